Context: an optimization exercise on an open-source flow, tuned for small area, a short achievable clock period and few clock cycles. The choices shown serve that exercise and are no tape-out recipe. RTL that was checked went through simulation tests only; none was proved equivalent to the original. Runs are listed by start time; runs that overlapped did not see each other's results, and the first one shown may already differ from the original design. The series may have gaps, and a smaller design here may also do less where the tests do not look. The RTL of runs 4 to 9, 21 to 26 and 31 was laid out without a check of its function. The clock input has no modelled driver; a real chip could not lean on it and would need a root buffer or a full tree.

File: design/flow/run.sh
#!/bin/bash
# synth_recipe.tcl (not shown) runs the flow's synth.tcl, then flattens the netlist and writes it again
# the make line also repeats each setting of config.mk as NAME=value (left out here)
make -C /OpenROAD-flow-scripts/flow DESIGN_CONFIG=/design/flow/config.mk WORK_HOME=/design/flow/orfs CLKGATE_MAP_FILE= SYNTH_SCRIPT=/design/flow/synth_recipe.tcl finish
File: design/flow/config.mk
export PLATFORM = sky130hd
export DESIGN_NAME = mem_loop_top
export DESIGN_NICKNAME = mem_loop_top
export VERILOG_FILES = /design/flow/design.v
export SDC_FILE = /design/flow/constraint.sdc
export NUM_CORES = 4
export LEC_CHECK = 0
export CAP_MARGIN = 20
export CORE_MARGIN = 2
export CORE_UTILIZATION = 30
export PLACE_DENSITY = 0.35
export SLEW_MARGIN = 20
export SYNTH_MEMORY_MAX_BITS = 16384
File: design/flow/constraint.sdc
create_clock -name core_clock -period 8.0 [get_ports {clk0_tb}]
set_input_delay 1.6000 -clock core_clock [delete_from_list [all_inputs] [get_ports {clk0_tb}]]
set_output_delay 1.6000 -clock core_clock [all_outputs]
set_load 0.01 [all_outputs]
File: design/flow/design.v
package mem_pkg;
  typedef enum logic [1:0] {
    CMD_NOP   = 2'd0,
    CMD_WRITE = 2'd1,
    CMD_READ  = 2'd2
  } mem_cmd_t;
  typedef enum logic [1:0] {
    ST_WAIT_INIT = 2'd0,
    ST_IDLE      = 2'd1,
    ST_WRITE     = 2'd2,
    ST_READ      = 2'd3
  } sched_state_t;
endpackage
package stream_pkg;
  typedef enum logic {
    HALF_LO = 1'b0,
    HALF_HI = 1'b1
  } half_t;
endpackage
`timescale 1ns/1ps
module mem_loop_top
#(
  parameter int DATA_WIDTH  = 32,
  parameter int BURST_LEN   = 4,
  parameter int ADDR_WIDTH  = 6,
  parameter int FIFO_DEPTH  = 16,
  parameter int READ_LAT    = 2,
  parameter int INIT_CYCLES = 32
) (
  input  logic                  clk0_tb,
  input  logic                  locked,
  input  logic                  in_valid,
  input  logic [DATA_WIDTH-1:0] in_data,
  output logic                  in_ready,
  output logic                  out_valid,
  output logic [DATA_WIDTH-1:0] out_data,
  input  logic                  out_ready,
  output logic                  init_done
);
  localparam int DEPTH = 8;
  localparam int IW    = $clog2(INIT_CYCLES) + 1;
  logic [IW-1:0] init_cnt;
  always_ff @(posedge clk0_tb or negedge locked) begin
    if (!locked) begin
      init_cnt <= '0;
    end else if (!init_cnt[IW-1]) begin
      init_cnt <= init_cnt + 1'b1;
    end
  end
  assign init_done = init_cnt[IW-1];
  logic [DATA_WIDTH-1:0] buf_q [0:DEPTH-1];
  logic [DEPTH-1:0]      vld;       
  logic [DEPTH-1:0]      rd_oh;     
  logic [2:0]            wp;        
  logic                  in_take;
  logic                  complete;  
  logic                  out_hold;
  logic                  load;
  logic [DEPTH-1:0]      vld_nxt;
  logic [2:0]            wp_nxt;
  logic [DATA_WIDTH-1:0] head;
  assign in_take  = in_valid && in_ready;
  assign complete = vld[DEPTH-1] || (in_take && (wp == 3'(DEPTH - 1)));
  assign out_hold = out_valid && !out_ready;
  assign load     = complete && !out_hold;
  always_comb begin
    vld_nxt = vld;
    if (in_take) begin
      vld_nxt[wp] = 1'b1;
    end
    if (load) begin
      vld_nxt = vld_nxt & ~rd_oh;
    end
  end
  assign wp_nxt = wp + 3'(in_take);
  always_ff @(posedge clk0_tb or negedge locked) begin
    if (!locked) begin
      vld       <= '0;
      rd_oh     <= DEPTH'(1);
      wp        <= '0;
      in_ready  <= 1'b0;
      out_valid <= 1'b0;
    end else begin
      vld       <= vld_nxt;
      wp        <= wp_nxt;
      if (load) begin
        rd_oh <= {rd_oh[DEPTH-2:0], rd_oh[DEPTH-1]};
      end
      in_ready  <= (init_cnt[IW-1] || (init_cnt == IW'(INIT_CYCLES - 1))) && !vld_nxt[wp_nxt];
      out_valid <= out_hold || complete;
    end
  end
  always_ff @(posedge clk0_tb) begin
    for (int i = 0; i < DEPTH; i++) begin
      if (!vld[i]) begin
        buf_q[i] <= in_data;
      end
    end
  end
  always_comb begin
    head = '0;
    for (int i = 0; i < DEPTH; i++) begin
      head = head | (buf_q[i] & {DATA_WIDTH{rd_oh[i]}});
    end
  end
  always_ff @(posedge clk0_tb) begin
    if (!out_hold) begin
      out_data <= head;
    end
  end
endmodule
==> run_results.csv, run 1 <==
group,metric,value,unit
route,drcViolationCount,0,
route,ant_nets,0,
floorplanning,core_area,37400,µm²
placement,port_buffers,70,
worst_hold_path,holdPathEnd,"init_cnt[4]",
route,viasPerCell,4.87,
worst_setup_path,critPathArrivalTime,3.88,ns
clock_tree,cts_buffers,38,
floorplanning,fp-row-count,71,
route,drtIter0Drc,361,
yosys,ys.flop_type,"edfxtp_1",
yosys,ys_async_sr_fraction,8.57,%
yosys,synth_cells,611,
placement,hpwl,14700,µm
placement,gp_congestion,0.770,
yosys,synth_top_area_cell,"edfxtp_1",
grt,grt_first_pass_wirelength,43700,µm
yosys,ys_seq_area_share,82.6,%
clock_tree,post_cts_resized,0,
layout,num-nets-final,745,
sta,tns,0,ns
yosys,synth-edff-count,288,
layout,drive_above_1_share,10.5,%
floorplanning,dieWidth,198,µm
floorplanning,die_area,39200,µm²
yosys,synth_fp_nets,654,
sta,max-slew-margin-rel,49.5,%
clock_tree,clock-root-buffer,"clkbuf_16",
sta,setup_violations,0,
status,status,"timing/DRC/antenna clean",
worst_setup_path,critical_path_class,"primary input to register",
clock_tree,post-cts-setup-buffers,0,
yosys,syn_avg_cell_area,18.5,µm²
flow_run,maxCapViolations,0,
worst_setup_path,path_cells,"clkdlybuf4s50_1 > nand2b_2 > buf_4 > and2_4 > a2111oi_0 > or4b_1 > o311ai_1",
clock_tree,htree_levels,2,
clock_tree,clock_sinks,315,
clock_tree,cts_hold_buf,0,
worst_setup_path,critPathLaunchType,"primary input",
yosys,ys_warn_count,2,
worst_setup_path,worstPathRequired,8.40,ns
sta,worst_pin_slew,0.758,ns
floorplanning,io_pins,71,
worst_hold_path,hold_start,"init_cnt[4]",
layout,area_delta_synth_final,21.5,%
worst_hold_path,holdPathStages,1,
worst_setup_path,critPathSlowestCell,"buf_4",
worst_setup_path,worstSetupEndpointType,"register",
sta,period_needed,3.48,ns
yosys,synth_seq_cells,315,
floorplanning,start_util,30.2,%
grt,grt_max_degree,38,
yosys,syn_area,11300,µm²
grt,grt_pass1_vias,6413,
floorplanning,chipHeight,198,µm
worst_hold_path,min_path_type,"register to register",
yosys,synth_top_area_share,76.6,%
sta,fmax,0.288,GHz
sta,min_period_over_period,43.5,%
sta,fin_worst_skew,0.0111,ns
worst_setup_path,reg2regPathDepth,6,
grt,track_usage,15.7,%
route,dr.pass1.iters,6,
placement,postPlaceCellArea,12600,µm²
clock_tree,clockBufferDepth,3,
sta,slew_violations,0,
clock_tree,clk_pin_slew,0.05,ns
worst_setup_path,crit_fanout,37,
grt,antenna_found_initial,1,
sta,finalHoldViolCount,0,
worst_setup_path,rr_startpoint,"out_valid",
sta,rsz0062_at_grt,"no",
clock_tree,clkLatencyLatePin,0.51,ns
worst_setup_path,slowest_delay,0.59,ns
route,totalWireLength,30100,µm
worst_setup_path,rrSetupSlack,5.71,ns
clock_tree,tritoncts,"built",
worst_setup_path,r2r_end,"in_ready",
route,wire_per_inst,24.4,µm
layout,stdcell_area,13700,µm²
grt,grt_overflow,0,
yosys,synth_cell_types,39,
route,vias,6024,
yosys,synth_area_leaders,"edfxtp_1 77%, a22oi_1 8.5%, dfrtp_1 5.8%",
metrics by stage:
stage	utilization, %	instances	setup WS (ns)	hold WS (ns)
6_report	36.7	1236	4.52	0.511
5_1_grt	36.7	1235	4.38	0.548
4_1_cts	36.7	1235	4.52	0.510
3_5_place_dp	33.7	1173	3.99	0.500
3_3_place_gp	33.7	1173	3.97	0.492
2_1_floorplan	-	611	4.37	0.459
synth_stat cells (2+ instances only):
cell       number
and2_1          3
a2111oi_0       2
buf_2           2
xor2_1          2
nand4b_1        2
ha_1            7
nand2_1        26
dfrtp_1        26
edfxtp_1      288
a22oi_1       128
nor2_1          2
nand2b_1        4
buf_6           2
xnor2_1         5
a21oi_1         7
nand3_1         3
a41oi_1         2
nand4_1        32
inv_1          12
clkbuf_1       32
a31oi_1         4
nor3b_1         2
mux2_2          2
critical path, delay by kind of cell:
kind / cells / cell delay, ns
AO/OA/AOI/OAI: 2 / 0.20
buffers and inverters: 2 / 1.04
AND/OR/NAND/NOR: 3 / 1.01
kinds of logic after synthesis:
family | synth area share [%]
flops | 82.6
compound gates | 10.2
simple gates | 3.88
buf+inv | 1.80
xor+xnor | 0.543
fa+ha+maj | 0.776
mux | 0.199
per-layer routing:
layer / global-route usage [%] / part of all wire, % / up-vias / wire length (µm)
met1: 21.7 / 46 / 3167 / 13900
met4: 3.79 / 1.6 / 2 / 476
met2: 25.9 / 48 / 126 / 14400
met3: 2.64 / 4.3 / 39 / 1290
met5: 0 / 0.053 / - / 16
li1: - / - / 2690 / -
layout by cell type, fill, tap and decap left out, types with 2 or more instances in the layout:
cell type,count
edfxtp_1,288
a22oi_1,128
clkdlybuf4s50_1,70
clkbuf_16,39
nand4_1,32
nand2_1,26
dfrtp_1,21
buf_4,18
inv_1,12
clkbuf_1,10
a21oi_1,7
ha_1,7
clkinv_1,7
xnor2_1,5
dfrtp_2,5
a31oi_1,4
clkinv_2,4
and2_1,3
nand3_1,3
nand2b_1,3
nor2_1,2
xor2_1,2
nor3b_1,2
a41oi_1,2
mux2_2,2
a2111oi_0,2
nand4b_1,2
flip-flops by register name, indices dropped and copies added, names as in the netlist:
| register | count |
|---|---|
| in_ready | 1 |
| init_cnt | 6 |
| vld | 8 |
| buf_q | 256 |
| wp | 3 |
| out_valid | 1 |
| rd_oh | 8 |
| out_data | 32 |
how the worst max path moves through the flow:
| stage | from | endpoint | slack, ns | cells past startpoint |
|---|---|---|---|---|
| after CTS | out_ready | in_ready | 4.52 | 7 |
| after detailed placement | out_ready | in_ready | 3.99 | 7 |
| after floorplan | out_ready | in_ready | 4.37 | 6 |
| after global routing | out_ready | in_ready | 4.38 | 7 |
| after global placement | out_ready | in_ready | 3.97 | 7 |
| final | out_ready | in_ready | 4.52 | 7 |
layout make-up:
cell class / count / area, µm²
fill: 3484 / 23700
sequential: 315 / 9330
multi-input combinational: 247 / 1760
clock buffer: 49 / 1010
timing repair buffer: 88 / 836
tap: 511 / 639
clock inverter: 13 / 85.1
inverter: 12 / 45.0
antenna: 1 / 2.50
Testbench counts, summed over its fixed seeds: cycles 7,339.
Power of run 1 is not shown: the default activity estimate is doubtful for this run.
==> inputs of run 2 (changes only) <==
--- a/design/flow/config.mk
+++ b/design/flow/config.mk
@@ -6,8 +6,10 @@
 export NUM_CORES = 4
 export LEC_CHECK = 0
+export ABC_CLOCK_PERIOD_IN_PS = 2500
 export CAP_MARGIN = 20
 export CORE_MARGIN = 2
-export CORE_UTILIZATION = 30
-export PLACE_DENSITY = 0.35
+export CORE_UTILIZATION = 55
+export PLACE_DENSITY = 0.65
+export SETUP_SLACK_MARGIN = 5
 export SLEW_MARGIN = 20
 export SYNTH_MEMORY_MAX_BITS = 16384
==> run 2 against run 1 <==
  * Synthesized cell count is the same
  * Register-to-register slack better by 0.03 ns
  * Non-clock buffer count decreased by 4
  * Clock-buffer cell count down 12
  * Area after synthesis unchanged
  * Die area is 45% lower
  * Global-route usage is 6.5 points higher
  * Cell count is 20% lower
  * Setup slack better by 0.58 ns
  * Clock skew down 0.0027 ns
  * Maximum frequency is 20% higher
  * Hold slack worse by 0.0029 ns
==> run_results.csv, run 2 <==
group,metric,value,unit
worst_setup_path,cp-startpoint,"init_cnt[5]",
route,totalWireLength,24100,µm
clock_tree,clk_pin_slew,0.06,ns
layout,layout_common_cells,"288 x edfxtp_1, 128 x a22oi_1, 35 x dlygate4sd2_1, 33 x clkdlybuf4s50_1",
placement,gp_congestion,0.843,
worst_setup_path,slowest_delay,0.45,ns
sta,tns,0,ns
worst_setup_path,worstPathRequired,6.40,ns
yosys,synth_top_area_cell,"edfxtp_1",
clock_tree,cts_hold_buf,0,
worst_hold_path,min_path_type,"register to register",
yosys,synth_area_leaders,"edfxtp_1 77%, a22oi_1 8.5%, dfrtp_1 5.8%",
floorplanning,core_area,20200,µm²
flow_run,maxCapViolations,0,
clock_tree,clockBufferDepth,3,
route,wire_per_inst,24.5,µm
clock_tree,cts_buffers,31,
yosys,synth_cell_types,39,
layout,largest_reg_flops,256,
clock_tree,clock_sinks,315,
layout,final_common_cell,"edfxtp_1",
worst_setup_path,r2r_end,"in_ready",
layout,area_delta_synth_final,17.2,%
worst_setup_path,critPathLaunchType,"register",
worst_setup_path,path_cells,"dlygate4sd2_1",
yosys,ys.flop_type,"edfxtp_1",
clock_tree,htree_levels,1,
layout,num_antenna_cells,0,
worst_setup_path,reg2regPathDepth,7,
layout,reg_top3,"buf_q x256, out_data x32",
yosys,ys_warn_count,2,
placement,port_buffers,70,
route,drtIter0Drc,390,
worst_setup_path,crit_fanout,8,
yosys,ys_seq_area_share,82.6,%
sta,finalHoldViolCount,0,
floorplanning,fp-row-count,52,
yosys,synth_top_area_share,76.6,%
layout,drive_above_1_share,11.3,%
worst_setup_path,cp_top_family,"flip-flops",
sta,slew_violations,0,
route,viasPerCell,6.15,
grt,antenna_found_initial,0,
yosys,synth_common_cells,"288 x edfxtp_1, 128 x a22oi_1, 32 x clkbuf_1, 32 x nand4_1",
floorplanning,dieWidth,147,µm
grt,grt_first_pass_wirelength,36000,µm
worst_setup_path,setup.worst_path.end,"init_done",
sta,rsz0062_at_grt,"no",
route,vias,6054,
worst_setup_path,cp.buffers_inverters,1,
worst_setup_path,worstSetupEndpointType,"output port",
layout,num-nets-final,734,
yosys,syn_area,11300,µm²
sta,fin_worst_skew,0.00837,ns
clock_tree,clock-root-buffer,"clkbuf_16",
placement,hpwl,11200,µm
yosys,synth_most_common_cell,"edfxtp_1",
grt,grt_overflow,0,
route,dr.pass1.iters,4,
grt,grt_pass1_vias,6217,
sta,setup_violations,0,
grt,track_usage,22.2,%
yosys,synth_cells,611,
sta,period_needed,2.90,ns
sta,min_period_over_period,36.2,%
worst_setup_path,critical_path_class,"register to output port",
yosys,synth-edff-count,288,
sta,worst_pin_slew,1.02,ns
route,drcViolationCount,0,
worst_setup_path,critPathSlowestCell,"dfrtp_2",
worst_setup_path,rr_startpoint,"wp[1]",
yosys,synth_seq_cells,315,
worst_setup_path,rrSetupSlack,5.74,ns
floorplanning,io_pins,71,
floorplanning,die_area,21700,µm²
yosys,syn_avg_cell_area,18.5,µm²
layout,top_register,"buf_q",
worst_setup_path,cp.depth,1,
floorplanning,chipHeight,147,µm
floorplanning,start_util,56.0,%
clock_tree,tritoncts,"built",
worst_setup_path,critPathArrivalTime,1.30,ns
route,ant_nets,0,
yosys,synth_fp_nets,654,
sta,max-slew-margin-rel,32.1,%
grt,grt_max_degree,38,
clock_tree,clkLatencyLatePin,0.55,ns
yosys,ys_async_sr_fraction,8.57,%
status,status,"timing/DRC/antenna clean",
sta,fmax,0.345,GHz
## run 2: worst min-delay path by stage
| stage | from | slack, ns | endpoint | cells past startpoint |
|---|---|---|---|---|
| 3_5_place_dp | init_cnt[4] | 0.49 | init_cnt[4] | 1 |
| 6_report | init_cnt[4] | 0.51 | init_cnt[4] | 1 |
| 3_3_place_gp | init_cnt[4] | 0.48 | init_cnt[4] | 1 |
| 4_1_cts | init_cnt[4] | 0.51 | init_cnt[4] | 1 |
| 5_1_grt | init_cnt[4] | 0.53 | init_cnt[4] | 1 |
| 2_1_floorplan | init_cnt[4] | 0.46 | init_cnt[4] | 1 |
## run 2: cells by family (layout without fill, tap and decap cells)
family	Yosys count	in the layout	share of synthesized area (%)
DFF	315	315	82.6
buffers and inverters	49	152	1.80
AOI/OAI and AO/OA	152	152	10.2
muxes	2	2	0.199
adders and majority gates	7	7	0.776
and+or+nand+nor	79	79	3.88
xor gates and xnor gates	7	7	0.543
## run 2: metal layers
| layer | share of wire (%) | global-route usage [%] | vias up |
|---|---|---|---|
| met3 | 6.4 | 3.73 | 45 |
| met5 | 0 | 0 | - |
| met2 | 50 | 37.1 | 225 |
| met4 | 1.8 | 6.35 | 0 |
| met1 | 42 | 30.7 | 3120 |
| li1 | - | - | 2664 |
## run 2: area by class of cell
type,count,area (µm²)
clock buffers,37,798
clock inverters,19,116
inverters,12,45.0
well taps,270,338
fillers,1423,6940
repair buffers,84,790
multi-input cells,247,1810
flip-flops and latches,315,9340
## run 2: repair_timing
| item | in CTS | in global routing |
|---|---|---|
| resized for setup | 38 | 4 |
| pin swaps | 0 | 1 |
| endpoints found under the setup margin | 36 | 1 |
| setup buffers | 1 | 4 |
| cloned | 0 | 1 |
## run 2: metrics by stage
step / worst slack, ns / instances / instance area [µm²] / util [%] / hold WS, ns
after global routing: 5.05 / 984 / 13200 / 65.6 / 0.535
after detailed placement: 4.08 / 922 / 12300 / 60.8 / 0.495
after global placement: 4.12 / 922 / 12300 / 60.9 / 0.478
after CTS: 4.86 / 979 / 13200 / 65.2 / 0.509
after floorplan: 4.78 / 611 / 11300 / - / 0.459
final: 5.10 / 984 / 13200 / 65.6 / 0.508
Power of run 2 is not shown: the default activity estimate is doubtful for this run.
==> inputs of run 3 (changes only) <==
--- a/design/flow/config.mk
+++ b/design/flow/config.mk
@@ -6,9 +6,8 @@
 export NUM_CORES = 4
 export LEC_CHECK = 0
-export ABC_CLOCK_PERIOD_IN_PS = 2500
 export CAP_MARGIN = 20
 export CORE_MARGIN = 2
-export CORE_UTILIZATION = 55
-export PLACE_DENSITY = 0.65
+export CORE_UTILIZATION = 30
+export PLACE_DENSITY = 0.35
 export SETUP_SLACK_MARGIN = 5
 export SLEW_MARGIN = 20
==> run 3 against run 2 <==
  * Still clean on timing, DRC and antenna
  * Clock-buffer cell count grew 11
  * Setup slack lost 0.097 ns
  * Via count shrank 0.21%
  * Cell area grew 4.9%
  * Cell count grew 26%
  * Clock skew grew 0.0078 ns
  * Sequential cell count is the same
  * Synthesized cell count is the same
  * First-iteration DRC count shrank 7.2%
  * Critical path type is now primary input to register
==> run_results.csv, run 3 <==
group,metric,value,unit
route,drcViolationCount,0,
worst_setup_path,worstPathRequired,8.40,ns
grt,grt_overflow,0,
floorplanning,die_area,39200,µm²
grt,met3_usage,2.69,%
status,status,"timing/DRC/antenna clean",
floorplanning,fp-row-count,71,
grt,grt_max_degree,37,
yosys,synth_comb_area_leader,"compound AO/OA/AOI/OAI gates",
layout,fillers,3468,
clock_tree,clk_pin_slew,0.06,ns
layout,drive_above_1_share,12.3,%
clock_tree,clockBufferDepth,3,
worst_hold_path,hold_start,"init_cnt[4]",
yosys,syn_area,11300,µm²
route,wire_per_inst,24.2,µm
worst_setup_path,crit_fanout,4,
yosys,synth_seq_cells,315,
yosys,synth-edff-count,288,
worst_setup_path,cp_top_family,"simple AND/OR/NAND/NOR gates",
sta,fin_ws,5.01,ns
worst_setup_path,critical_path_class,"primary input to register",
grt,grt_first_pass_wirelength,43600,µm
grt,antenna_found_initial,1,
yosys,ys_warn_count,2,
sta,rsz0062_at_grt,"yes",
clock_tree,htree_levels,2,
yosys,synth_common_cells,"288 x edfxtp_1, 128 x a22oi_1, 32 x clkbuf_1, 32 x nand4_1",
clock_tree,clkLatencyLatePin,0.51,ns
yosys,synth_top_area_share,76.6,%
clock_tree,clock_sinks,315,
yosys,synth_most_common_cell,"edfxtp_1",
sta,setup_violations,0,
yosys,synthXorXnorAreaFrac,0.543,%
placement,hpwl,14100,µm
layout,final_common_cell,"edfxtp_1",
floorplanning,start_util,30.2,%
placement,gp_congestion,0.730,
clock_tree,cts_hold_buf,0,
route,drtIter0Drc,362,
grt,track_usage,15.7,%
worst_setup_path,cp.buffers_inverters,1,
sta,worst_pin_slew,1.11,ns
route,totalWireLength,30100,µm
yosys,synth.mux.area_fraction,0.200,%
layout,top_register,"buf_q",
sta,fin_worst_skew,0.0162,ns
route,dr.pass1.iters,4,
worst_hold_path,min_path_type,"register to register",
yosys,syn_avg_cell_area,18.5,µm²
worst_setup_path,path_cells,"dlygate4sd2_1 > and2_4 > ha_4 > ha_4 > xor2_2 > nand2b_4 > a41oi_2 > or4b_1 > o311ai_1",
grt,grt_pass1_vias,6367,
floorplanning,dieWidth,198,µm
worst_setup_path,critPathLaunchType,"primary input",
route,vias,6041,
grt,grt_busiest_layer,"met2",
floorplanning,io_pins,71,
yosys,synth_compound_area_share,10.2,%
layout,final-seq-area,9330,µm²
floorplanning,chipHeight,198,µm
layout,largest_reg_flops,256,
worst_setup_path,slowest_delay,0.46,ns
route,viasPerCell,4.86,
route,ant_nets,0,
sta,max-slew-margin-rel,25.9,%
layout,multi_input_area,1810,µm²
worst_setup_path,critPathSlowestCell,"or4b_1",
yosys,synth_cells,611,
clock_tree,clock-root-buffer,"clkbuf_16",
yosys,synth_top_area_cell,"edfxtp_1",
yosys,synth-simple-area-share,3.88,%
worst_setup_path,worstSetupEndpointType,"register",
sta,min_period_over_period,37.4,%
flow_run,maxCapViolations,0,
clock_tree,tritoncts,"built",
sta,period_needed,2.99,ns
layout,num-nets-final,749,
worst_setup_path,cpMostUsedCell,"ha_4",
worst_setup_path,critPathArrivalTime,3.40,ns
yosys,ys.flop_type,"edfxtp_1",
layout,layout_common_cells,"288 x edfxtp_1, 128 x a22oi_1, 39 x clkbuf_16, 36 x clkdlybuf4s50_1, 32 x nand4_1",
grt,use_met2,26.3,%
yosys,synth_area_leaders,"edfxtp_1 77%, a22oi_1 8.5%, dfrtp_1 5.8%",
grt,met1_usage,21.1,%
yosys,ys_seq_area_share,82.6,%
placement,port_buffers,70,
floorplanning,core_area,37400,µm²
worst_setup_path,rr_startpoint,"wp[1]",
clock_tree,cts_buffers,37,
yosys,synth_fp_nets,654,
layout,num_antenna_cells,0,
yosys,ys_async_sr_fraction,8.57,%
yosys,synth_cell_types,39,
sta,fmax,0.334,GHz
layout,area_delta_synth_final,23.0,%
sta,finalHoldViolCount,0,
sta,slew_violations,0,
worst_setup_path,cp-startpoint,"in_valid",
sta,tns,0,ns
placement,post-place-ws,3.98,ns
layout,reg_top3,"buf_q x256, out_data x32",
yosys,synthAdderAreaFrac,0.776,%
run 3: timing repair:
| action | 4_1_cts | 5_1_grt |
|---|---|---|
| endpoints found under the setup margin | 26 | 9 |
| pin swaps | 0 | 1 |
| setup buffers | 2 | 5 |
| cloned | 1 | 0 |
| endpoints found under the hold margin | 0 | 0 |
| gates resized for setup | 30 | 10 |
run 3: cell families (layout without fill, tap and decap cells):
group / after synthesis / in the layout
and+or+nand+nor: 79 / 79
AOI/OAI and AO/OA: 152 / 152
muxes: 2 / 2
xor gates and xnor gates: 7 / 7
buffers and inverters: 49 / 170
DFF: 315 / 315
adders and majority gates: 7 / 7
run 3: per-layer routing:
layer  vias up  wire length (µm)
met2       141             14900
met1      3154             13400
met5         -                16
met3        43              1130
met4         2               617
li1       2701                 -
run 3: area by class of cell:
cell class | count | share of cell area, %
multi-input combinational | 247 | 13.1
clock inverter | 17 | 0.937
clock buffer | 48 | 7.27
inverter | 12 | 0.325
tap | 511 | 4.61
timing repair buffer | 93 | 6.56
sequential | 315 | 67.2
run 3: stage by stage:
stage	hold slack [ns]	instances	util (%)	instance area (µm²)
2_1_floorplan	0.459	611	-	11300
3_3_place_gp	0.486	1170	33.8	12600
3_5_place_dp	0.497	1170	33.8	12600
4_1_cts	0.508	1238	36.9	13800
5_1_grt	0.545	1243	37.1	13900
6_report	0.503	1243	37.1	13900
run 3: final timing paths:
path / to / slack, ns / depth (start not counted)
setup reg to reg: in_ready / 5.67 / 7
hold / removal: init_cnt[4] / 0.50 / 1
max in group asynchronous: rd_oh[0] / 6.21 / 2
hold reg to reg: init_cnt[4] / 0.50 / 1
min in group asynchronous: vld[0] / 1.48 / 2
setup / recovery: in_ready / 5.01 / 9
Power of run 3 is not shown: the default activity estimate is doubtful for this run.
==> inputs of run 4 (changes only) <==
--- a/design/flow/design.v
+++ b/design/flow/design.v
@@ -52,40 +52,36 @@
   logic [DEPTH-1:0]      vld;       
   logic [DEPTH-1:0]      rd_oh;     
-  logic [2:0]            wp;        
+  logic [DEPTH-1:0]      wr_oh;     
+  logic                  init_nxt;
+  logic                  take7;     
+  logic                  last_room;  
   logic                  in_take;
   logic                  complete;  
   logic                  out_hold;
   logic                  load;
-  logic [DEPTH-1:0]      vld_nxt;
-  logic [2:0]            wp_nxt;
   logic [DATA_WIDTH-1:0] head;
+  assign init_nxt  = init_cnt[IW-1] || (init_cnt == IW'(INIT_CYCLES - 1));
+  assign take7     = in_ready && wr_oh[DEPTH-1];
+  assign last_room = |(vld & {wr_oh[DEPTH-2:0], wr_oh[DEPTH-1]});
   assign in_take  = in_valid && in_ready;
-  assign complete = vld[DEPTH-1] || (in_take && (wp == 3'(DEPTH - 1)));
+  assign complete = vld[DEPTH-1] || (in_valid && take7);
   assign out_hold = out_valid && !out_ready;
   assign load     = complete && !out_hold;
-  always_comb begin
-    vld_nxt = vld;
-    if (in_take) begin
-      vld_nxt[wp] = 1'b1;
-    end
-    if (load) begin
-      vld_nxt = vld_nxt & ~rd_oh;
-    end
-  end
-  assign wp_nxt = wp + 3'(in_take);
   always_ff @(posedge clk0_tb or negedge locked) begin
     if (!locked) begin
       vld       <= '0;
       rd_oh     <= DEPTH'(1);
-      wp        <= '0;
+      wr_oh     <= DEPTH'(1);
       in_ready  <= 1'b0;
       out_valid <= 1'b0;
     end else begin
-      vld       <= vld_nxt;
-      wp        <= wp_nxt;
+      vld <= (vld & ~(rd_oh & {DEPTH{load}})) | (wr_oh & {DEPTH{in_take}});
       if (load) begin
         rd_oh <= {rd_oh[DEPTH-2:0], rd_oh[DEPTH-1]};
       end
-      in_ready  <= (init_cnt[IW-1] || (init_cnt == IW'(INIT_CYCLES - 1))) && !vld_nxt[wp_nxt];
+      if (in_take) begin
+        wr_oh <= {wr_oh[DEPTH-2:0], wr_oh[DEPTH-1]};
+      end
+      in_ready  <= init_nxt && (load || (in_take ? !last_room : (in_ready || !init_cnt[IW-1])));
       out_valid <= out_hold || complete;
     end
--- a/design/flow/config.mk
+++ b/design/flow/config.mk
@@ -6,8 +6,9 @@
 export NUM_CORES = 4
 export LEC_CHECK = 0
+export ABC_CLOCK_PERIOD_IN_PS = 2500
 export CAP_MARGIN = 20
 export CORE_MARGIN = 2
-export CORE_UTILIZATION = 30
-export PLACE_DENSITY = 0.35
+export CORE_UTILIZATION = 55
+export PLACE_DENSITY = 0.65
 export SETUP_SLACK_MARGIN = 5
 export SLEW_MARGIN = 20
==> run 4 against run 3 <==
  * Synthesized cell count down 3.1%
  * Clock-buffer cell count fell by 13
  * Still clean
  * Cell count shrank 23%
  * Largest cell class unchanged
  * Critical endpoint is now out_data[13]
  * Register-to-register slack better by 0.53 ns
  * Sequential share of layout area up 4.5 points
  * Area after synthesis about the same
  * Critical path depth shrank 8
  * Clock skew about the same
==> run_results.csv, run 4 <==
group,metric,value,unit
worst_setup_path,critPathSlowestCell,"edfxtp_1",
worst_setup_path,critPathArrivalTime,1.29,ns
yosys,synth_comb_area_leader,"compound AO/OA/AOI/OAI gates",
yosys,synth_fp_nets,629,
route,wire_per_inst,25.1,µm
sta,fin_worst_skew,0.0162,ns
sta,worst_pin_slew,1.00,ns
sta,max-slew-margin-rel,33.2,%
yosys,synthAdderAreaFrac,0.111,%
yosys,synth-edff-count,288,
layout,stdcell_area,13200,µm²
grt,grt_first_pass_wirelength,36400,µm
worst_hold_path,holdPathEnd,"init_cnt[0]",
grt,grt_pass1_vias,5978,
floorplanning,io_pins,71,
floorplanning,core_area,20200,µm²
yosys,ys_async_sr_fraction,10.0,%
worst_setup_path,critical_path_class,"register to output port",
grt,antenna_found_initial,0,
route,viasPerCell,6.18,
placement,hpwl,11000,µm
layout,num_antenna_cells,0,
sta,tns,0,ns
worst_setup_path,cp.buffers_inverters,1,
clock_tree,htree_levels,1,
placement,port_buffers,70,
clock_tree,clkLatencyLatePin,0.56,ns
clock_tree,clk_pin_slew,0.06,ns
layout,multi_input_area,1610,µm²
clock_tree,cts_hold_buf,0,
yosys,synth_most_common_cell,"edfxtp_1",
clock_tree,clockBufferDepth,3,
grt,track_usage,22.6,%
route,dr.pass1.iters,5,
worst_setup_path,rr_startpoint,"rd_oh[0]",
yosys,synth-simple-area-share,2.59,%
worst_hold_path,hold_start,"init_cnt[5]",
yosys,synthXorXnorAreaFrac,0.311,%
sta,min_period_over_period,36.2,%
yosys,synth_seq_cells,320,
layout,reg_top3,"buf_q x256, out_data x32",
floorplanning,start_util,55.9,%
clock_tree,clock_sinks,320,
worst_setup_path,cp.depth,1,
placement,postPlaceCellArea,12200,µm²
route,vias,5931,
clock_tree,clock-root-buffer,"clkbuf_16",
yosys,synth_cell_types,26,
yosys,synth_compound_area_share,10.2,%
layout,layout_common_cells,"288 x edfxtp_1, 132 x a22oi_1, 35 x clkdlybuf4s50_1, 35 x dlygate4sd2_1, 34 x nand4_1",
yosys,synth_cells,592,
yosys,syn_avg_cell_area,19.0,µm²
yosys,synth.mux.area_fraction,1.03,%
yosys,synth_common_cells,"288 x edfxtp_1, 132 x a22oi_1, 34 x nand4_1",
yosys,synth_area_leaders,"edfxtp_1 77%, a22oi_1 8.8%, dfrtp_1 6.7%",
clock_tree,tritoncts,"built",
flow_run,maxCapViolations,0,
yosys,synth_top_area_cell,"edfxtp_1",
route,ant_nets,0,
route,drtIter0Drc,397,
sta,period_needed,2.89,ns
worst_hold_path,min_path_type,"register to register",
status,status,"timing/DRC/antenna clean",
worst_setup_path,reg2regPathDepth,2,
layout,final_common_cell,"edfxtp_1",
worst_setup_path,cp_top_family,"flip-flops",
layout,top_register,"buf_q",
yosys,ys_seq_area_share,83.8,%
floorplanning,die_area,21700,µm²
worst_setup_path,r2r_end,"out_data[24]",
layout,drive_above_1_share,11.0,%
layout,largest_reg_flops,256,
sta,finalHoldViolCount,0,
worst_setup_path,critPathLaunchType,"register",
floorplanning,fp-row-count,52,
worst_hold_path,holdPathStages,1,
sta,rsz0062_at_grt,"no",
layout,fillers,1400,
yosys,synth_top_area_share,76.7,%
worst_setup_path,path_cells,"dlygate4sd2_1",
grt,grt_max_degree,45,
worst_setup_path,rrSetupSlack,6.20,ns
yosys,syn_area,11300,µm²
route,totalWireLength,24100,µm
worst_setup_path,worstSetupEndpointType,"output port",
grt,grt_overflow,0,
layout,area_delta_synth_final,17.0,%
route,drcViolationCount,0,
floorplanning,chipHeight,147,µm
yosys,ys.flop_type,"edfxtp_1",
worst_setup_path,slowest_delay,0.43,ns
clock_tree,cts_buffers,31,
floorplanning,dieWidth,147,µm
sta,slew_violations,0,
layout,final-seq-area,9460,µm²
sta,fmax,0.346,GHz
sta,setup_violations,0,
yosys,ys_warn_count,2,
placement,gp_congestion,0.723,
worst_setup_path,worstPathRequired,6.40,ns
layout,num-nets-final,706,
worst_setup_path,crit_fanout,1,
-- run 4: cell types whose count changed after synthesis, moves of 6 or more --
cell,change
a21oi_1,-6
mux2_2,+7
o21ai_0,+7
ha_1,-6
nand2_1,-23
a22o_1,+7
-- run 4: final cells by class --
class,instances,area share [%]
clock inverter,19,1.48
clock buffer,35,5.99
tap,270,2.56
multi-input combinational,218,12.2
inverter,17,0.484
timing repair buffer,81,5.60
sequential,320,71.7
-- run 4: repair_timing --
item                       CTS  global route
gates resized for setup     36             0
setup buffers                1             0
setup endpoints to repair   35             0
-- run 4: how the worst max path moves through the flow --
stage / startpoint / to / slack (ns)
5_1_grt: out_ready / rd_oh[0] / 5.06
2_1_floorplan: out_ready / vld[1] / 5.26
3_5_place_dp: out_ready / rd_oh[0] / 4.55
6_report: out_data[13] / out_data[13] / 5.11
3_3_place_gp: out_ready / rd_oh[0] / 4.56
4_1_cts: out_data[13] / out_data[13] / 5.09
-- run 4: kinds of logic (layout without fill, tap and decap cells) --
family / after synthesis / after routing
AO/OA/AOI/OAI: 154 / 154
buffers and inverters: 54 / 152
XOR/XNOR: 4 / 4
AND/OR/NAND/NOR: 49 / 49
adder cells (fa/ha/maj): 1 / 1
flip-flops: 320 / 320
multiplexers: 10 / 10
-- run 4: metrics by stage --
stage               hold WS (ns)  instances  utilization (%)  worst slack [ns]
floorplan                  0.468        592                -              5.26
global placement           0.487        905             60.7              4.56
detailed placement         0.513        905             60.7              4.55
CTS                        0.529        960             65.4              5.09
global route               0.558        960             65.4              5.06
finish                     0.516        960             65.4              5.11
-- run 4: worst register-to-register path, cell delays in order, from the launching register on --
cell     delay, ns
dfstp_2       1.19
a22oi_1       0.27
nand4_1       0.19
-- run 4: metal layers --
metal	vias to the layer above	track usage [%]	wire length [µm]
met5	-	0	0
met4	0	5.96	420
met3	36	4.01	1790
met2	237	37.1	12000
met1	3062	32.0	9920
li1	2596	-	-
Power of run 4 is not shown: the default activity estimate is doubtful for this run.
==> inputs of run 5 (changes only) <==
==> design/flow/flow/run.sh (new file) <==
#!/bin/bash
set -euo pipefail
cd "$(dirname "$0")/.."
export SETUP_SLACK_MARGIN="${MY_SETUP_MARGIN:-5.6}"
export BUFFER_PORTS_ARGS="-buffer_cell sky130_fd_sc_hd__buf_2"
export CTS_ARGS="-sink_clustering_enable -repair_clock_nets -dont_use_dummy_load"
bash standard.sh > standard.log 2>&1
==> design/flow/standard.sh (new file) <==
#!/bin/bash
# synth_recipe.tcl (not shown) runs the flow's synth.tcl, then flattens the netlist and writes it again
# the make line also repeats each setting of config.mk as NAME=value (left out here)
make -C /OpenROAD-flow-scripts/flow DESIGN_CONFIG=/design/flow/config.mk WORK_HOME=/design/flow/orfs CLKGATE_MAP_FILE= SYNTH_SCRIPT=/design/flow/synth_recipe.tcl "${@:-finish}"
--- a/design/flow/config.mk
+++ b/design/flow/config.mk
@@ -11,5 +11,4 @@
 export CORE_UTILIZATION = 55
 export PLACE_DENSITY = 0.65
-export SETUP_SLACK_MARGIN = 5
 export SLEW_MARGIN = 20
 export SYNTH_MEMORY_MAX_BITS = 16384
removed: design/flow/run.sh
==> run 5 against run 4 <==
  * Non-clock buffer count is the same
  * Core utilization decreased by 2.4 points
  * Highest routed layer is now met5
  * Global-route usage shrank 0.50 points
  * Critical path type unchanged
  * Clock-buffer cell count shrank 4
==> run_results.csv, run 5 <==
group,metric,value,unit
floorplanning,fp-row-count,52,
yosys,synth_common_cells,"288 x edfxtp_1, 132 x a22oi_1, 34 x nand4_1",
placement,postPlaceCellArea,11900,µm²
sta,slew_violations,0,
clock_tree,clk_pin_slew,0.06,ns
layout,stdcell_area,12700,µm²
worst_setup_path,worstPathRequired,6.40,ns
route,totalWireLength,23500,µm
floorplanning,die_area,21700,µm²
sta,worst_pin_slew,0.984,ns
route,vias,5843,
grt,grt_first_pass_wirelength,35500,µm
sta,max-slew-margin-rel,34.4,%
yosys,synth_fp_nets,629,
route,drtIter0Drc,473,
placement,hpwl,11000,µm
grt,grt_max_degree,36,
sta,fin_worst_skew,0.0379,ns
worst_setup_path,worstSetupEndpointType,"output port",
sta,min_period_over_period,33.9,%
clock_tree,clock-root-buffer,"clkbuf_16",
floorplanning,chipHeight,147,µm
layout,drive_above_1_share,20.5,%
clock_tree,clkLatencyLatePin,0.56,ns
yosys,synth_seq_cells,320,
grt,grt_overflow,0,
flow_run,maxCapViolations,0,
clock_tree,tritoncts,"built",
yosys,synth_most_common_cell,"edfxtp_1",
worst_hold_path,min_path_type,"register to register",
worst_setup_path,critical_path_class,"register to output port",
sta,tns,0,ns
yosys,synth_top_area_cell,"edfxtp_1",
yosys,syn_area,11300,µm²
placement,port_buffers,70,
worst_setup_path,critPathSlowestCell,"edfxtp_1",
grt,track_usage,22.1,%
floorplanning,io_pins,71,
layout,num-nets-final,707,
worst_setup_path,critPathLaunchType,"register",
clock_tree,cts_hold_buf,0,
layout,area_delta_synth_final,12.7,%
layout,reg_top3,"buf_q x256, out_data x32",
sta,rsz0062_at_grt,"yes",
route,viasPerCell,6.23,
layout,num_antenna_cells,0,
clock_tree,clock_sinks,320,
clock_tree,cts_buffers,31,
yosys,ys.flop_type,"edfxtp_1",
route,dr.pass1.iters,4,
yosys,syn_avg_cell_area,19.0,µm²
layout,layout_common_cells,"288 x edfxtp_1, 132 x a22oi_1, 69 x buf_2, 34 x nand4_1, 31 x clkbuf_16",
yosys,synth_cells,592,
yosys,ys_async_sr_fraction,10.0,%
worst_setup_path,critPathArrivalTime,1.11,ns
yosys,synth_cell_types,26,
yosys,ys_seq_area_share,83.8,%
layout,final_common_cell,"edfxtp_1",
route,ant_nets,0,
yosys,synth-edff-count,288,
sta,period_needed,2.71,ns
layout,top_register,"buf_q",
grt,antenna_found_initial,1,
clock_tree,clockBufferDepth,3,
worst_setup_path,crit_fanout,1,
sta,setup_violations,0,
worst_setup_path,slowest_delay,0.40,ns
layout,largest_reg_flops,256,
yosys,synth_area_leaders,"edfxtp_1 77%, a22oi_1 8.8%, dfrtp_1 6.7%",
floorplanning,dieWidth,147,µm
clock_tree,htree_levels,1,
sta,finalHoldViolCount,0,
worst_setup_path,cp_top_family,"flip-flops",
yosys,synth_top_area_share,76.7,%
placement,gp_congestion,0.728,
worst_setup_path,path_cells,"buf_2",
sta,fmax,0.369,GHz
floorplanning,start_util,55.9,%
worst_setup_path,cp.buffers_inverters,1,
route,drcViolationCount,0,
floorplanning,core_area,20200,µm²
grt,grt_pass1_vias,5922,
route,wire_per_inst,25.1,µm
status,status,"timing/DRC/antenna clean",
yosys,ys_warn_count,2,
[run 5: repair_timing]
item                       CTS  global route
gates resized for setup      1             1
hold endpoints to repair     0             0
setup endpoints to repair   36            35
setup buffers                2             1
cloned                       1             0
[run 5: cell type report]
cell class              instances  area (µm²)
clock buffers                  31         776
fillers                      1417        7460
well taps                     270         338
flip-flops and latches        320        9460
repair buffers                 81         439
inverters                      17        63.8
multi-input cells             219        1630
[run 5: routing by layer]
layer	up-vias	wire length (µm)	track usage, %
met2	188	11600	36.3
li1	2574	-	-
met4	2	472	5.24
met5	-	13	0
met1	3043	10000	31.8
met3	36	1460	3.60
[run 5: cells by family after synthesis]
family	count (synthesis)	share of synthesized area (%)
xor+xnor	4	0.311
mux	10	1.03
compound gates	154	10.2
fa+ha+maj	1	0.111
buf+inv	54	1.96
simple gates	49	2.59
flops	320	83.8
[run 5: worst paths after layout]
path / startpoint / to / slack, ns / depth (start not counted)
setup / recovery: out_data[30] / out_data[30] / 5.29 / 1
hold / removal: init_cnt[4] / init_cnt[4] / 0.53 / 1
setup reg to reg: rd_oh[0] / vld[0] / 6.27 / 2
hold reg to reg: init_cnt[4] / init_cnt[4] / 0.53 / 1
max in group asynchronous: locked / rd_oh[5] / 6.39 / 1
min in group asynchronous: locked / init_cnt[2] / 1.12 / 1
[run 5: per-stage QoR]
stage	std cells	hold WS, ns	utilization (%)	worst slack (ns)
floorplan	592	0.468	-	5.48
global placement	903	0.486	59.0	5.03
detailed placement	903	0.505	59.0	4.99
CTS	937	0.527	62.9	5.26
global route	938	0.541	63.0	5.25
finish	938	0.528	63.0	5.29
Power of run 5 is not shown: the default activity estimate is doubtful for this run.
==> inputs of run 6 (changes only) <==
--- a/design/flow/design.v
+++ b/design/flow/design.v
@@ -101,7 +101,5 @@
   end
   always_ff @(posedge clk0_tb) begin
-    if (!out_hold) begin
-      out_data <= head;
-    end
+    out_data <= (out_data & {DATA_WIDTH{out_hold}}) | (head & {DATA_WIDTH{!out_hold}});
   end
 endmodule
==> design/flow/flow/run.sh (replaced) <==
#!/bin/bash
set -euo pipefail
cd "$(dirname "$0")/.."
export SETUP_SLACK_MARGIN="${MY_SETUP_MARGIN:-5.8}"
export BUFFER_PORTS_ARGS="-buffer_cell sky130_fd_sc_hd__buf_2"
export CTS_ARGS="-sink_clustering_enable -repair_clock_nets -dont_use_dummy_load"
bash standard.sh > standard.log 2>&1
--- a/design/flow/config.mk
+++ b/design/flow/config.mk
@@ -10,4 +10,6 @@
 export CORE_MARGIN = 2
 export CORE_UTILIZATION = 55
+export CTS_CLUSTER_DIAMETER = 100
+export CTS_CLUSTER_SIZE = 30
 export PLACE_DENSITY = 0.65
 export SLEW_MARGIN = 20
==> run 6 against run 5 <==
  * Clock-buffer cell count stayed put
  * Core utilization increased by 0.27 points
  * Largest cell class unchanged
  * Sequential share of layout area is 0.31 points lower
  * Area after synthesis barely moved
  * Setup slack got worse by 0.019 ns
  * Still clean
  * Clock skew rose by 0.0088 ns
  * Register-to-register slack better by 0.03 ns
  * Synthesized cell count shrank 0.17%
  * Wire length up 0.85%
  * Non-clock buffer count unchanged
==> run_results.csv, run 6 <==
group,metric,value,unit
route,drcViolationCount,0,
floorplanning,dieWidth,147,µm
clock_tree,htree_levels,1,
grt,grt_pass1_vias,5858,
worst_setup_path,critPathSlowestCell,"edfxtp_1",
placement,post-place-ws,5.02,ns
flow_run,maxCapViolations,0,
floorplanning,start_util,56.0,%
floorplanning,chipHeight,147,µm
yosys,syn_avg_cell_area,19.1,µm²
worst_setup_path,critical_path_class,"register to output port",
sta,finalHoldViolCount,0,
sta,period_needed,2.73,ns
clock_tree,clockBufferDepth,3,
clock_tree,tritoncts,"built",
route,wire_per_inst,25.3,µm
route,viasPerCell,6.21,
clock_tree,cts_buffers,31,
sta,max-slew-margin-rel,35.5,%
clock_tree,clock_sinks,320,
route,dr.pass1.iters,5,
worst_setup_path,critPathArrivalTime,1.13,ns
sta,timing.hold.ws,0.507,ns
worst_setup_path,critPathLaunchType,"register",
yosys,synth.mux.area_fraction,1.03,%
layout,area_delta_synth_final,13.0,%
yosys,synth_most_common_cell,"edfxtp_1",
clock_tree,clkLatencyLatePin,0.56,ns
layout,top_register,"buf_q",
sta,min_period_over_period,34.2,%
yosys,synth_cells,591,
sta,worst_pin_slew,0.968,ns
yosys,ys_warn_count,2,
clock_tree,clk_pin_slew,0.06,ns
route,drtIter0Drc,486,
yosys,ys.flop_type,"edfxtp_1",
grt,grt_max_degree,44,
yosys,synth_top_area_cell,"edfxtp_1",
yosys,synthAdderAreaFrac,0.111,%
status,status,"timing/DRC/antenna clean",
yosys,synth_comb_area_leader,"compound AO/OA/AOI/OAI gates",
floorplanning,fp-row-count,52,
route,ant_nets,0,
grt,antenna_found_initial,1,
worst_setup_path,worstSetupEndpointType,"output port",
yosys,synthXorXnorAreaFrac,0.310,%
grt,track_usage,21.7,%
sta,setup_violations,0,
worst_setup_path,slowest_delay,0.41,ns
yosys,synth_seq_cells,320,
layout,final_common_cell,"edfxtp_1",
layout,layout_common_cells,"288 x edfxtp_1, 132 x a22oi_1, 68 x buf_2, 32 x nand4_1, 31 x clkbuf_16",
grt,grt_overflow,0,
worst_setup_path,cp.buffers_inverters,1,
yosys,synth-simple-area-share,2.74,%
layout,drive_above_1_share,21.0,%
sta,fin_ws,5.27,ns
yosys,synth_cell_types,29,
route,totalWireLength,23700,µm
grt,grt_first_pass_wirelength,35100,µm
placement,port_buffers,70,
worst_setup_path,cp_top_family,"flip-flops",
route,vias,5826,
layout,largest_reg_flops,256,
layout,num-nets-final,706,
worst_setup_path,path_cells,"buf_2",
floorplanning,core_area,20200,µm²
yosys,synth_fp_nets,628,
sta,tns,0,ns
sta,fmax,0.366,GHz
yosys,synth_top_area_share,76.6,%
yosys,ys_async_sr_fraction,10.0,%
floorplanning,io_pins,71,
placement,hpwl,11000,µm
yosys,synth_compound_area_share,10.1,%
worst_setup_path,worstPathRequired,6.40,ns
worst_hold_path,min_path_type,"register to register",
sta,slew_violations,0,
worst_setup_path,crit_fanout,1,
sta,rsz0062_at_grt,"yes",
yosys,synth_common_cells,"288 x edfxtp_1, 132 x a22oi_1, 34 x clkbuf_1",
yosys,ys_seq_area_share,83.7,%
yosys,synth-edff-count,288,
placement,gp_congestion,0.727,
sta,fin_worst_skew,0.0467,ns
floorplanning,die_area,21700,µm²
clock_tree,clock-root-buffer,"clkbuf_16",
yosys,synth_area_leaders,"edfxtp_1 77%, a22oi_1 8.8%, dfrtp_1 6.7%",
yosys,syn_area,11300,µm²
run 6: path summary, 6_finish.rpt:
| kind | slack [ns] | endpoint | start | cells after the start |
|---|---|---|---|---|
| setup reg to reg | 6.30 | register | rd_oh[0] | 2 |
| hold reg to reg | 0.51 | init_cnt[4] | init_cnt[4] | 1 |
| max in group asynchronous | 6.38 | rd_oh[3] | locked | 1 |
| hold / removal | 0.51 | init_cnt[4] | init_cnt[4] | 1 |
| min in group asynchronous | 1.12 | init_cnt[0] | locked | 1 |
| setup / recovery | 5.27 | out_data[18] | register | 1 |
run 6: repair_timing:
action,4_1_cts,5_1_grt
cloned,0,2
resized for setup,1,4
hold buffers,0,0
setup endpoints to repair,50,51
endpoints found under the hold margin,0,0
setup buffers,2,1
pin swaps,0,0
run 6: layer usage:
layer / track usage [%] / part of all wire, % / up-vias
li1: - / - / 2572
met1: 30.4 / 42 / 3010
met2: 36.4 / 50 / 217
met3: 4.04 / 6.8 / 27
met4: 4.47 / 1.3 / 0
met5: 0 / 0 / -
run 6: final cells by class:
| type | count | area [µm²] |
|---|---|---|
| sequential | 320 | 9460 |
| fill | 1430 | 7410 |
| multi-input combinational | 220 | 1680 |
| clock buffer | 31 | 776 |
| timing repair buffer | 81 | 445 |
| tap | 270 | 338 |
| inverter | 15 | 56.3 |
| antenna | 1 | 2.50 |
run 6: logic make-up after synthesis:
kind of cell	count (synthesis)
compound gates	153
xor+xnor	4
fa+ha+maj	1
buf+inv	53
flops	320
mux	10
simple gates	50
run 6: worst reg2reg max path, cell delays in order, from the launching register on:
cell     delay (ns)
dfstp_2        1.15
a22oi_1        0.23
nand4_1        0.17
run 6: per-stage QoR:
step	std cells	instance area, µm²	utilization (%)
3_3_place_gp	901	11900	59.1
4_1_cts	934	12700	63.1
5_1_grt	937	12800	63.2
2_1_floorplan	591	11400	-
3_5_place_dp	901	11900	59.1
6_report	938	12800	63.3
Power of run 6 is not shown: the default activity estimate is doubtful for this run.
==> inputs of run 7 (changes only) <==
--- a/design/flow/design.v
+++ b/design/flow/design.v
@@ -101,5 +101,7 @@
   end
   always_ff @(posedge clk0_tb) begin
-    out_data <= (out_data & {DATA_WIDTH{out_hold}}) | (head & {DATA_WIDTH{!out_hold}});
+    if (!out_hold) begin
+      out_data <= head;
+    end
   end
 endmodule
==> run 7 against run 6 <==
  * Still clean
  * Non-clock buffer count down 1
  * Register-to-register slack worse by 0.03 ns
  * Cell area is 0.32% lower
  * Critical path depth is the same
  * Setup slack better by 0.015 ns
  * Cell count down 0.21%
  * Wire length shrank 1.4%
  * Maximum frequency grew 0.55%
  * Synthesized cell count increased by 0.17%
  * Clock-buffer cell count is the same
  * Largest cell class unchanged
==> run_results.csv, run 7 <==
group,metric,value,unit
status,status,"timing/DRC/antenna clean",
clock_tree,clk_pin_slew,0.06,ns
clock_tree,tritoncts,"built",
grt,grt_overflow,0,
yosys,synth_seq_cells,320,
layout,final_common_cell,"edfxtp_1",
worst_setup_path,worstPathRequired,6.40,ns
clock_tree,cts_buffers,31,
worst_setup_path,rr_startpoint,"rd_oh[0]",
clock_tree,clkLatencyLatePin,0.56,ns
worst_setup_path,cp-startpoint,"out_data[30]",
yosys,synth_cell_types,26,
worst_setup_path,slowest_delay,0.40,ns
yosys,synth_common_cells,"288 x edfxtp_1, 132 x a22oi_1, 34 x nand4_1",
clock_tree,cts_hold_buf,0,
worst_setup_path,critical_path_class,"register to output port",
layout,reg_top3,"buf_q x256, out_data x32",
route,wire_per_inst,25.0,µm
placement,hpwl,11000,µm
worst_setup_path,cp_top_family,"flip-flops",
floorplanning,start_util,55.9,%
sta,fin_worst_skew,0.0381,ns
yosys,synth_fp_nets,629,
flow_run,maxCapViolations,0,
route,drtIter0Drc,442,
floorplanning,io_pins,71,
sta,setup_violations,0,
yosys,synth_top_area_share,76.7,%
floorplanning,fp-row-count,52,
yosys,ys_seq_area_share,83.8,%
yosys,ys.flop_type,"edfxtp_1",
sta,tns,0,ns
sta,period_needed,2.72,ns
route,totalWireLength,23400,µm
worst_setup_path,path_cells,"buf_2",
sta,max-slew-margin-rel,35.9,%
sta,worst_pin_slew,0.961,ns
floorplanning,die_area,21700,µm²
grt,grt_pass1_vias,5971,
sta,rsz0062_at_grt,"yes",
worst_setup_path,critPathArrivalTime,1.12,ns
yosys,synth_cells,592,
floorplanning,chipHeight,147,µm
sta,finalHoldViolCount,0,
route,dr.pass1.iters,4,
placement,gp_congestion,0.717,
worst_setup_path,cp.buffers_inverters,1,
sta,min_period_over_period,34.0,%
route,ant_nets,0,
clock_tree,clock-root-buffer,"clkbuf_16",
yosys,synth_area_leaders,"edfxtp_1 77%, a22oi_1 8.8%, dfrtp_1 6.7%",
worst_setup_path,critPathLaunchType,"register",
clock_tree,clockBufferDepth,3,
grt,grt_first_pass_wirelength,35300,µm
worst_hold_path,hold_start,"init_cnt[4]",
layout,area_delta_synth_final,12.8,%
yosys,synth-edff-count,288,
worst_setup_path,critPathSlowestCell,"edfxtp_1",
layout,layout_common_cells,"288 x edfxtp_1, 132 x a22oi_1, 69 x buf_2, 34 x nand4_1, 31 x clkbuf_16",
yosys,synth_top_area_cell,"edfxtp_1",
grt,track_usage,21.9,%
placement,port_buffers,70,
grt,grt_max_degree,45,
worst_setup_path,crit_fanout,1,
sta,slew_violations,0,
clock_tree,htree_levels,1,
yosys,syn_area,11300,µm²
layout,drive_above_1_share,20.3,%
layout,top_register,"buf_q",
grt,antenna_found_initial,1,
worst_setup_path,worstSetupEndpointType,"output port",
layout,num_antenna_cells,0,
yosys,synth_most_common_cell,"edfxtp_1",
floorplanning,core_area,20200,µm²
worst_hold_path,min_path_type,"register to register",
route,vias,5845,
route,drcViolationCount,0,
route,viasPerCell,6.24,
layout,largest_reg_flops,256,
sta,fmax,0.368,GHz
floorplanning,dieWidth,147,µm
yosys,ys_warn_count,2,
yosys,ys_async_sr_fraction,10.0,%
clock_tree,clock_sinks,320,
layout,num-nets-final,705,
yosys,syn_avg_cell_area,19.0,µm²
==> run 7: cell types whose count changed in the layout (fill, tap and decap cells not counted), moves of 2 or more <==
| cell | before | now |
|---|---|---|
| a31o_2 | 2 | 0 |
| a41oi_1 | 0 | 2 |
| inv_1 | 15 | 17 |
| nand2_1 | 0 | 3 |
| nand2b_2 | 2 | 0 |
| nand4_1 | 32 | 34 |
| nand4b_1 | 2 | 0 |
| o2bb2ai_1 | 2 | 0 |
==> run 7: final cells by class <==
class,instances,area [µm²]
fill,1421,7450
multi-input combinational,218,1650
clock buffer,31,776
sequential,320,9460
inverter,17,63.8
timing repair buffer,80,432
tap,270,338
==> run 7: kinds of logic (layout without fill, tap and decap cells) <==
logic type      after synthesis  in the layout  share of synthesized area [%]
fa+ha+maj                     1              1                          0.111
buf+inv                      54            128                           1.96
mux                          10             10                           1.03
flops                       320            320                           83.8
compound gates              154            154                           10.2
xor+xnor                      4              4                          0.311
simple gates                 49             49                           2.59
==> run 7: through the flow <==
step | utilization, % | setup WS, ns | instances | hold WS (ns) | instance area [µm²]
final | 63.1 | 5.28 | 936 | 0.517 | 12700
after global routing | 63.1 | 5.25 | 936 | 0.546 | 12700
after CTS | 63.0 | 5.27 | 936 | 0.521 | 12700
after detailed placement | 59.1 | 5.01 | 903 | 0.512 | 11900
after global placement | 59.1 | 5.01 | 903 | 0.489 | 11900
after floorplan | - | 5.48 | 592 | 0.468 | 11300
==> run 7: routing by layer <==
layer / up-vias / part of all wire (%) / global-route usage [%] / wire length (µm)
met4: 2 / 2.3 / 5.38 / 542
met5: - / 0.068 / 0 / 16
li1: 2562 / - / - / -
met1: 3009 / 41 / 30.3 / 9600
met2: 225 / 49 / 36.5 / 11600
met3: 47 / 7.2 / 4.16 / 1690
==> run 7: path summary, 6_finish.rpt <==
path	endpoint	slack (ns)	depth (start not counted)
max	out_data[30]	5.28	1
min	init_cnt[4]	0.52	1
max reg2reg	out_data[0]	6.27	2
min reg2reg	init_cnt[4]	0.52	1
max in group asynchronous	rd_oh[1]	6.38	1
min in group asynchronous	out_valid	1.12	1
==> run 7: what timing repair did <==
item	4_1_cts	5_1_grt
resized for setup	0	1
endpoints found under the setup margin	51	52
pin swaps	0	0
setup buffers	2	0
Power of run 7 is not shown: the default activity estimate is doubtful for this run.
==> inputs of run 8 (changes only) <==
==> design/flow/flow/run.sh (replaced) <==
#!/bin/bash
set -euo pipefail
cd "$(dirname "$0")/.."
export SETUP_SLACK_MARGIN=5.5
export BUFFER_PORTS_ARGS="-buffer_cell sky130_fd_sc_hd__buf_2"
export CTS_ARGS="-sink_clustering_enable -sink_clustering_size 30 -sink_clustering_max_diameter 120 -repair_clock_nets -dont_use_dummy_load"
export POST_CTS_TCL="$PWD/flow/bypass_root.tcl"
bash standard.sh > standard.log 2>&1
==> design/flow/flow/bypass_root.tcl (new file) <==
proc bypass_clock_root {} {
  set block [ord::get_db_block]
  set port_net [$block findNet clk0_tb]
  set loads [$port_net getITerms]
  if {[llength $loads] != 1} { puts "BYPASS: port feeds [llength $loads] pins, skipped"; return }
  set root [[lindex $loads 0] getInst]
  set out_net ""
  foreach it [$root getITerms] {
    if {[$it isOutputSignal]} { set out_net [$it getNet] }
  }
  set sinks {}
  foreach it [$out_net getITerms] { if {[$it getInst] != $root} { lappend sinks $it } }
  if {[llength $sinks] > 4} { puts "BYPASS: root feeds [llength $sinks] pins, skipped"; return }
  foreach it $sinks { $it disconnect; $it connect $port_net }
  puts "BYPASS: removed [$root getName], port now feeds [llength $sinks] pins"
  odb::dbInst_destroy $root
  odb::dbNet_destroy $out_net
}

bypass_clock_root
estimate_parasitics -placement
--- a/design/flow/config.mk
+++ b/design/flow/config.mk
@@ -10,6 +10,4 @@
 export CORE_MARGIN = 2
 export CORE_UTILIZATION = 55
-export CTS_CLUSTER_DIAMETER = 100
-export CTS_CLUSTER_SIZE = 30
 export PLACE_DENSITY = 0.65
 export SLEW_MARGIN = 20
==> run 8 against run 7 <==
  * Critical endpoint is now out_data[31]
  * Die area unchanged
  * Sequential share of layout area increased by 2.8 points
  * Highest routed layer is now met4
  * Core utilization decreased by 2.3 points
  * Via count decreased by 1.6%
  * Still clean on timing, DRC and antenna
  * Wire length decreased by 0.15%
  * Synthesized cell count unchanged
==> run_results.csv, run 8 <==
group,metric,value,unit
layout,reg_top3,"buf_q x256, out_data x32",
grt,antenna_found_initial,1,
sta,setup_violations,0,
yosys,synth_top_area_share,76.7,%
placement,port_buffers,70,
sta,worst_pin_slew,0.984,ns
yosys,syn_avg_cell_area,19.0,µm²
grt,grt_pass1_vias,5787,
placement,hpwl,11500,µm
layout,top_register,"buf_q",
worst_setup_path,critPathSlowestCell,"edfxtp_1",
yosys,ys_seq_area_share,83.8,%
layout,area_delta_synth_final,8.63,%
yosys,synth_most_common_cell,"edfxtp_1",
flow_run,maxCapViolations,0,
sta,tns,0,ns
worst_setup_path,slowest_delay,0.45,ns
yosys,ys_warn_count,2,
sta,slew_violations,0,
route,totalWireLength,23400,µm
yosys,synth_cells,592,
layout,largest_reg_flops,256,
yosys,ys_async_sr_fraction,10.0,%
layout,drive_above_1_share,18.0,%
layout,final_common_cell,"edfxtp_1",
layout,fillers,1453,
clock_tree,clkLatencyLatePin,0.37,ns
floorplanning,io_pins,71,
yosys,synth_top_area_cell,"edfxtp_1",
worst_setup_path,path_cells,"buf_2",
route,dr.pass1.iters,4,
sta,finalHoldViolCount,0,
sta,period_needed,2.57,ns
yosys,synth_cell_types,26,
grt,grt_first_pass_wirelength,34900,µm
layout,layout_common_cells,"288 x edfxtp_1, 132 x a22oi_1, 69 x buf_2, 34 x nand4_1, 23 x dfrtp_1",
sta,min_period_over_period,32.1,%
floorplanning,chipHeight,147,µm
worst_setup_path,critical_path_class,"register to output port",
route,viasPerCell,6.25,
sta,fmax,0.389,GHz
yosys,synth_area_leaders,"edfxtp_1 77%, a22oi_1 8.8%, dfrtp_1 6.7%",
sta,rsz0062_at_grt,"yes",
sta,max-slew-margin-rel,34.4,%
status,status,"timing/DRC/antenna clean",
yosys,syn_area,11300,µm²
yosys,synth_seq_cells,320,
route,wire_per_inst,25.4,µm
worst_setup_path,cp.buffers_inverters,1,
placement,gp_congestion,0.787,
route,vias,5753,
worst_setup_path,critPathArrivalTime,0.97,ns
clock_tree,clock_sinks,320,
floorplanning,fp-row-count,52,
worst_setup_path,worstPathRequired,6.40,ns
yosys,synth-edff-count,288,
route,drcViolationCount,0,
grt,grt_overflow,0,
clock_tree,clk_pin_slew,0.11,ns
worst_setup_path,cp_top_family,"flip-flops",
worst_hold_path,min_path_type,"register to register",
grt,track_usage,21.6,%
floorplanning,die_area,21700,µm²
floorplanning,dieWidth,147,µm
worst_setup_path,crit_fanout,1,
layout,num-nets-final,689,
yosys,synth_common_cells,"288 x edfxtp_1, 132 x a22oi_1, 34 x nand4_1",
route,drtIter0Drc,500,
worst_setup_path,worstSetupEndpointType,"output port",
floorplanning,start_util,55.9,%
grt,grt_max_degree,45,
yosys,ys.flop_type,"edfxtp_1",
worst_setup_path,critPathLaunchType,"register",
sta,fin_worst_skew,0.0426,ns
floorplanning,core_area,20200,µm²
yosys,synth_fp_nets,629,
route,ant_nets,0,
[run 8: cells by family (layout without fill, tap and decap cells)]
family          Yosys count  after routing  share of synthesized area [%]
mux                      10             10                           1.03
buf+inv                  54            112                           1.96
fa+ha+maj                 1              1                          0.111
other cells               0              1                              0
simple gates             49             49                           2.59
compound gates          154            154                           10.2
xor+xnor                  4              4                          0.311
flops                   320            320                           83.8
[run 8: routing by layer]
metal	vias to the layer above	global-route usage [%]	wire length [µm]
met5	-	0	0
met1	3027	30.9	9980
met3	21	3.04	1360
li1	2533	-	-
met2	172	36.3	11700
met4	0	4.47	291
[run 8: path summary, 6_finish.rpt]
check / start / endpoint / slack (ns) / cells past startpoint
worst max register to register: vld[2] / buf_q[2][10] / 6.24 / 2
worst min register to register: init_cnt[4] / init_cnt[4] / 0.52 / 1
worst max-delay path: out_data[31] / out_data[31] / 5.43 / 1
max in group asynchronous: locked / rd_oh[1] / 6.25 / 1
worst min-delay path: init_cnt[4] / init_cnt[4] / 0.52 / 1
min in group asynchronous: locked / vld[1] / 1.27 / 1
[run 8: cell type report]
cell class	count	area (µm²)	area share [%]
flip-flops and latches	320	9460	77.2
diodes	1	2.50	0.0204
multi-input cells	218	1610	13.1
clock buffers	13	325	2.66
well taps	270	338	2.76
repair buffers	82	454	3.71
inverters	17	63.8	0.521
[run 8: through the flow]
step	utilization (%)	instances	hold slack (ns)	instance area (µm²)	worst slack (ns)
2_1_floorplan	-	592	0.468	11300	5.46
3_3_place_gp	58.9	904	0.485	11900	4.96
3_5_place_dp	58.9	904	0.496	11900	4.90
5_1_grt	60.7	920	0.543	12200	5.40
6_report	60.7	921	0.516	12300	5.43
Power of run 8 is not shown: the default activity estimate is doubtful for this run.
==> inputs of run 9 (changes only) <==
==> design/flow/flow/run.sh (replaced) <==
#!/bin/bash
set -euo pipefail
cd "$(dirname "$0")/.."
export SETUP_SLACK_MARGIN=5.7
export BUFFER_PORTS_ARGS="-buffer_cell sky130_fd_sc_hd__buf_2"
export CTS_ARGS="-sink_clustering_enable -sink_clustering_size 30 -sink_clustering_max_diameter 120 -repair_clock_nets -dont_use_dummy_load"
export POST_CTS_TCL="$PWD/flow/bypass_root.tcl"
bash standard.sh > standard.log 2>&1
==> run 9 against run 8 <==
  * Critical path depth unchanged
  * Via count increased by 0.94%
  * Still clean on timing, DRC and antenna
  * Highest routed layer unchanged
  * Sequential cell count unchanged
==> run_results.csv, run 9 <==
group,metric,value,unit
sta,worst_pin_slew,1.00,ns
layout,reg_top3,"buf_q x256, out_data x32",
yosys,synth_seq_cells,320,
yosys,synth_top_area_cell,"edfxtp_1",
worst_setup_path,path_cells,"buf_2",
floorplanning,die_area,21700,µm²
layout,final_common_cell,"edfxtp_1",
grt,grt_overflow,0,
yosys,synth-edff-count,288,
layout,num-nets-final,697,
route,drtIter0Drc,600,
floorplanning,dieWidth,147,µm
layout,largest_reg_flops,256,
status,status,"timing/DRC/antenna clean",
grt,grt_max_degree,36,
flow_run,maxCapViolations,0,
route,dr.pass1.iters,5,
floorplanning,io_pins,71,
sta,tns,0,ns
sta,setup_violations,0,
sta,max-slew-margin-rel,33.1,%
worst_setup_path,worstPathRequired,6.40,ns
worst_setup_path,worstSetupEndpointType,"output port",
placement,hpwl,12200,µm
sta,fmax,0.389,GHz
placement,port_buffers,70,
route,drcViolationCount,0,
clock_tree,clk_pin_slew,0.11,ns
grt,grt_first_pass_wirelength,35900,µm
layout,layout_common_cells,"288 x edfxtp_1, 132 x a22oi_1, 69 x buf_2, 34 x nand4_1, 30 x dfrtp_1",
yosys,syn_avg_cell_area,19.0,µm²
yosys,synth_cell_types,26,
yosys,synth_most_common_cell,"edfxtp_1",
route,totalWireLength,23800,µm
layout,area_delta_synth_final,9.23,%
route,viasPerCell,6.26,
yosys,synth_area_leaders,"edfxtp_1 77%, a22oi_1 8.8%, dfrtp_1 6.7%",
yosys,ys_warn_count,2,
floorplanning,chipHeight,147,µm
layout,drive_above_1_share,18.4,%
worst_setup_path,critPathArrivalTime,0.97,ns
sta,fin_worst_skew,0.0275,ns
sta,finalHoldViolCount,0,
floorplanning,core_area,20200,µm²
placement,gp_congestion,0.754,
grt,grt_pass1_vias,5889,
yosys,synth_common_cells,"288 x edfxtp_1, 132 x a22oi_1, 34 x nand4_1",
worst_setup_path,cp_top_family,"flip-flops",
worst_setup_path,cp.buffers_inverters,1,
sta,min_period_over_period,32.1,%
floorplanning,fp-row-count,52,
yosys,synth_top_area_share,76.7,%
route,wire_per_inst,25.6,µm
worst_setup_path,critical_path_class,"register to output port",
worst_setup_path,critPathLaunchType,"register",
layout,fillers,1460,
yosys,synth_fp_nets,629,
yosys,ys_async_sr_fraction,10.0,%
sta,period_needed,2.57,ns
worst_setup_path,slowest_delay,0.44,ns
sta,rsz0062_at_grt,"yes",
layout,num_antenna_cells,0,
yosys,synth_cells,592,
worst_setup_path,critPathSlowestCell,"edfxtp_1",
sta,slew_violations,0,
route,ant_nets,0,
route,vias,5807,
yosys,ys.flop_type,"edfxtp_1",
floorplanning,start_util,55.9,%
yosys,syn_area,11300,µm²
yosys,ys_seq_area_share,83.8,%
clock_tree,clock_sinks,320,
worst_setup_path,crit_fanout,1,
layout,top_register,"buf_q",
worst_hold_path,min_path_type,"register to register",
grt,antenna_found_initial,0,
grt,track_usage,22.1,%
clock_tree,clkLatencyLatePin,0.36,ns
run 9: cell count changes in the layout (fill, tap and decap cells not counted), moves of 2 or more:
cell	delta
buf_4	+7
dfrtp_1	+7
dfrtp_2	-7
mux2_2	-2
mux2_4	+2
nand2b_4	+2
run 9: cell type report:
cell class | instances | area (µm²) | area share, %
Tap cell | 270 | 338 | 2.74
Multi-Input combinational cell | 220 | 1650 | 13.4
Timing Repair Buffer | 88 | 492 | 3.99
Sequential cell | 320 | 9450 | 76.7
Clock buffer | 13 | 325 | 2.64
Inverter | 17 | 63.8 | 0.518
run 9: worst paths after layout:
path,startpoint,to,slack [ns],cells past startpoint
setup reg to reg,vld[2],buf_q[2][10],6.10,2
hold / removal,buf_q[6][21],out_data[21],0.54,2
min in group asynchronous,locked,init_cnt[5],1.27,1
setup / recovery,out_data[18],out_data[18],5.43,1
hold reg to reg,buf_q[6][21],out_data[21],0.54,2
max in group asynchronous,locked,vld[2],6.29,1
run 9: cells by family after synthesis:
logic type      share of synthesized area [%]
xor+xnor                                0.311
mux                                      1.03
compound gates                           10.2
flops                                    83.8
fa+ha+maj                               0.111
simple gates                             2.59
buf+inv                                  1.96
run 9: per-layer routing:
metal | routed length [µm] | share of wire [%] | track usage (%) | vias to the layer above
met5 | 0 | 0 | 0 | -
li1 | - | - | - | 2547
met4 | 226 | 0.95 | 3.13 | 0
met1 | 9920 | 42 | 32.1 | 3006
met2 | 11800 | 49 | 37.3 | 233
met3 | 1860 | 7.8 | 3.20 | 21
run 9: through the flow:
step           worst slack (ns)  instances  hold slack (ns)  utilization (%)  instance area [µm²]
3_5_place_dp               5.00        910            0.515             59.2                11900
5_1_grt                    5.40        928            0.553             61.1                12300
6_report                   5.43        928            0.538             61.1                12300
3_3_place_gp               5.04        910            0.484             59.2                11900
2_1_floorplan              5.48        592            0.468                -                11300
run 9: worst reg2reg max path: cells and delay by family, from the launching register on:
family / cells / cell delay [ns]
buf+inv: 2 / 1.17
flops: 1 / 0.41
Power of run 9 is not shown: the default activity estimate is doubtful for this run.
==> inputs of run 10 (changes only) <==
--- a/design/flow/design.v
+++ b/design/flow/design.v
@@ -53,4 +53,6 @@
   logic [DEPTH-1:0]      rd_oh;     
   logic [DEPTH-1:0]      wr_oh;     
+  logic [DEPTH-1:0]      vld_prev;  
+  logic                  empty;
   logic                  init_nxt;
   logic                  take7;     
@@ -62,4 +64,7 @@
   logic [DATA_WIDTH-1:0] head;
   assign init_nxt  = init_cnt[IW-1] || (init_cnt == IW'(INIT_CYCLES - 1));
+  assign vld_prev  = {vld[DEPTH-2:0], vld[DEPTH-1]};
+  assign empty     = !(|vld);
+  assign wr_oh     = ~vld & (vld_prev | (rd_oh & {DEPTH{empty}}));
   assign take7     = in_ready && wr_oh[DEPTH-1];
   assign last_room = |(vld & {wr_oh[DEPTH-2:0], wr_oh[DEPTH-1]});
@@ -72,5 +77,4 @@
       vld       <= '0;
       rd_oh     <= DEPTH'(1);
-      wr_oh     <= DEPTH'(1);
       in_ready  <= 1'b0;
       out_valid <= 1'b0;
@@ -79,7 +83,4 @@
       if (load) begin
         rd_oh <= {rd_oh[DEPTH-2:0], rd_oh[DEPTH-1]};
-      end
-      if (in_take) begin
-        wr_oh <= {wr_oh[DEPTH-2:0], wr_oh[DEPTH-1]};
       end
       in_ready  <= init_nxt && (load || (in_take ? !last_room : (in_ready || !init_cnt[IW-1])));
==> design/flow/flow/run.sh (replaced) <==
#!/bin/bash
set -euo pipefail
cd "$(dirname "$0")/.."
export SETUP_SLACK_MARGIN=5.5
export BUFFER_PORTS_ARGS="-buffer_cell sky130_fd_sc_hd__buf_2"
export CTS_ARGS="-sink_clustering_enable -sink_clustering_size 30 -sink_clustering_max_diameter 120 -repair_clock_nets -dont_use_dummy_load"
export POST_CTS_TCL="$PWD/flow/bypass_root.tcl"
bash standard.sh > standard.log 2>&1
==> run 10 against run 9 <==
  * Still clean
  * Wire length shrank 1.9%
  * Clock skew is 0.013 ns higher
  * Cell count down 2.2%
  * Via count down 0.74%
  * Non-clock buffer count shrank 3
==> run_results.csv, run 10 <==
group,metric,value,unit
route,drcViolationCount,0,
route,dr.pass1.iters,5,
floorplanning,die_area,21300,µm²
worst_hold_path,min_path_type,"register to register",
grt,grt_max_degree,38,
yosys,synth_common_cells,"288 x edfxtp_1, 129 x a22oi_1, 32 x nand4_1",
sta,min_period_over_period,31.8,%
yosys,synth_most_common_cell,"edfxtp_1",
route,drtIter0Drc,633,
route,wire_per_inst,25.7,µm
floorplanning,chipHeight,146,µm
worst_setup_path,crit_fanout,1,
yosys,synth_cell_types,41,
route,ant_nets,0,
sta,fin_ws,5.45,ns
worst_setup_path,path_cells,"buf_2",
worst_setup_path,critPathLaunchType,"register",
placement,place_inst,887,
worst_setup_path,worstPathRequired,6.40,ns
placement,hpwl,11400,µm
worst_setup_path,critPathSlowestCell,"edfxtp_1",
sta,tns,0,ns
layout,reg_top3,"buf_q x256, out_data x32",
worst_hold_path,holdPathStages,1,
sta,setup_violations,0,
yosys,synth_top_area_share,77.9,%
yosys,ys.flop_type,"edfxtp_1",
yosys,syn_avg_cell_area,19.1,µm²
floorplanning,core_area,19700,µm²
layout,top_register,"buf_q",
floorplanning,start_util,56.5,%
worst_setup_path,critical_path_class,"register to output port",
worst_setup_path,r2r_end,"in_ready",
clock_tree,clock_sinks,312,
worst_setup_path,worstSetupEndpointType,"output port",
floorplanning,fp-row-count,51,
placement,gp_congestion,0.823,
yosys,synth_seq_cells,312,
clock_tree,clk_pin_slew,0.11,ns
sta,rsz0062_at_grt,"yes",
grt,grt_first_pass_wirelength,34900,µm
worst_setup_path,critPathArrivalTime,0.95,ns
worst_setup_path,reg2regPathDepth,6,
clock_tree,clkLatencyLatePin,0.36,ns
placement,postPlaceCellArea,11700,µm²
worst_hold_path,holdPathEnd,"init_cnt[4]",
yosys,synth_cells,581,
placement,post-place-ws,4.71,ns
sta,finalHoldViolCount,0,
worst_setup_path,rrSetupSlack,5.72,ns
yosys,synth_area_leaders,"edfxtp_1 78%, a22oi_1 8.7%, dfrtp_1 5.2%",
layout,final_common_cell,"edfxtp_1",
floorplanning,dieWidth,146,µm
yosys,synth-edff-count,288,
layout,largest_reg_flops,256,
worst_hold_path,hold_start,"init_cnt[4]",
layout,fin_cells,908,
sta,fmax,0.393,GHz
yosys,ys_warn_count,2,
placement,port_buffers,70,
grt,grt_overflow,0,
route,totalWireLength,23300,µm
worst_setup_path,rr_startpoint,"vld[6]",
yosys,ys_async_sr_fraction,7.69,%
sta,period_needed,2.55,ns
layout,drive_above_1_share,19.6,%
layout,stdcell_area,12100,µm²
flow_run,maxCapViolations,0,
layout,num-nets-final,682,
sta,max-slew-margin-rel,32.2,%
route,viasPerCell,6.35,
layout,layout_common_cells,"288 x edfxtp_1, 129 x a22oi_1, 67 x buf_2, 32 x nand4_1",
yosys,synth_top_area_cell,"edfxtp_1",
sta,worst_pin_slew,1.02,ns
route,vias,5764,
grt,track_usage,21.6,%
floorplanning,io_pins,71,
yosys,ys_seq_area_share,83.4,%
worst_setup_path,cp_top_family,"flip-flops",
yosys,syn_area,11100,µm²
worst_setup_path,slowest_delay,0.43,ns
grt,antenna_found_initial,1,
worst_setup_path,cp.buffers_inverters,1,
layout,num_antenna_cells,0,
grt,grt_pass1_vias,5660,
status,status,"timing/DRC/antenna clean",
sta,slew_violations,0,
layout,area_delta_synth_final,9.35,%
sta,fin_worst_skew,0.0405,ns
yosys,synth_fp_nets,618,
==> run 10: cell count changes in the layout (fill, tap and decap cells not counted), moves of 3 or more <==
cell,delta
nand3_1,-8
a21oi_1,+4
a31oi_1,+9
o21ai_0,-6
a221oi_1,+5
buf_4,-4
o22ai_1,+3
dfrtp_1,-16
a22oi_1,-3
inv_1,-9
a22o_1,-7
dfrtp_2,+9
==> run 10: final cells by class <==
class | instances | area [µm²]
fillers | 1447 | 7520
inverters | 8 | 30.0
repair buffers | 85 | 494
flip-flops and latches | 312 | 9260
multi-input cells | 225 | 1690
well taps | 265 | 332
clock buffers | 13 | 325
==> run 10: metal layers <==
metal	GRT usage [%]	vias to the layer above	part of all wire, %
li1	-	2526	-
met1	31.5	2988	42
met3	3.00	27	7.2
met4	3.45	2	1.4
met5	0	-	0.056
met2	36.3	221	50
==> run 10: kinds of logic after synthesis <==
kind of cell | Yosys count | share of synthesized area, %
flip-flops | 312 | 83.4
AO/OA/AOI/OAI | 158 | 10.5
AND/OR/NAND/NOR | 53 | 3.14
buffers and inverters | 45 | 1.74
multiplexers | 8 | 0.812
XOR/XNOR | 4 | 0.316
adder cells (fa/ha/maj) | 1 | 0.113
==> run 10: metrics by stage <==
| stage | hold WS (ns) | util, % |
|---|---|---|
| 3_5_place_dp | 0.456 | 59.6 |
| 2_1_floorplan | 0.438 | - |
| 3_3_place_gp | 0.463 | 59.6 |
| 5_1_grt | 0.497 | 61.7 |
| 6_report | 0.475 | 61.7 |
==> run 10: worst max path at each step <==
| stage | start | endpoint | cells after the start |
|---|---|---|---|
| floorplan | out_ready | rd_oh[6] | 5 |
| global placement | out_ready | rd_oh[5] | 5 |
| global route | out_data[0] | out_data[0] | 1 |
| detailed placement | out_ready | rd_oh[5] | 5 |
| finish | out_data[0] | out_data[0] | 1 |
Testbench counts for the RTL of run 10, summed over its fixed seeds: cycles 7,339.
Power of run 10 is not shown: the default activity estimate is doubtful for this run.
==> inputs of run 11 (changes only) <==
--- a/design/flow/design.v
+++ b/design/flow/design.v
@@ -39,16 +39,9 @@
 );
   localparam int DEPTH = 8;
-  localparam int IW    = $clog2(INIT_CYCLES) + 1;
-  logic [IW-1:0] init_cnt;
-  always_ff @(posedge clk0_tb or negedge locked) begin
-    if (!locked) begin
-      init_cnt <= '0;
-    end else if (!init_cnt[IW-1]) begin
-      init_cnt <= init_cnt + 1'b1;
-    end
-  end
-  assign init_done = init_cnt[IW-1];
+  localparam int REVS  = INIT_CYCLES / DEPTH;
+  localparam int RW    = $clog2(REVS);
   logic [DATA_WIDTH-1:0] buf_q [0:DEPTH-1];
   logic [DEPTH-1:0]      vld;       
+  logic [RW-1:0]         rev;       
   logic [DEPTH-1:0]      rd_oh;     
   logic [DEPTH-1:0]      wr_oh;     
@@ -63,5 +56,5 @@
   logic                  load;
   logic [DATA_WIDTH-1:0] head;
-  assign init_nxt  = init_cnt[IW-1] || (init_cnt == IW'(INIT_CYCLES - 1));
+  assign init_nxt  = init_done || (rd_oh[DEPTH-1] && (rev == RW'(REVS - 1)));
   assign vld_prev  = {vld[DEPTH-2:0], vld[DEPTH-1]};
   assign empty     = !(|vld);
@@ -79,10 +72,16 @@
       in_ready  <= 1'b0;
       out_valid <= 1'b0;
+      rev       <= '0;
+      init_done <= 1'b0;
     end else begin
+      init_done <= init_nxt;
+      if (!init_done && rd_oh[DEPTH-1]) begin
+        rev <= rev + 1'b1;
+      end
       vld <= (vld & ~(rd_oh & {DEPTH{load}})) | (wr_oh & {DEPTH{in_take}});
-      if (load) begin
+      if (load || !init_done) begin
         rd_oh <= {rd_oh[DEPTH-2:0], rd_oh[DEPTH-1]};
       end
-      in_ready  <= init_nxt && (load || (in_take ? !last_room : (in_ready || !init_cnt[IW-1])));
+      in_ready  <= init_nxt && (load || (in_take ? !last_room : (in_ready || !init_done)));
       out_valid <= out_hold || complete;
     end
==> run 11 against run 10 <==
  * Critical path depth unchanged
  * Synthesized cell count is 0.86% lower
  * Still clean
  * Via count decreased by 1.2%
  * Register-to-register slack better by 0.08 ns
  * Critical endpoint is now out_data[14]
  * Die area fell by 0.90%
  * Hold slack improved by 0.027 ns
==> run_results.csv, run 11 <==
group,metric,value,unit
worst_setup_path,cp.buffers_inverters,1,
yosys,ys_warn_count,2,
yosys,synth_common_cells,"288 x edfxtp_1, 129 x a22oi_1, 32 x nand4_1",
worst_hold_path,min_path_type,"register to register",
clock_tree,clk_pin_slew,0.10,ns
floorplanning,fp-row-count,51,
grt,grt_pass1_vias,5637,
grt,grt_overflow,0,
layout,final-seq-area,9180,µm²
grt,grt_first_pass_wirelength,34100,µm
yosys,synth_seq_cells,309,
floorplanning,start_util,56.3,%
yosys,synth_cell_types,32,
sta,rsz0062_at_grt,"yes",
flow_run,maxCapViolations,0,
sta,finalHoldViolCount,0,
sta,period_needed,2.56,ns
sta,max-slew-margin-rel,36.2,%
route,ant_nets,0,
placement,gp_congestion,0.779,
route,vias,5697,
worst_hold_path,hold_start,"rev[0]",
yosys,syn_area,11000,µm²
yosys,ys_seq_area_share,83.5,%
yosys,synth_cells,576,
yosys,ys_async_sr_fraction,6.80,%
sta,fmax,0.391,GHz
worst_setup_path,crit_fanout,1,
worst_setup_path,cp_top_family,"flip-flops",
sta,slew_violations,0,
worst_setup_path,rrSetupSlack,5.80,ns
route,wire_per_inst,25.1,µm
route,viasPerCell,6.27,
layout,top_register,"buf_q",
worst_setup_path,critPathLaunchType,"register",
sta,setup_violations,0,
layout,fillers,1440,
sta,tns,0,ns
grt,track_usage,21.3,%
layout,fin_cells,909,
grt,antenna_found_initial,0,
worst_setup_path,slowest_delay,0.44,ns
worst_setup_path,worstSetupEndpointType,"output port",
clock_tree,clock_sinks,309,
layout,multi_input_area,1670,µm²
layout,final_common_cell,"edfxtp_1",
yosys,synth-edff-count,288,
worst_setup_path,critical_path_class,"register to output port",
yosys,synth_area_leaders,"edfxtp_1 79%, a22oi_1 8.8%, dfrtp_1 4.6%",
route,drcViolationCount,0,
route,totalWireLength,22800,µm
floorplanning,die_area,21100,µm²
worst_setup_path,critPathSlowestCell,"edfxtp_1",
status,status,"timing/DRC/antenna clean",
layout,reg_top3,"buf_q x256, out_data x32",
placement,place_inst,886,
yosys,synth_most_common_cell,"edfxtp_1",
layout,area_delta_synth_final,9.71,%
worst_setup_path,path_cells,"buf_2",
floorplanning,io_pins,71,
yosys,synth_fp_nets,613,
layout,drive_above_1_share,20.2,%
worst_setup_path,worstPathRequired,6.40,ns
placement,port_buffers,70,
yosys,syn_avg_cell_area,19.1,µm²
yosys,synth_top_area_share,78.7,%
yosys,synth_top_area_cell,"edfxtp_1",
route,drtIter0Drc,429,
worst_hold_path,holdPathStages,1,
worst_hold_path,holdPathEnd,"rev[0]",
sta,fin_worst_skew,0.0526,ns
floorplanning,dieWidth,145,µm
worst_setup_path,reg2regPathDepth,4,
layout,largest_reg_flops,256,
route,dr.pass1.iters,5,
clock_tree,clkLatencyLatePin,0.36,ns
sta,worst_pin_slew,0.957,ns
worst_setup_path,rr_startpoint,"vld[6]",
placement,hpwl,11200,µm
grt,grt_max_degree,39,
layout,layout_common_cells,"288 x edfxtp_1, 129 x a22oi_1, 70 x buf_2, 32 x nand4_1, 16 x buf_4",
sta,min_period_over_period,32.0,%
yosys,ys.flop_type,"edfxtp_1",
layout,num-nets-final,682,
floorplanning,core_area,19500,µm²
worst_setup_path,r2r_end,"out_valid",
worst_setup_path,critPathArrivalTime,0.96,ns
floorplanning,chipHeight,145,µm
## run 11: final cells by class
class	instances	area share, %
Sequential cell	309	76.1
Multi-Input combinational cell	221	13.9
Timing Repair Buffer	87	4.07
Tap cell	265	2.75
Clock buffer	13	2.70
Inverter	12	0.405
Timing Repair inverter	1	0.0622
Antenna cell	1	0.0207
## run 11: stage by stage
stage / worst slack [ns] / hold slack (ns) / utilization, % / instance area, µm²
after global placement: 4.69 / 0.468 / 59.6 / 11600
after floorplan: 5.34 / 0.453 / - / 11000
after global routing: 5.41 / 0.516 / 61.8 / 12100
after detailed placement: 4.64 / 0.490 / 59.6 / 11600
final: 5.44 / 0.502 / 61.8 / 12100
## run 11: worst max path at each step
stage | cells after the start | to | from | slack [ns]
6_report | 1 | out_data[14] | out_data[14] | 5.44
5_1_grt | 1 | out_data[31] | out_data[31] | 5.41
3_5_place_dp | 5 | in_ready | out_ready | 4.64
3_3_place_gp | 3 | out_data[10] | out_ready | 4.69
2_1_floorplan | 4 | rd_oh[1] | in_valid | 5.34
## run 11: cell families after synthesis
family | after synthesis | share of synthesized area [%]
buffers and inverters | 46 | 1.64
flip-flops | 309 | 83.5
adder cells (fa/ha/maj) | 1 | 0.114
XOR/XNOR | 1 | 0.0797
multiplexers | 9 | 0.922
AO/OA/AOI/OAI | 159 | 10.7
AND/OR/NAND/NOR | 51 | 3.10
## run 11: routing by layer
metal / vias to the layer above / GRT usage, % / routed length [µm] / share of wire [%]
met5: - / 0 / 0 / 0
met4: 0 / 2.89 / 141 / 0.62
met3: 12 / 2.85 / 1320 / 5.8
met2: 181 / 36.3 / 11600 / 51
met1: 2987 / 30.8 / 9760 / 43
li1: 2517 / - / - / -
Testbench counts for the RTL of run 11, summed over its fixed seeds: cycles 7,339.
Power of run 11 is not shown: the default activity estimate is doubtful for this run.
==> inputs of run 12 (changes only) <==
--- a/design/flow/flow/run.sh
+++ b/design/flow/flow/run.sh
@@ -5,4 +5,5 @@
 export BUFFER_PORTS_ARGS="-buffer_cell sky130_fd_sc_hd__buf_2"
 export CTS_ARGS="-sink_clustering_enable -sink_clustering_size 30 -sink_clustering_max_diameter 120 -repair_clock_nets -dont_use_dummy_load"
+export POST_GLOBAL_PLACE_TCL="$PWD/flow/inbuf.tcl"
 export POST_CTS_TCL="$PWD/flow/bypass_root.tcl"
 bash standard.sh > standard.log 2>&1
==> design/flow/flow/inbuf.tcl (new file) <==
# in_data port buffers as buf_1: each drives only the 8 buffer entries.
proc shrink_input_buffers {} {
  set db [ord::get_db]
  set block [ord::get_db_block]
  set m [$db findMaster sky130_fd_sc_hd__buf_1]
  set n 0
  foreach bt [$block getBTerms] {
    if {[$bt getIoType] ne "INPUT"} { continue }
    set net [$bt getNet]
    if {$net eq "NULL" || ![string match "in_data*" [$bt getName]]} { continue }
    foreach it [$net getITerms] {
      set inst [$it getInst]
      if {[[$inst getMaster] getName] eq "sky130_fd_sc_hd__buf_2"} {
        $inst swapMaster $m
        incr n
      }
    }
  }
  puts "shrink_input_buffers: $n input buffers now buf_1"
}
shrink_input_buffers
==> run 12 against run 11 <==
  * Setup slack improved by 0.0024 ns
  * Hold slack worse by 0.016 ns
  * Wire length decreased by 0.85%
  * Register-to-register slack barely moved
  * Die area is the same
  * Sequential share of layout area up 0.16 points
  * Clock skew barely moved
  * Sequential cell count stayed put
  * Area after synthesis is the same
  * Critical endpoint is now out_data[31]
  * Highest routed layer is now met5
==> run_results.csv, run 12 <==
group,metric,value,unit
yosys,synth_common_cells,"288 x edfxtp_1, 129 x a22oi_1, 32 x nand4_1",
sta,period_needed,2.56,ns
grt,antenna_found_initial,1,
route,drtIter0Drc,504,
worst_setup_path,critical_path_class,"register to output port",
yosys,ys_warn_count,2,
route,ant_nets,0,
sta,tns,0,ns
floorplanning,io_pins,71,
yosys,synth_top_area_share,78.7,%
yosys,syn_avg_cell_area,19.1,µm²
clock_tree,clkLatencyLatePin,0.36,ns
worst_setup_path,worstSetupEndpointType,"output port",
status,status,"timing/DRC/antenna clean",
yosys,synth_fp_nets,613,
layout,area_delta_synth_final,9.48,%
layout,post-route-util,61.6,%
clock_tree,clock_sinks,309,
flow_run,maxCapViolations,0,
sta,slew_violations,0,
worst_setup_path,cp_top_family,"flip-flops",
placement,port_buffers,70,
worst_setup_path,critPathLaunchType,"register",
yosys,synth-edff-count,288,
worst_setup_path,rrSetupSlack,5.81,ns
yosys,synth_cells,576,
worst_setup_path,cp.buffers_inverters,1,
worst_setup_path,critPathArrivalTime,0.96,ns
floorplanning,dieWidth,145,µm
sta,fmax,0.391,GHz
sta,timing.hold.ws,0.486,ns
floorplanning,core_area,19500,µm²
placement,hpwl,11100,µm
yosys,ys_seq_area_share,83.5,%
sta,rsz0062_at_grt,"yes",
sta,worst_pin_slew,0.971,ns
floorplanning,fp-row-count,51,
floorplanning,start_util,56.3,%
grt,grt_pass1_vias,5650,
worst_setup_path,path_cells,"buf_2",
route,viasPerCell,6.27,
yosys,synth_most_common_cell,"edfxtp_1",
sta,fin_worst_skew,0.0526,ns
yosys,synth_top_area_cell,"edfxtp_1",
layout,top_register,"buf_q",
route,wire_per_inst,24.8,µm
worst_setup_path,crit_fanout,1,
layout,final_common_cell,"edfxtp_1",
floorplanning,chipHeight,145,µm
sta,setup_violations,0,
yosys,synth_cell_types,32,
grt,grt_overflow,0,
worst_setup_path,slowest_delay,0.43,ns
clock_tree,clk_pin_slew,0.11,ns
worst_setup_path,critPathSlowestCell,"edfxtp_1",
layout,fillers,1417,
sta,min_period_over_period,32.0,%
floorplanning,die_area,21100,µm²
layout,num-nets-final,686,
yosys,ys.flop_type,"edfxtp_1",
route,totalWireLength,22600,µm
grt,track_usage,21.1,%
layout,drive_above_1_share,15.5,%
worst_setup_path,worstPathRequired,6.40,ns
layout,reg_top3,"buf_q x256, out_data x32",
yosys,ys_async_sr_fraction,6.80,%
sta,max-slew-margin-rel,35.3,%
route,vias,5720,
route,drcViolationCount,0,
layout,num_antenna_cells,0,
grt,grt_max_degree,39,
layout,layout_common_cells,"288 x edfxtp_1, 129 x a22oi_1, 37 x buf_2, 32 x nand4_1, 32 x buf_1",
yosys,synth_area_leaders,"edfxtp_1 79%, a22oi_1 8.8%, dfrtp_1 4.6%",
yosys,syn_area,11000,µm²
sta,finalHoldViolCount,0,
route,dr.pass1.iters,4,
grt,grt_first_pass_wirelength,33900,µm
worst_hold_path,min_path_type,"register to register",
yosys,synth_seq_cells,309,
layout,largest_reg_flops,256,
## run 12: area by class of cell
class	instances	area, µm²	share of cell area, %
Timing Repair Buffer	91	487	4.04
Sequential cell	309	9180	76.3
Inverter	12	48.8	0.405
Timing Repair inverter	1	7.51	0.0624
Multi-Input combinational cell	221	1650	13.7
Clock buffer	13	325	2.70
Tap cell	265	332	2.75
## run 12: final timing paths
| kind | from | end | cells after the start |
|---|---|---|---|
| worst min-delay path | buf_q[6][26] | out_data[26] | 2 |
| worst max register to register | vld[6] | out_valid | 4 |
| worst min register to register | buf_q[6][26] | out_data[26] | 2 |
| max in group asynchronous | locked | rd_oh[5] | 1 |
| worst max-delay path | out_data[31] | out_data[31] | 1 |
| min in group asynchronous | locked | init_done | 1 |
## run 12: stage by stage
stage,cells,worst slack [ns],cell area (µm²)
after floorplan,576,5.34,11000
after global placement,886,4.69,11600
after detailed placement,886,4.64,11600
after global routing,912,5.40,12000
final,912,5.44,12000
## run 12: layer usage
layer  global-route usage [%]  wire length (µm)  vias to the layer above
met3                     2.76              1550                       16
li1                         -                 -                     2532
met4                     3.82               155                        2
met1                     31.0              9690                     2959
met5                        0                12                        -
met2                     35.1             11200                      211
## run 12: logic make-up (layout without fill, tap and decap cells)
logic type | after synthesis | in the layout | synth area share, %
AOI/OAI and AO/OA | 159 | 159 | 10.7
buffers and inverters | 46 | 117 | 1.64
and+or+nand+nor | 51 | 51 | 3.10
adders and majority gates | 1 | 1 | 0.114
muxes | 9 | 9 | 0.922
xor gates and xnor gates | 1 | 1 | 0.0797
DFF | 309 | 309 | 83.5
Power of run 12 is not shown: the default activity estimate is doubtful for this run.
==> inputs of run 13 (changes only) <==
==> design/flow/design.v (replaced) <==
package mem_pkg;
  typedef enum logic [1:0] {
    CMD_NOP   = 2'd0,
    CMD_WRITE = 2'd1,
    CMD_READ  = 2'd2
  } mem_cmd_t;
  typedef enum logic [1:0] {
    ST_WAIT_INIT = 2'd0,
    ST_IDLE      = 2'd1,
    ST_WRITE     = 2'd2,
    ST_READ      = 2'd3
  } sched_state_t;
endpackage
package stream_pkg;
  typedef enum logic {
    HALF_LO = 1'b0,
    HALF_HI = 1'b1
  } half_t;
endpackage
`timescale 1ns/1ps
module mem_loop_top
#(
  parameter int DATA_WIDTH  = 32,
  parameter int BURST_LEN   = 4,
  parameter int ADDR_WIDTH  = 6,
  parameter int FIFO_DEPTH  = 16,
  parameter int READ_LAT    = 2,
  parameter int INIT_CYCLES = 32
) (
  input  logic                  clk0_tb,
  input  logic                  locked,
  input  logic                  in_valid,
  input  logic [DATA_WIDTH-1:0] in_data,
  output logic                  in_ready,
  output logic                  out_valid,
  output logic [DATA_WIDTH-1:0] out_data,
  input  logic                  out_ready,
  output logic                  init_done
);
  localparam int NS    = 8;                   
  localparam int GROUP = 8;                   
  localparam int PW    = $clog2(GROUP);
  localparam int REVS  = INIT_CYCLES / GROUP;
  localparam int RW    = $clog2(REVS);
  localparam int AW    = $clog2(NS + 1);
  logic [DATA_WIDTH-1:0] slot [0:NS-1];
  logic [NS-1:0]         v;          
  logic [PW-1:0]         in_pos;     
  logic [RW-1:0]         rev;        
  logic [AW-1:0]         avail;      
  logic                  init_nxt;
  logic                  in_take;
  logic                  group_in;   
  logic                  out_free;   
  logic                  gate;       
  logic                  to_out;
  logic [NS-1:0]         load;       
  logic [NS-1:0]         v_nxt;
  assign init_nxt = init_done || ((in_pos == PW'(GROUP - 1)) && (rev == RW'(REVS - 1)));
  assign in_take  = in_valid && in_ready;
  assign group_in = in_take && (in_pos == PW'(GROUP - 1));
  assign out_free = !out_valid || out_ready;
  assign gate     = ((avail != '0) || group_in) && out_free;
  assign to_out   = v[NS-1] && gate;
  always_comb begin
    load[NS-1] = !v[NS-1] || gate;
    for (int i = NS - 2; i >= 1; i--) begin
      load[i] = !v[i] || load[i+1];
    end
    load[0] = !v[0];
  end
  always_comb begin
    v_nxt[0] = (v[0] || in_take) && !load[1];
    v_nxt[1] = load[1] ? (v[0] || in_take) : v[1];
    for (int i = 2; i < NS; i++) begin
      v_nxt[i] = load[i] ? v[i-1] : v[i];
    end
  end
  always_ff @(posedge clk0_tb or negedge locked) begin
    if (!locked) begin
      v         <= '0;
      in_pos    <= '0;
      rev       <= '0;
      avail     <= '0;
      in_ready  <= 1'b0;
      out_valid <= 1'b0;
      init_done <= 1'b0;
    end else begin
      v         <= v_nxt;
      init_done <= init_nxt;
      if (in_take || !init_done) begin
        in_pos <= in_pos + 1'b1;
      end
      if (!init_done && (in_pos == PW'(GROUP - 1))) begin
        rev <= rev + 1'b1;
      end
      avail     <= avail + (group_in ? AW'(GROUP) : '0) - AW'(to_out);
      in_ready  <= init_nxt && !v_nxt[0];
      out_valid <= (out_valid && !out_ready) || to_out;
    end
  end
  always_ff @(posedge clk0_tb) begin
    if (load[0]) begin
      slot[0] <= in_data;
    end
    if (load[1]) begin
      slot[1] <= v[0] ? slot[0] : in_data;
    end
    for (int i = 2; i < NS; i++) begin
      if (load[i]) begin
        slot[i] <= slot[i-1];
      end
    end
    if (out_free) begin
      out_data <= slot[NS-1];
    end
  end
endmodule
==> run 13 against run 12 <==
  * Still clean on timing, DRC and antenna
  * Setup slack worse by 0.47 ns
  * Non-clock buffer count rose by 1
  * Sequential cell count down 1
  * Wire length fell by 57%
  * Global-route usage decreased by 10 points
  * Cell count fell by 21%
  * Clock-buffer cell count is the same
  * Synthesized cell count decreased by 31%
  * Critical path depth rose by 11
  * Clock skew increased by 0.0025 ns
  * Largest cell class unchanged
==> run_results.csv, run 13 <==
group,metric,value,unit
clock_tree,clk_pin_slew,0.10,ns
worst_setup_path,worstPathRequired,8.26,ns
layout,drive_above_1_share,25.7,%
worst_setup_path,path_cells,"buf_6 > and3_4 > o21ai_4 > nor2_1 > ha_2 > inv_2 > ha_4 > inv_2 > fa_2 > xor2_2 > xnor2_2 > xnor2_1",
route,totalWireLength,9750,µm
worst_setup_path,critPathArrivalTime,3.29,ns
route,drtIter0Drc,248,
yosys,ys_warn_count,2,
layout,largest_reg_flops,256,
clock_tree,clkLatencyLatePin,0.35,ns
sta,period_needed,3.03,ns
layout,num_antenna_cells,0,
grt,antenna_found_initial,0,
floorplanning,die_area,18600,µm²
status,status,"timing/DRC/antenna clean",
flow_run,maxCapViolations,0,
layout,top_register,"slot",
worst_setup_path,slowest_delay,0.35,ns
placement,port_buffers,70,
floorplanning,core_area,17200,µm²
route,drcViolationCount,0,
worst_setup_path,cp_top_family,"adder cells",
worst_setup_path,critPathSlowestCell,"fa_2",
placement,hpwl,5850,µm
sta,min_period_over_period,37.9,%
route,viasPerCell,4.73,
sta,fin_worst_skew,0.0550,ns
floorplanning,start_util,56.1,%
sta,worst_pin_slew,0.652,ns
sta,rsz0062_at_grt,"yes",
grt,grt_pass1_vias,3412,
yosys,synth-edff-count,256,
worst_setup_path,worstSetupEndpointType,"register",
grt,grt_first_pass_wirelength,16400,µm
worst_setup_path,critical_path_class,"primary input to register",
yosys,synth_top_area_share,79.8,%
layout,reg_top3,"slot x256, out_data x32, v x8",
floorplanning,dieWidth,136,µm
sta,setup_violations,0,
sta,max-slew-margin-rel,56.4,%
layout,area_delta_synth_final,13.2,%
worst_hold_path,min_path_type,"register to register",
route,vias,3418,
yosys,syn_avg_cell_area,24.2,µm²
grt,track_usage,11.1,%
layout,fillers,1205,
placement,postPlaceCellArea,10300,µm²
sta,fin_ws,4.97,ns
route,ant_nets,0,
worst_setup_path,crit_fanout,2,
yosys,synth_most_common_cell,"edfxtp_1",
layout,final_common_cell,"edfxtp_1",
layout,stdcell_area,10900,µm²
worst_setup_path,cpMostUsedCell,"inv_2",
grt,grt_overflow,0,
grt,grt_max_degree,34,
yosys,syn_area,9630,µm²
placement,post-place-ws,4.12,ns
yosys,synth_cells,398,
yosys,ys.flop_type,"edfxtp_1",
yosys,ys_seq_area_share,91.7,%
layout,num-nets-final,542,
sta,tns,0,ns
worst_setup_path,critPathLaunchType,"primary input",
sta,fmax,0.330,GHz
clock_tree,clock_sinks,308,
yosys,synth_common_cells,"256 x edfxtp_1, 35 x mux2_2, 32 x dfxtp_1",
floorplanning,io_pins,71,
floorplanning,chipHeight,136,µm
yosys,synth_cell_types,31,
layout,layout_common_cells,"256 x edfxtp_1, 36 x buf_2, 35 x mux2_2, 32 x buf_1, 32 x dfxtp_1",
yosys,synth_seq_cells,308,
route,dr.pass1.iters,4,
yosys,synth_area_leaders,"edfxtp_1 80%, dfxtp_1 6.7%, dfrtp_1 5.2%",
sta,finalHoldViolCount,0,
floorplanning,fp-row-count,48,
yosys,synth_top_area_cell,"edfxtp_1",
sta,slew_violations,0,
yosys,ys_async_sr_fraction,6.49,%
route,wire_per_inst,13.5,µm
yosys,synth_fp_nets,440,
worst_setup_path,cp.buffers_inverters,3,
-- run 13: cell count changes after synthesis, moves of 4 or more --
cell / previous run / this run
a31oi_1: 8 / 1
inv_1: 12 / 8
edfxtp_1: 288 / 256
dfxtp_1: 0 / 32
nor2b_1: 6 / 1
nand4_1: 32 / 2
a31o_2: 0 / 4
mux2_2: 9 / 35
ha_1: 1 / 5
nand3_1: 0 / 4
a221oi_1: 6 / 0
clkbuf_1: 31 / 2
a22oi_1: 129 / 0
a21oi_1: 5 / 1
-- run 13: cell type report --
class | instances | area (µm²) | area share (%)
clock buffers | 13 | 325 | 2.99
inverters | 8 | 30.0 | 0.276
multi-input cells | 77 | 792 | 7.27
flip-flops and latches | 308 | 8830 | 81.0
well taps | 225 | 282 | 2.58
repair buffers | 92 | 638 | 5.86
-- run 13: final timing paths --
| kind | startpoint | cells after the start | slack, ns | endpoint |
|---|---|---|---|---|
| max in group asynchronous | locked | 1 | 6.47 | out_valid |
| min | slot[1][2] | 0 | 0.36 | slot[2][2] |
| min in group asynchronous | locked | 1 | 1.17 | in_pos[1] |
| min reg2reg | slot[1][2] | 0 | 0.36 | slot[2][2] |
| max reg2reg | in_pos[0] | 13 | 5.45 | avail[3] |
| max | in_valid | 12 | 4.97 | avail[3] |
-- run 13: logic make-up (layout without fill, tap and decap cells) --
logic type / Yosys count / in the layout / synth area share [%]
DFF: 308 / 308 / 91.7
muxes: 35 / 35 / 4.09
and+or+nand+nor: 17 / 18 / 1.09
buffers and inverters: 14 / 113 / 0.663
AOI/OAI and AO/OA: 13 / 13 / 1.14
adders and majority gates: 6 / 6 / 0.858
xor gates and xnor gates: 5 / 5 / 0.455
-- run 13: layer usage --
| metal | wire (µm) | share of wire (%) | vias to the layer above | global-route usage (%) |
|---|---|---|---|---|
| met1 | 4430 | 45 | 1603 | 16.2 |
| met5 | 0 | 0 | - | 0 |
| met3 | 421 | 4.3 | 17 | 1.90 |
| li1 | - | - | 1727 | - |
| met2 | 4620 | 47 | 71 | 17.2 |
| met4 | 274 | 2.8 | 0 | 4.28 |
-- run 13: stage by stage --
step                util (%)  hold WS [ns]  cells
floorplan                  -         0.400    398
global placement        59.9         0.407    694
detailed placement      59.7         0.405    694
global route            63.4         0.356    723
finish                  63.4         0.360    723
Testbench counts for the RTL of run 13, summed over its fixed seeds: cycles 7,339.
Power of run 13 is not shown: the default activity estimate is doubtful for this run.
==> inputs of run 14 (changes only) <==
--- a/design/flow/config.mk
+++ b/design/flow/config.mk
@@ -9,6 +9,6 @@
 export CAP_MARGIN = 20
 export CORE_MARGIN = 2
-export CORE_UTILIZATION = 55
-export PLACE_DENSITY = 0.65
+export CORE_UTILIZATION = 70
+export PLACE_DENSITY = 0.8
 export SLEW_MARGIN = 20
 export SYNTH_MEMORY_MAX_BITS = 16384
==> run 14 against run 13 <==
  * The run now fails in global routing
  * Area after synthesis unchanged
  * Synthesized cell count stayed put
==> run_results.csv, run 14 <==
group,metric,value,unit
status,status,"did not finish",
status,stop_stage,"global routing",
status,error,"[ERROR DPL-0033] detailed placement checks failed during check placement.",
yosys,synth-edff-count,256,
placement,port_buffers,70,
floorplanning,chipHeight,121,µm
yosys,synth_fp_nets,440,
yosys,syn_avg_cell_area,24.2,µm²
yosys,syn_area,9630,µm²
yosys,synth_area_leaders,"edfxtp_1 80%, dfxtp_1 6.7%, dfrtp_1 5.2%",
yosys,synth_seq_cells,308,
yosys,synth_common_cells,"256 x edfxtp_1, 35 x mux2_2, 32 x dfxtp_1",
yosys,ys_warn_count,2,
floorplanning,io_pins,71,
placement,hpwl,6750,µm
floorplanning,fp-row-count,42,
floorplanning,dieWidth,121,µm
yosys,ys.flop_type,"edfxtp_1",
yosys,ys_async_sr_fraction,6.49,%
yosys,synth_cells,398,
yosys,synth_most_common_cell,"edfxtp_1",
yosys,synth_cell_types,31,
grt,antenna_found_initial,0,
yosys,synth_top_area_share,79.8,%
sta,worstEpCategory,"register data pin",
yosys,ys_seq_area_share,91.7,%
floorplanning,start_util,72.1,%
clock_tree,clock_sinks,308,
yosys,synth_top_area_cell,"edfxtp_1",
sta,grt-worst-endpoint,"avail[3]$_DFF_PN0_/D",
grt,grt_max_degree,34,
-- run 14: cell counts after synthesis --
Identical to the previous run, type by type.
-- run 14: cells by family after synthesis --
group | synth area share, %
mux | 4.09
flops | 91.7
simple gates | 1.09
fa+ha+maj | 0.858
buf+inv | 0.663
compound gates | 1.14
xor+xnor | 0.455
-- run 14: worst max-delay path by stage --
stage | slack, ns | end | from | cells after the start
after floorplan | 4.22 | slot[5][0] | out_ready | 4
after global placement | 4.23 | avail[3] | in_valid | 12
after detailed placement | 4.11 | avail[3] | in_valid | 12
-- run 14: metrics by stage --
stage / setup WS, ns / utilization, % / cell area (µm²) / hold slack [ns] / std cells
detailed placement: 4.11 / 76.3 / 10200 / 0.405 / 644
floorplan: 4.22 / - / 9640 / 0.400 / 398
global placement: 4.23 / 76.6 / 10200 / 0.402 / 644
==> inputs of run 15 (changes only) <==
--- a/design/flow/design.v
+++ b/design/flow/design.v
@@ -95,5 +95,9 @@
         rev <= rev + 1'b1;
       end
-      avail     <= avail + (group_in ? AW'(GROUP) : '0) - AW'(to_out);
+      if (group_in) begin
+        avail <= to_out ? AW'(GROUP - 1) : AW'(GROUP);
+      end else if (to_out) begin
+        avail <= avail - 1'b1;
+      end
       in_ready  <= init_nxt && !v_nxt[0];
       out_valid <= (out_valid && !out_ready) || to_out;
--- a/design/flow/config.mk
+++ b/design/flow/config.mk
@@ -9,6 +9,6 @@
 export CAP_MARGIN = 20
 export CORE_MARGIN = 2
-export CORE_UTILIZATION = 70
-export PLACE_DENSITY = 0.8
+export CORE_UTILIZATION = 45
+export PLACE_DENSITY = 0.55
 export SLEW_MARGIN = 20
 export SYNTH_MEMORY_MAX_BITS = 16384
==> run 15 against run 14 <==
  * Now clean on timing, DRC and antenna
  * Synthesized cell count grew 3.5%
  * Area after synthesis grew 0.87%
==> run_results.csv, run 15 <==
group,metric,value,unit
route,wire_per_inst,13.5,µm
layout,stdcell_area,11000,µm²
yosys,synth-edff-count,256,
floorplanning,start_util,46.1,%
layout,top_register,"slot",
worst_hold_path,hold_start,"slot[1][2]",
route,dr.pass1.iters,4,
worst_hold_path,holdPathStages,0,
layout,area_delta_synth_final,13.1,%
layout,reg_top3,"slot x256, out_data x32, v x8",
layout,fillers,1662,
clock_tree,clkLatencyLatePin,0.35,ns
yosys,synth_cell_types,37,
worst_setup_path,rr_startpoint,"avail[0]",
route,vias,3468,
flow_run,maxCapViolations,0,
sta,min_period_over_period,32.4,%
layout,final-seq-area,8830,µm²
yosys,synth_area_leaders,"edfxtp_1 79%, dfxtp_1 6.6%, dfrtp_1 5.2%",
placement,postPlaceCellArea,10400,µm²
worst_setup_path,critPathLaunchType,"primary input",
grt,grt_max_degree,34,
grt,track_usage,9.81,%
route,ant_nets,0,
worst_setup_path,cp.buffers_inverters,4,
grt,use_met2,15.0,%
sta,setup_violations,0,
worst_setup_path,worstSetupEndpointType,"register",
layout,layout_common_cells,"256 x edfxtp_1, 35 x mux2_2, 35 x buf_2, 32 x buf_1, 32 x dfxtp_1",
sta,tns,0,ns
placement,post-place-ws,4.31,ns
floorplanning,dieWidth,151,µm
sta,fmax,0.386,GHz
layout,multi_input_area,873,µm²
layout,final_common_cell,"edfxtp_1",
floorplanning,io_pins,71,
floorplanning,core_area,21100,µm²
sta,slew_violations,0,
worst_setup_path,cpMostUsedCell,"buf_12",
worst_setup_path,cp_top_family,"buffers and inverters",
worst_hold_path,min_path_type,"register to register",
sta,fin_ws,5.41,ns
worst_setup_path,critPathArrivalTime,2.64,ns
worst_setup_path,critPathSlowestCell,"buf_6",
grt,grt_overflow,0,
sta,worst_pin_slew,0.527,ns
clock_tree,clock_sinks,308,
layout,largest_reg_flops,256,
clock_tree,clk_pin_slew,0.10,ns
layout,drive_above_1_share,25.3,%
floorplanning,fp-row-count,53,
sta,finalHoldViolCount,0,
worst_setup_path,r2r_end,"slot[1][31]",
worst_setup_path,slowest_delay,0.19,ns
grt,antenna_found_initial,0,
sta,max-slew-margin-rel,64.8,%
yosys,ys_async_sr_fraction,6.49,%
grt,grt_pass1_vias,3459,
grt,met3_usage,1.60,%
yosys,synth_top_area_share,79.2,%
yosys,synth_fp_nets,453,
worst_setup_path,critical_path_class,"primary input to register",
sta,period_needed,2.59,ns
route,viasPerCell,4.42,
yosys,ys_warn_count,2,
route,totalWireLength,10600,µm
yosys,ys_seq_area_share,90.9,%
yosys,synth_top_area_cell,"edfxtp_1",
grt,grt_busiest_layer,"met2",
status,status,"timing/DRC/antenna clean",
sta,rsz0062_at_grt,"yes",
layout,post-route-util,52.1,%
yosys,ys.flop_type,"edfxtp_1",
floorplanning,die_area,22800,µm²
sta,fin_worst_skew,0.0651,ns
worst_setup_path,reg2regPathDepth,8,
layout,num_antenna_cells,0,
yosys,synth_most_common_cell,"edfxtp_1",
yosys,synth_common_cells,"256 x edfxtp_1, 36 x mux2_2, 32 x dfxtp_1",
grt,grt_first_pass_wirelength,17700,µm
worst_hold_path,holdPathEnd,"slot[2][2]",
yosys,synth_cells,412,
worst_setup_path,crit_fanout,8,
yosys,syn_area,9710,µm²
placement,port_buffers,70,
route,drtIter0Drc,166,
worst_setup_path,worstPathRequired,8.06,ns
yosys,syn_avg_cell_area,23.6,µm²
yosys,synth_seq_cells,308,
placement,hpwl,6450,µm
worst_setup_path,rrSetupSlack,5.79,ns
worst_setup_path,path_cells,"buf_8 > and3_4 > o21ai_4 > buf_12 > nand4_1 > buf_6 > buf_12",
layout,num-nets-final,552,
route,drcViolationCount,0,
floorplanning,chipHeight,151,µm
grt,met1_usage,14.5,%
## run 15: changes by cell type after synthesis, sizes merged, moves of 2 or more
cell and delta:
and3 +3, buf +3, inv -4, nand2 +4, nor3 +2, o211ai +2
## run 15: worst max-delay path by stage
stage / from / endpoint / slack [ns] / cells after the start
6_report: in_valid / slot[1][31] / 5.41 / 7
5_1_grt: in_valid / slot[1][31] / 5.38 / 7
3_5_place_dp: out_ready / slot[7][24] / 4.31 / 4
3_3_place_gp: out_ready / slot[7][24] / 4.36 / 4
2_1_floorplan: in_valid / slot[1][0] / 4.24 / 5
## run 15: through the flow
step	instances	hold WS, ns
detailed placement	753	0.405
global placement	753	0.407
floorplan	412	0.400
global route	784	0.375
finish	784	0.367
## run 15: kinds of logic after synthesis
group	after synthesis	share of synthesized area, %
DFF	308	90.9
muxes	36	4.17
and+or+nand+nor	27	1.57
AOI/OAI and AO/OA	19	1.69
buffers and inverters	14	0.747
adders and majority gates	5	0.644
xor gates and xnor gates	3	0.271
## run 15: routing by layer
metal	routed length (µm)	vias to the layer above
met5	0	-
met4	327	0
met3	456	17
met2	4700	70
met1	5120	1600
li1	-	1781
## run 15: area by class of cell
cell class	instances	share of cell area, %
Sequential cell	308	80.4
Multi-Input combinational cell	92	7.95
Timing Repair Buffer	92	5.39
Tap cell	275	3.13
Clock buffer	13	2.96
Inverter	4	0.137
Testbench counts for the RTL of run 15, summed over its fixed seeds: cycles 7,339.
Power of run 15 is not shown: the default activity estimate is doubtful for this run.
==> inputs of run 16 (changes only) <==
--- a/design/flow/config.mk
+++ b/design/flow/config.mk
@@ -9,6 +9,6 @@
 export CAP_MARGIN = 20
 export CORE_MARGIN = 2
-export CORE_UTILIZATION = 45
-export PLACE_DENSITY = 0.55
+export CORE_UTILIZATION = 55
+export PLACE_DENSITY = 0.65
 export SLEW_MARGIN = 20
 export SYNTH_MEMORY_MAX_BITS = 16384
==> run 16 against run 15 <==
  * Setup slack better by 0.038 ns
  * Via count is 1.9% higher
  * Cell area is 0.51% lower
  * Critical endpoint is now slot[1][5]
  * Still clean
  * Non-clock buffer count is 3 higher
  * Clock-buffer cell count stayed put
  * Die area is 18% lower
==> run_results.csv, run 16 <==
group,metric,value,unit
status,status,"timing/DRC/antenna clean",
floorplanning,io_pins,71,
clock_tree,clock_sinks,308,
worst_setup_path,worstSetupEndpointType,"register",
placement,port_buffers,70,
worst_setup_path,critPathArrivalTime,2.61,ns
sta,tns,0,ns
sta,fmax,0.392,GHz
worst_setup_path,setup.worst_path.end,"slot[1][5]",
yosys,synth_cells,412,
worst_setup_path,rrSetupSlack,5.85,ns
sta,setup_violations,0,
yosys,synth-edff-count,256,
yosys,synth_most_common_cell,"edfxtp_1",
layout,layout_common_cells,"256 x edfxtp_1, 36 x buf_2, 35 x mux2_2, 32 x buf_1, 32 x dfxtp_1",
sta,worst_pin_slew,0.630,ns
worst_setup_path,crit_fanout,8,
sta,period_needed,2.55,ns
sta,fin_worst_skew,0.0513,ns
grt,grt_overflow,0,
route,dr.pass1.iters,6,
yosys,ys.flop_type,"edfxtp_1",
worst_hold_path,min_path_type,"register to register",
grt,grt_max_degree,34,
route,viasPerCell,4.79,
floorplanning,die_area,18700,µm²
clock_tree,clkLatencyLatePin,0.35,ns
sta,max-slew-margin-rel,58.0,%
yosys,synth_area_leaders,"edfxtp_1 79%, dfxtp_1 6.6%, dfrtp_1 5.2%",
yosys,synth_top_area_share,79.2,%
floorplanning,chipHeight,137,µm
grt,grt_pass1_vias,3382,
yosys,synth_cell_types,37,
placement,place_inst,703,
worst_setup_path,critical_path_class,"primary input to register",
worst_hold_path,hold_start,"slot[1][3]",
floorplanning,core_area,17300,µm²
floorplanning,fp-row-count,48,
layout,num_antenna_cells,0,
worst_setup_path,r2r_end,"slot[1][5]",
worst_setup_path,cp-startpoint,"in_valid",
floorplanning,start_util,56.1,%
flow_run,maxCapViolations,0,
route,drtIter0Drc,217,
clock_tree,clk_pin_slew,0.09,ns
yosys,ys_seq_area_share,90.9,%
yosys,synth_top_area_cell,"edfxtp_1",
yosys,synth_common_cells,"256 x edfxtp_1, 36 x mux2_2, 32 x dfxtp_1",
yosys,ys_warn_count,2,
route,totalWireLength,10300,µm
yosys,syn_area,9710,µm²
layout,area_delta_synth_final,12.5,%
layout,final_common_cell,"edfxtp_1",
worst_setup_path,critPathLaunchType,"primary input",
route,drcViolationCount,0,
layout,largest_reg_flops,256,
placement,hpwl,6290,µm
layout,top_register,"slot",
grt,antenna_found_initial,0,
sta,finalHoldViolCount,0,
grt,track_usage,11.4,%
route,wire_per_inst,13.9,µm
yosys,ys_async_sr_fraction,6.49,%
route,vias,3533,
sta,slew_violations,0,
yosys,synth_fp_nets,453,
worst_setup_path,worstPathRequired,8.06,ns
grt,grt_first_pass_wirelength,16900,µm
layout,fin_cells,738,
sta,min_period_over_period,31.9,%
worst_setup_path,reg2regPathDepth,7,
layout,num-nets-final,556,
worst_setup_path,rr_startpoint,"avail[0]",
floorplanning,dieWidth,137,µm
yosys,syn_avg_cell_area,23.6,µm²
route,ant_nets,0,
sta,rsz0062_at_grt,"yes",
layout,drive_above_1_share,25.9,%
layout,reg_top3,"slot x256, out_data x32, v x8",
yosys,synth_seq_cells,308,
## run 16: cell counts after synthesis
No cell type changed its count.
## run 16: worst min path at each step
stage	cells past startpoint	end	slack, ns
finish	0	slot[2][3]	0.37
global route	0	slot[2][3]	0.36
detailed placement	0	out_data[0]	0.40
global placement	0	slot[3][18]	0.40
floorplan	0	out_data[0]	0.40
## run 16: routing by layer
| metal | global-route usage, % | vias up | wire, µm |
|---|---|---|---|
| met3 | 1.78 | 19 | 436 |
| li1 | - | 1790 | - |
| met1 | 17.1 | 1651 | 4710 |
| met2 | 17.3 | 73 | 4850 |
| met4 | 4.12 | 0 | 276 |
| met5 | 0 | - | 0 |
## run 16: final cells by class
class | instances | area [µm²]
Inverter | 4 | 15.0
Tap cell | 225 | 282
Multi-Input combinational cell | 93 | 882
Clock buffer | 13 | 325
Timing Repair Buffer | 95 | 589
Fill cell | 1224 | 6370
Sequential cell | 308 | 8830
## run 16: logic make-up after synthesis
logic type	after synthesis	synth area share (%)
DFF	308	90.9
muxes	36	4.17
and+or+nand+nor	27	1.57
AOI/OAI and AO/OA	19	1.69
buffers and inverters	14	0.747
adders and majority gates	5	0.644
xor gates and xnor gates	3	0.271
## run 16: critical path: stages
cell and delay, ns:
buf_8 0.09, and3_4 0.20, o21ai_4 0.22, nand4_1 0.16
buf_6 0.20, buf_12 0.14
## run 16: through the flow
step / setup WS [ns] / cell area, µm² / hold WS, ns / util (%)
after floorplan: 4.24 / 9750 / 0.400 / -
after global placement: 4.38 / 10400 / 0.405 / 59.9
after detailed placement: 4.29 / 10300 / 0.405 / 59.6
after global routing: 5.42 / 10900 / 0.360 / 63.2
final: 5.45 / 10900 / 0.370 / 63.2
Power of run 16 is not shown: the default activity estimate is doubtful for this run.
==> inputs of run 17 (changes only) <==
--- a/design/flow/flow/run.sh
+++ b/design/flow/flow/run.sh
@@ -2,5 +2,5 @@
 set -euo pipefail
 cd "$(dirname "$0")/.."
-export SETUP_SLACK_MARGIN=5.5
+export SETUP_SLACK_MARGIN=5.65
 export BUFFER_PORTS_ARGS="-buffer_cell sky130_fd_sc_hd__buf_2"
 export CTS_ARGS="-sink_clustering_enable -sink_clustering_size 30 -sink_clustering_max_diameter 120 -repair_clock_nets -dont_use_dummy_load"
==> run 17 against run 16 <==
  * Still clean
  * Largest cell class unchanged
  * First-iteration DRC count increased by 4.1%
  * Critical path depth is 3 higher
  * Critical endpoint is now slot[4][19]
  * Setup slack lost 0.18 ns
  * Highest routed layer unchanged
  * Hold slack improved by 0.017 ns
==> run_results.csv, run 17 <==
group,metric,value,unit
sta,slew_violations,0,
worst_setup_path,cp-startpoint,"in_valid",
layout,final_common_cell,"edfxtp_1",
worst_setup_path,rr_startpoint,"v[7]",
worst_setup_path,crit_fanout,16,
yosys,synth_comb_area_leader,"multiplexers",
yosys,synth.mux.area_fraction,4.17,%
yosys,synth_common_cells,"256 x edfxtp_1, 36 x mux2_2, 32 x dfxtp_1",
yosys,synth_top_area_cell,"edfxtp_1",
layout,num-nets-final,588,
route,drtIter0Drc,226,
route,viasPerCell,4.87,
worst_setup_path,rrSetupSlack,5.40,ns
status,status,"timing/DRC/antenna clean",
floorplanning,start_util,56.1,%
layout,drive_above_1_share,30.8,%
sta,fin_worst_skew,0.0618,ns
placement,port_buffers,70,
yosys,synth-edff-count,256,
yosys,syn_area,9710,µm²
route,ant_nets,0,
yosys,synth_top_area_share,79.2,%
layout,area_delta_synth_final,20.1,%
sta,max-slew-margin-rel,30.4,%
worst_hold_path,min_path_type,"register to register",
flow_run,maxCapViolations,0,
worst_setup_path,worstPathRequired,8.10,ns
yosys,synth_most_common_cell,"edfxtp_1",
sta,worst_pin_slew,1.04,ns
route,wire_per_inst,16.7,µm
layout,reg_top3,"slot x256, out_data x32, v x8",
clock_tree,clock_sinks,308,
sta,setup_violations,0,
worst_setup_path,setup.worst_path.end,"slot[4][19]",
route,vias,3747,
yosys,synth-simple-area-share,1.57,%
sta,period_needed,2.73,ns
sta,rsz0062_at_grt,"yes",
floorplanning,fp-row-count,48,
sta,finalHoldViolCount,0,
yosys,synthAdderAreaFrac,0.644,%
yosys,ys_warn_count,2,
route,totalWireLength,12800,µm
worst_setup_path,r2r_end,"slot[4][19]",
worst_setup_path,critical_path_class,"primary input to register",
yosys,syn_avg_cell_area,23.6,µm²
layout,largest_reg_flops,256,
yosys,synth_cells,412,
worst_setup_path,reg2regPathDepth,4,
grt,grt_pass1_vias,3712,
yosys,synth_area_leaders,"edfxtp_1 79%, dfxtp_1 6.6%, dfrtp_1 5.2%",
yosys,synth_cell_types,37,
floorplanning,io_pins,71,
worst_hold_path,hold_start,"slot[1][30]",
sta,min_period_over_period,34.1,%
floorplanning,dieWidth,137,µm
layout,layout_common_cells,"256 x edfxtp_1, 35 x mux2_2, 35 x buf_2, 32 x buf_1, 32 x dfxtp_1",
clock_tree,clk_pin_slew,0.10,ns
yosys,ys_async_sr_fraction,6.49,%
yosys,synth_seq_cells,308,
grt,grt_max_degree,34,
placement,postPlaceCellArea,10300,µm²
yosys,synth_compound_area_share,1.69,%
worst_setup_path,worstSetupEndpointType,"register",
floorplanning,die_area,18700,µm²
yosys,synthXorXnorAreaFrac,0.271,%
grt,antenna_found_initial,0,
clock_tree,clkLatencyLatePin,0.35,ns
layout,num_antenna_cells,0,
grt,track_usage,14.3,%
route,dr.pass1.iters,4,
worst_setup_path,critPathLaunchType,"primary input",
layout,top_register,"slot",
sta,tns,0,ns
floorplanning,chipHeight,137,µm
placement,hpwl,6190,µm
yosys,ys_seq_area_share,90.9,%
yosys,synth_fp_nets,453,
layout,post-route-util,67.4,%
floorplanning,core_area,17300,µm²
sta,fmax,0.367,GHz
route,drcViolationCount,0,
grt,grt_overflow,0,
grt,grt_first_pass_wirelength,20200,µm
layout,stdcell_area,11700,µm²
yosys,ys.flop_type,"edfxtp_1",
worst_setup_path,critPathArrivalTime,2.83,ns
==> run 17: cell types whose count changed in the layout (fill, tap and decap cells not counted), sizes merged <==
cell	change
nand2	+2
o21ai	-1
clkbuf	-2
buf	+33
==> run 17: critical path, stage by stage <==
cell and delay (ns):
buf_8 0.09, and3_4 0.18, o21ai_4 0.15, buf_12 0.12, buf_4 0.10, buf_6 0.09
nand4_1 0.13, buf_4 0.21, buf_12 0.14
==> run 17: area by class of cell <==
cell class              instances  area [µm²]
well taps                     225         282
multi-input cells              94         972
inverters                       4        15.0
repair buffers                126        1240
flip-flops and latches        308        8830
clock buffers                  13         325
fillers                      1126        5640
==> run 17: kinds of logic (layout without fill, tap and decap cells) <==
logic type,after synthesis,count (layout)
xor+xnor,3,3
fa+ha+maj,5,5
flops,308,308
simple gates,27,31
mux,36,36
buf+inv,14,143
compound gates,19,19
==> run 17: per-layer routing <==
metal | up-vias | wire length (µm) | track usage, %
met3 | 20 | 529 | 2.15
met4 | 0 | 283 | 3.95
met2 | 82 | 6710 | 24.4
li1 | 1864 | - | -
met5 | - | 0 | 0
met1 | 1781 | 5310 | 19.4
==> run 17: how the worst min path moves through the flow <==
stage	end	slack [ns]	depth (start not counted)
finish	slot[2][30]	0.39	0
global route	slot[2][30]	0.40	0
detailed placement	out_data[18]	0.40	0
global placement	slot[3][4]	0.41	0
floorplan	out_data[0]	0.40	0
==> run 17: stage by stage <==
step / setup slack [ns] / hold slack, ns / std cells
3_5_place_dp: 4.29 / 0.405 / 703
6_report: 5.27 / 0.386 / 770
5_1_grt: 5.26 / 0.397 / 770
2_1_floorplan: 4.24 / 0.400 / 412
3_3_place_gp: 4.38 / 0.407 / 703
Power of run 17 is not shown: the default activity estimate is doubtful for this run.
==> inputs of run 18 (changes only) <==
==> design/flow/flow/run.sh (replaced) <==
#!/bin/bash
set -euo pipefail
cd "$(dirname "$0")/.."
export SETUP_SLACK_MARGIN=5.5
export BUFFER_PORTS_ARGS="-buffer_cell sky130_fd_sc_hd__buf_2"
export CTS_ARGS="-sink_clustering_enable -sink_clustering_size 20 -sink_clustering_max_diameter 80 -repair_clock_nets -dont_use_dummy_load"
export POST_GLOBAL_PLACE_TCL="$PWD/flow/inbuf.tcl"
export POST_CTS_TCL="$PWD/flow/bypass_root.tcl"
bash standard.sh > standard.log 2>&1
==> run 18 against run 17 <==
  * Area after synthesis did not move
  * Wire length decreased by 17%
  * Setup slack improved by 0.17 ns
  * Register-to-register slack better by 0.41 ns
  * Sequential cell count unchanged
  * Clock-buffer cell count rose by 5
  * Die area did not move
  * Critical path type unchanged
  * Highest routed layer unchanged
==> run_results.csv, run 18 <==
group,metric,value,unit
flow_run,maxCapViolations,0,
placement,post-place-ws,4.29,ns
grt,grt_max_degree,34,
layout,final-seq-area,8830,µm²
yosys,syn_avg_cell_area,23.6,µm²
sta,max-slew-margin-rel,57.9,%
worst_setup_path,rrSetupSlack,5.81,ns
grt,grt_first_pass_wirelength,17000,µm
sta,min_period_over_period,32.0,%
layout,largest_reg_flops,256,
yosys,synth_top_area_share,79.2,%
layout,drive_above_1_share,26.5,%
placement,port_buffers,70,
layout,reg_top3,"slot x256, out_data x32, v x8",
worst_setup_path,critPathArrivalTime,2.67,ns
floorplanning,dieWidth,137,µm
layout,num_antenna_cells,0,
worst_setup_path,critPathSlowestCell,"o21ai_4",
layout,fillers,1209,
yosys,ys.flop_type,"edfxtp_1",
sta,period_needed,2.56,ns
sta,fin_ws,5.44,ns
layout,multi_input_area,890,µm²
sta,rsz0062_at_grt,"yes",
clock_tree,clk_pin_slew,0.07,ns
worst_hold_path,holdPathEnd,"slot[2][3]",
worst_setup_path,path_cells,"buf_8 > and3_4 > o21ai_4 > nand4_1 > buf_6 > buf_12",
floorplanning,io_pins,71,
worst_setup_path,worstSetupEndpointType,"register",
worst_setup_path,reg2regPathDepth,7,
yosys,synth_most_common_cell,"edfxtp_1",
grt,grt_busiest_layer,"met2",
yosys,synth-edff-count,256,
route,drtIter0Drc,199,
worst_setup_path,cp_top_family,"buffers and inverters",
route,totalWireLength,10600,µm
route,ant_nets,0,
floorplanning,start_util,56.1,%
worst_setup_path,slowest_delay,0.25,ns
yosys,syn_area,9710,µm²
yosys,synth_common_cells,"256 x edfxtp_1, 36 x mux2_2, 32 x dfxtp_1",
layout,top_register,"slot",
sta,fin_worst_skew,0.0371,ns
grt,grt_overflow,0,
grt,met1_usage,16.9,%
worst_setup_path,critPathLaunchType,"primary input",
layout,layout_common_cells,"256 x edfxtp_1, 36 x buf_2, 35 x mux2_2, 32 x buf_1, 32 x dfxtp_1",
floorplanning,core_area,17300,µm²
worst_hold_path,holdPathStages,0,
worst_setup_path,r2r_end,"slot[1][5]",
grt,grt_pass1_vias,3417,
worst_setup_path,cp.buffers_inverters,3,
clock_tree,clock_sinks,308,
yosys,synth_area_leaders,"edfxtp_1 79%, dfxtp_1 6.6%, dfrtp_1 5.2%",
sta,setup_violations,0,
layout,area_delta_synth_final,13.9,%
route,viasPerCell,4.83,
worst_setup_path,worstPathRequired,8.11,ns
grt,use_met2,17.3,%
floorplanning,chipHeight,137,µm
sta,tns,0,ns
sta,slew_violations,0,
sta,fmax,0.390,GHz
floorplanning,die_area,18700,µm²
yosys,ys_warn_count,2,
route,dr.pass1.iters,4,
yosys,ys_seq_area_share,90.9,%
grt,met3_usage,1.96,%
worst_hold_path,hold_start,"slot[1][3]",
layout,num-nets-final,560,
route,vias,3582,
status,status,"timing/DRC/antenna clean",
route,wire_per_inst,14.3,µm
yosys,synth_cell_types,37,
worst_setup_path,rr_startpoint,"avail[0]",
floorplanning,fp-row-count,48,
yosys,synth_cells,412,
route,drcViolationCount,0,
grt,track_usage,11.4,%
worst_hold_path,min_path_type,"register to register",
yosys,synth_top_area_cell,"edfxtp_1",
placement,place_inst,703,
clock_tree,clkLatencyLatePin,0.37,ns
sta,finalHoldViolCount,0,
sta,worst_pin_slew,0.632,ns
worst_setup_path,critical_path_class,"primary input to register",
layout,fin_cells,742,
grt,antenna_found_initial,0,
yosys,synth_seq_cells,308,
yosys,synth_fp_nets,453,
layout,final_common_cell,"edfxtp_1",
worst_setup_path,crit_fanout,8,
yosys,ys_async_sr_fraction,6.49,%
placement,hpwl,6290,µm
[run 18: kinds of logic (layout without fill, tap and decap cells)]
| kind of cell | after synthesis | count (layout) | synth area share (%) |
|---|---|---|---|
| flops | 308 | 308 | 90.9 |
| mux | 36 | 36 | 4.17 |
| simple gates | 27 | 29 | 1.57 |
| compound gates | 19 | 20 | 1.69 |
| buf+inv | 14 | 116 | 0.747 |
| fa+ha+maj | 5 | 5 | 0.644 |
| xor+xnor | 3 | 3 | 0.271 |
[run 18: metrics by stage]
stage | area, µm² | hold WS [ns] | util (%)
global placement | 10400 | 0.405 | 59.9
global route | 11100 | 0.388 | 64.0
detailed placement | 10300 | 0.405 | 59.6
floorplan | 9750 | 0.400 | -
finish | 11100 | 0.389 | 64.0
[run 18: cell type report]
cell class,count,area share [%]
multi-input combinational,93,8.04
tap,225,2.54
sequential,308,79.8
inverter,4,0.136
clock buffer,18,4.07
timing repair buffer,94,5.38
[run 18: layer usage]
layer | part of all wire [%] | vias up | routed length (µm)
met4 | 3.0 | 0 | 318
li1 | - | 1797 | -
met5 | 0 | - | 0
met3 | 4.5 | 21 | 480
met2 | 47 | 78 | 5000
met1 | 45 | 1686 | 4810
[run 18: how the worst max path moves through the flow]
stage,from,to,depth (start not counted)
6_report,in_valid,slot[1][5],6
5_1_grt,in_valid,slot[1][5],6
3_5_place_dp,out_ready,slot[7][17],4
3_3_place_gp,out_ready,slot[7][15],4
2_1_floorplan,in_valid,slot[1][0],5
Power of run 18 is not shown: the default activity estimate is doubtful for this run.
==> inputs of run 19 (changes only) <==
==> design/flow/flow/run.sh (replaced) <==
#!/bin/bash
set -euo pipefail
cd "$(dirname "$0")/.."
export SETUP_SLACK_MARGIN=5.5
export BUFFER_PORTS_ARGS="-buffer_cell sky130_fd_sc_hd__buf_2"
export CTS_ARGS="-sink_clustering_enable -sink_clustering_size 30 -sink_clustering_max_diameter 120 -repair_clock_nets -dont_use_dummy_load"
export POST_GLOBAL_PLACE_TCL="$PWD/flow/inbuf.tcl"
export POST_CTS_TCL="$PWD/flow/bypass_root.tcl"
bash standard.sh > standard.log 2>&1
--- a/design/flow/config.mk
+++ b/design/flow/config.mk
@@ -9,6 +9,6 @@
 export CAP_MARGIN = 20
 export CORE_MARGIN = 2
-export CORE_UTILIZATION = 55
-export PLACE_DENSITY = 0.65
+export CORE_UTILIZATION = 60
+export PLACE_DENSITY = 0.7
 export SLEW_MARGIN = 20
 export SYNTH_MEMORY_MAX_BITS = 16384
==> run 19 against run 18 <==
  * Wire length is 7.5% lower
  * Area after synthesis stayed put
  * Critical path depth is 1 higher
  * Clock skew is 0.011 ns higher
  * Non-clock buffer count stayed put
  * Largest cell class unchanged
  * Sequential share of layout area is 0.46 points higher
  * Hold slack worse by 0.0046 ns
  * Critical path type unchanged
==> run_results.csv, run 19 <==
group,metric,value,unit
status,status,"timing/DRC/antenna clean",
clock_tree,clock_sinks,308,
route,wire_per_inst,13.5,µm
layout,largest_reg_flops,256,
layout,area_delta_synth_final,13.2,%
clock_tree,clk_pin_slew,0.10,ns
sta,setup_violations,0,
layout,final_common_cell,"edfxtp_1",
floorplanning,core_area,15800,µm²
yosys,synth_most_common_cell,"edfxtp_1",
grt,grt_pass1_vias,3104,
worst_setup_path,worstSetupEndpointType,"register",
yosys,synth_top_area_cell,"edfxtp_1",
layout,layout_common_cells,"256 x edfxtp_1, 36 x buf_2, 35 x mux2_2, 32 x buf_1, 32 x dfxtp_1",
clock_tree,clkLatencyLatePin,0.35,ns
grt,track_usage,10.6,%
route,dr.pass1.iters,4,
layout,drive_above_1_share,25.8,%
worst_setup_path,rrSetupSlack,5.78,ns
layout,final-seq-area,8830,µm²
worst_setup_path,path_cells,"buf_8 > and3_4 > o21ai_4 > buf_12 > nand4_1 > buf_6 > buf_12",
worst_setup_path,critPathArrivalTime,2.68,ns
floorplanning,chipHeight,131,µm
flow_run,maxCapViolations,0,
route,drcViolationCount,0,
worst_hold_path,holdPathStages,0,
yosys,synth_cell_types,37,
worst_setup_path,cp.buffers_inverters,4,
sta,rsz0062_at_grt,"yes",
sta,finalHoldViolCount,0,
yosys,synth-edff-count,256,
layout,fillers,1045,
yosys,synth_cells,412,
route,ant_nets,0,
yosys,syn_area,9710,µm²
floorplanning,die_area,17200,µm²
yosys,synth_top_area_share,79.2,%
worst_hold_path,min_path_type,"register to register",
placement,port_buffers,70,
floorplanning,dieWidth,131,µm
sta,slew_violations,0,
worst_setup_path,worstPathRequired,8.06,ns
worst_setup_path,reg2regPathDepth,8,
route,drtIter0Drc,164,
worst_setup_path,critical_path_class,"primary input to register",
worst_setup_path,critPathSlowestCell,"o21ai_4",
worst_setup_path,slowest_delay,0.20,ns
yosys,synth_seq_cells,308,
worst_hold_path,holdPathEnd,"slot[3][3]",
yosys,ys_warn_count,2,
layout,multi_input_area,886,µm²
placement,hpwl,5590,µm
layout,num_antenna_cells,0,
grt,antenna_found_initial,0,
floorplanning,fp-row-count,46,
grt,grt_overflow,0,
worst_setup_path,rr_startpoint,"avail[0]",
yosys,syn_avg_cell_area,23.6,µm²
floorplanning,io_pins,71,
sta,fin_worst_skew,0.0482,ns
layout,reg_top3,"slot x256, out_data x32, v x8",
yosys,synth_fp_nets,453,
layout,num-nets-final,554,
yosys,ys_async_sr_fraction,6.49,%
worst_setup_path,critPathLaunchType,"primary input",
sta,min_period_over_period,32.7,%
grt,grt_first_pass_wirelength,14900,µm
sta,period_needed,2.62,ns
route,viasPerCell,4.68,
worst_setup_path,cpMostUsedCell,"buf_12",
route,totalWireLength,9810,µm
yosys,ys.flop_type,"edfxtp_1",
worst_setup_path,cp_top_family,"buffers and inverters",
sta,max-slew-margin-rel,63.0,%
floorplanning,start_util,61.4,%
sta,tns,0,ns
worst_hold_path,hold_start,"slot[2][3]",
yosys,ys_seq_area_share,90.9,%
yosys,synth_common_cells,"256 x edfxtp_1, 36 x mux2_2, 32 x dfxtp_1",
route,vias,3403,
sta,fmax,0.382,GHz
worst_setup_path,crit_fanout,8,
sta,worst_pin_slew,0.555,ns
yosys,synth_area_leaders,"edfxtp_1 79%, dfxtp_1 6.6%, dfrtp_1 5.2%",
layout,top_register,"slot",
worst_setup_path,r2r_end,"slot[1][8]",
grt,grt_max_degree,34,
run 19: final cells by class:
cell class,instances,area share [%]
well taps,216,2.46
multi-input cells,92,8.05
flip-flops and latches,308,80.3
repair buffers,94,6.11
clock buffers,13,2.96
inverters,4,0.137
run 19: worst max path at each step:
stage / startpoint / to / cells past startpoint
after global placement: out_ready / slot[7][13] / 4
after floorplan: in_valid / slot[1][0] / 5
after global routing: in_valid / slot[1][8] / 7
final: in_valid / slot[1][8] / 7
after detailed placement: out_ready / slot[7][16] / 4
run 19: kinds of logic (layout without fill, tap and decap cells):
family / Yosys count / count (layout) / share of synthesized area (%)
DFF: 308 / 308 / 90.9
muxes: 36 / 36 / 4.17
adders and majority gates: 5 / 5 / 0.644
and+or+nand+nor: 27 / 29 / 1.57
xor gates and xnor gates: 3 / 3 / 0.271
AOI/OAI and AO/OA: 19 / 19 / 1.69
buffers and inverters: 14 / 111 / 0.747
run 19: routing by layer:
| layer | share of wire, % | GRT usage (%) |
|---|---|---|
| met5 | 0 | 0 |
| met4 | 2.4 | 3.62 |
| met3 | 4.3 | 1.81 |
| met2 | 48 | 17.7 |
| met1 | 45 | 14.5 |
run 19: per-stage QoR:
step / utilization (%) / cell area [µm²] / hold slack, ns / worst slack (ns) / std cells
floorplan: - / 9750 / 0.400 / 4.24 / 412
detailed placement: 65.1 / 10300 / 0.405 / 4.35 / 694
finish: 69.5 / 11000 / 0.385 / 5.38 / 727
global placement: 65.3 / 10300 / 0.405 / 4.41 / 694
global route: 69.5 / 11000 / 0.396 / 5.36 / 727
Power of run 19 is not shown: the default activity estimate is doubtful for this run.
==> inputs of run 20 (changes only) <==
--- a/design/flow/flow/run.sh
+++ b/design/flow/flow/run.sh
@@ -2,5 +2,5 @@
 set -euo pipefail
 cd "$(dirname "$0")/.."
-export SETUP_SLACK_MARGIN=5.5
+export SETUP_SLACK_MARGIN=5.4
 export BUFFER_PORTS_ARGS="-buffer_cell sky130_fd_sc_hd__buf_2"
 export CTS_ARGS="-sink_clustering_enable -sink_clustering_size 30 -sink_clustering_max_diameter 120 -repair_clock_nets -dont_use_dummy_load"
--- a/design/flow/config.mk
+++ b/design/flow/config.mk
@@ -9,6 +9,6 @@
 export CAP_MARGIN = 20
 export CORE_MARGIN = 2
-export CORE_UTILIZATION = 60
-export PLACE_DENSITY = 0.7
+export CORE_UTILIZATION = 55
+export PLACE_DENSITY = 0.65
 export SLEW_MARGIN = 20
 export SYNTH_MEMORY_MAX_BITS = 16384
==> run 20 against run 19 <==
  * Cell area is 1.2% lower
  * Critical path depth decreased by 1
  * Core utilization is 6.7 points lower
  * Global-route usage up 0.40 points
  * Clock skew up 0.0089 ns
  * Wire length rose by 3.6%
  * Sequential share of layout area grew 1.0 points
  * Highest routed layer unchanged
==> run_results.csv, run 20 <==
group,metric,value,unit
worst_setup_path,rrSetupSlack,5.81,ns
layout,drive_above_1_share,24.9,%
floorplanning,io_pins,71,
route,viasPerCell,4.74,
status,status,"timing/DRC/antenna clean",
clock_tree,clkLatencyLatePin,0.34,ns
grt,grt_pass1_vias,3338,
sta,fmax,0.392,GHz
worst_setup_path,cpMostUsedCell,"buf_6",
sta,max-slew-margin-rel,58.8,%
worst_setup_path,path_cells,"buf_6 > and3_4 > o21ai_4 > nand4_1 > buf_6 > buf_12",
sta,worst_pin_slew,0.618,ns
floorplanning,core_area,17300,µm²
sta,fin_ws,5.45,ns
route,drtIter0Drc,229,
floorplanning,fp-row-count,48,
sta,timing.hold.ws,0.379,ns
route,vias,3469,
flow_run,maxCapViolations,0,
layout,post-route-util,62.8,%
yosys,synth-edff-count,256,
grt,grt_first_pass_wirelength,16400,µm
yosys,synth_top_area_cell,"edfxtp_1",
route,drcViolationCount,0,
worst_setup_path,crit_fanout,8,
yosys,synth_common_cells,"256 x edfxtp_1, 36 x mux2_2, 32 x dfxtp_1",
sta,fin_worst_skew,0.0572,ns
layout,num-nets-final,550,
yosys,synth_cell_types,37,
route,ant_nets,0,
sta,rsz0062_at_grt,"yes",
worst_setup_path,worstSetupEndpointType,"register",
grt,track_usage,11.0,%
grt,grt_overflow,0,
yosys,synth_top_area_share,79.2,%
grt,grt_max_degree,34,
route,totalWireLength,10200,µm
clock_tree,clk_pin_slew,0.09,ns
placement,port_buffers,70,
worst_setup_path,critPathArrivalTime,2.61,ns
floorplanning,dieWidth,137,µm
yosys,synth_cells,412,
yosys,synth_most_common_cell,"edfxtp_1",
route,wire_per_inst,13.9,µm
worst_setup_path,slowest_delay,0.23,ns
layout,area_delta_synth_final,11.8,%
yosys,synth_area_leaders,"edfxtp_1 79%, dfxtp_1 6.6%, dfrtp_1 5.2%",
placement,hpwl,6100,µm
clock_tree,clock_sinks,308,
route,dr.pass1.iters,5,
yosys,ys_async_sr_fraction,6.49,%
sta,period_needed,2.55,ns
layout,reg_top3,"slot x256, out_data x32, v x8",
yosys,ys_warn_count,2,
sta,finalHoldViolCount,0,
layout,largest_reg_flops,256,
worst_hold_path,min_path_type,"register to register",
sta,slew_violations,0,
layout,top_register,"slot",
sta,tns,0,ns
sta,setup_violations,0,
yosys,ys.flop_type,"edfxtp_1",
layout,final_common_cell,"edfxtp_1",
yosys,synth_fp_nets,453,
worst_setup_path,critPathLaunchType,"primary input",
worst_setup_path,critPathSlowestCell,"o21ai_4",
grt,antenna_found_initial,0,
yosys,syn_avg_cell_area,23.6,µm²
layout,layout_common_cells,"256 x edfxtp_1, 36 x mux2_2, 36 x buf_2, 32 x buf_1, 32 x dfxtp_1",
worst_setup_path,worstPathRequired,8.05,ns
sta,min_period_over_period,31.9,%
layout,num_antenna_cells,0,
worst_setup_path,critical_path_class,"primary input to register",
floorplanning,chipHeight,137,µm
floorplanning,start_util,56.1,%
layout,fillers,1191,
yosys,synth_seq_cells,308,
floorplanning,die_area,18700,µm²
yosys,syn_area,9710,µm²
yosys,ys_seq_area_share,90.9,%
placement,post-place-ws,3.94,ns
-- run 20: cell types whose count changed in the layout (fill, tap and decap cells not counted), moves of 2 or more --
cell       before  now
clkbuf_16      18   15
buf_12          5    1
buf_6           3    6
buf_8           2    0
-- run 20: final cells by class --
class / count / area (µm²) / area share, %
flip-flops and latches: 308 / 8830 / 81.3
multi-input cells: 93 / 882 / 8.12
repair buffers: 89 / 528 / 4.86
clock buffers: 13 / 325 / 3.00
well taps: 225 / 282 / 2.59
inverters: 4 / 15.0 / 0.138
-- run 20: kinds of logic after synthesis --
family / count (synthesis) / synth area share [%]
AOI/OAI and AO/OA: 19 / 1.69
DFF: 308 / 90.9
buffers and inverters: 14 / 0.747
adders and majority gates: 5 / 0.644
and+or+nand+nor: 27 / 1.57
xor gates and xnor gates: 3 / 0.271
muxes: 36 / 4.17
-- run 20: worst paths after layout --
kind,end,from,cells past startpoint
max in group asynchronous,out_valid,locked,1
min in group asynchronous,in_pos[0],locked,1
min reg2reg,slot[2][2],slot[1][2],0
max reg2reg,slot[1][2],avail[0],7
max,slot[1][2],in_valid,6
min,slot[2][2],slot[1][2],0
-- run 20: critical path: cells and delay by family --
family / cells / cell delay, ns
buffers and inverters: 3 / 0.43
and+or+nand+nor: 2 / 0.33
AOI/OAI and AO/OA: 1 / 0.23
-- run 20: layer usage --
metal | part of all wire (%) | global-route usage [%] | vias to the layer above | routed length [µm]
met2 | 46 | 15.7 | 82 | 4690
met1 | 46 | 17.7 | 1593 | 4710
met3 | 4.9 | 1.74 | 17 | 500
met5 | 0 | 0 | - | 0
li1 | - | - | 1777 | -
met4 | 2.6 | 3.72 | 0 | 265
-- run 20: stage by stage --
step	instances	cell area (µm²)
finish	732	10900
global route	732	10900
detailed placement	703	10300
global placement	703	10300
floorplan	412	9720
Power of run 20 is not shown: the default activity estimate is doubtful for this run.
==> inputs of run 21 (changes only) <==
--- a/design/flow/design.v
+++ b/design/flow/design.v
@@ -49,4 +49,6 @@
   logic [RW-1:0]         rev;        
   logic [AW-1:0]         avail;      
+  logic                  avail_nz;   
+  logic                  last_pos;   
   logic                  init_nxt;
   logic                  in_take;
@@ -57,9 +59,12 @@
   logic [NS-1:0]         load;       
   logic [NS-1:0]         v_nxt;
+  logic                  in_ready_nxt;
+  logic [PW-1:0]         in_pos_nxt;
+  logic [AW-1:0]         avail_nxt;
   assign init_nxt = init_done || ((in_pos == PW'(GROUP - 1)) && (rev == RW'(REVS - 1)));
   assign in_take  = in_valid && in_ready;
-  assign group_in = in_take && (in_pos == PW'(GROUP - 1));
+  assign group_in = in_valid && last_pos;
   assign out_free = !out_valid || out_ready;
-  assign gate     = ((avail != '0) || group_in) && out_free;
+  assign gate     = (avail_nz || group_in) && out_free;
   assign to_out   = v[NS-1] && gate;
   always_comb begin
@@ -77,4 +82,13 @@
     end
   end
+  always_comb begin
+    in_pos_nxt = in_pos + PW'(in_take || !init_done);
+    if (group_in) begin
+      avail_nxt = to_out ? AW'(GROUP - 1) : AW'(GROUP);
+    end else begin
+      avail_nxt = avail - AW'(to_out);
+    end
+    in_ready_nxt = init_nxt && !v_nxt[0];
+  end
   always_ff @(posedge clk0_tb or negedge locked) begin
     if (!locked) begin
@@ -83,4 +97,6 @@
       rev       <= '0;
       avail     <= '0;
+      avail_nz  <= 1'b0;
+      last_pos  <= 1'b0;
       in_ready  <= 1'b0;
       out_valid <= 1'b0;
@@ -89,16 +105,12 @@
       v         <= v_nxt;
       init_done <= init_nxt;
-      if (in_take || !init_done) begin
-        in_pos <= in_pos + 1'b1;
-      end
+      in_pos    <= in_pos_nxt;
       if (!init_done && (in_pos == PW'(GROUP - 1))) begin
         rev <= rev + 1'b1;
       end
-      if (group_in) begin
-        avail <= to_out ? AW'(GROUP - 1) : AW'(GROUP);
-      end else if (to_out) begin
-        avail <= avail - 1'b1;
-      end
-      in_ready  <= init_nxt && !v_nxt[0];
+      avail     <= avail_nxt;
+      avail_nz  <= avail_nxt != '0;
+      last_pos  <= in_ready_nxt && (in_pos_nxt == PW'(GROUP - 1));
+      in_ready  <= in_ready_nxt;
       out_valid <= (out_valid && !out_ready) || to_out;
     end
==> run 21 against run 20 <==
  * Die area is 0.41% lower
  * Setup slack worse by 0.12 ns
  * Synthesized cell count is 2.7% lower
  * Clock skew is 0.011 ns higher
  * Core utilization is 0.54 points higher
  * Global-route usage hardly changed
  * Register-to-register slack better by 0.28 ns
  * Cell count is 0.41% lower
  * Area after synthesis is 0.43% lower
  * Clock-buffer cell count stayed put
  * Hold slack worse by 0.0039 ns
  * Still clean on timing, DRC and antenna
  * Critical path depth is 1 higher
==> run_results.csv, run 21 <==
group,metric,value,unit
clock_tree,clkLatencyLatePin,0.36,ns
worst_setup_path,worstPathRequired,8.10,ns
clock_tree,clock_sinks,310,
sta,worst_pin_slew,0.496,ns
yosys,synth_top_area_share,79.5,%
route,ant_nets,0,
layout,largest_reg_flops,256,
sta,min_period_over_period,33.4,%
sta,fin_worst_skew,0.0680,ns
yosys,synth_fp_nets,442,
placement,postPlaceCellArea,10300,µm²
placement,hpwl,6100,µm
grt,met1_usage,17.0,%
sta,tns,0,ns
layout,layout_common_cells,"256 x edfxtp_1, 37 x buf_2, 33 x mux2_2, 32 x buf_1, 32 x dfxtp_1",
yosys,synth_cells,401,
yosys,synth_most_common_cell,"edfxtp_1",
worst_setup_path,critPathLaunchType,"primary input",
floorplanning,start_util,56.1,%
yosys,syn_area,9670,µm²
worst_hold_path,holdPathEnd,"slot[2][13]",
flow_run,maxCapViolations,0,
route,vias,3446,
route,drcViolationCount,0,
yosys,synth_top_area_cell,"edfxtp_1",
yosys,synth-edff-count,256,
sta,fmax,0.374,GHz
grt,grt_busiest_layer,"met1",
route,totalWireLength,10300,µm
layout,top_register,"slot",
grt,grt_overflow,0,
yosys,ys_async_sr_fraction,7.10,%
worst_setup_path,rrSetupSlack,6.09,ns
placement,post-place-ws,4.47,ns
sta,slew_violations,0,
yosys,synth_seq_cells,310,
yosys,ys.flop_type,"edfxtp_1",
floorplanning,core_area,17200,µm²
route,viasPerCell,4.73,
grt,antenna_found_initial,0,
sta,period_needed,2.67,ns
yosys,synth_cell_types,33,
layout,num_antenna_cells,0,
route,dr.pass1.iters,4,
worst_setup_path,rr_startpoint,"v[4]",
worst_setup_path,r2r_end,"slot[1][0]",
layout,final_common_cell,"edfxtp_1",
route,wire_per_inst,14.2,µm
worst_setup_path,critical_path_class,"primary input to register",
sta,finalHoldViolCount,0,
worst_setup_path,crit_fanout,15,
grt,grt_pass1_vias,3243,
floorplanning,chipHeight,137,µm
grt,met3_usage,1.85,%
floorplanning,fp-row-count,48,
floorplanning,dieWidth,137,µm
worst_setup_path,reg2regPathDepth,4,
yosys,synth_common_cells,"256 x edfxtp_1, 33 x mux2_2, 32 x dfxtp_1",
placement,port_buffers,70,
layout,area_delta_synth_final,12.9,%
sta,fin_ws,5.33,ns
yosys,ys_warn_count,2,
grt,use_met2,16.1,%
floorplanning,die_area,18700,µm²
layout,reg_top3,"slot x256, out_data x32, v x8",
clock_tree,clk_pin_slew,0.09,ns
sta,setup_violations,0,
sta,max-slew-margin-rel,66.9,%
worst_setup_path,worstSetupEndpointType,"register",
layout,num-nets-final,547,
worst_hold_path,holdPathStages,0,
worst_hold_path,min_path_type,"register to register",
layout,stdcell_area,10900,µm²
yosys,ys_seq_area_share,91.8,%
status,status,"timing/DRC/antenna clean",
grt,grt_first_pass_wirelength,16300,µm
yosys,syn_avg_cell_area,24.1,µm²
layout,drive_above_1_share,25.4,%
grt,grt_max_degree,40,
grt,track_usage,11.0,%
yosys,synth_area_leaders,"edfxtp_1 79%, dfxtp_1 6.6%, dfrtp_1 5.7%",
sta,rsz0062_at_grt,"yes",
route,drtIter0Drc,161,
worst_hold_path,hold_start,"slot[1][13]",
floorplanning,io_pins,71,
worst_setup_path,critPathArrivalTime,2.78,ns
run 21: metrics by stage:
stage	hold WS, ns	util [%]	cells
2_1_floorplan	0.400	-	401
3_3_place_gp	0.404	60.1	695
3_5_place_dp	0.405	59.9	695
5_1_grt	0.388	63.3	729
6_report	0.375	63.3	729
run 21: cell families after synthesis:
family                     count (synthesis)  synth area share [%]
AOI/OAI and AO/OA                         18                  1.58
xor gates and xnor gates                   4                 0.362
adders and majority gates                  5                 0.647
buffers and inverters                      9                 0.401
DFF                                      310                  91.8
muxes                                     33                  3.84
and+or+nand+nor                           22                  1.36
run 21: worst max-delay path, stage by stage:
cell	delay (ns)
buf_8	0.11
a21oi_4	0.21
buf_4	0.16
o211ai_4	0.09
buf_12	0.17
or2_4	0.27
buf_12	0.16
run 21: cell type report:
cell class / count / area [µm²]
clock buffers: 13 / 325
fillers: 1178 / 6320
inverters: 5 / 26.3
multi-input cells: 84 / 856
flip-flops and latches: 310 / 8880
well taps: 225 / 282
repair buffers: 90 / 534
repair inverters: 2 / 15.0
run 21: worst max path at each step:
| stage | start | end | depth (start not counted) | slack [ns] |
|---|---|---|---|---|
| finish | in_valid | slot[1][0] | 7 | 5.33 |
| global route | out_ready | slot[3][28] | 4 | 5.29 |
| detailed placement | in_valid | slot[5][26] | 4 | 4.47 |
| global placement | in_valid | slot[5][28] | 4 | 4.53 |
| floorplan | out_ready | slot[1][0] | 3 | 4.62 |
run 21: metal layers:
| metal | share of wire [%] | vias to the layer above |
|---|---|---|
| met4 | 3.0 | 0 |
| li1 | - | 1742 |
| met5 | 0 | - |
| met1 | 46 | 1611 |
| met3 | 4.3 | 19 |
| met2 | 47 | 74 |
Power of run 21 is not shown: the default activity estimate is doubtful for this run.
==> inputs of run 22 (changes only) <==
--- a/design/flow/flow/run.sh
+++ b/design/flow/flow/run.sh
@@ -2,5 +2,5 @@
 set -euo pipefail
 cd "$(dirname "$0")/.."
-export SETUP_SLACK_MARGIN=5.4
+export SETUP_SLACK_MARGIN=5.5
 export BUFFER_PORTS_ARGS="-buffer_cell sky130_fd_sc_hd__buf_2"
 export CTS_ARGS="-sink_clustering_enable -sink_clustering_size 30 -sink_clustering_max_diameter 120 -repair_clock_nets -dont_use_dummy_load"
==> run 22 against run 21 <==
  * Clock skew is 0.0074 ns lower
  * Clock-buffer cell count stayed put
  * Via count is 1.2% higher
  * Maximum frequency is 4.0% higher
  * Highest routed layer unchanged
  * Still clean on timing, DRC and antenna
  * Synthesized cell count stayed put
  * Cell area is 1.4% higher
  * Global-route usage is 0.74 points higher
  * Sequential cell count stayed put
  * First-iteration DRC count is 18% higher
  * Non-clock buffer count is 4 higher
  * Die area stayed put
==> run_results.csv, run 22 <==
group,metric,value,unit
clock_tree,clock_sinks,310,
clock_tree,clkLatencyLatePin,0.35,ns
route,top_layer,"met4",
layout,final_common_cell,"edfxtp_1",
yosys,synth-edff-count,256,
sta,timing.hold.ws,0.373,ns
yosys,synth_common_cells,"256 x edfxtp_1, 33 x mux2_2, 32 x dfxtp_1",
layout,layout_common_cells,"256 x edfxtp_1, 35 x buf_2, 33 x mux2_2, 32 x buf_1, 32 x dfxtp_1",
clock_tree,clk_pin_slew,0.10,ns
layout,area_delta_synth_final,14.5,%
worst_setup_path,worstPathRequired,8.10,ns
placement,port_buffers,70,
sta,fmax,0.389,GHz
yosys,synth_seq_cells,310,
sta,period_needed,2.57,ns
layout,top_register,"slot",
yosys,ys.flop_type,"edfxtp_1",
route,vias,3489,
yosys,syn_avg_cell_area,24.1,µm²
floorplanning,io_pins,71,
flow_run,maxCapViolations,0,
layout,num-nets-final,554,
floorplanning,chipHeight,137,µm
sta,worst_pin_slew,0.615,ns
grt,antenna_found_initial,0,
layout,reg_top3,"slot x256, out_data x32, v x8",
worst_hold_path,min_path_type,"register to register",
layout,largest_reg_flops,256,
sta,max-slew-margin-rel,59.0,%
worst_setup_path,critPathLaunchType,"primary input",
worst_setup_path,critPathArrivalTime,2.68,ns
grt,grt_overflow,0,
floorplanning,start_util,56.1,%
floorplanning,fp-row-count,48,
route,drcViolationCount,0,
worst_setup_path,crit_fanout,17,
sta,min_period_over_period,32.1,%
route,totalWireLength,10800,µm
sta,tns,0,ns
yosys,synth_fp_nets,442,
sta,setup_violations,0,
status,status,"timing/DRC/antenna clean",
yosys,ys_warn_count,2,
grt,track_usage,11.8,%
grt,grt_pass1_vias,3289,
grt,grt_max_degree,34,
yosys,synth_cells,401,
worst_setup_path,critical_path_class,"primary input to register",
route,dr.pass1.iters,4,
layout,num_antenna_cells,0,
sta,slew_violations,0,
sta,rsz0062_at_grt,"yes",
route,wl_met1,4860,µm
route,drtIter0Drc,190,
route,route.met2.wl,5290,µm
floorplanning,dieWidth,137,µm
sta,fin_worst_skew,0.0606,ns
route,ant_nets,0,
yosys,ys_seq_area_share,91.8,%
yosys,syn_area,9670,µm²
yosys,synth_cell_types,33,
yosys,synth_most_common_cell,"edfxtp_1",
route,viasPerCell,4.74,
layout,drive_above_1_share,26.8,%
yosys,synth_area_leaders,"edfxtp_1 79%, dfxtp_1 6.6%, dfrtp_1 5.7%",
route,wire_per_inst,14.7,µm
floorplanning,core_area,17200,µm²
yosys,synth_top_area_share,79.5,%
placement,hpwl,6100,µm
sta,finalHoldViolCount,0,
yosys,synth_top_area_cell,"edfxtp_1",
floorplanning,die_area,18700,µm²
grt,grt_first_pass_wirelength,17100,µm
worst_setup_path,worstSetupEndpointType,"register",
route,wl_met3,459,µm
yosys,ys_async_sr_fraction,7.10,%
[run 22: final timing paths]
kind | from | to | slack (ns) | depth (start not counted)
setup / recovery | out_ready | slot[5][23] | 5.43 | 6
min in group asynchronous | locked | v[4] | 1.21 | 1
hold reg to reg | slot[1][13] | slot[2][13] | 0.37 | 0
max in group asynchronous | locked | init_done | 6.44 | 1
setup reg to reg | v[4] | slot[1][28] | 5.69 | 4
hold / removal | slot[1][13] | slot[2][13] | 0.37 | 0
[run 22: area by class of cell]
class	count	area, µm²
Timing Repair inverter	2	15.0
Tap cell	225	282
Fill cell	1164	6170
Multi-Input combinational cell	87	923
Timing Repair Buffer	94	619
Inverter	5	26.3
Clock buffer	13	325
Sequential cell	310	8880
[run 22: logic make-up (layout without fill, tap and decap cells)]
kind of cell,Yosys count,in the layout,synth area share (%)
flip-flops,310,310,91.8
multiplexers,33,33,3.84
AND/OR/NAND/NOR,22,27,1.36
AO/OA/AOI/OAI,18,18,1.58
buffers and inverters,9,114,0.401
adder cells (fa/ha/maj),5,5,0.647
XOR/XNOR,4,4,0.362
[run 22: stage by stage]
stage	util, %	std cells	instance area [µm²]	setup slack [ns]
2_1_floorplan	-	401	9730	4.62
3_3_place_gp	60.1	695	10400	4.53
3_5_place_dp	59.9	695	10300	4.47
5_1_grt	64.2	736	11100	5.40
6_report	64.2	736	11100	5.43
[run 22: critical path, cell delays in order]
cell and delay [ns]:
buf_6 0.09, and2b_4 0.28, o2111a_2 0.30, buf_6 0.16
clkinvlp_4 0.09, buf_6 0.16
[run 22: layer usage]
metal  GRT usage (%)  vias to the layer above
li1                -                     1767
met1            17.9                     1636
met2            18.1                       71
met3            1.96                       15
met4            3.24                        0
met5               0                        -
Power of run 22 is not shown: the default activity estimate is doubtful for this run.
==> inputs of run 23 (changes only) <==
--- a/design/flow/design.v
+++ b/design/flow/design.v
@@ -49,6 +49,11 @@
   logic [RW-1:0]         rev;        
   logic [AW-1:0]         avail;      
-  logic                  avail_nz;   
-  logic                  last_pos;   
+  logic                  g_free;     
+  logic                  g_ordy;     
+  logic                  g_iv;       
+  logic                  g_iv_ordy;  
+  logic                  out_valid_nxt;
+  logic                  nz_nxt;
+  logic                  last_nxt;
   logic                  init_nxt;
   logic                  in_take;
@@ -64,7 +69,8 @@
   assign init_nxt = init_done || ((in_pos == PW'(GROUP - 1)) && (rev == RW'(REVS - 1)));
   assign in_take  = in_valid && in_ready;
-  assign group_in = in_valid && last_pos;
+  assign group_in = in_valid && (g_iv || g_iv_ordy);
   assign out_free = !out_valid || out_ready;
-  assign gate     = (avail_nz || group_in) && out_free;
+  assign gate     = g_free || (g_ordy && out_ready) || (g_iv && in_valid)
+                    || (g_iv_ordy && in_valid && out_ready);
   assign to_out   = v[NS-1] && gate;
   always_comb begin
@@ -90,4 +96,7 @@
     end
     in_ready_nxt = init_nxt && !v_nxt[0];
+    out_valid_nxt = (out_valid && !out_ready) || to_out;
+    nz_nxt = avail_nxt != '0;
+    last_nxt = in_ready_nxt && (in_pos_nxt == PW'(GROUP - 1));
   end
   always_ff @(posedge clk0_tb or negedge locked) begin
@@ -97,6 +106,8 @@
       rev       <= '0;
       avail     <= '0;
-      avail_nz  <= 1'b0;
-      last_pos  <= 1'b0;
+      g_free    <= 1'b0;
+      g_ordy    <= 1'b0;
+      g_iv      <= 1'b0;
+      g_iv_ordy <= 1'b0;
       in_ready  <= 1'b0;
       out_valid <= 1'b0;
@@ -110,8 +121,10 @@
       end
       avail     <= avail_nxt;
-      avail_nz  <= avail_nxt != '0;
-      last_pos  <= in_ready_nxt && (in_pos_nxt == PW'(GROUP - 1));
+      g_free    <= nz_nxt && !out_valid_nxt;
+      g_ordy    <= nz_nxt && out_valid_nxt;
+      g_iv      <= last_nxt && !out_valid_nxt;
+      g_iv_ordy <= last_nxt && out_valid_nxt;
       in_ready  <= in_ready_nxt;
-      out_valid <= (out_valid && !out_ready) || to_out;
+      out_valid <= out_valid_nxt;
     end
   end
==> run 23 against run 22 <==
  * Sequential share of layout area down 3.1 points
  * Core utilization up 2.8 points
  * Critical path depth up 5
  * Area after synthesis up 0.63%
  * Non-clock buffer count up 15
==> run_results.csv, run 23 <==
group,metric,value,unit
layout,reg_top3,"slot x256, out_data x32, v x8",
grt,antenna_found_initial,0,
layout,area_delta_synth_final,19.0,%
sta,period_needed,3.11,ns
floorplanning,io_pins,71,
yosys,synth_area_leaders,"edfxtp_1 79%, dfxtp_1 6.6%, dfrtp_1 6.2%",
route,vias,3701,
yosys,ys_seq_area_share,91.7,%
yosys,synth_seq_cells,312,
sta,tns,0,ns
clock_tree,clock_sinks,312,
placement,port_buffers,70,
grt,grt_overflow,0,
status,status,"timing/DRC/antenna clean",
grt,grt_first_pass_wirelength,18700,µm
layout,top_register,"slot",
yosys,syn_avg_cell_area,23.7,µm²
worst_setup_path,critPathLaunchType,"primary input",
worst_setup_path,rrSetupSlack,5.26,ns
grt,grt_pass1_vias,3687,
yosys,ys.flop_type,"edfxtp_1",
route,drcViolationCount,0,
sta,setup_violations,0,
worst_setup_path,worstPathRequired,8.24,ns
yosys,synth_top_area_cell,"edfxtp_1",
grt,grt_max_degree,34,
worst_hold_path,holdPathStages,0,
worst_setup_path,critical_path_class,"primary input to register",
sta,worst_pin_slew,0.675,ns
layout,drive_above_1_share,30.4,%
floorplanning,core_area,17300,µm²
floorplanning,die_area,18800,µm²
floorplanning,dieWidth,137,µm
clock_tree,clkLatencyLatePin,0.35,ns
yosys,synth_common_cells,"256 x edfxtp_1, 33 x mux2_2, 32 x dfxtp_1",
route,wire_per_inst,16.0,µm
sta,fmax,0.322,GHz
worst_setup_path,critPathArrivalTime,3.35,ns
layout,largest_reg_flops,256,
worst_hold_path,holdPathEnd,"slot[2][13]",
sta,fin_worst_skew,0.0416,ns
sta,finalHoldViolCount,0,
yosys,synth_most_common_cell,"edfxtp_1",
worst_setup_path,r2r_end,"slot[1][20]",
sta,slew_violations,0,
layout,num-nets-final,585,
worst_setup_path,worstSetupEndpointType,"register",
placement,hpwl,6470,µm
yosys,synth-edff-count,256,
layout,layout_common_cells,"256 x edfxtp_1, 37 x buf_2, 33 x mux2_2, 32 x buf_1, 32 x dfxtp_1",
yosys,synth_cell_types,35,
worst_hold_path,min_path_type,"register to register",
yosys,synth_top_area_share,79.0,%
clock_tree,clk_pin_slew,0.11,ns
yosys,syn_area,9730,µm²
worst_setup_path,rr_startpoint,"v[6]",
floorplanning,start_util,56.3,%
route,dr.pass1.iters,4,
sta,rsz0062_at_grt,"yes",
yosys,synth_fp_nets,452,
floorplanning,fp-row-count,48,
layout,num_antenna_cells,0,
sta,max-slew-margin-rel,54.7,%
route,drtIter0Drc,177,
route,totalWireLength,12300,µm
yosys,ys_warn_count,2,
layout,final_common_cell,"edfxtp_1",
yosys,ys_async_sr_fraction,7.69,%
worst_setup_path,crit_fanout,2,
yosys,synth_cells,411,
route,ant_nets,0,
worst_hold_path,hold_start,"slot[1][13]",
flow_run,maxCapViolations,0,
grt,track_usage,12.9,%
route,viasPerCell,4.83,
floorplanning,chipHeight,137,µm
sta,min_period_over_period,38.8,%
worst_setup_path,reg2regPathDepth,5,
run 23: critical path, cell delays in order:
cell	delay (ns)
buf_8	0.10
a21o_1	0.19
a221o_1	0.36
nand2_2	0.10
inv_2	0.05
ha_4	0.16
ha_4	0.17
xnor2_4	0.14
and3_4	0.20
nand3_2	0.08
and2_4	0.20
run 23: kinds of logic after synthesis:
logic type | after synthesis | share of synthesized area (%)
AO/OA/AOI/OAI | 13 | 1.00
XOR/XNOR | 4 | 0.360
adder cells (fa/ha/maj) | 5 | 0.643
buffers and inverters | 12 | 0.501
flip-flops | 312 | 91.7
multiplexers | 35 | 4.02
AND/OR/NAND/NOR | 30 | 1.72
run 23: per-layer routing:
metal | vias up | GRT usage, % | routed length (µm)
met1 | 1756 | 18.0 | 5090
met2 | 80 | 21.3 | 6430
li1 | 1850 | - | -
met4 | 0 | 3.84 | 234
met5 | - | 0 | 0
met3 | 15 | 2.11 | 530
run 23: layout make-up:
type,instances,area [µm²]
multi-input cells,99,1190
fillers,1117,5710
repair buffers,109,813
inverters,8,33.8
clock buffers,13,325
repair inverters,1,7.51
flip-flops and latches,312,8930
well taps,225,282
run 23: per-stage QoR:
stage / hold slack, ns / utilization [%] / area [µm²] / instances / worst slack (ns)
2_1_floorplan: 0.400 / - / 9830 / 411 / 4.33
3_3_place_gp: 0.406 / 60.5 / 10500 / 704 / 4.30
3_5_place_dp: 0.405 / 60.3 / 10400 / 705 / 4.24
5_1_grt: 0.387 / 67.0 / 11600 / 767 / 4.86
6_report: 0.385 / 67.0 / 11600 / 767 / 4.89
run 23: worst max-delay path by stage:
stage / slack [ns] / depth (start not counted) / start / to
floorplan: 4.33 / 3 / out_ready / slot[1][0]
global placement: 4.30 / 5 / out_ready / slot[7][23]
detailed placement: 4.24 / 5 / out_ready / slot[7][30]
global route: 4.86 / 11 / out_ready / g_free
finish: 4.89 / 11 / out_ready / g_free
Power of run 23 is not shown: the default activity estimate is doubtful for this run.
==> inputs of run 24 (changes only) <==
--- a/design/flow/flow/run.sh
+++ b/design/flow/flow/run.sh
@@ -2,5 +2,5 @@
 set -euo pipefail
 cd "$(dirname "$0")/.."
-export SETUP_SLACK_MARGIN=5.5
+export SETUP_SLACK_MARGIN=5.4
 export BUFFER_PORTS_ARGS="-buffer_cell sky130_fd_sc_hd__buf_2"
 export CTS_ARGS="-sink_clustering_enable -sink_clustering_size 30 -sink_clustering_max_diameter 120 -repair_clock_nets -dont_use_dummy_load"
==> run 24 against run 23 <==
  * Non-clock buffer count unchanged
  * First-iteration DRC count increased by 5.6%
  * Critical path depth unchanged
  * Die area unchanged
  * Core utilization increased by 0.44 points
  * Register-to-register slack improved by 0.02 ns
  * Clock skew increased by 0.017 ns
  * Hold slack got worse by 0.017 ns
  * Via count increased by 1.4%
  * Highest routed layer unchanged
  * Clock-buffer cell count unchanged
  * Cell area increased by 0.66%
==> run_results.csv, run 24 <==
group,metric,value,unit
status,status,"timing/DRC/antenna clean",
worst_setup_path,path_cells,"buf_8 > a21o_1 > a221o_1 > nand2_2 > inv_2 > ha_4 > ha_4 > xnor2_2 > and3_1 > nand3_2 > and2_4",
worst_setup_path,cp.buffers_inverters,2,
yosys,synth_common_cells,"256 x edfxtp_1, 33 x mux2_2, 32 x dfxtp_1",
grt,track_usage,12.4,%
sta,rsz0062_at_grt,"yes",
route,vias,3751,
sta,worst_pin_slew,0.726,ns
floorplanning,die_area,18800,µm²
floorplanning,fp-row-count,48,
placement,port_buffers,70,
yosys,synth_most_common_cell,"edfxtp_1",
worst_setup_path,worstPathRequired,8.26,ns
sta,setup_violations,0,
layout,largest_reg_flops,256,
layout,layout_common_cells,"256 x edfxtp_1, 37 x buf_2, 33 x mux2_2, 32 x buf_1, 32 x dfxtp_1",
sta,timing.hold.ws,0.368,ns
floorplanning,start_util,56.3,%
floorplanning,core_area,17300,µm²
grt,grt_first_pass_wirelength,18200,µm
layout,drive_above_1_share,31.2,%
sta,tns,0,ns
worst_setup_path,critPathArrivalTime,3.30,ns
layout,top_register,"slot",
yosys,syn_area,9730,µm²
route,totalWireLength,12700,µm
layout,area_delta_synth_final,19.8,%
sta,max-slew-margin-rel,51.6,%
layout,final_common_cell,"edfxtp_1",
worst_setup_path,cpMostUsedCell,"ha_4",
grt,grt_overflow,0,
clock_tree,clk_pin_slew,0.11,ns
yosys,synth-edff-count,256,
worst_setup_path,critPathLaunchType,"primary input",
layout,num_antenna_cells,0,
yosys,syn_avg_cell_area,23.7,µm²
layout,fillers,1094,
layout,reg_top3,"slot x256, out_data x32, v x8",
yosys,ys_seq_area_share,91.7,%
worst_setup_path,cp_top_family,"simple AND/OR/NAND/NOR gates",
grt,grt_pass1_vias,3519,
yosys,synth_cells,411,
route,drcViolationCount,0,
worst_setup_path,critical_path_class,"primary input to register",
worst_setup_path,crit_fanout,2,
sta,min_period_over_period,38.0,%
yosys,synth_seq_cells,312,
yosys,ys.flop_type,"edfxtp_1",
yosys,synth_top_area_cell,"edfxtp_1",
route,dr.pass1.iters,4,
flow_run,maxCapViolations,0,
sta,slew_violations,0,
worst_setup_path,slowest_delay,0.34,ns
yosys,synth_area_leaders,"edfxtp_1 79%, dfxtp_1 6.6%, dfrtp_1 6.2%",
grt,antenna_found_initial,0,
worst_hold_path,min_path_type,"register to register",
yosys,ys_async_sr_fraction,7.69,%
floorplanning,chipHeight,137,µm
worst_setup_path,worstSetupEndpointType,"register",
route,wire_per_inst,16.6,µm
floorplanning,dieWidth,137,µm
sta,fmax,0.329,GHz
placement,hpwl,6330,µm
worst_setup_path,critPathSlowestCell,"a221o_1",
sta,fin_worst_skew,0.0590,ns
yosys,ys_warn_count,2,
clock_tree,clock_sinks,312,
route,drtIter0Drc,187,
yosys,synth_cell_types,35,
floorplanning,io_pins,71,
layout,post-route-util,67.4,%
route,viasPerCell,4.89,
route,ant_nets,0,
sta,period_needed,3.04,ns
sta,finalHoldViolCount,0,
layout,num-nets-final,585,
yosys,synth_fp_nets,452,
grt,grt_max_degree,34,
clock_tree,clkLatencyLatePin,0.36,ns
yosys,synth_top_area_share,79.0,%
-- run 24: cell counts after synthesis --
Identical to the previous run, type by type.
-- run 24: cell type report --
class	count	area, µm²	share of cell area [%]
Sequential cell	312	8930	76.6
Multi-Input combinational cell	99	1180	10.2
Timing Repair Buffer	109	895	7.67
Clock buffer	13	325	2.79
Tap cell	225	282	2.41
Inverter	8	33.8	0.290
Timing Repair inverter	1	7.51	0.0644
-- run 24: cells by family after synthesis --
group	Yosys count	share of synthesized area [%]
flops	312	91.7
mux	35	4.02
simple gates	30	1.72
compound gates	13	1.00
buf+inv	12	0.501
fa+ha+maj	5	0.643
xor+xnor	4	0.360
-- run 24: routing by layer --
layer | vias to the layer above | GRT usage (%) | wire length (µm)
met3 | 17 | 1.96 | 488
met5 | - | 0 | 0
met2 | 74 | 19.7 | 6660
li1 | 1851 | - | -
met1 | 1809 | 18.1 | 5320
met4 | 0 | 3.55 | 239
-- run 24: worst paths after layout --
check | start | end | slack [ns] | cells after the start
max | out_ready | g_ordy | 4.96 | 11
max reg2reg | v[5] | slot[1][16] | 5.28 | 5
min | slot[1][16] | slot[2][16] | 0.37 | 0
min in group asynchronous | locked | avail[1] | 1.22 | 1
min reg2reg | slot[1][16] | slot[2][16] | 0.37 | 0
max in group asynchronous | locked | v[6] | 6.37 | 1
-- run 24: per-stage QoR --
step                setup WS [ns]  area (µm²)  instances
finish                       4.96       11700        767
global route                 4.91       11700        767
detailed placement           4.24       10400        704
global placement             4.30       10500        704
floorplan                    4.33        9830        411
Power of run 24 is not shown: the default activity estimate is doubtful for this run.
==> inputs of run 25 (changes only) <==
--- a/design/flow/design.v
+++ b/design/flow/design.v
@@ -63,4 +63,5 @@
   logic                  to_out;
   logic [NS-1:0]         load;       
+  logic [NS-1:0]         hole;       
   logic [NS-1:0]         v_nxt;
   logic                  in_ready_nxt;
@@ -75,8 +76,13 @@
   assign to_out   = v[NS-1] && gate;
   always_comb begin
-    load[NS-1] = !v[NS-1] || gate;
+    hole[NS-1] = !v[NS-1];
     for (int i = NS - 2; i >= 1; i--) begin
-      load[i] = !v[i] || load[i+1];
+      hole[i] = !v[i] || hole[i+1];
     end
+    for (int i = 1; i < NS; i++) begin
+      load[i] = hole[i] || g_free || (g_ordy && out_ready) || (g_iv && in_valid)
+                || (g_iv_ordy && in_valid && out_ready);
+    end
+    hole[0] = 1'b0;
     load[0] = !v[0];
   end
@@ -97,5 +103,5 @@
     in_ready_nxt = init_nxt && !v_nxt[0];
     out_valid_nxt = (out_valid && !out_ready) || to_out;
-    nz_nxt = avail_nxt != '0;
+    nz_nxt = group_in || (avail > AW'(1)) || ((avail == AW'(1)) && !to_out);
     last_nxt = in_ready_nxt && (in_pos_nxt == PW'(GROUP - 1));
   end
--- a/design/flow/flow/run.sh
+++ b/design/flow/flow/run.sh
@@ -2,5 +2,5 @@
 set -euo pipefail
 cd "$(dirname "$0")/.."
-export SETUP_SLACK_MARGIN=5.4
+export SETUP_SLACK_MARGIN=5.5
 export BUFFER_PORTS_ARGS="-buffer_cell sky130_fd_sc_hd__buf_2"
 export CTS_ARGS="-sink_clustering_enable -sink_clustering_size 30 -sink_clustering_max_diameter 120 -repair_clock_nets -dont_use_dummy_load"
==> run 25 against run 24 <==
  * Hold slack improved by 0.014 ns
  * Maximum frequency increased by 9.8%
  * Setup slack improved by 0.27 ns
  * Critical endpoint is now slot[5][21]
  * Wire length decreased by 0.11%
  * Clock-buffer cell count unchanged
==> run_results.csv, run 25 <==
group,metric,value,unit
clock_tree,clk_pin_slew,0.10,ns
layout,fillers,1124,
worst_setup_path,reg2regPathDepth,6,
floorplanning,die_area,18700,µm²
route,dr.pass1.iters,4,
yosys,syn_avg_cell_area,23.9,µm²
sta,slew_violations,0,
sta,period_needed,2.77,ns
floorplanning,io_pins,71,
flow_run,maxCapViolations,0,
layout,final-seq-area,8930,µm²
worst_hold_path,min_path_type,"register to register",
sta,worst_pin_slew,1.34,ns
yosys,syn_area,9720,µm²
worst_setup_path,worstPathRequired,8.12,ns
yosys,synth_area_leaders,"edfxtp_1 79%, dfxtp_1 6.6%, dfrtp_1 6.2%",
floorplanning,fp-row-count,48,
grt,grt_max_degree,34,
placement,place_inst,701,
sta,max-slew-margin-rel,10.6,%
sta,tns,0,ns
route,drcViolationCount,0,
sta,rsz0062_at_grt,"yes",
yosys,synth_cells,407,
floorplanning,start_util,56.2,%
worst_setup_path,crit_fanout,8,
yosys,synth_top_area_share,79.1,%
layout,multi_input_area,1170,µm²
floorplanning,dieWidth,137,µm
yosys,ys_async_sr_fraction,7.69,%
route,vias,3678,
clock_tree,clock_sinks,312,
worst_setup_path,critPathArrivalTime,2.89,ns
grt,track_usage,13.2,%
grt,grt_overflow,0,
layout,num-nets-final,574,
placement,hpwl,6460,µm
sta,fin_worst_skew,0.0528,ns
layout,fin_cells,756,
placement,port_buffers,70,
yosys,synth_top_area_cell,"edfxtp_1",
worst_hold_path,holdPathStages,0,
layout,top_register,"slot",
route,ant_nets,0,
worst_setup_path,critPathLaunchType,"primary input",
layout,post-route-util,66.5,%
status,status,"timing/DRC/antenna clean",
sta,fmax,0.361,GHz
sta,timing.hold.ws,0.382,ns
layout,num_antenna_cells,0,
layout,area_delta_synth_final,18.3,%
yosys,ys_warn_count,2,
route,drtIter0Drc,261,
layout,layout_common_cells,"256 x edfxtp_1, 36 x buf_2, 33 x mux2_2, 32 x buf_1, 32 x dfxtp_1",
sta,min_period_over_period,34.6,%
worst_setup_path,worstSetupEndpointType,"register",
yosys,synth_seq_cells,312,
grt,grt_first_pass_wirelength,19000,µm
layout,reg_top3,"slot x256, out_data x32, v x8",
floorplanning,core_area,17300,µm²
yosys,synth_most_common_cell,"edfxtp_1",
yosys,synth-edff-count,256,
grt,antenna_found_initial,0,
yosys,synth_common_cells,"256 x edfxtp_1, 33 x mux2_2, 32 x dfxtp_1",
yosys,synth_cell_types,32,
clock_tree,clkLatencyLatePin,0.35,ns
worst_setup_path,critical_path_class,"primary input to register",
sta,setup_violations,0,
floorplanning,chipHeight,137,µm
layout,drive_above_1_share,29.4,%
layout,largest_reg_flops,256,
sta,finalHoldViolCount,0,
grt,grt_pass1_vias,3565,
route,viasPerCell,4.87,
route,wire_per_inst,16.8,µm
yosys,ys.flop_type,"edfxtp_1",
layout,final_common_cell,"edfxtp_1",
yosys,synth_fp_nets,448,
route,totalWireLength,12700,µm
yosys,ys_seq_area_share,91.9,%
## run 25: cells by family (layout without fill, tap and decap cells)
| kind of cell | Yosys count | after routing | synth area share (%) |
|---|---|---|---|
| XOR/XNOR | 4 | 4 | 0.361 |
| buffers and inverters | 9 | 118 | 0.361 |
| AND/OR/NAND/NOR | 28 | 43 | 1.62 |
| AO/OA/AOI/OAI | 16 | 16 | 1.30 |
| adder cells (fa/ha/maj) | 5 | 5 | 0.644 |
| flip-flops | 312 | 312 | 91.9 |
| multiplexers | 33 | 33 | 3.82 |
## run 25: final timing paths
path	start	to	slack, ns
worst max-delay path	in_valid	slot[5][21]	5.23
worst min-delay path	slot[1][11]	slot[2][11]	0.38
worst max register to register	v[7]	slot[3][31]	5.46
worst min register to register	slot[1][11]	slot[2][11]	0.38
max in group asynchronous	locked	out_valid	6.39
min in group asynchronous	locked	g_free	1.22
## run 25: per-stage QoR
stage               cell area, µm²  setup slack (ns)
floorplan                     9790              4.42
global route                 11500              5.20
detailed placement           10400              4.40
finish                       11500              5.23
global placement             10400              4.46
## run 25: final cells by class
type | count | share of cell area [%]
timing repair inverter | 1 | 0.0653
inverter | 5 | 0.196
timing repair buffer | 99 | 6.65
sequential | 312 | 77.7
clock buffer | 13 | 2.83
tap | 225 | 2.45
multi-input combinational | 101 | 10.2
## run 25: critical path, stage by stage
cell and delay (ns):
buf_8 0.10, buf_6 0.10, a21o_4 0.22, a21oi_4 0.20, buf_6 0.15, nand4_1 0.11
buf_6 0.24, clkbuf_16 0.16
## run 25: layer usage
metal  track usage (%)  vias up  share of wire (%)
li1                  -     1831                  -
met1              19.3     1753                 43
met2              21.3       79                 51
met3              2.11       15                4.1
met4              3.55        0                1.9
met5                 0        -                  0
Power of run 25 is not shown: the default activity estimate is doubtful for this run.
==> inputs of run 26 (changes only) <==
--- a/design/flow/flow/run.sh
+++ b/design/flow/flow/run.sh
@@ -2,5 +2,5 @@
 set -euo pipefail
 cd "$(dirname "$0")/.."
-export SETUP_SLACK_MARGIN=5.5
+export SETUP_SLACK_MARGIN=5.4
 export BUFFER_PORTS_ARGS="-buffer_cell sky130_fd_sc_hd__buf_2"
 export CTS_ARGS="-sink_clustering_enable -sink_clustering_size 30 -sink_clustering_max_diameter 120 -repair_clock_nets -dont_use_dummy_load"
==> run 26 against run 25 <==
  * Maximum frequency up 0.35%
  * Synthesized cell count unchanged
  * Register-to-register slack better by 0.50 ns
  * Highest routed layer unchanged
==> run_results.csv, run 26 <==
group,metric,value,unit
route,drcViolationCount,0,
grt,track_usage,12.5,%
floorplanning,die_area,18700,µm²
floorplanning,dieWidth,137,µm
layout,largest_reg_flops,256,
floorplanning,fp-row-count,48,
yosys,syn_area,9720,µm²
route,dr.pass1.iters,4,
layout,layout_common_cells,"256 x edfxtp_1, 37 x buf_2, 33 x mux2_2, 32 x buf_1, 32 x dfxtp_1",
yosys,synth_most_common_cell,"edfxtp_1",
yosys,ys.flop_type,"edfxtp_1",
route,totalWireLength,11400,µm
yosys,synth_fp_nets,448,
grt,grt_max_degree,37,
sta,max-slew-margin-rel,41.0,%
worst_setup_path,critPathSlowestCell,"or2_4",
yosys,synth.mux.area_fraction,3.82,%
worst_setup_path,path_cells,"buf_8 > a21o_4 > buf_4 > a21oi_4 > buf_4 > nand2_8 > or2_4",
yosys,synth-edff-count,256,
layout,final_common_cell,"edfxtp_1",
sta,fin_worst_skew,0.0485,ns
grt,grt_pass1_vias,3462,
sta,period_needed,2.76,ns
sta,finalHoldViolCount,0,
yosys,synth_top_area_cell,"edfxtp_1",
worst_setup_path,cp_top_family,"buffers and inverters",
floorplanning,start_util,56.2,%
layout,num_antenna_cells,0,
route,wire_per_inst,15.3,µm
yosys,synth-simple-area-share,1.62,%
worst_setup_path,critPathLaunchType,"primary input",
yosys,synth_top_area_share,79.1,%
yosys,syn_avg_cell_area,23.9,µm²
clock_tree,clock_sinks,312,
sta,min_period_over_period,34.5,%
worst_setup_path,worstSetupEndpointType,"register",
worst_setup_path,cp.buffers_inverters,3,
yosys,synth_common_cells,"256 x edfxtp_1, 33 x mux2_2, 32 x dfxtp_1",
sta,worst_pin_slew,0.885,ns
worst_setup_path,critPathArrivalTime,2.85,ns
floorplanning,io_pins,71,
grt,grt_first_pass_wirelength,18200,µm
layout,drive_above_1_share,26.0,%
flow_run,maxCapViolations,0,
layout,area_delta_synth_final,14.6,%
yosys,synth_seq_cells,312,
sta,tns,0,ns
route,viasPerCell,4.87,
clock_tree,clkLatencyLatePin,0.35,ns
yosys,ys_async_sr_fraction,7.69,%
worst_setup_path,cpMostUsedCell,"buf_4",
layout,num-nets-final,559,
yosys,ys_seq_area_share,91.9,%
status,status,"timing/DRC/antenna clean",
worst_setup_path,slowest_delay,0.33,ns
sta,fmax,0.363,GHz
sta,slew_violations,0,
layout,reg_top3,"slot x256, out_data x32, v x8",
placement,hpwl,6530,µm
worst_hold_path,min_path_type,"register to register",
floorplanning,core_area,17300,µm²
clock_tree,clk_pin_slew,0.10,ns
layout,top_register,"slot",
worst_setup_path,critical_path_class,"primary input to register",
grt,antenna_found_initial,0,
grt,grt_overflow,0,
route,vias,3605,
worst_setup_path,worstPathRequired,8.10,ns
yosys,synth_compound_area_share,1.30,%
sta,setup_violations,0,
yosys,synthXorXnorAreaFrac,0.361,%
yosys,synth_cell_types,32,
floorplanning,chipHeight,137,µm
yosys,synth_cells,407,
yosys,synth_area_leaders,"edfxtp_1 79%, dfxtp_1 6.6%, dfrtp_1 6.2%",
yosys,synthAdderAreaFrac,0.644,%
placement,port_buffers,70,
sta,rsz0062_at_grt,"yes",
yosys,ys_warn_count,2,
yosys,synth_comb_area_leader,"multiplexers",
route,drtIter0Drc,231,
worst_setup_path,crit_fanout,8,
route,ant_nets,0,
## run 26: cell counts after synthesis
No cell type changed its count.
## run 26: through the flow
stage | instances | setup WS [ns] | hold slack, ns | cell area, µm² | util, %
detailed placement | 701 | 4.39 | 0.405 | 10400 | 60.1
finish | 741 | 5.24 | 0.383 | 11100 | 64.4
floorplan | 407 | 4.42 | 0.400 | 9790 | -
global route | 741 | 5.23 | 0.383 | 11100 | 64.4
global placement | 701 | 4.46 | 0.405 | 10400 | 60.3
## run 26: final timing paths
path,to,depth (start not counted),slack [ns],start
setup / recovery,slot[4][8],7,5.24,in_valid
hold / removal,slot[2][0],0,0.38,slot[1][0]
setup reg to reg,slot[3][18],6,5.96,v[7]
hold reg to reg,slot[2][0],0,0.38,slot[1][0]
max in group asynchronous,v[6],1,6.41,locked
min in group asynchronous,rev[0],1,1.22,locked
## run 26: layout make-up
class                           count  area [µm²]
Sequential cell                   312        8930
Timing Repair Buffer               90         578
Clock buffer                       13         325
Multi-Input combinational cell     95         993
Timing Repair inverter              1        7.51
Inverter                            5        22.5
Fill cell                        1153        6160
Tap cell                          225         282
## run 26: cell families (layout without fill, tap and decap cells)
family                     after synthesis  count (layout)
AOI/OAI and AO/OA                       16              16
xor gates and xnor gates                 4               4
adders and majority gates                5               5
buffers and inverters                    9             109
DFF                                    312             312
muxes                                   33              33
and+or+nand+nor                         28              37
## run 26: per-layer routing
layer / up-vias / wire length (µm) / track usage (%)
li1: 1790 / - / -
met3: 12 / 525 / 2.19
met2: 77 / 5640 / 19.6
met5: - / 0 / 0
met1: 1726 / 5040 / 18.5
met4: 0 / 170 / 3.21
Power of run 26 is not shown: the default activity estimate is doubtful for this run.
==> inputs of run 27 (changes only) <==
==> design/flow/design.v: back to that of run 15 <==
--- a/design/flow/flow/run.sh
+++ b/design/flow/flow/run.sh
@@ -2,5 +2,5 @@
 set -euo pipefail
 cd "$(dirname "$0")/.."
-export SETUP_SLACK_MARGIN=5.4
+export SETUP_SLACK_MARGIN=5.45
 export BUFFER_PORTS_ARGS="-buffer_cell sky130_fd_sc_hd__buf_2"
 export CTS_ARGS="-sink_clustering_enable -sink_clustering_size 30 -sink_clustering_max_diameter 120 -repair_clock_nets -dont_use_dummy_load"
==> run 27 against run 26 <==
  * Sequential share of layout area grew 0.62 points
  * Clock skew grew 0.0021 ns
  * Via count shrank 1.6%
  * Maximum frequency grew 6.6%
  * Critical path depth is the same
  * Non-clock buffer count grew 6
  * Critical path type unchanged
  * Highest routed layer unchanged
==> run_results.csv, run 27 <==
group,metric,value,unit
status,status,"timing/DRC/antenna clean",
worst_setup_path,critical_path_class,"primary input to register",
sta,rsz0062_at_grt,"yes",
worst_setup_path,worstSetupEndpointType,"register",
route,wire_per_inst,13.9,µm
yosys,synth_most_common_cell,"edfxtp_1",
worst_setup_path,worstPathRequired,8.07,ns
yosys,synth-edff-count,256,
sta,worst_pin_slew,0.561,ns
sta,min_period_over_period,32.3,%
layout,largest_reg_flops,256,
placement,place_inst,703,
yosys,ys_seq_area_share,90.9,%
sta,slew_violations,0,
yosys,syn_avg_cell_area,23.6,µm²
worst_setup_path,critPathArrivalTime,2.66,ns
sta,fmax,0.387,GHz
yosys,synth_top_area_cell,"edfxtp_1",
yosys,synth_seq_cells,308,
layout,reg_top3,"slot x256, out_data x32, v x8",
placement,port_buffers,70,
route,vias,3548,
yosys,syn_area,9710,µm²
clock_tree,clkLatencyLatePin,0.36,ns
route,drcViolationCount,0,
layout,top_register,"slot",
sta,finalHoldViolCount,0,
floorplanning,die_area,18700,µm²
clock_tree,clk_pin_slew,0.10,ns
route,totalWireLength,10300,µm
route,ant_nets,0,
layout,final-seq-area,8830,µm²
grt,track_usage,11.2,%
worst_hold_path,min_path_type,"register to register",
route,dr.pass1.iters,4,
floorplanning,dieWidth,137,µm
yosys,synth_common_cells,"256 x edfxtp_1, 36 x mux2_2, 32 x dfxtp_1",
layout,multi_input_area,856,µm²
clock_tree,clock_sinks,308,
yosys,synth_top_area_share,79.2,%
flow_run,maxCapViolations,0,
yosys,synth_fp_nets,453,
worst_setup_path,cpMostUsedCell,"buf_12",
grt,antenna_found_initial,0,
layout,num-nets-final,556,
sta,period_needed,2.59,ns
placement,hpwl,6150,µm
floorplanning,io_pins,71,
layout,drive_above_1_share,25.7,%
grt,grt_first_pass_wirelength,16800,µm
yosys,synth_area_leaders,"edfxtp_1 79%, dfxtp_1 6.6%, dfrtp_1 5.2%",
route,viasPerCell,4.81,
layout,fillers,1211,
grt,grt_overflow,0,
layout,layout_common_cells,"256 x edfxtp_1, 36 x mux2_2, 36 x buf_2, 32 x buf_1, 32 x dfxtp_1",
sta,tns,0,ns
sta,fin_worst_skew,0.0505,ns
worst_setup_path,crit_fanout,8,
yosys,ys_async_sr_fraction,6.49,%
sta,setup_violations,0,
placement,postPlaceCellArea,10300,µm²
worst_setup_path,path_cells,"buf_8 > and3_4 > o21ai_4 > buf_12 > nand4_1 > buf_6 > buf_12",
layout,area_delta_synth_final,12.5,%
worst_setup_path,critPathSlowestCell,"buf_6",
grt,grt_pass1_vias,3402,
layout,final_common_cell,"edfxtp_1",
worst_setup_path,critPathLaunchType,"primary input",
yosys,ys_warn_count,2,
floorplanning,chipHeight,137,µm
yosys,ys.flop_type,"edfxtp_1",
floorplanning,start_util,56.1,%
grt,grt_max_degree,34,
yosys,synth_cell_types,37,
floorplanning,fp-row-count,48,
sta,max-slew-margin-rel,62.6,%
worst_setup_path,slowest_delay,0.20,ns
layout,stdcell_area,10900,µm²
layout,fin_cells,738,
route,drtIter0Drc,231,
floorplanning,core_area,17300,µm²
layout,num_antenna_cells,0,
yosys,synth_cells,412,
==> run 27: cell count changes after synthesis, sizes merged, moves of 3 or more <==
cell and change:
nand2b -4, a31o +3, dfrtp -4, buf +6
mux2 +3, and3 +7, o21ai -3
==> run 27: worst paths after layout <==
check | startpoint | endpoint | slack [ns] | depth (start not counted)
worst max-delay path | in_valid | slot[1][2] | 5.41 | 7
worst min register to register | slot[1][4] | slot[2][4] | 0.36 | 0
max in group asynchronous | locked | out_valid | 6.45 | 1
worst max register to register | avail[1] | slot[1][2] | 5.85 | 8
worst min-delay path | slot[1][4] | slot[2][4] | 0.36 | 0
min in group asynchronous | locked | v[0] | 1.18 | 1
==> run 27: per-layer routing <==
metal / vias to the layer above / track usage (%) / share of wire (%)
li1: 1791 / - / -
met3: 16 / 1.59 / 4.2
met5: - / 0 / 0
met2: 80 / 16.8 / 47
met4: 0 / 3.61 / 2.6
met1: 1661 / 17.4 / 46
==> run 27: per-stage QoR <==
step	util [%]	hold WS [ns]	setup WS, ns
after detailed placement	59.5	0.405	3.93
after global placement	59.8	0.406	4.06
after global routing	63.2	0.360	5.35
final	63.2	0.365	5.41
after floorplan	-	0.400	4.24
==> run 27: logic make-up after synthesis <==
logic type	Yosys count	share of synthesized area, %
AO/OA/AOI/OAI	19	1.69
XOR/XNOR	3	0.271
adder cells (fa/ha/maj)	5	0.644
buffers and inverters	14	0.747
flip-flops	308	90.9
multiplexers	36	4.17
AND/OR/NAND/NOR	27	1.57
==> run 27: final cells by class <==
type | count | area share (%)
Clock buffer | 13 | 2.98
Inverter | 4 | 0.137
Timing Repair Buffer | 96 | 5.69
Multi-Input combinational cell | 92 | 7.83
Tap cell | 225 | 2.58
Sequential cell | 308 | 80.8
==> run 27: critical path, delay by kind of cell <==
family	cells	cell delay, ns
AND/OR/NAND/NOR	2	0.30
buffers and inverters	4	0.58
AO/OA/AOI/OAI	1	0.17
Testbench counts for the RTL of run 27, summed over its fixed seeds: cycles 7,339.
Power of run 27 is not shown: the default activity estimate is doubtful for this run.
==> inputs of run 28 (changes only) <==
--- a/design/flow/flow/run.sh
+++ b/design/flow/flow/run.sh
@@ -2,5 +2,6 @@
 set -euo pipefail
 cd "$(dirname "$0")/.."
-export SETUP_SLACK_MARGIN=5.45
+export SETUP_SLACK_MARGIN=5.4
+export SETUP_MOVE_SEQUENCE="unbuffer,sizeup,swap,clone"
 export BUFFER_PORTS_ARGS="-buffer_cell sky130_fd_sc_hd__buf_2"
 export CTS_ARGS="-sink_clustering_enable -sink_clustering_size 30 -sink_clustering_max_diameter 120 -repair_clock_nets -dont_use_dummy_load"
==> run 28 against run 27 <==
  * Still clean on timing, DRC and antenna
  * Critical path depth down 2
  * Maximum frequency down 2.5%
  * Cell count down 2.0%
  * Sequential share of layout area up 0.96 points
  * Critical path type unchanged
  * Clock skew up 0.0058 ns
  * Area after synthesis unchanged
  * Global-route usage down 0.17 points
  * Die area unchanged
  * Sequential cell count unchanged
  * Cell area down 1.2%
  * Highest routed layer unchanged
  * Hold slack better by 0.014 ns
==> run_results.csv, run 28 <==
group,metric,value,unit
yosys,syn_area,9710,µm²
layout,top_register,"slot",
yosys,synth_common_cells,"256 x edfxtp_1, 36 x mux2_2, 32 x dfxtp_1",
route,viasPerCell,4.84,
layout,largest_reg_flops,256,
yosys,synth_most_common_cell,"edfxtp_1",
yosys,ys_warn_count,2,
worst_hold_path,holdPathStages,0,
sta,min_period_over_period,33.1,%
yosys,synth_fp_nets,453,
route,vias,3500,
floorplanning,io_pins,71,
floorplanning,fp-row-count,48,
floorplanning,chipHeight,137,µm
yosys,synth_top_area_share,79.2,%
layout,area_delta_synth_final,11.2,%
route,dr.pass1.iters,4,
worst_setup_path,crit_fanout,32,
grt,antenna_found_initial,0,
flow_run,maxCapViolations,0,
floorplanning,die_area,18700,µm²
yosys,synth_cells,412,
worst_setup_path,reg2regPathDepth,6,
floorplanning,dieWidth,137,µm
layout,num_antenna_cells,0,
route,wire_per_inst,14.2,µm
sta,period_needed,2.65,ns
worst_setup_path,critPathLaunchType,"primary input",
worst_setup_path,slowest_delay,0.34,ns
grt,grt_pass1_vias,3345,
sta,fmax,0.377,GHz
status,status,"timing/DRC/antenna clean",
worst_setup_path,cp_top_family,"simple AND/OR/NAND/NOR gates",
yosys,ys.flop_type,"edfxtp_1",
route,ant_nets,0,
layout,num-nets-final,541,
worst_setup_path,critPathArrivalTime,2.68,ns
yosys,ys_async_sr_fraction,6.49,%
route,drtIter0Drc,235,
worst_setup_path,worstSetupEndpointType,"register",
yosys,synth_top_area_cell,"edfxtp_1",
clock_tree,clk_pin_slew,0.09,ns
grt,grt_max_degree,34,
placement,port_buffers,70,
yosys,synth-edff-count,256,
sta,max-slew-margin-rel,61.0,%
yosys,ys_seq_area_share,90.9,%
yosys,synth_area_leaders,"edfxtp_1 79%, dfxtp_1 6.6%, dfrtp_1 5.2%",
sta,slew_violations,0,
worst_setup_path,worstPathRequired,8.03,ns
worst_setup_path,path_cells,"buf_8 > and3_4 > o21ai_4 > nand4_1 > buf_6",
sta,rsz0062_at_grt,"yes",
grt,grt_first_pass_wirelength,16500,µm
layout,final_common_cell,"edfxtp_1",
sta,setup_violations,0,
worst_setup_path,cp.buffers_inverters,2,
clock_tree,clkLatencyLatePin,0.34,ns
yosys,syn_avg_cell_area,23.6,µm²
placement,hpwl,6100,µm
sta,finalHoldViolCount,0,
layout,reg_top3,"slot x256, out_data x32, v x8",
grt,grt_overflow,0,
yosys,synth_seq_cells,308,
clock_tree,clock_sinks,308,
route,drcViolationCount,0,
yosys,synth_cell_types,37,
floorplanning,core_area,17300,µm²
worst_setup_path,critPathSlowestCell,"o21ai_4",
route,totalWireLength,10300,µm
floorplanning,start_util,56.1,%
worst_setup_path,cp.depth,5,
sta,tns,0,ns
layout,layout_common_cells,"256 x edfxtp_1, 36 x mux2_2, 36 x buf_2, 32 x buf_1, 32 x dfxtp_1",
sta,fin_worst_skew,0.0563,ns
grt,track_usage,11.0,%
worst_setup_path,critical_path_class,"primary input to register",
sta,worst_pin_slew,0.586,ns
worst_hold_path,min_path_type,"register to register",
layout,drive_above_1_share,23.7,%
## run 28: per-layer routing
metal | routed length [µm] | share of wire (%) | GRT usage (%)
met1 | 4770 | 46 | 17.6
met2 | 4740 | 46 | 15.8
met3 | 506 | 4.9 | 1.74
met4 | 265 | 2.6 | 3.78
met5 | 0 | 0 | 0
## run 28: final cells by class
| type | count | area [µm²] |
|---|---|---|
| sequential | 308 | 8830 |
| fill | 1194 | 6500 |
| multi-input combinational | 94 | 885 |
| timing repair buffer | 79 | 464 |
| clock buffer | 13 | 325 |
| tap | 225 | 282 |
| inverter | 4 | 15.0 |
## run 28: worst paths after layout
kind / from / endpoint / slack, ns
max in group asynchronous: locked / out_valid / 6.47
worst max register to register: avail[1] / slot[1][2] / 5.76
worst max-delay path: in_valid / slot[1][2] / 5.35
min in group asynchronous: locked / avail[1] / 1.19
worst min register to register: slot[1][2] / slot[2][2] / 0.38
worst min-delay path: slot[1][2] / slot[2][2] / 0.38
## run 28: per-stage QoR
step / cells / instance area [µm²] / util, % / hold WS, ns / worst slack (ns)
final: 723 / 10800 / 62.4 / 0.379 / 5.35
after global routing: 723 / 10800 / 62.4 / 0.378 / 5.28
after detailed placement: 703 / 10300 / 59.5 / 0.405 / 3.94
after global placement: 703 / 10300 / 59.8 / 0.408 / 4.05
after floorplan: 412 / 9720 / - / 0.400 / 4.24
## run 28: logic make-up after synthesis
kind of cell | share of synthesized area, %
xor+xnor | 0.271
flops | 90.9
fa+ha+maj | 0.644
simple gates | 1.57
buf+inv | 0.747
mux | 4.17
compound gates | 1.69
Power of run 28 is not shown: the default activity estimate is doubtful for this run.
==> inputs of run 29 (changes only) <==
==> design/flow/flow/run.sh (replaced) <==
#!/bin/bash
set -euo pipefail
cd "$(dirname "$0")/.."
export SETUP_SLACK_MARGIN=5.4
export BUFFER_PORTS_ARGS="-buffer_cell sky130_fd_sc_hd__buf_2"
export CTS_ARGS="-sink_clustering_enable -sink_clustering_size 35 -sink_clustering_max_diameter 140 -repair_clock_nets -dont_use_dummy_load"
export POST_GLOBAL_PLACE_TCL="$PWD/flow/inbuf.tcl"
export POST_CTS_TCL="$PWD/flow/bypass_root.tcl"
bash standard.sh > standard.log 2>&1
==> run 29 against run 28 <==
  * Cell count rose by 0.97%
  * Still clean
  * Cell area is essentially flat
  * Die area is the same
  * Maximum frequency grew 2.7%
  * Largest cell class unchanged
  * Global-route usage about the same
  * Non-clock buffer count is 11 higher
  * Clock skew fell by 0.033 ns
==> run_results.csv, run 29 <==
group,metric,value,unit
sta,tns,0,ns
worst_setup_path,cpMostUsedCell,"buf_6",
yosys,ys.flop_type,"edfxtp_1",
layout,post-route-util,62.5,%
grt,grt_pass1_vias,3313,
yosys,ys_async_sr_fraction,6.49,%
sta,period_needed,2.58,ns
yosys,synthAdderAreaFrac,0.644,%
clock_tree,clkLatencyLatePin,0.35,ns
yosys,synth_top_area_cell,"edfxtp_1",
route,viasPerCell,4.75,
route,vias,3470,
sta,setup_violations,0,
floorplanning,fp-row-count,48,
worst_setup_path,cp_top_family,"buffers and inverters",
worst_setup_path,slowest_delay,0.19,ns
grt,track_usage,11.0,%
placement,port_buffers,70,
floorplanning,start_util,56.1,%
layout,layout_common_cells,"256 x edfxtp_1, 36 x mux2_2, 36 x buf_2, 32 x buf_1, 32 x dfxtp_1",
sta,rsz0062_at_grt,"no",
yosys,syn_avg_cell_area,23.6,µm²
route,ant_nets,0,
sta,fin_ws,5.42,ns
worst_setup_path,rr_startpoint,"avail[1]",
layout,num-nets-final,548,
layout,fillers,1199,
route,drcViolationCount,0,
floorplanning,io_pins,71,
yosys,synth_comb_area_leader,"multiplexers",
yosys,synth_seq_cells,308,
layout,largest_reg_flops,256,
worst_setup_path,worstSetupEndpointType,"register",
clock_tree,clock_sinks,308,
worst_setup_path,path_cells,"buf_6 > and3_4 > o21ai_4 > buf_6 > nand4_1 > buf_6 > clkbuf_16",
flow_run,maxCapViolations,0,
yosys,synthXorXnorAreaFrac,0.271,%
worst_setup_path,critPathSlowestCell,"and3_4",
route,wire_per_inst,13.7,µm
yosys,ys_seq_area_share,90.9,%
sta,fin_worst_skew,0.0230,ns
sta,slew_violations,0,
layout,reg_top3,"slot x256, out_data x32, v x8",
yosys,synth_compound_area_share,1.69,%
floorplanning,dieWidth,137,µm
clock_tree,clk_pin_slew,0.11,ns
yosys,synth-simple-area-share,1.57,%
sta,finalHoldViolCount,0,
route,dr.pass1.iters,4,
worst_setup_path,worstPathRequired,8.11,ns
route,drtIter0Drc,236,
sta,max-slew-margin-rel,63.4,%
yosys,synth_top_area_share,79.2,%
worst_setup_path,critical_path_class,"primary input to register",
sta,fmax,0.387,GHz
layout,drive_above_1_share,24.6,%
floorplanning,die_area,18700,µm²
placement,place_inst,703,
sta,worst_pin_slew,0.550,ns
worst_hold_path,min_path_type,"register to register",
worst_setup_path,rrSetupSlack,5.78,ns
layout,area_delta_synth_final,11.2,%
sta,min_period_over_period,32.3,%
placement,post-place-ws,3.94,ns
yosys,synth.mux.area_fraction,4.17,%
worst_hold_path,hold_start,"slot[3][10]",
worst_setup_path,critPathLaunchType,"primary input",
worst_setup_path,r2r_end,"slot[1][2]",
worst_hold_path,holdPathEnd,"slot[4][10]",
worst_setup_path,reg2regPathDepth,8,
yosys,ys_warn_count,2,
grt,grt_overflow,0,
floorplanning,core_area,17300,µm²
grt,grt_max_degree,36,
layout,final_common_cell,"edfxtp_1",
yosys,synth_cell_types,37,
worst_setup_path,cp.buffers_inverters,4,
layout,top_register,"slot",
yosys,synth_most_common_cell,"edfxtp_1",
yosys,synth_cells,412,
status,status,"timing/DRC/antenna clean",
grt,grt_first_pass_wirelength,16400,µm
grt,antenna_found_initial,0,
yosys,synth_fp_nets,453,
placement,hpwl,6100,µm
worst_hold_path,holdPathStages,0,
yosys,synth_area_leaders,"edfxtp_1 79%, dfxtp_1 6.6%, dfrtp_1 5.2%",
yosys,synth-edff-count,256,
layout,fin_cells,730,
route,totalWireLength,10000,µm
worst_setup_path,critPathArrivalTime,2.69,ns
worst_setup_path,crit_fanout,8,
yosys,synth_common_cells,"256 x edfxtp_1, 36 x mux2_2, 32 x dfxtp_1",
layout,num_antenna_cells,0,
yosys,syn_area,9710,µm²
floorplanning,chipHeight,137,µm
## run 29: routing by layer
layer | GRT usage [%] | vias up | wire (µm)
met5 | 0 | - | 0
met4 | 3.55 | 0 | 197
met3 | 2.07 | 17 | 544
met2 | 15.7 | 87 | 4700
met1 | 17.4 | 1596 | 4580
li1 | - | 1770 | -
## run 29: metrics by stage
stage	hold WS [ns]	area, µm²
after global placement	0.408	10300
after floorplan	0.400	9720
final	0.420	10800
after detailed placement	0.405	10300
after global routing	0.428	10800
## run 29: area by class of cell
cell class / instances / area, µm² / area share (%)
sequential: 308 / 8830 / 81.7
multi-input combinational: 92 / 856 / 7.92
timing repair buffer: 90 / 547 / 5.06
tap: 225 / 282 / 2.61
clock buffer: 11 / 275 / 2.55
inverter: 4 / 15.0 / 0.139
## run 29: kinds of logic after synthesis
| family | count (synthesis) |
|---|---|
| compound gates | 19 |
| fa+ha+maj | 5 |
| flops | 308 |
| buf+inv | 14 |
| xor+xnor | 3 |
| simple gates | 27 |
| mux | 36 |
## run 29: how the worst max path moves through the flow
stage / cells after the start / end / from / slack [ns]
floorplan: 5 / slot[1][0] / in_valid / 4.24
global placement: 4 / slot[7][22] / out_ready / 4.05
detailed placement: 4 / slot[6][26] / out_ready / 3.94
global route: 7 / slot[1][7] / in_valid / 5.40
finish: 7 / slot[1][2] / in_valid / 5.42
Power of run 29 is not shown: the default activity estimate is doubtful for this run.
==> inputs of run 30 (changes only) <==
==> design/flow/flow/run.sh (replaced) <==
#!/bin/bash
set -euo pipefail
cd "$(dirname "$0")/.."
export SETUP_SLACK_MARGIN=5.4
export BUFFER_PORTS_ARGS="-buffer_cell sky130_fd_sc_hd__buf_2"
export CTS_ARGS="-sink_clustering_enable -sink_clustering_size 30 -sink_clustering_max_diameter 120 -repair_clock_nets -dont_use_dummy_load"
export POST_GLOBAL_PLACE_TCL="$PWD/flow/inbuf.tcl"
export POST_CTS_TCL="$PWD/flow/bypass_root.tcl"
bash standard.sh > standard.log 2>&1
--- a/design/flow/config.mk
+++ b/design/flow/config.mk
@@ -9,6 +9,6 @@
 export CAP_MARGIN = 20
 export CORE_MARGIN = 2
-export CORE_UTILIZATION = 55
-export PLACE_DENSITY = 0.65
+export CORE_UTILIZATION = 50
+export PLACE_DENSITY = 0.6
 export SLEW_MARGIN = 20
 export SYNTH_MEMORY_MAX_BITS = 16384
==> run 30 against run 29 <==
  * First-iteration DRC count rose by 35%
  * Maximum frequency rose by 0.66%
  * Clock skew rose by 0.027 ns
  * Critical path depth fell by 2
  * Core utilization fell by 5.2 points
  * Wire length rose by 5.7%
  * Via count rose by 1.8%
  * Critical endpoint is now slot[1][5]
==> run_results.csv, run 30 <==
group,metric,value,unit
sta,fin_worst_skew,0.0502,ns
sta,tns,0,ns
worst_setup_path,crit_fanout,32,
worst_setup_path,path_cells,"buf_2 > and3_4 > o21ai_4 > nand4_1 > buf_8",
route,ant_nets,0,
sta,finalHoldViolCount,0,
yosys,synth_compound_area_share,1.69,%
sta,setup_violations,0,
layout,drive_above_1_share,24.0,%
sta,min_period_over_period,32.0,%
sta,max-slew-margin-rel,60.5,%
worst_setup_path,critPathSlowestCell,"buf_8",
sta,rsz0062_at_grt,"yes",
yosys,synthXorXnorAreaFrac,0.271,%
floorplanning,die_area,20600,µm²
yosys,synth_fp_nets,453,
floorplanning,dieWidth,143,µm
worst_setup_path,critPathArrivalTime,2.61,ns
grt,grt_first_pass_wirelength,17500,µm
yosys,synth_area_leaders,"edfxtp_1 79%, dfxtp_1 6.6%, dfrtp_1 5.2%",
layout,layout_common_cells,"256 x edfxtp_1, 37 x buf_2, 36 x mux2_2, 32 x buf_1, 32 x dfxtp_1",
sta,timing.hold.ws,0.364,ns
sta,worst_pin_slew,0.593,ns
worst_setup_path,cp_top_family,"simple AND/OR/NAND/NOR gates",
worst_setup_path,critical_path_class,"primary input to register",
flow_run,maxCapViolations,0,
sta,fmax,0.390,GHz
yosys,ys_seq_area_share,90.9,%
yosys,synth.mux.area_fraction,4.17,%
sta,period_needed,2.56,ns
yosys,synth_most_common_cell,"edfxtp_1",
layout,largest_reg_flops,256,
yosys,synth-edff-count,256,
clock_tree,clock_sinks,308,
yosys,synth_cell_types,37,
floorplanning,start_util,51.4,%
yosys,syn_area,9710,µm²
worst_setup_path,slowest_delay,0.25,ns
grt,grt_max_degree,34,
floorplanning,core_area,18900,µm²
layout,final-seq-area,8830,µm²
yosys,synth_common_cells,"256 x edfxtp_1, 36 x mux2_2, 32 x dfxtp_1",
yosys,synth_seq_cells,308,
route,totalWireLength,10600,µm
yosys,synthAdderAreaFrac,0.644,%
yosys,synth-simple-area-share,1.57,%
route,dr.pass1.iters,4,
layout,num-nets-final,544,
layout,post-route-util,57.3,%
placement,hpwl,6690,µm
yosys,synth_comb_area_leader,"multiplexers",
yosys,synth_top_area_cell,"edfxtp_1",
route,viasPerCell,4.64,
layout,num_antenna_cells,0,
status,status,"timing/DRC/antenna clean",
grt,grt_pass1_vias,3576,
route,drcViolationCount,0,
layout,top_register,"slot",
yosys,synth_cells,412,
grt,grt_overflow,0,
worst_setup_path,worstSetupEndpointType,"register",
clock_tree,clkLatencyLatePin,0.35,ns
floorplanning,fp-row-count,50,
floorplanning,io_pins,71,
grt,track_usage,10.5,%
layout,final_common_cell,"edfxtp_1",
layout,area_delta_synth_final,11.4,%
placement,port_buffers,70,
worst_setup_path,critPathLaunchType,"primary input",
route,wire_per_inst,13.9,µm
yosys,synth_top_area_share,79.2,%
yosys,ys_warn_count,2,
sta,slew_violations,0,
worst_hold_path,min_path_type,"register to register",
grt,antenna_found_initial,0,
yosys,ys_async_sr_fraction,6.49,%
worst_setup_path,worstPathRequired,8.05,ns
layout,fillers,1434,
yosys,ys.flop_type,"edfxtp_1",
route,vias,3532,
clock_tree,clk_pin_slew,0.10,ns
route,drtIter0Drc,318,
worst_setup_path,cp.buffers_inverters,2,
layout,reg_top3,"slot x256, out_data x32, v x8",
layout,multi_input_area,882,µm²
yosys,syn_avg_cell_area,23.6,µm²
floorplanning,chipHeight,143,µm
run 30: cell counts after synthesis:
Identical to the previous run, type by type.
run 30: cells by family (layout without fill, tap and decap cells):
logic type / count (synthesis) / after routing
multiplexers: 36 / 36
buffers and inverters: 14 / 100
adder cells (fa/ha/maj): 5 / 5
AO/OA/AOI/OAI: 19 / 20
AND/OR/NAND/NOR: 27 / 29
XOR/XNOR: 3 / 3
flip-flops: 308 / 308
run 30: per-stage QoR:
step | area, µm² | worst slack, ns | cells
after floorplan | 9720 | 4.24 | 412
after global placement | 10400 | 4.04 | 738
after detailed placement | 10300 | 3.88 | 738
after global routing | 10800 | 5.34 | 761
final | 10800 | 5.44 | 761
run 30: layer usage:
layer | global-route usage [%] | routed length (µm) | vias up
met3 | 1.83 | 438 | 20
met4 | 3.30 | 246 | 0
met1 | 15.9 | 5050 | 1665
met2 | 15.9 | 4860 | 82
li1 | - | - | 1765
met5 | 0 | 0 | -
run 30: final cells by class:
class / instances / share of cell area [%]
flip-flops and latches: 308 / 81.6
multi-input cells: 93 / 8.15
repair buffers: 83 / 4.07
clock buffers: 13 / 3.01
well taps: 260 / 3.01
inverters: 4 / 0.139
run 30: worst paths after layout:
check / startpoint / end / slack, ns / cells after the start
min reg2reg: slot[2][5] / slot[3][5] / 0.36 / 0
max reg2reg: avail[1] / slot[1][5] / 5.89 / 6
min: slot[2][5] / slot[3][5] / 0.36 / 0
max: in_valid / slot[1][5] / 5.44 / 5
max in group asynchronous: locked / rev[0] / 6.45 / 1
min in group asynchronous: locked / rev[1] / 1.17 / 1
run 30: worst reg2reg max path, stage by stage (launching register included):
cell,delay (ns)
dfrtp_1,0.40
inv_1,0.10
ha_1,0.19
or3b_4,0.44
o21ai_4,0.27
nand4_1,0.17
buf_8,0.25
Power of run 30 is not shown: the default activity estimate is doubtful for this run.
==> inputs of run 31 (changes only) <==
--- a/design/flow/design.v
+++ b/design/flow/design.v
@@ -49,4 +49,6 @@
   logic [RW-1:0]         rev;        
   logic [AW-1:0]         avail;      
+  logic                  avail_nz;   
+  logic                  last_pos;   
   logic                  init_nxt;
   logic                  in_take;
@@ -57,9 +59,12 @@
   logic [NS-1:0]         load;       
   logic [NS-1:0]         v_nxt;
+  logic                  in_ready_nxt;
+  logic [PW-1:0]         in_pos_nxt;
+  logic [AW-1:0]         avail_nxt;
   assign init_nxt = init_done || ((in_pos == PW'(GROUP - 1)) && (rev == RW'(REVS - 1)));
   assign in_take  = in_valid && in_ready;
-  assign group_in = in_take && (in_pos == PW'(GROUP - 1));
+  assign group_in = in_valid && last_pos;
   assign out_free = !out_valid || out_ready;
-  assign gate     = ((avail != '0) || group_in) && out_free;
+  assign gate     = (avail_nz || group_in) && out_free;
   assign to_out   = v[NS-1] && gate;
   always_comb begin
@@ -77,4 +82,13 @@
     end
   end
+  always_comb begin
+    in_pos_nxt = in_pos + PW'(in_take || !init_done);
+    if (group_in) begin
+      avail_nxt = to_out ? AW'(GROUP - 1) : AW'(GROUP);
+    end else begin
+      avail_nxt = avail - AW'(to_out);
+    end
+    in_ready_nxt = init_nxt && !v_nxt[0];
+  end
   always_ff @(posedge clk0_tb or negedge locked) begin
     if (!locked) begin
@@ -83,4 +97,6 @@
       rev       <= '0;
       avail     <= '0;
+      avail_nz  <= 1'b0;
+      last_pos  <= 1'b0;
       in_ready  <= 1'b0;
       out_valid <= 1'b0;
@@ -89,16 +105,12 @@
       v         <= v_nxt;
       init_done <= init_nxt;
-      if (in_take || !init_done) begin
-        in_pos <= in_pos + 1'b1;
-      end
+      in_pos    <= in_pos_nxt;
       if (!init_done && (in_pos == PW'(GROUP - 1))) begin
         rev <= rev + 1'b1;
       end
-      if (group_in) begin
-        avail <= to_out ? AW'(GROUP - 1) : AW'(GROUP);
-      end else if (to_out) begin
-        avail <= avail - 1'b1;
-      end
-      in_ready  <= init_nxt && !v_nxt[0];
+      avail     <= avail_nxt;
+      avail_nz  <= avail_nxt != '0;
+      last_pos  <= in_ready_nxt && (in_pos_nxt == PW'(GROUP - 1));
+      in_ready  <= in_ready_nxt;
       out_valid <= (out_valid && !out_ready) || to_out;
     end
==> run 31 against run 30 <==
  * Cell area grew 1.7%
  * Die area shrank 0.42%
  * Critical path depth grew 3
  * Clock-buffer cell count is the same
  * Wire length grew 8.8%
  * Global-route usage grew 0.31 points
  * Highest routed layer unchanged
==> run_results.csv, run 31 <==
group,metric,value,unit
status,status,"timing/DRC/antenna clean",
layout,area_delta_synth_final,13.7,%
yosys,synth_top_area_share,79.5,%
yosys,synth.mux.area_fraction,3.84,%
flow_run,maxCapViolations,0,
worst_hold_path,hold_start,"slot[2][26]",
worst_setup_path,worstPathRequired,8.23,ns
floorplanning,fp-row-count,50,
route,viasPerCell,4.60,
layout,layout_common_cells,"256 x edfxtp_1, 37 x buf_2, 33 x mux2_2, 32 x buf_1, 32 x dfxtp_1",
sta,min_period_over_period,33.0,%
route,dr.pass1.iters,4,
worst_setup_path,crit_fanout,5,
grt,grt_overflow,0,
layout,fillers,1372,
yosys,synth_cell_types,33,
layout,num-nets-final,548,
route,drcViolationCount,0,
yosys,synthXorXnorAreaFrac,0.362,%
layout,largest_reg_flops,256,
layout,drive_above_1_share,25.3,%
sta,max-slew-margin-rel,60.2,%
grt,grt_first_pass_wirelength,17700,µm
layout,num_antenna_cells,0,
sta,finalHoldViolCount,0,
route,vias,3516,
sta,fmax,0.378,GHz
layout,reg_top3,"slot x256, out_data x32, v x8",
sta,timing.hold.ws,0.391,ns
layout,final-seq-area,8880,µm²
grt,grt_max_degree,40,
clock_tree,clkLatencyLatePin,0.35,ns
worst_setup_path,path_cells,"buf_2 > and2b_2 > nor3_4 > ha_2 > ha_2 > xnor2_2 > and2_1 > nand4_1",
grt,track_usage,10.9,%
yosys,synth_most_common_cell,"edfxtp_1",
yosys,ys_async_sr_fraction,7.10,%
yosys,synth_cells,401,
layout,multi_input_area,906,µm²
sta,setup_violations,0,
yosys,synthAdderAreaFrac,0.647,%
yosys,syn_avg_cell_area,24.1,µm²
yosys,ys.flop_type,"edfxtp_1",
placement,hpwl,6580,µm
yosys,syn_area,9670,µm²
floorplanning,io_pins,71,
sta,rsz0062_at_grt,"yes",
placement,port_buffers,70,
worst_setup_path,critical_path_class,"primary input to register",
sta,fin_worst_skew,0.0491,ns
floorplanning,die_area,20500,µm²
sta,slew_violations,0,
yosys,synth-edff-count,256,
route,wire_per_inst,15.1,µm
yosys,synth_fp_nets,442,
yosys,synth_comb_area_leader,"multiplexers",
worst_setup_path,cp_top_family,"simple AND/OR/NAND/NOR gates",
worst_setup_path,critPathLaunchType,"primary input",
yosys,synth-simple-area-share,1.36,%
worst_setup_path,cp-startpoint,"out_ready",
sta,period_needed,2.64,ns
layout,final_common_cell,"edfxtp_1",
worst_setup_path,rr_startpoint,"v[4]",
clock_tree,clock_sinks,310,
worst_setup_path,cpMostUsedCell,"ha_2",
yosys,ys_seq_area_share,91.8,%
worst_setup_path,critPathSlowestCell,"and2b_2",
layout,fin_cells,765,
grt,grt_pass1_vias,3548,
yosys,ys_warn_count,2,
floorplanning,chipHeight,143,µm
worst_hold_path,min_path_type,"register to register",
yosys,synth_seq_cells,310,
worst_setup_path,slowest_delay,0.30,ns
sta,worst_pin_slew,0.597,ns
yosys,synth_common_cells,"256 x edfxtp_1, 33 x mux2_2, 32 x dfxtp_1",
floorplanning,start_util,51.4,%
grt,antenna_found_initial,0,
yosys,synth_top_area_cell,"edfxtp_1",
route,ant_nets,0,
route,totalWireLength,11500,µm
sta,tns,0,ns
worst_setup_path,worstSetupEndpointType,"register",
yosys,synth_compound_area_share,1.58,%
clock_tree,clk_pin_slew,0.11,ns
floorplanning,core_area,18800,µm²
route,drtIter0Drc,236,
layout,top_register,"slot",
placement,place_inst,731,
worst_setup_path,critPathArrivalTime,2.87,ns
yosys,synth_area_leaders,"edfxtp_1 79%, dfxtp_1 6.6%, dfrtp_1 5.7%",
floorplanning,dieWidth,143,µm
worst_setup_path,cp.buffers_inverters,1,
run 31: cell types whose count changed in the layout (fill, tap and decap cells not counted), moves of 3 or more:
cell	change
o21ai_0	+3
nand3_4	+3
or2_4	+4
nand3_1	-3
nand2b_1	+3
dfrtp_1	+3
a31o_2	-3
mux2_2	-3
and3_1	-3
run 31: kinds of logic (layout without fill, tap and decap cells):
group / after synthesis / in the layout
compound gates: 18 / 18
xor+xnor: 4 / 4
fa+ha+maj: 5 / 5
buf+inv: 9 / 107
flops: 310 / 310
mux: 33 / 33
simple gates: 22 / 28
run 31: metal layers:
metal,up-vias,track usage [%],part of all wire (%)
met5,-,0,0
met4,0,3.18,1.8
met3,15,1.84,4.5
met2,78,17.0,48
met1,1665,15.9,46
li1,1758,-,-
run 31: path summary, 6_finish.rpt:
kind	to	slack (ns)	depth (start not counted)
worst min register to register	slot[3][26]	0.39	0
worst max-delay path	avail_nz	5.36	8
max in group asynchronous	last_pos	6.40	1
min in group asynchronous	in_pos[1]	1.21	1
worst min-delay path	slot[3][26]	0.39	0
worst max register to register	slot[1][25]	5.84	3
run 31: layout make-up:
cell class              count  area share, %
clock buffers              13           2.96
inverters                   5          0.205
multi-input cells          88           8.24
flip-flops and latches    310           80.7
well taps                 260           2.96
repair buffers             88           4.86
repair inverters            1         0.0683
run 31: stage by stage:
step	setup slack (ns)	utilization (%)	cell area, µm²
after floorplan	4.62	-	9730
after global placement	4.52	55.2	10400
after detailed placement	4.40	55.1	10400
after global routing	5.30	58.4	11000
final	5.36	58.4	11000
Power of run 31 is not shown: the default activity estimate is doubtful for this run.
==> inputs of run 32 (changes only) <==
--- a/design/flow/design.v
+++ b/design/flow/design.v
@@ -49,6 +49,4 @@
   logic [RW-1:0]         rev;        
   logic [AW-1:0]         avail;      
-  logic                  avail_nz;   
-  logic                  last_pos;   
   logic                  init_nxt;
   logic                  in_take;
@@ -59,12 +57,9 @@
   logic [NS-1:0]         load;       
   logic [NS-1:0]         v_nxt;
-  logic                  in_ready_nxt;
-  logic [PW-1:0]         in_pos_nxt;
-  logic [AW-1:0]         avail_nxt;
   assign init_nxt = init_done || ((in_pos == PW'(GROUP - 1)) && (rev == RW'(REVS - 1)));
   assign in_take  = in_valid && in_ready;
-  assign group_in = in_valid && last_pos;
+  assign group_in = in_take && (in_pos == PW'(GROUP - 1));
   assign out_free = !out_valid || out_ready;
-  assign gate     = (avail_nz || group_in) && out_free;
+  assign gate     = ((avail != '0) || group_in) && out_free;
   assign to_out   = v[NS-1] && gate;
   always_comb begin
@@ -82,13 +77,4 @@
     end
   end
-  always_comb begin
-    in_pos_nxt = in_pos + PW'(in_take || !init_done);
-    if (group_in) begin
-      avail_nxt = to_out ? AW'(GROUP - 1) : AW'(GROUP);
-    end else begin
-      avail_nxt = avail - AW'(to_out);
-    end
-    in_ready_nxt = init_nxt && !v_nxt[0];
-  end
   always_ff @(posedge clk0_tb or negedge locked) begin
     if (!locked) begin
@@ -97,6 +83,4 @@
       rev       <= '0;
       avail     <= '0;
-      avail_nz  <= 1'b0;
-      last_pos  <= 1'b0;
       in_ready  <= 1'b0;
       out_valid <= 1'b0;
@@ -105,12 +89,16 @@
       v         <= v_nxt;
       init_done <= init_nxt;
-      in_pos    <= in_pos_nxt;
+      if (in_take || !init_done) begin
+        in_pos <= in_pos + 1'b1;
+      end
       if (!init_done && (in_pos == PW'(GROUP - 1))) begin
         rev <= rev + 1'b1;
       end
-      avail     <= avail_nxt;
-      avail_nz  <= avail_nxt != '0;
-      last_pos  <= in_ready_nxt && (in_pos_nxt == PW'(GROUP - 1));
-      in_ready  <= in_ready_nxt;
+      if (group_in) begin
+        avail <= to_out ? AW'(GROUP - 1) : AW'(GROUP);
+      end else if (to_out) begin
+        avail <= avail - 1'b1;
+      end
+      in_ready  <= init_nxt && !v_nxt[0];
       out_valid <= (out_valid && !out_ready) || to_out;
     end
--- a/design/flow/flow/run.sh
+++ b/design/flow/flow/run.sh
@@ -2,5 +2,5 @@
 set -euo pipefail
 cd "$(dirname "$0")/.."
-export SETUP_SLACK_MARGIN=5.4
+export SETUP_SLACK_MARGIN=5.35
 export BUFFER_PORTS_ARGS="-buffer_cell sky130_fd_sc_hd__buf_2"
 export CTS_ARGS="-sink_clustering_enable -sink_clustering_size 30 -sink_clustering_max_diameter 120 -repair_clock_nets -dont_use_dummy_load"
==> run 32 against run 31 <==
  * Area after synthesis is 0.43% higher
  * Sequential share of layout area is 1.2 points higher
  * Hold slack worse by 0.026 ns
  * Maximum frequency is 0.49% lower
  * Sequential cell count is 2 lower
  * Critical endpoint is now slot[1][5]
==> run_results.csv, run 32 <==
group,metric,value,unit
status,status,"timing/DRC/antenna clean",
sta,worst_pin_slew,0.552,ns
yosys,synth_cell_types,37,
floorplanning,chipHeight,143,µm
sta,finalHoldViolCount,0,
worst_setup_path,critPathArrivalTime,2.69,ns
layout,final_common_cell,"edfxtp_1",
grt,grt_pass1_vias,3553,
grt,grt_first_pass_wirelength,17500,µm
route,drcViolationCount,0,
floorplanning,die_area,20600,µm²
placement,hpwl,6690,µm
layout,largest_reg_flops,256,
floorplanning,core_area,18900,µm²
route,viasPerCell,4.65,
layout,reg_top3,"slot x256, out_data x32, v x8",
sta,tns,0,ns
floorplanning,start_util,51.4,%
sta,slew_violations,0,
yosys,synth_area_leaders,"edfxtp_1 79%, dfxtp_1 6.6%, dfrtp_1 5.2%",
floorplanning,dieWidth,143,µm
sta,min_period_over_period,33.2,%
yosys,synth_compound_area_share,1.69,%
yosys,syn_avg_cell_area,23.6,µm²
worst_setup_path,critical_path_class,"primary input to register",
yosys,synth_top_area_cell,"edfxtp_1",
yosys,synth-simple-area-share,1.57,%
sta,fmax,0.377,GHz
yosys,synth-edff-count,256,
yosys,synth_most_common_cell,"edfxtp_1",
grt,antenna_found_initial,0,
sta,fin_worst_skew,0.0505,ns
yosys,synthXorXnorAreaFrac,0.271,%
yosys,synth_top_area_share,79.2,%
yosys,synth_seq_cells,308,
route,vias,3524,
flow_run,maxCapViolations,0,
floorplanning,fp-row-count,50,
yosys,synthAdderAreaFrac,0.644,%
yosys,ys_warn_count,2,
grt,grt_max_degree,34,
yosys,synth.mux.area_fraction,4.17,%
yosys,synth_fp_nets,453,
layout,top_register,"slot",
yosys,synth_common_cells,"256 x edfxtp_1, 36 x mux2_2, 32 x dfxtp_1",
yosys,synth_comb_area_leader,"multiplexers",
route,ant_nets,0,
route,drtIter0Drc,315,
yosys,synth_cells,412,
yosys,ys_async_sr_fraction,6.49,%
layout,num_antenna_cells,0,
worst_setup_path,critPathSlowestCell,"clkbuf_8",
sta,rsz0062_at_grt,"yes",
sta,setup_violations,0,
layout,layout_common_cells,"256 x edfxtp_1, 38 x buf_2, 36 x mux2_2, 32 x buf_1, 32 x dfxtp_1",
clock_tree,clk_pin_slew,0.10,ns
worst_setup_path,slowest_delay,0.28,ns
worst_setup_path,worstPathRequired,8.03,ns
grt,grt_overflow,0,
worst_setup_path,path_cells,"buf_2 > and3_4 > o21ai_4 > buf_12 > nand4_1 > clkbuf_8",
sta,max-slew-margin-rel,63.2,%
placement,port_buffers,70,
floorplanning,io_pins,71,
clock_tree,clkLatencyLatePin,0.35,ns
layout,area_delta_synth_final,11.0,%
route,totalWireLength,10500,µm
clock_tree,clock_sinks,308,
worst_setup_path,worstSetupEndpointType,"register",
layout,num-nets-final,541,
layout,drive_above_1_share,23.5,%
yosys,ys_seq_area_share,90.9,%
sta,period_needed,2.66,ns
worst_setup_path,critPathLaunchType,"primary input",
yosys,ys.flop_type,"edfxtp_1",
route,dr.pass1.iters,4,
grt,track_usage,10.5,%
route,wire_per_inst,13.9,µm
worst_setup_path,crit_fanout,32,
yosys,syn_area,9710,µm²
worst_hold_path,min_path_type,"register to register",
## run 32: changes by cell type in the layout (fill, tap and decap cells not counted), moves of 3 or more
cell,delta
nand3_4,-3
nand3_1,+3
or2_4,-4
a31o_2,+3
mux2_2,+3
o21ai_0,-3
and3_1,+3
dfrtp_1,-3
buf_4,-4
nand2b_1,-3
## run 32: worst max-delay path: cells and delay by family
family / cells / cell delay, ns
buffers and inverters: 3 / 0.56
AOI/OAI and AO/OA: 1 / 0.18
and+or+nand+nor: 2 / 0.33
## run 32: cell families after synthesis
kind of cell | count (synthesis)
xor+xnor | 3
fa+ha+maj | 5
simple gates | 27
mux | 36
buf+inv | 14
flops | 308
compound gates | 19
## run 32: layout make-up
class	count	area, µm²
sequential	308	8830
fill	1431	8110
multi-input combinational	92	856
timing repair buffer	81	430
clock buffer	13	325
tap	260	325
inverter	4	15.0
## run 32: routing by layer
metal | track usage [%] | vias to the layer above | routed length [µm]
met2 | 15.9 | 78 | 4850
li1 | - | 1755 | -
met4 | 3.30 | 0 | 244
met5 | 0 | - | 0
met3 | 1.83 | 20 | 434
met1 | 15.9 | 1671 | 5010
## run 32: worst paths after layout
| kind | from | to | slack (ns) | cells past startpoint |
|---|---|---|---|---|
| max reg2reg | avail[1] | slot[1][5] | 5.86 | 7 |
| max | in_valid | slot[1][5] | 5.34 | 6 |
| min in group asynchronous | locked | rev[1] | 1.18 | 1 |
| max in group asynchronous | locked | rev[0] | 6.45 | 1 |
| min reg2reg | slot[2][5] | slot[3][5] | 0.36 | 0 |
| min | slot[2][5] | slot[3][5] | 0.36 | 0 |
## run 32: stage by stage
stage | instance area, µm² | instances | utilization (%) | setup slack [ns] | hold slack, ns
2_1_floorplan | 9720 | 412 | - | 4.24 | 0.400
3_3_place_gp | 10400 | 738 | 55.0 | 4.04 | 0.406
3_5_place_dp | 10300 | 738 | 54.7 | 3.88 | 0.405
5_1_grt | 10800 | 758 | 57.1 | 5.26 | 0.368
6_report | 10800 | 758 | 57.1 | 5.34 | 0.364
Testbench counts for the RTL of run 32, summed over its fixed seeds: cycles 7,339.
Power of run 32 is not shown: the default activity estimate is doubtful for this run.
==> inputs of run 33 (changes only) <==
--- a/design/flow/flow/run.sh
+++ b/design/flow/flow/run.sh
@@ -2,5 +2,5 @@
 set -euo pipefail
 cd "$(dirname "$0")/.."
-export SETUP_SLACK_MARGIN=5.35
+export SETUP_SLACK_MARGIN=5.4
 export BUFFER_PORTS_ARGS="-buffer_cell sky130_fd_sc_hd__buf_2"
 export CTS_ARGS="-sink_clustering_enable -sink_clustering_size 30 -sink_clustering_max_diameter 120 -repair_clock_nets -dont_use_dummy_load"
--- a/design/flow/config.mk
+++ b/design/flow/config.mk
@@ -10,4 +10,5 @@
 export CORE_MARGIN = 2
 export CORE_UTILIZATION = 50
+export GPL_ROUTABILITY_DRIVEN = 0
 export PLACE_DENSITY = 0.6
 export SLEW_MARGIN = 20
==> run 33 against run 32 <==
  * Clock skew barely moved
  * Critical path depth fell by 1
  * Sequential share of layout area fell by 0.27 points
  * Setup slack improved by 0.091 ns
  * Hold slack barely moved
==> run_results.csv, run 33 <==
group,metric,value,unit
sta,period_needed,2.56,ns
worst_setup_path,worstSetupEndpointType,"register",
grt,track_usage,10.5,%
sta,worst_pin_slew,0.593,ns
layout,final-seq-area,8830,µm²
yosys,ys.flop_type,"edfxtp_1",
floorplanning,fp-row-count,50,
sta,slew_violations,0,
worst_setup_path,path_cells,"buf_2 > and3_4 > o21ai_4 > nand4_1 > buf_8",
route,ant_nets,0,
clock_tree,clkLatencyLatePin,0.35,ns
floorplanning,core_area,18900,µm²
worst_setup_path,slowest_delay,0.25,ns
clock_tree,clock_sinks,308,
layout,final_common_cell,"edfxtp_1",
route,drtIter0Drc,318,
yosys,synth_fp_nets,453,
layout,top_register,"slot",
placement,hpwl,6690,µm
sta,rsz0062_at_grt,"yes",
layout,fillers,1434,
layout,num-nets-final,544,
sta,setup_violations,0,
grt,antenna_found_initial,0,
layout,layout_common_cells,"256 x edfxtp_1, 37 x buf_2, 36 x mux2_2, 32 x buf_1, 32 x dfxtp_1",
yosys,ys_seq_area_share,90.9,%
route,dr.pass1.iters,4,
placement,port_buffers,70,
yosys,synth_area_leaders,"edfxtp_1 79%, dfxtp_1 6.6%, dfrtp_1 5.2%",
worst_hold_path,hold_start,"slot[2][5]",
route,wire_per_inst,13.9,µm
route,vias,3532,
worst_setup_path,critPathArrivalTime,2.61,ns
yosys,synth_cells,412,
worst_setup_path,cp-startpoint,"in_valid",
yosys,ys_warn_count,2,
sta,fmax,0.390,GHz
worst_setup_path,critPathSlowestCell,"buf_8",
sta,fin_worst_skew,0.0502,ns
yosys,syn_avg_cell_area,23.6,µm²
yosys,synth_cell_types,37,
worst_setup_path,worstPathRequired,8.05,ns
worst_setup_path,critPathLaunchType,"primary input",
layout,multi_input_area,882,µm²
worst_setup_path,critical_path_class,"primary input to register",
grt,grt_overflow,0,
yosys,syn_area,9710,µm²
sta,finalHoldViolCount,0,
clock_tree,clk_pin_slew,0.10,ns
layout,area_delta_synth_final,11.4,%
yosys,synth_seq_cells,308,
yosys,synth_top_area_cell,"edfxtp_1",
grt,grt_first_pass_wirelength,17500,µm
flow_run,maxCapViolations,0,
status,status,"timing/DRC/antenna clean",
route,drcViolationCount,0,
layout,drive_above_1_share,24.0,%
floorplanning,start_util,51.4,%
worst_setup_path,crit_fanout,32,
floorplanning,io_pins,71,
yosys,synth_top_area_share,79.2,%
floorplanning,chipHeight,143,µm
sta,max-slew-margin-rel,60.5,%
sta,min_period_over_period,32.0,%
layout,reg_top3,"slot x256, out_data x32, v x8",
worst_hold_path,min_path_type,"register to register",
layout,num_antenna_cells,0,
sta,tns,0,ns
worst_setup_path,cp_top_family,"simple AND/OR/NAND/NOR gates",
grt,grt_max_degree,34,
worst_setup_path,rr_startpoint,"avail[1]",
yosys,synth_most_common_cell,"edfxtp_1",
route,viasPerCell,4.64,
yosys,synth-edff-count,256,
floorplanning,dieWidth,143,µm
layout,largest_reg_flops,256,
yosys,ys_async_sr_fraction,6.49,%
route,totalWireLength,10600,µm
worst_setup_path,cp.buffers_inverters,2,
floorplanning,die_area,20600,µm²
grt,grt_pass1_vias,3576,
yosys,synth_common_cells,"256 x edfxtp_1, 36 x mux2_2, 32 x dfxtp_1",
run 33: cell count changes in the layout (fill, tap and decap cells not counted):
cell / delta
buf_4: +3
nand2_4: -2
nand2_8: +2
buf_12: -1
buf_2: -1
buf_6: +1
buf_8: +1
clkbuf_8: -1
o21ai_2: +1
run 33: kinds of logic after synthesis:
| kind of cell | count (synthesis) | synth area share (%) |
|---|---|---|
| and+or+nand+nor | 27 | 1.57 |
| muxes | 36 | 4.17 |
| DFF | 308 | 90.9 |
| buffers and inverters | 14 | 0.747 |
| xor gates and xnor gates | 3 | 0.271 |
| AOI/OAI and AO/OA | 19 | 1.69 |
| adders and majority gates | 5 | 0.644 |
run 33: worst register-to-register path: cells and delay by family, from the launching register on:
kind,cells,cell delay (ns)
flops,1,0.40
fa+ha+maj,1,0.19
buf+inv,2,0.35
compound gates,1,0.27
simple gates,2,0.61
run 33: worst paths after layout:
check / endpoint / slack, ns / cells past startpoint
max in group asynchronous: rev[0] / 6.45 / 1
worst min-delay path: slot[3][5] / 0.36 / 0
min in group asynchronous: rev[1] / 1.17 / 1
worst max-delay path: slot[1][5] / 5.44 / 5
worst max register to register: slot[1][5] / 5.89 / 6
worst min register to register: slot[3][5] / 0.36 / 0
run 33: per-layer routing:
metal  vias up  routed length [µm]  global-route usage (%)
met3        20                 438                    1.83
met2        82                4860                    15.9
met5         -                   0                       0
met1      1665                5050                    15.9
met4         0                 246                    3.30
li1       1765                   -                       -
run 33: final cells by class:
cell class              count  share of cell area, %
clock buffers              13                   3.01
inverters                   4                  0.139
multi-input cells          93                   8.15
flip-flops and latches    308                   81.6
well taps                 260                   3.01
repair buffers             83                   4.07
run 33: through the flow:
stage | worst slack [ns] | area [µm²] | instances | util (%) | hold WS (ns)
final | 5.44 | 10800 | 761 | 57.3 | 0.364
after global routing | 5.34 | 10800 | 761 | 57.3 | 0.368
after detailed placement | 3.88 | 10300 | 738 | 54.7 | 0.405
after global placement | 4.04 | 10400 | 738 | 55.0 | 0.406
after floorplan | 4.24 | 9720 | 412 | - | 0.400
Power of run 33 is not shown: the default activity estimate is doubtful for this run.
==> inputs of run 34 (changes only) <==
--- a/design/flow/flow/run.sh
+++ b/design/flow/flow/run.sh
@@ -3,4 +3,5 @@
 cd "$(dirname "$0")/.."
 export SETUP_SLACK_MARGIN=5.4
+export SETUP_MOVE_SEQUENCE="sizeup,buffer,clone,split,swap"
 export BUFFER_PORTS_ARGS="-buffer_cell sky130_fd_sc_hd__buf_2"
 export CTS_ARGS="-sink_clustering_enable -sink_clustering_size 30 -sink_clustering_max_diameter 120 -repair_clock_nets -dont_use_dummy_load"
--- a/design/flow/config.mk
+++ b/design/flow/config.mk
@@ -10,5 +10,4 @@
 export CORE_MARGIN = 2
 export CORE_UTILIZATION = 50
-export GPL_ROUTABILITY_DRIVEN = 0
 export PLACE_DENSITY = 0.6
 export SLEW_MARGIN = 20
==> run 34 against run 33 <==
  * Core utilization is 0.46 points higher
  * Register-to-register slack got worse by 0.02 ns
  * Wire length is 2.4% higher
  * Synthesized cell count unchanged
  * Largest cell class unchanged
==> run_results.csv, run 34 <==
group,metric,value,unit
status,status,"timing/DRC/antenna clean",
worst_setup_path,cpMostUsedCell,"buf_6",
placement,port_buffers,70,
sta,max-slew-margin-rel,60.3,%
yosys,synth_common_cells,"256 x edfxtp_1, 36 x mux2_2, 32 x dfxtp_1",
yosys,synth-edff-count,256,
worst_setup_path,worstSetupEndpointType,"register",
route,ant_nets,0,
route,viasPerCell,4.66,
layout,num-nets-final,549,
yosys,ys_seq_area_share,90.9,%
worst_setup_path,slowest_delay,0.26,ns
layout,final-seq-area,8830,µm²
layout,layout_common_cells,"256 x edfxtp_1, 36 x mux2_2, 36 x buf_2, 32 x buf_1, 32 x dfxtp_1",
grt,grt_max_degree,34,
placement,hpwl,6690,µm
grt,track_usage,10.5,%
layout,fin_cells,766,
worst_setup_path,critPathArrivalTime,2.65,ns
worst_hold_path,min_path_type,"register to register",
yosys,synth_fp_nets,453,
grt,grt_overflow,0,
yosys,syn_avg_cell_area,23.6,µm²
grt,antenna_found_initial,0,
sta,period_needed,2.58,ns
worst_setup_path,crit_fanout,8,
yosys,ys_async_sr_fraction,6.49,%
worst_setup_path,cp.buffers_inverters,3,
yosys,syn_area,9710,µm²
layout,largest_reg_flops,256,
yosys,ys.flop_type,"edfxtp_1",
layout,multi_input_area,882,µm²
grt,grt_first_pass_wirelength,17500,µm
sta,setup_violations,0,
worst_setup_path,critPathLaunchType,"primary input",
worst_setup_path,cp_top_family,"buffers and inverters",
floorplanning,die_area,20600,µm²
sta,rsz0062_at_grt,"no",
floorplanning,io_pins,71,
worst_setup_path,worstPathRequired,8.07,ns
sta,worst_pin_slew,0.596,ns
yosys,synth_seq_cells,308,
layout,area_delta_synth_final,12.3,%
worst_setup_path,path_cells,"buf_6 > and3_4 > o21ai_4 > nand4_1 > buf_6 > buf_12",
floorplanning,core_area,18900,µm²
sta,fin_worst_skew,0.0505,ns
yosys,synth_top_area_share,79.2,%
worst_setup_path,critPathSlowestCell,"o21ai_4",
floorplanning,fp-row-count,50,
sta,slew_violations,0,
layout,fillers,1427,
route,wire_per_inst,14.2,µm
yosys,synth_top_area_cell,"edfxtp_1",
route,drcViolationCount,0,
floorplanning,chipHeight,143,µm
yosys,synth_most_common_cell,"edfxtp_1",
clock_tree,clock_sinks,308,
layout,drive_above_1_share,24.7,%
sta,fmax,0.388,GHz
grt,grt_pass1_vias,3573,
yosys,synth_cells,412,
clock_tree,clkLatencyLatePin,0.35,ns
sta,finalHoldViolCount,0,
worst_setup_path,critical_path_class,"primary input to register",
yosys,synth_cell_types,37,
yosys,synth_area_leaders,"edfxtp_1 79%, dfxtp_1 6.6%, dfrtp_1 5.2%",
sta,timing.hold.ws,0.364,ns
placement,post-place-ws,3.88,ns
route,vias,3570,
route,dr.pass1.iters,4,
layout,top_register,"slot",
floorplanning,dieWidth,143,µm
flow_run,maxCapViolations,0,
layout,reg_top3,"slot x256, out_data x32, v x8",
sta,tns,0,ns
layout,final_common_cell,"edfxtp_1",
placement,place_inst,738,
sta,fin_ws,5.42,ns
yosys,ys_warn_count,2,
route,totalWireLength,10900,µm
route,drtIter0Drc,306,
sta,min_period_over_period,32.2,%
layout,num_antenna_cells,0,
clock_tree,clk_pin_slew,0.10,ns
floorplanning,start_util,51.4,%
==> run 34: cell counts after synthesis <==
No cell type changed its count.
==> run 34: logic make-up (layout without fill, tap and decap cells) <==
| kind of cell | after synthesis | after routing | synth area share [%] |
|---|---|---|---|
| XOR/XNOR | 3 | 3 | 0.271 |
| buffers and inverters | 14 | 105 | 0.747 |
| flip-flops | 308 | 308 | 90.9 |
| multiplexers | 36 | 36 | 4.17 |
| adder cells (fa/ha/maj) | 5 | 5 | 0.644 |
| AND/OR/NAND/NOR | 27 | 29 | 1.57 |
| AO/OA/AOI/OAI | 19 | 20 | 1.69 |
==> run 34: per-layer routing <==
metal / track usage, % / routed length [µm] / vias to the layer above
met2: 15.9 / 5060 / 84
met5: 0 / 0 / -
met3: 1.83 / 441 / 20
met4: 3.30 / 244 / 0
li1: - / - / 1771
met1: 15.9 / 5110 / 1695
==> run 34: worst paths after layout <==
| path | start | to | slack (ns) | depth (start not counted) |
|---|---|---|---|---|
| hold reg to reg | slot[2][5] | slot[3][5] | 0.36 | 0 |
| setup reg to reg | avail[1] | slot[1][5] | 5.87 | 7 |
| min in group asynchronous | locked | rev[1] | 1.17 | 1 |
| setup / recovery | in_valid | slot[1][5] | 5.42 | 6 |
| hold / removal | slot[2][5] | slot[3][5] | 0.36 | 0 |
| max in group asynchronous | locked | rev[0] | 6.45 | 1 |
==> run 34: area by class of cell <==
class	instances	share of cell area [%]
sequential	308	81.0
multi-input combinational	93	8.09
timing repair buffer	88	4.84
clock buffer	13	2.98
tap	260	2.98
inverter	4	0.138
==> run 34: stage by stage <==
stage | util, % | cell area [µm²]
finish | 57.7 | 10900
detailed placement | 54.7 | 10300
floorplan | - | 9720
global placement | 55.0 | 10400
global route | 57.7 | 10900
Power of run 34 is not shown: the default activity estimate is doubtful for this run.
==> inputs of run 35 (changes only) <==
--- a/design/flow/flow/run.sh
+++ b/design/flow/flow/run.sh
@@ -3,5 +3,5 @@
 cd "$(dirname "$0")/.."
 export SETUP_SLACK_MARGIN=5.4
-export SETUP_MOVE_SEQUENCE="sizeup,buffer,clone,split,swap"
+export SKIP_GATE_CLONING=1
 export BUFFER_PORTS_ARGS="-buffer_cell sky130_fd_sc_hd__buf_2"
 export CTS_ARGS="-sink_clustering_enable -sink_clustering_size 30 -sink_clustering_max_diameter 120 -repair_clock_nets -dont_use_dummy_load"
==> run 35 against run 34 <==
  * Sequential share of layout area increased by 0.69 points
  * Area after synthesis unchanged
  * Setup slack got worse by 0.024 ns
==> run_results.csv, run 35 <==
group,metric,value,unit
yosys,synth_seq_cells,308,
grt,grt_max_degree,34,
sta,min_period_over_period,32.5,%
worst_setup_path,rr_startpoint,"avail[1]",
yosys,ys_async_sr_fraction,6.49,%
floorplanning,start_util,51.4,%
sta,max-slew-margin-rel,63.4,%
placement,port_buffers,70,
yosys,synth_most_common_cell,"edfxtp_1",
layout,top_register,"slot",
yosys,synth_compound_area_share,1.69,%
worst_setup_path,r2r_end,"slot[1][5]",
floorplanning,die_area,20600,µm²
floorplanning,dieWidth,143,µm
grt,grt_pass1_vias,3571,
layout,num_antenna_cells,0,
route,dr.pass1.iters,4,
route,ant_nets,0,
yosys,synth_comb_area_leader,"multiplexers",
worst_setup_path,critPathLaunchType,"primary input",
clock_tree,clk_pin_slew,0.10,ns
sta,rsz0062_at_grt,"yes",
route,vias,3515,
grt,grt_first_pass_wirelength,17400,µm
sta,slew_violations,0,
worst_hold_path,holdPathStages,0,
layout,reg_top3,"slot x256, out_data x32, v x8",
layout,layout_common_cells,"256 x edfxtp_1, 38 x buf_2, 36 x mux2_2, 32 x buf_1, 32 x dfxtp_1",
yosys,synthAdderAreaFrac,0.644,%
yosys,ys.flop_type,"edfxtp_1",
grt,track_usage,10.4,%
worst_setup_path,crit_fanout,32,
worst_setup_path,critPathArrivalTime,2.66,ns
worst_hold_path,holdPathEnd,"slot[3][5]",
layout,largest_reg_flops,256,
yosys,synth_top_area_cell,"edfxtp_1",
clock_tree,clock_sinks,308,
placement,hpwl,6690,µm
sta,fin_worst_skew,0.0502,ns
status,status,"timing/DRC/antenna clean",
worst_setup_path,critical_path_class,"primary input to register",
floorplanning,chipHeight,143,µm
sta,finalHoldViolCount,0,
yosys,ys_seq_area_share,90.9,%
sta,setup_violations,0,
grt,grt_overflow,0,
worst_setup_path,rrSetupSlack,5.91,ns
route,wire_per_inst,13.7,µm
yosys,syn_avg_cell_area,23.6,µm²
floorplanning,fp-row-count,50,
yosys,synth_common_cells,"256 x edfxtp_1, 36 x mux2_2, 32 x dfxtp_1",
yosys,synth_cells,412,
worst_setup_path,reg2regPathDepth,7,
yosys,synth-simple-area-share,1.57,%
layout,drive_above_1_share,23.4,%
yosys,synth_cell_types,37,
sta,tns,0,ns
route,drtIter0Drc,308,
clock_tree,clkLatencyLatePin,0.35,ns
route,drcViolationCount,0,
worst_hold_path,min_path_type,"register to register",
worst_setup_path,worstPathRequired,8.06,ns
yosys,synthXorXnorAreaFrac,0.271,%
sta,fmax,0.385,GHz
yosys,synth.mux.area_fraction,4.17,%
grt,antenna_found_initial,0,
layout,final_common_cell,"edfxtp_1",
sta,period_needed,2.60,ns
layout,area_delta_synth_final,11.3,%
worst_hold_path,hold_start,"slot[2][5]",
sta,worst_pin_slew,0.549,ns
yosys,synth_top_area_share,79.2,%
floorplanning,io_pins,71,
yosys,syn_area,9710,µm²
floorplanning,core_area,18900,µm²
yosys,synth_fp_nets,453,
route,viasPerCell,4.63,
layout,num-nets-final,542,
yosys,synth_area_leaders,"edfxtp_1 79%, dfxtp_1 6.6%, dfrtp_1 5.2%",
yosys,ys_warn_count,2,
route,totalWireLength,10400,µm
flow_run,maxCapViolations,0,
yosys,synth-edff-count,256,
worst_setup_path,worstSetupEndpointType,"register",
## run 35: worst max path at each step
stage / from / end / slack [ns] / cells after the start
final: in_valid / slot[1][5] / 5.40 / 6
after global routing: in_valid / slot[1][5] / 5.33 / 6
after detailed placement: out_ready / slot[6][27] / 3.88 / 4
after global placement: out_ready / slot[7][22] / 4.04 / 4
after floorplan: in_valid / slot[1][0] / 4.24 / 5
## run 35: area by class of cell
type	count	area [µm²]
Sequential cell	308	8830
Multi-Input combinational cell	90	838
Tap cell	260	325
Fill cell	1429	8080
Clock buffer	13	325
Inverter	4	15.0
Timing Repair Buffer	84	479
## run 35: routing by layer
metal | routed length, µm | up-vias | track usage, %
li1 | - | 1759 | -
met1 | 4970 | 1652 | 15.9
met2 | 4720 | 84 | 15.7
met3 | 449 | 20 | 1.83
met4 | 244 | 0 | 3.30
met5 | 0 | - | 0
## run 35: metrics by stage
| step | setup slack, ns | std cells | cell area [µm²] | hold slack, ns | utilization, % |
|---|---|---|---|---|---|
| final | 5.40 | 759 | 10800 | 0.366 | 57.2 |
| after global routing | 5.33 | 759 | 10800 | 0.369 | 57.2 |
| after detailed placement | 3.88 | 738 | 10300 | 0.405 | 54.7 |
| after global placement | 4.04 | 738 | 10400 | 0.406 | 55.0 |
| after floorplan | 4.24 | 412 | 9720 | 0.400 | - |
## run 35: kinds of logic (layout without fill, tap and decap cells)
family,after synthesis,count (layout)
mux,36,36
simple gates,27,27
flops,308,308
buf+inv,14,101
fa+ha+maj,5,5
xor+xnor,3,3
compound gates,19,19
## run 35: critical path: stages
cell	delay, ns
buf_2	0.12
and3_4	0.22
o21ai_4	0.17
buf_12	0.15
nand4_1	0.15
buf_12	0.24
Power of run 35 is not shown: the default activity estimate is doubtful for this run.

-- port drivers added, routing unchanged --
How much do the figures lean on ideal ports? The routed layouts below were timed once more, with nothing changed but the port constraints. Step 1: set_driving_cell puts a clkbuf_16 on clk0_tb and a buf_2 on each other input, an assumption about the parent block. Step 2 moves the port delays by t, midway between the first and last clock arrival at a register: inputs arrive t later, outputs are due t later. That takes back most of the time a late clock gives input paths. Slacks: ideal ports / drivers / drivers and shift; pairs: ideal ports / drivers.
run | t, ns | setup slack, ns | cell pins on the clock port's net
run 1 | 0.559 | 4.522 / 4.549 / 3.990 | 1
run 2 | 0.586 | 5.102 / 5.058 / 4.560 | 1
run 3 | 0.558 | 5.005 / 4.992 / 4.477 | 1
run 4 | 0.599 | 5.107 / 5.060 / 4.540 | 1
run 5 | 0.585 | 5.287 / 5.238 / 5.128 | 1
run 6 | 0.581 | 5.267 / 5.223 / 5.219 | 1
run 7 | 0.585 | 5.282 / 5.236 / 5.000 | 1
run 8 | 0.408 | 5.431 / 5.370 / 5.176 | 2
run 9 | 0.404 | 5.432 / 5.377 / 5.397 | 2
run 10 | 0.394 | 5.453 / 5.394 / 5.181 | 2
run 11 | 0.393 | 5.440 / 5.384 / 5.189 | 2
run 12 | 0.390 | 5.443 / 5.389 / 5.189 | 2
run 13 | 0.384 | 4.968 / 4.987 / 4.603 | 2
run 15 | 0.377 | 5.411 / 5.427 / 5.050 | 2
run 16 | 0.376 | 5.449 / 5.437 / 5.091 | 2
run 17 | 0.376 | 5.272 / 5.289 / 4.914 | 2
run 18 | 0.403 | 5.438 / 5.419 / 5.048 | 2
run 19 | 0.376 | 5.385 / 5.399 / 5.024 | 2
run 20 | 0.371 | 5.448 / 5.464 / 5.099 | 2
run 21 | 0.383 | 5.327 / 5.344 / 4.961 | 2
run 22 | 0.374 | 5.430 / 5.452 / 5.077 | 2
run 23 | 0.388 | 4.892 / 4.912 / 4.524 | 2
run 24 | 0.381 | 4.962 / 4.976 / 4.594 | 2
run 25 | 0.380 | 5.233 / 5.252 / 4.872 | 2
run 26 | 0.378 | 5.243 / 5.255 / 4.877 | 2
run 27 | 0.380 | 5.415 / 5.426 / 5.046 | 2
run 28 | 0.370 | 5.349 / 5.363 / 4.993 | 2
run 29 | 0.388 | 5.419 / 5.441 / 5.053 | 2
run 30 | 0.381 | 5.436 / 5.440 / 5.091 | 2
run 31 | 0.376 | 5.358 / 5.387 / 5.011 | 2
run 32 | 0.381 | 5.345 / 5.344 / 5.000 | 2
run 33 | 0.381 | 5.436 / 5.440 / 5.091 | 2
run 34 | 0.381 | 5.424 / 5.441 / 5.067 | 2
run 35 | 0.381 | 5.400 / 5.435 / 5.054 | 2
After both steps setup and hold are still met in every run listed. The setup slack of run 4, which loses most, moves by -0.047 ns with the drivers and by -0.567 ns with both steps.
